This design comes from an exercise in tuning for small area on the open sky130 flow, not from production work. At most, simulation tests tie the RTL to the original design; equivalence was not proved. Order is by start time. A run may have started before the one above it ended, and the first run may already hold edits. Some runs may be left out. An edit can pass the tests and still lose a function that they never use. The RTL of run 15 was laid out without a check of its function. Power figures rest on the tool's default switching activity, not on a simulated workload. No driver is modelled on the clock port, so clocking that relies on it looks cheaper here than on a real chip.

[design/flow/run.sh]
#!/bin/bash
# synth_recipe.tcl (not shown) runs the flow's synth.tcl, then flattens the netlist and writes it again
# the make line also repeats each setting of config.mk as NAME=value (left out here)
make -C /OpenROAD-flow-scripts/flow DESIGN_CONFIG=/design/flow/config.mk WORK_HOME=/design/flow/orfs CLKGATE_MAP_FILE= SYNTH_SCRIPT=/design/flow/synth_recipe.tcl finish
[design/flow/constraint.sdc]
create_clock -name core_clock -period 5.0 [get_ports {clk}]
set_input_delay 1.0000 -clock core_clock [delete_from_list [all_inputs] [get_ports {clk}]]
set_output_delay 1.0000 -clock core_clock [all_outputs]
set_load 0.01 [all_outputs]
[design/flow/config.mk]
export PLATFORM = sky130hd
export DESIGN_NAME = prach_hb1_sched
export DESIGN_NICKNAME = prach_hb1_sched
export VERILOG_FILES = /design/flow/design.v
export SDC_FILE = /design/flow/constraint.sdc
export NUM_CORES = 4
export LEC_CHECK = 0
export CAP_MARGIN = 20
export CORE_MARGIN = 2
export CORE_UTILIZATION = 40
export SLEW_MARGIN = 20
[design/flow/design.v]
module prach_hb1_sched #(
  parameter int NUM_CHANNEL = 16,
  parameter int CHN_WIDTH   = 8
) (
  input  logic                  clk,
  input  logic                  rst,
  input  logic signed [15:0]    din_dq,
  input  logic                  din_dv,
  input  logic [CHN_WIDTH-1:0]  din_chn,
  input  logic                  sync_in,
  input  logic                  clr_sticky,
  output logic signed [15:0]    dout_dp1,
  output logic signed [15:0]    dout_dp2,
  output logic                  dout_dv,
  output logic [CHN_WIDTH-1:0]  dout_chn,
  output logic                  sync_out,
  output logic                  underrun,
  output logic                  overrun,
  output logic [15:0]           underrun_cnt,
  output logic [15:0]           overrun_cnt
);
  localparam int                   IDX_W     = (NUM_CHANNEL > 1) ? $clog2(NUM_CHANNEL) : 1;
  localparam logic [IDX_W-1:0]     LAST_SLOT = IDX_W'(NUM_CHANNEL - 1);
  localparam logic [CHN_WIDTH-1:0] NUM_CHN_C = CHN_WIDTH'(NUM_CHANNEL);
  logic [NUM_CHANNEL-1:0] phase_r;      
  logic [NUM_CHANNEL-1:0] pending_r;    
  logic signed [15:0]     stage_r  [NUM_CHANNEL];
  logic signed [15:0]     buf_p1_r [NUM_CHANNEL];
  logic signed [15:0]     buf_p2_r [NUM_CHANNEL];
  logic [IDX_W-1:0]       slot_r;
  logic [IDX_W-1:0]       slot_nxt_s;
  logic                   first_frame_r;    
  logic                   first_frame_nxt_s;
  logic [IDX_W-1:0]       din_idx_s;
  logic                   din_ok_s;
  logic                   complete_s;
  logic                   issue_s;
  logic                   underrun_ev_s;
  logic                   overrun_ev_s;
  logic signed [15:0]     dout_dp1_r;
  logic signed [15:0]     dout_dp2_r;
  logic                   dout_dv_r;
  logic [CHN_WIDTH-1:0]   dout_chn_r;
  logic                   sync_out_r;
  logic                   underrun_r;
  logic                   overrun_r;
  assign din_idx_s = din_chn[IDX_W-1:0];
  always_ff @(posedge clk or posedge rst) begin
    if (rst) begin
      slot_r        <= '0;
      first_frame_r <= 1'b1;
    end else begin
      slot_r        <= slot_nxt_s;
      first_frame_r <= first_frame_nxt_s;
    end
  end
  always_comb begin
    slot_nxt_s        = slot_r;
    first_frame_nxt_s = first_frame_r;
    issue_s           = 1'b0;
    underrun_ev_s     = 1'b0;
    if (sync_in) begin
      slot_nxt_s        = '0;
      first_frame_nxt_s = 1'b1;
    end else begin
      issue_s       = pending_r[slot_r];
      underrun_ev_s = !pending_r[slot_r] && !first_frame_r;
      if (slot_r == LAST_SLOT) begin
        slot_nxt_s        = '0;
        first_frame_nxt_s = 1'b0;
      end else begin
        slot_nxt_s        = slot_r + IDX_W'(1);
        first_frame_nxt_s = first_frame_r;
      end
    end
  end
  always_comb begin
    din_ok_s     = 1'b0;
    complete_s   = 1'b0;
    overrun_ev_s = 1'b0;
    if (din_dv && (din_chn < NUM_CHN_C)) begin
      din_ok_s = 1'b1;
      if (!sync_in && phase_r[din_idx_s]) begin
        complete_s = 1'b1;
        overrun_ev_s = pending_r[din_idx_s] &&
                       !(issue_s && (din_idx_s == slot_r));
      end else begin
        complete_s   = 1'b0;
        overrun_ev_s = 1'b0;
      end
    end else begin
      din_ok_s = 1'b0;
    end
  end
  always_ff @(posedge clk or posedge rst) begin
    if (rst) begin
      phase_r   <= '0;
      pending_r <= '0;
      for (int k = 0; k < NUM_CHANNEL; k++) begin
        stage_r[k]  <= 16'sd0;
        buf_p1_r[k] <= 16'sd0;
        buf_p2_r[k] <= 16'sd0;
      end
    end else if (sync_in) begin
      phase_r   <= '0;
      pending_r <= '0;
      if (din_ok_s) begin
        stage_r[din_idx_s] <= din_dq;
        phase_r[din_idx_s] <= 1'b1;
      end
    end else begin
      if (issue_s) begin
        pending_r[slot_r] <= 1'b0;
      end
      if (din_ok_s) begin
        if (complete_s) begin
          buf_p2_r[din_idx_s]  <= stage_r[din_idx_s];
          buf_p1_r[din_idx_s]  <= din_dq;
          phase_r[din_idx_s]   <= 1'b0;
          pending_r[din_idx_s] <= 1'b1;
        end else begin
          stage_r[din_idx_s]   <= din_dq;
          phase_r[din_idx_s]   <= 1'b1;
        end
      end
    end
  end
  always_ff @(posedge clk or posedge rst) begin
    if (rst) begin
      dout_dp1_r <= 16'sd0;
      dout_dp2_r <= 16'sd0;
      dout_dv_r  <= 1'b0;
      dout_chn_r <= '0;
      sync_out_r <= 1'b0;
    end else begin
      dout_chn_r <= CHN_WIDTH'(slot_r);
      sync_out_r <= (slot_r == IDX_W'(0));
      if (issue_s) begin
        dout_dp1_r <= buf_p1_r[slot_r];
        dout_dp2_r <= buf_p2_r[slot_r];
        dout_dv_r  <= 1'b1;
      end else begin
        dout_dp1_r <= 16'sd0;
        dout_dp2_r <= 16'sd0;
        dout_dv_r  <= 1'b0;
      end
    end
  end
  always_ff @(posedge clk or posedge rst) begin
    if (rst) begin
      underrun_r <= 1'b0;
      overrun_r  <= 1'b0;
    end else begin
      underrun_r <= underrun_ev_s | (underrun_r & ~clr_sticky);
      overrun_r  <= overrun_ev_s  | (overrun_r  & ~clr_sticky);
    end
  end
  assign dout_dp1 = dout_dp1_r;
  assign dout_dp2 = dout_dp2_r;
  assign dout_dv  = dout_dv_r;
  assign dout_chn = dout_chn_r;
  assign sync_out = sync_out_r;
  assign underrun = underrun_r;
  assign overrun  = overrun_r;
  logic [15:0] underrun_cnt_r;
  logic [15:0] overrun_cnt_r;
  function automatic logic [15:0] sat_inc(input logic [15:0] v);
    sat_inc = (v == 16'hFFFF) ? v : (v + 16'd1);
  endfunction
  always_ff @(posedge clk or posedge rst) begin
    if (rst) begin
      underrun_cnt_r <= 16'd0;
      overrun_cnt_r  <= 16'd0;
    end else if (clr_sticky) begin
      underrun_cnt_r <= {15'd0, underrun_ev_s};
      overrun_cnt_r  <= {15'd0, overrun_ev_s};
    end else begin
      if (underrun_ev_s) begin
        underrun_cnt_r <= sat_inc(underrun_cnt_r);
      end
      if (overrun_ev_s) begin
        overrun_cnt_r <= sat_inc(overrun_cnt_r);
      end
    end
  end
  assign underrun_cnt = underrun_cnt_r;
  assign overrun_cnt  = overrun_cnt_r;
endmodule
==> results of run 1 <==
## area by class of cell
cell class / count / area [um^2] / share of cell area, %
clock inverters: 33 / 474 / 1.05
diodes: 1 / 2.50 / 0.00555
flip-flops and latches: 877 / 21900 / 48.6
multi-input cells: 1742 / 16000 / 35.5
well taps: 1287 / 1610 / 3.57
inverters: 31 / 120 / 0.266
clock buffers: 138 / 2830 / 6.27
repair buffers: 207 / 2120 / 4.70
## registers in the layout, indices dropped and copies added (netlist names), 4 cells and up, named ones only
register and cells:
dout_dp1_r 16, buf_p1_r 256, underrun_cnt_r 16, dout_dp2_r 16
slot_r 4, stage_r 256, dout_chn_r 4, overrun_cnt_r 16
buf_p2_r 256, pending_r 16
## final timing paths
check                                     startpoint                         end  slack [ps]  cells past startpoint
setup / recovery                          din_chn[3]  stage_r[12][6]$_DFFE_PP0P_        1000                      6
hold / removal             first_frame_r$_DFFE_PP1P_   first_frame_r$_DFFE_PP1P_         480                      2
setup reg to reg                 slot_r[1]$_DFF_PP0_    dout_dp2_r[11]$_DFF_PP0_        1360                      9
hold reg to reg            first_frame_r$_DFFE_PP1P_   first_frame_r$_DFFE_PP1P_         480                      2
max in group asynchronous                        rst  buf_p1_r[5][0]$_DFFE_PP0P_        2750                      3
min in group asynchronous                        rst  buf_p1_r[6][3]$_DFFE_PP0P_         860                      2
## layout by cell type, fill, tap and decap left out, types with 36 or more instances in the layout
cell type        instances
nand4_1                 61
a22oi_1                225
clkbuf_16               96
clkdlybuf4s50_1         90
mux2_4                  80
dfrtp_1                876
a221oi_1                52
nor2_1                  70
a22o_1                  51
mux2_2                 674
mux2_1                  36
nand2_1                 36
nor2b_1                 40
nand3_1                 51
o21ai_0                 37
a21oi_1                 41
buf_4                   77
## report_power, final
part / leakage, uW / switching (uW) / internal [uW]
sequential: 0.0122 / 80.2 / 7230
combinational: 0.00771 / 650 / 298
clock: 0.00163 / 2960 / 4400
## worst max-delay path: cells and delay by family
kind | cells | cell delay (ps)
multiplexers | 1 | 520
buffers and inverters | 3 | 1600
AND/OR/NAND/NOR | 2 | 1400
## kinds of logic after synthesis
kind of cell,Yosys count,share of synthesized area (%)
AO/OA/AOI/OAI,523,10.1
adder cells (fa/ha/maj),12,0.380
XOR/XNOR,10,0.222
multiplexers,809,23.9
other,1,0.00950
buffers and inverters,320,4.02
AND/OR/NAND/NOR,384,5.71
flip-flops,877,55.6
## per-stage QoR
step | hold WS [ps] | setup WS, ps
after CTS | 483 | 1090
after detailed placement | 473 | 389
after floorplan | 389 | -8060
final | 484 | 996
after global placement | 463 | 385
after global routing | 506 | 899
## per-layer routing
metal  vias up  global-route usage, %  part of all wire [%]
li1      10900                      -                     -
met1     13900                   31.7                    44
met2       886                   37.7                    48
met3       177                   3.38                   5.7
met4         0                   7.05                   2.5
met5         -                      0                     0
==> run_results.csv, run 1 <==
group,metric,value,unit
outcome,outcome,"no timing/DRC/antenna violations",
detailed_routing,firstDrtPassIters,5,
die,coreArea,0.0981,mm^2
die,fp-row-count,115,
global_route,antenna_found_initial,1,
clock_tree,cts_sinks,877,
clock_tree,path_clk_slew,70,ps
synthesis,yosysUniqueCellTypes,70,
timing,drv_slew,0,
detailed_routing,drt_iter0_drc,2280,
timing,finalCritPeriodShare,80.1,%
finish,area_growth,14.3,%
synthesis,yosys_warnings,4,
synthesis,syn_avg_cell_area,13.4,um^2
global_route,grt_max_degree,149,
global_route,grt_overflow,0,
power_and_ir_drop,irDropWorstVdd,226,uV
synthesis,synth_edf_count,0,
die,dieArea,0.101,mm^2
synthesis,synth_area,0.0395,mm^2
setup_path,endpoint_kind,"flip-flop",
finish,final_cells,4316,
setup_path,path_cells,"clkdlybuf4s50_1, buf_4, and3_1, buf_4, nand3_2, mux2_2",
timing,tns,0,ps
timing,max_freq,0.250,GHz
synthesis,synth.most_common_cell,"dfrtp_1",
synthesis,synth.yosys.seq_area_share,55.6,%
setup_path,required,5530,ps
synthesis,yosysTopAreaCellShare,55.5,%
place,dp_cells,4143,
setup_path,arrival,4540,ps
timing,rsz0062_at_grt,"no",
timing,setup_viol,0,
timing,max_slew.worst_pin.slew,1160,ps
detailed_routing,wl_per_cell,27.2,um
die,dieHeight,318,um
setup_path,cpMostUsedCell,"buf_4",
clock_tree,cts_hold_buf,0,
run,cap_violations,0,
detailed_routing,ant_nets,0,
die,ios,105,
setup_path,slowest_stage,"clkdlybuf4s50_1",
timing,skew,35.9,ps
synthesis,synth_commonest_cells,"876 x dfrtp_1, 674 x mux2_2, 225 x a22oi_1",
clock_tree,clkLatencyLatePin,680,ps
power_and_ir_drop,leakage,0.0215,uW
finish,final_area,0.0451,mm^2
timing,fin_crit,4000,ps
clock_tree,cts-resized-gates,0,
min_path,hold_class,"flip-flop to flip-flop",
global_route,grt_pass1_vias,27200,
finish,nNetsFinal,2995,
setup_path,slowest_delay,930,ps
detailed_routing,vias,26000,
clock_tree,cts_max_level,3,
timing,relSlewSlack,22.7,%
power_and_ir_drop,power_density,346,mW/mm^2
die,die_w,318,um
synthesis,ys.flop_type,"dfrtp_1",
clock_tree,numCtsBuffers,95,
synthesis,synth_async_sr_flop_share,100,%
detailed_routing,drc,0,
clock_tree,cts_root_buf,"clkbuf_16",
clock_tree,clock_tree.buffer_depth,3,
global_route,grtUsageTotal,23.0,%
setup_path,critPathMaxFanout,16,
setup_path,setup.worst_path.start_class,"input pin",
synthesis,ys_seq_elements,877,
detailed_routing,viasPerCell,6.01,
place,placed_area,0.0419,mm^2
detailed_routing,routed_wl,118000,um
setup_path,critPathKind,"input pin to flip-flop",
power_and_ir_drop,finalPower,15600,uW
global_route,grt_pass1_wl,178000,um
synthesis,synthTopCellsByArea,"dfrtp_1 56%, mux2_2 19%, a22oi_1 4.3%",
clock_tree,cts_tree,"done",
clock_tree,post-cts-setup-buffers,0,
finish,fillCellCount,8639,
synthesis,syn_inst,2936,
place,dp_hpwl,69000,um
finish,utilization,46.0,%
place,gp_congestion,0.826,
place,io_buffers,100,
finish,layout-drive-gt1-share,36.8,%
die,start_util,40.2,%
timing,hold_violations,0,
synthesis,synth_top_area_cell,"dfrtp_1",
==> inputs of run 2 (changes only) <==
==> design/flow/design.v (replaced) <==
module prach_hb1_sched #(
  parameter int NUM_CHANNEL = 16,
  parameter int CHN_WIDTH   = 8
) (
  input  logic                  clk,
  input  logic                  rst,
  input  logic signed [15:0]    din_dq,
  input  logic                  din_dv,
  input  logic [CHN_WIDTH-1:0]  din_chn,
  input  logic                  sync_in,
  input  logic                  clr_sticky,
  output logic signed [15:0]    dout_dp1,
  output logic signed [15:0]    dout_dp2,
  output logic                  dout_dv,
  output logic [CHN_WIDTH-1:0]  dout_chn,
  output logic                  sync_out,
  output logic                  underrun,
  output logic                  overrun,
  output logic [15:0]           underrun_cnt,
  output logic [15:0]           overrun_cnt
);
  localparam int N = 16;    
  logic [3:0]         slot_r;
  logic               first_frame_r;
  logic [N-1:0]       phase_r;      
  logic [N-1:0]       pending_r;    
  logic [15:0]        stage_r [N];  
  logic [15:0]        p1_r    [N];
  logic [15:0]        p2_r    [N];
  logic [15:0]        dout_dp1_r;   
  logic [15:0]        dout_dp2_r;
  logic               dout_dv_r;
  logic [3:0]         dout_chn_r;
  logic               sync_out_r;
  logic               underrun_r;
  logic               overrun_r;
  logic               issue_s, underrun_ev_s, overrun_ev_s, din_ok_s;
  logic [3:0]         slot_nxt_s, wpos_s;
  logic [N-1:0]       hit_s, src_ph_s, src_pd_s, comp_s, stw_s;
  assign issue_s       = !sync_in && pending_r[0];
  assign underrun_ev_s = !sync_in && !pending_r[0] && !first_frame_r;
  assign slot_nxt_s    = sync_in ? 4'd0 : slot_r + 4'd1;
  assign din_ok_s      = din_dv && (din_chn[CHN_WIDTH-1:4] == '0);
  assign wpos_s        = din_chn[3:0] - slot_nxt_s;
  always_comb begin
    for (int k = 0; k < N; k++) begin
      src_ph_s[k] = phase_r[(k + 1) % N];
      src_pd_s[k] = (k == N - 1) ? 1'b0 : pending_r[(k + 1) % N];
      hit_s[k]    = din_ok_s && (wpos_s == 4'(k));
      comp_s[k]   = hit_s[k] && !sync_in && src_ph_s[k];
      stw_s[k]    = hit_s[k] && (sync_in || !src_ph_s[k]);
    end
  end
  assign overrun_ev_s = |(comp_s & src_pd_s);
  always_ff @(posedge clk or posedge rst) begin
    if (rst) begin
      slot_r        <= '0;
      first_frame_r <= 1'b1;
      phase_r       <= '0;
      pending_r     <= '0;
    end else begin
      slot_r        <= slot_nxt_s;
      if (sync_in)
        first_frame_r <= 1'b1;
      else if (slot_r == 4'd15)
        first_frame_r <= 1'b0;
      for (int k = 0; k < N; k++) begin
        phase_r[k]   <= hit_s[k] ^ (src_ph_s[k] && !sync_in);
        pending_r[k] <= !sync_in && (comp_s[k] || src_pd_s[k]);
      end
    end
  end
  always_ff @(posedge clk) begin
    for (int k = 0; k < N; k++) begin
      stage_r[k] <= stw_s[k]  ? din_dq                 : stage_r[(k + 1) % N];
      p1_r[k]    <= comp_s[k] ? din_dq                 : p1_r[(k + 1) % N];
      p2_r[k]    <= comp_s[k] ? stage_r[(k + 1) % N]   : p2_r[(k + 1) % N];
    end
    dout_dp1_r <= p1_r[0];
    dout_dp2_r <= p2_r[0];
  end
  always_ff @(posedge clk or posedge rst) begin
    if (rst) begin
      dout_dv_r  <= 1'b0;
      dout_chn_r <= '0;
      sync_out_r <= 1'b0;
    end else begin
      dout_dv_r  <= issue_s;
      dout_chn_r <= slot_r;
      sync_out_r <= (slot_r == 4'd0);
    end
  end
  always_ff @(posedge clk or posedge rst) begin
    if (rst) begin
      underrun_r <= 1'b0;
      overrun_r  <= 1'b0;
    end else begin
      underrun_r <= underrun_ev_s | (underrun_r & ~clr_sticky);
      overrun_r  <= overrun_ev_s  | (overrun_r  & ~clr_sticky);
    end
  end
  assign dout_dp1 = dout_dv_r ? dout_dp1_r : 16'd0;
  assign dout_dp2 = dout_dv_r ? dout_dp2_r : 16'd0;
  assign dout_dv  = dout_dv_r;
  assign dout_chn = CHN_WIDTH'(dout_chn_r);
  assign sync_out = sync_out_r;
  assign underrun = underrun_r;
  assign overrun  = overrun_r;
  logic [15:0] underrun_cnt_r;
  logic [15:0] overrun_cnt_r;
  function automatic logic [15:0] sat_inc(input logic [15:0] v);
    sat_inc = (v == 16'hFFFF) ? v : (v + 16'd1);
  endfunction
  always_ff @(posedge clk or posedge rst) begin
    if (rst) begin
      underrun_cnt_r <= 16'd0;
      overrun_cnt_r  <= 16'd0;
    end else if (clr_sticky) begin
      underrun_cnt_r <= {15'd0, underrun_ev_s};
      overrun_cnt_r  <= {15'd0, overrun_ev_s};
    end else begin
      if (underrun_ev_s) begin
        underrun_cnt_r <= sat_inc(underrun_cnt_r);
      end
      if (overrun_ev_s) begin
        overrun_cnt_r <= sat_inc(overrun_cnt_r);
      end
    end
  end
  assign underrun_cnt = underrun_cnt_r;
  assign overrun_cnt  = overrun_cnt_r;
endmodule
==> run_results.csv, run 2 <==
group,metric,value,unit
synthesis,ys_seq_elements,877,
clock_tree,path_clk_slew,60,ps
setup_path,setup.worst_path.start_class,"input pin",
timing,fin_crit,4120,ps
timing,drv_slew,0,
setup_path,slowest_delay,550,ps
setup_path,arrival,4640,ps
setup_path,path_delay_family,"compound AO/OA/AOI/OAI gates",
min_path,min_path_cells,0,
detailed_routing,wl_per_cell,19.5,um
synthesis,yosysTopAreaCellShare,54.4,%
setup_path,reg2regPathDepth,13,
place,io_buffers,100,
power_and_ir_drop,internal-power,11400,uW
timing,skew,16.8,ps
outcome,outcome,"no timing/DRC/antenna violations",
timing,tns,0,ps
clock_tree,cts_sinks,877,
detailed_routing,drc,0,
power_and_ir_drop,p_sw,3000,uW
detailed_routing,firstDrtPassIters,5,
timing,relSlewSlack,29.7,%
clock_tree,cts_tree,"done",
setup_path,critPathKind,"input pin to flip-flop",
timing,rsz0062_at_grt,"no",
finish,area_growth,17.8,%
setup_path,r2r_start,"slot_r[0]$_DFF_PP0_",
place,gp_congestion,0.821,
power_and_ir_drop,finalPower,14400,uW
timing,hold_violations,0,
power_and_ir_drop,switching_share,20.9,%
clock_tree,post-cts-setup-buffers,0,
power_and_ir_drop,combPwrFrac,2.8,%
run,cap_violations,0,
global_route,grt_max_degree,43,
clock_tree,clock_tree.buffer_depth,3,
place,dp_worst_setup_slack,271,ps
die,ios,105,
global_route,grtUsageTotal,17.2,%
finish,final_cells,3302,
synthesis,synth_edf_count,0,
synthesis,ys.flop_type,"dfxtp_1",
setup_path,r2r-end,"overrun_cnt_r[7]$_DFFE_PP0P_",
die,start_util,40.4,%
power_and_ir_drop,clkPwrFrac,46.4,%
synthesis,synth_top_area_cell,"dfxtp_1",
detailed_routing,ant_nets,0,
synthesis,synth_commonest_cells,"800 x dfxtp_1, 771 x mux2_2, 95 x clkbuf_1",
clock_tree,cts_hold_buf,0,
synthesis,yosysUniqueCellTypes,52,
synthesis,synth_area,0.0294,mm^2
synthesis,yosys_warnings,4,
synthesis,synthTopCellsByArea,"dfxtp_1 54%, mux2_2 30%, dfrtp_1 6.5%",
detailed_routing,viasPerCell,4.86,
clock_tree,numCtsBuffers,91,
die,dieHeight,275,um
synthesis,synth.most_common_cell,"dfxtp_1",
setup_path,slowest_stage,"xor2_1",
setup_path,critPathMaxFanout,20,
power_and_ir_drop,irDropWorstVdd,251,uV
finish,reg_top3,"p1_r (256), p2_r (256), stage_r (256)",
global_route,grt_pass1_wl,99600,um
global_route,grt_pass1_vias,17000,
finish,utilization,47.6,%
detailed_routing,drt_iter0_drc,683,
setup_path,rrSetupSlack,1290,ps
min_path,hp-start,"p2_r[0][9]$_DFF_P_",
timing,finalCritPeriodShare,82.4,%
die,fp-row-count,99,
finish,nNetsFinal,2321,
min_path,worst_hold_path.endpoint,"dout_dp2_r[9]$_DFF_P_",
finish,layout_common_cells,"800 x dfxtp_1, 771 x mux2_2, 92 x clkbuf_16",
synthesis,synth.yosys.seq_area_share,61.0,%
detailed_routing,vias,16100,
clock_tree,cts_max_level,3,
place,dp_cells,3134,
global_route,grt_overflow,0,
timing,setup_ws,878,ps
clock_tree,cts_root_buf,"clkbuf_16",
synthesis,synth_async_sr_flop_share,8.78,%
synthesis,syn_avg_cell_area,13.6,um^2
finish,layout-drive-gt1-share,43.1,%
timing,setup_viol,0,
clock_tree,clkLatencyLatePin,640,ps
timing,max_slew.worst_pin.slew,1050,ps
clock_tree,cts-resized-gates,0,
setup_path,path_cells,"clkdlybuf4s50_1, nor2_1, ha_1, inv_1, fa_1, xor2_1, buf_4, a211oi_1, o21ai_0, a31oi_1, mux2i_1, a21bo_1, nor4_1, mux2_2",
power_and_ir_drop,pwr-share-seq,50.8,%
setup_path,crit_buf_inv,3,
power_and_ir_drop,leakage,0.0149,uW
power_and_ir_drop,power_density,414,mW/mm^2
place,dp_hpwl,38400,um
setup_path,required,5520,ps
timing,max_freq,0.243,GHz
synthesis,syn_inst,2156,
detailed_routing,routed_wl,64200,um
setup_path,endpoint_kind,"flip-flop",
min_path,hold_class,"flip-flop to flip-flop",
die,die_w,275,um
die,coreArea,0.0728,mm^2
global_route,antenna_found_initial,2,
die,dieArea,0.0758,mm^2
finish,final_common_cell,"dfxtp_1",
[run 2: cell types whose count changed after synthesis, moves of 41 or more]
cell	delta
dfrtp_1	-800
dfxtp_1	+800
a22oi_1	-225
mux2_2	+97
mux2_4	-80
clkbuf_1	-67
nand4_1	-54
a221oi_1	-52
a22o_1	-51
and3_1	-41
[run 2: worst max-delay path by stage]
| stage | depth (start not counted) | end | startpoint |
|---|---|---|---|
| 2_1_floorplan | 12 | stage_r[12][10]$_DFF_P_ | sync_in |
| 3_5_place_dp | 14 | overrun_cnt_r[7]$_DFFE_PP0P_ | sync_in |
| 5_1_grt | 13 | overrun_cnt_r[7]$_DFFE_PP0P_ | sync_in |
| 3_3_place_gp | 13 | overrun_cnt_r[7]$_DFFE_PP0P_ | sync_in |
| 6_report | 14 | overrun_cnt_r[7]$_DFFE_PP0P_ | sync_in |
| 4_1_cts | 12 | stage_r[14][10]$_DFF_P_ | sync_in |
[run 2: final cells by class]
class                      instances  area, um^2
timing repair buffer             165        1580
tap                              959        1200
sequential                       877       17900
fill                            6395       38200
antenna                            1        2.50
multi-input combinational       1093       10800
clock buffer                     139        2680
inverter                          40         150
clock inverter                    28         309
[run 2: power groups by stage]
stage | logic [uW] | clock network [uW] | registers, uW
2_1_floorplan | 290 | 0 | 7420
3_3_place_gp | 395 | 0 | 7450
3_5_place_dp | 407 | 0 | 7460
4_1_cts | 409 | 6830 | 7310
5_1_grt | 441 | 7120 | 7330
6_report | 402 | 6660 | 7310
[run 2: cells by family (layout without fill, tap and decap cells)]
logic type | count (synthesis) | in the layout | synth area share, %
DFF | 877 | 877 | 61.0
muxes | 775 | 775 | 29.6
and+or+nand+nor | 213 | 213 | 3.79
buffers and inverters | 189 | 372 | 2.64
AOI/OAI and AO/OA | 59 | 59 | 1.31
adders and majority gates | 24 | 24 | 1.05
xor gates and xnor gates | 18 | 18 | 0.587
other | 1 | 5 | 0.0127
[run 2: per-layer routing]
| layer | global-route usage [%] | share of wire, % | up-vias |
|---|---|---|---|
| met4 | 6.13 | 2.6 | 0 |
| met2 | 27.8 | 46 | 298 |
| met1 | 23.2 | 47 | 8030 |
| met5 | 0 | 0 | - |
| met3 | 2.77 | 4.0 | 106 |
| li1 | - | - | 7627 |
[run 2: metrics by stage]
stage               hold slack [ps]  cell area [um^2]
detailed placement              336             31700
global placement                344             31700
finish                          347             34700
CTS                             349             34700
floorplan                       327             29400
global route                    356             34700
[run 2: worst register-to-register path, stage by stage (launching register included)]
cell	delay, ps
dfrtp_1	410
inv_1	60
ha_1	280
nand2_1	100
fa_1	450
xor2_1	550
buf_4	240
a211oi_1	40
o21ai_0	170
a31oi_1	110
mux2i_1	250
a21bo_1	510
nor4_1	120
mux2_2	300
==> inputs of run 3 (changes only) <==
--- a/design/flow/design.v
+++ b/design/flow/design.v
@@ -26,5 +26,5 @@
   logic [N-1:0]       pending_r;    
-  logic [15:0]        stage_r [N];  
-  logic [15:0]        p1_r    [N];
-  logic [15:0]        p2_r    [N];
+  logic [N-1:0][15:0] stage_r;      
+  logic [N-1:0][15:0] p1_r;
+  logic [N-1:0][15:0] p2_r;
   logic [15:0]        dout_dp1_r;   
@@ -72,7 +72,31 @@
   end
+  logic [15:0]  din_n_s;
+  logic [N-1:0] stw_n_s, comp_n_s;
+  logic [N-1:0][15:0] stage_d, p1_d, p2_d;
+  assign din_n_s  = ~din_dq;
+  assign stw_n_s  = ~stw_s;
+  assign comp_n_s = ~comp_s;
+  for (genvar gk = 0; gk < N; gk++) begin : g_pos
+    localparam int NX = (gk + 1) % N;    
+    localparam bit EV = (gk % 2 == 0);   
+    for (genvar gb = 0; gb < 16; gb++) begin : g_bit
+      prach_hb1_sched_oai22 u_st (
+        .a(stage_r[NX][gb]), .a_blk(stw_s[gk]),
+        .b(EV ? din_n_s[gb] : din_dq[gb]), .b_blk(stw_n_s[gk]),
+        .y(stage_d[gk][gb]));
+      prach_hb1_sched_oai22 u_p1 (
+        .a(p1_r[NX][gb]), .a_blk(comp_s[gk]),
+        .b(EV ? din_n_s[gb] : din_dq[gb]), .b_blk(comp_n_s[gk]),
+        .y(p1_d[gk][gb]));
+      prach_hb1_sched_oai22 u_p2 (
+        .a(p2_r[NX][gb]), .a_blk(comp_s[gk]),
+        .b(stage_r[NX][gb]), .b_blk(comp_n_s[gk]),
+        .y(p2_d[gk][gb]));
+    end
+  end
   always_ff @(posedge clk) begin
     for (int k = 0; k < N; k++) begin
-      stage_r[k] <= stw_s[k]  ? din_dq                 : stage_r[(k + 1) % N];
-      p1_r[k]    <= comp_s[k] ? din_dq                 : p1_r[(k + 1) % N];
-      p2_r[k]    <= comp_s[k] ? stage_r[(k + 1) % N]   : p2_r[(k + 1) % N];
+      stage_r[k] <= stage_d[k];
+      p1_r[k]    <= p1_d[k];
+      p2_r[k]    <= p2_d[k];
     end
@@ -132 +156,10 @@
 endmodule
+module prach_hb1_sched_oai22 (
+  input  logic a,
+  input  logic a_blk,
+  input  logic b,
+  input  logic b_blk,
+  output logic y
+);
+  assign y = ~((a | a_blk) & (b | b_blk));
+endmodule
--- a/design/flow/config.mk
+++ b/design/flow/config.mk
@@ -11 +11,3 @@
 export SLEW_MARGIN = 20
+export SYNTH_HIERARCHICAL = 1
+export SYNTH_MINIMUM_KEEP_SIZE = 0
==> run_results.csv, run 3 <==
group,metric,value,unit
timing,setup_viol,0,
finish,layout_common_cells,"800 x dfxtp_1, 769 x o22ai_1, 100 x clkdlybuf4s50_1",
detailed_routing,vias,19500,
synthesis,yosysUniqueCellTypes,49,
timing,drv_slew,0,
synthesis,ys_seq_elements,877,
timing,max_slew.worst_pin.slew,1270,ps
place,dp_cells,3089,
setup_path,path_cells,"clkdlybuf4s50_1, inv_1, nand2_1, ha_1, a21o_1, a31oi_1, xnor2_1, xor2_1, buf_4, nand2_1, nor2_1, ha_1, inv_1, o22ai_1",
global_route,grt_max_degree,41,
timing,rsz0062_at_grt,"no",
setup_path,arrival,4500,ps
timing,finalCritPeriodShare,79.5,%
finish,area_growth,22.3,%
timing,relSlewSlack,15.2,%
synthesis,synthTopCellsByArea,"dfxtp_1 63%, o22ai_1 19%, dfrtp_1 7.5%",
finish,layout-drive-gt1-share,9.82,%
finish,utilization,49.3,%
die,start_util,40.3,%
timing,fin_crit,3980,ps
place,dp_hpwl,54000,um
setup_path,slowest_stage,"ha_1",
synthesis,synth_commonest_cells,"800 x dfxtp_1, 769 x o22ai_1, 83 x inv_1",
setup_path,path_delay_family,"buffers and inverters",
setup_path,critPathKind,"input pin to flip-flop",
place,io_buffers,100,
run,cap_violations,0,
setup_path,critPathMaxFanout,17,
synthesis,syn_avg_cell_area,12.2,um^2
power_and_ir_drop,leakage,0.0123,uW
clock_tree,cts_hold_buf,0,
setup_path,required,5530,ps
place,placed_area,0.0280,mm^2
outcome,outcome,"no timing/DRC/antenna violations",
setup_path,slowest_delay,520,ps
clock_tree,clkLatencyLatePin,630,ps
clock_tree,cts-resized-gates,0,
power_and_ir_drop,power_density,478,mW/mm^2
clock_tree,cts_root_buf,"clkbuf_16",
timing,max_freq,0.252,GHz
synthesis,synth.most_common_cell,"dfxtp_1",
setup_path,setup.worst_path.start_class,"input pin",
synthesis,ys.flop_type,"dfxtp_1",
detailed_routing,drc,0,
power_and_ir_drop,irDropWorstVdd,278,uV
finish,final_cells,3241,
finish,final_common_cell,"dfxtp_1",
die,fp-row-count,92,
power_and_ir_drop,finalPower,14800,uW
synthesis,yosys_warnings,7,
detailed_routing,ant_nets,0,
timing,tns,0,ps
global_route,grt_pass1_vias,18800,
clock_tree,cts_tree,"done",
detailed_routing,wl_per_cell,26.8,um
clock_tree,clock_tree.buffer_depth,3,
finish,fillCellCount,5528,
global_route,antenna_found_initial,0,
timing,skew,32.1,ps
clock_tree,cts_max_level,3,
die,die_w,255,um
finish,reg_top3,"p1_r (256), p2_r (256), stage_r (256)",
die,dieArea,0.0652,mm^2
global_route,grt_pass1_wl,127000,um
clock_tree,numCtsBuffers,83,
synthesis,synth.yosys.seq_area_share,71.0,%
synthesis,synth_top_area_cell,"dfxtp_1",
detailed_routing,viasPerCell,6.02,
place,gp_congestion,0.894,
clock_tree,post-cts-setup-buffers,0,
detailed_routing,drt_iter0_drc,2142,
setup_path,endpoint_kind,"flip-flop",
synthesis,synth_async_sr_flop_share,8.78,%
die,ios,105,
detailed_routing,routed_wl,86900,um
die,coreArea,0.0627,mm^2
min_path,hold_class,"flip-flop to flip-flop",
die,dieHeight,255,um
timing,hold_violations,0,
synthesis,synth_area,0.0253,mm^2
detailed_routing,firstDrtPassIters,6,
clock_tree,cts_sinks,877,
finish,nNetsFinal,2381,
global_route,grtUsageTotal,25.9,%
global_route,grt_overflow,0,
setup_path,crit_buf_inv,4,
finish,final_area,0.0309,mm^2
clock_tree,path_clk_slew,60,ps
synthesis,syn_inst,2079,
synthesis,yosysTopAreaCellShare,63.4,%
synthesis,synth_edf_count,0,
-- run 3: changes by cell type in the layout (fill, tap and decap cells not counted), moves of 8 or more --
cell	delta
o21ai_0	+10
nor2_1	-11
mux2_2	-770
buf_2	-10
nand2_1	-8
inv_1	+43
or3_1	+15
nand4_1	+13
clkbuf_1	-12
clkdlybuf4s50_1	+10
o22ai_1	+768
a21oi_1	+9
buf_12	-8
buf_4	+26
-- run 3: area by class of cell --
cell class	count	area [um^2]	area share, %
clock buffer	123	2530	8.20
clock inverter	28	414	1.34
tap	846	1060	3.42
timing repair buffer	184	1700	5.49
antenna	1	2.50	0.00810
multi-input combinational	1099	6950	22.5
sequential	877	17900	58.0
inverter	83	313	1.01
-- run 3: Yosys stat by module (local to each module, per instance) --
module,copies in the design,cells,flip-flops and latches,area (um^2)
prach_hb1_sched,1,1311,877,20500
prach_hb1_sched_oai22,768,1,0,6.26
-- run 3: worst paths after layout --
check	to	slack, ps	depth (start not counted)	from
setup / recovery	stage_r[73]$_DFF_P_	1020	14	sync_in
hold / removal	dout_dp1_r[11]$_DFF_P_	350	0	p1_r[11]$_DFF_P_
setup reg to reg	stage_r[73]$_DFF_P_	1080	14	slot_r[0]$_DFF_PP0_
hold reg to reg	dout_dp1_r[11]$_DFF_P_	350	0	p1_r[11]$_DFF_P_
max in group asynchronous	phase_r[10]$_DFF_PP0_	3240	3	rst
min in group asynchronous	underrun_cnt_r[8]$_DFFE_PP0P_	800	2	rst
-- run 3: per-layer routing --
layer	share of wire, %	wire, um	vias up	track usage (%)
met1	43	37100	9580	36.3
met4	3.6	3150	0	10.1
met2	43	37700	1175	38.6
met5	0	0	-	0
li1	-	-	8562	-
met3	10	9000	203	6.12
-- run 3: metrics by stage --
stage / setup slack [ps] / hold slack, ps
final: 1020 / 352
after global routing: 702 / 362
after CTS: 1050 / 354
after detailed placement: 406 / 343
after global placement: 399 / 343
after floorplan: 5.46 / 332
-- run 3: cells by family after synthesis --
group | after synthesis | share of synthesized area (%)
XOR/XNOR | 16 | 0.555
buffers and inverters | 106 | 1.70
flip-flops | 877 | 71.0
AND/OR/NAND/NOR | 213 | 4.62
multiplexers | 3 | 0.124
other | 1 | 0.0148
adder cells (fa/ha/maj) | 24 | 1.22
AO/OA/AOI/OAI | 839 | 20.8
-- run 3: worst reg2reg max path, delay by kind of cell, from the launching register on --
family                   cells  cell delay [ps]
buffers and inverters        2              530
AO/OA/AOI/OAI                3              630
adder cells (fa/ha/maj)      3             1120
AND/OR/NAND/NOR              3              500
flip-flops                   1              420
XOR/XNOR                     3              630
-- run 3: power breakdown --
| part | internal, uW | total (uW) | switching (uW) |
|---|---|---|---|
| Sequential | 7300 | 7530 | 226 |
| Clock | 3900 | 6620 | 2710 |
| Combinational | 249 | 635 | 386 |
| Total | 11500 | 14800 | 3320 |
==> inputs of run 4 (changes only) <==
--- a/design/flow/config.mk
+++ b/design/flow/config.mk
@@ -7,6 +7,8 @@
 export LEC_CHECK = 0
-export CAP_MARGIN = 20
+export CAP_MARGIN = 0
 export CORE_MARGIN = 2
 export CORE_UTILIZATION = 40
-export SLEW_MARGIN = 20
+export CTS_BUF_LIST = sky130_fd_sc_hd__clkbuf_8
+export CTS_CLUSTER_SIZE = 30
+export SLEW_MARGIN = 0
 export SYNTH_HIERARCHICAL = 1
==> run_results.csv, run 4 <==
group,metric,value,unit
timing,max_freq,0.255,GHz
synthesis,yosys_warnings,7,
finish,reg_top3,"p1_r (256), p2_r (256), stage_r (256)",
global_route,antenna_found_initial,2,
clock_tree,cts-resized-gates,0,
setup_path,cpMostUsedCell,"ha_1",
clock_tree,clkLatencyLatePin,800,ps
finish,final_common_cell,"dfxtp_1",
power_and_ir_drop,switching_share,23.8,%
global_route,grt_overflow,0,
place,dp_hpwl,53800,um
setup_path,endpoint_kind,"flip-flop",
min_path,min_path_cells,0,
timing,skew,38.3,ps
die,coreArea,0.0627,mm^2
clock_tree,cts_sinks,877,
run,cap_violations,0,
synthesis,syn_inst,2079,
synthesis,synthTopCellsByArea,"dfxtp_1 63%, o22ai_1 19%, dfrtp_1 7.5%",
timing,drv_slew,0,
die,dieHeight,255,um
synthesis,ys.flop_type,"dfxtp_1",
setup_path,slowest_stage,"ha_1",
detailed_routing,vias,19700,
timing,hold_violations,0,
setup_path,r2r-end,"stage_r[66]$_DFF_P_",
power_and_ir_drop,irDropWorstVdd,217,uV
finish,area_growth,21.3,%
setup_path,critPathKind,"flip-flop to flip-flop",
detailed_routing,ant_nets,0,
outcome,outcome,"no timing/DRC/antenna violations",
global_route,grt_pass1_wl,128000,um
setup_path,slowest_delay,540,ps
min_path,hold_class,"flip-flop to flip-flop",
min_path,hp-start,"p1_r[11]$_DFF_P_",
synthesis,synth.most_common_cell,"dfxtp_1",
finish,layout-drive-gt1-share,11.3,%
setup_path,arrival,4590,ps
clock_tree,path_clk_slew,60,ps
die,ios,105,
detailed_routing,drt_iter0_drc,2196,
synthesis,syn_avg_cell_area,12.2,um^2
detailed_routing,firstDrtPassIters,5,
synthesis,synth_async_sr_flop_share,8.78,%
synthesis,synth_edf_count,0,
timing,relSlewSlack,8.32,%
clock_tree,clock_tree.buffer_depth,3,
setup_path,path_delay_family,"adder cells",
synthesis,yosysUniqueCellTypes,49,
setup_path,rrSetupSlack,1080,ps
clock_tree,cts_root_buf,"clkbuf_8",
detailed_routing,drc,0,
die,die_w,255,um
place,gp_congestion,0.894,
setup_path,r2r_start,"slot_r[0]$_DFF_PP0_",
power_and_ir_drop,p_sw,3370,uW
timing,setup_viol,0,
min_path,worst_hold_path.endpoint,"dout_dp1_r[11]$_DFF_P_",
clock_tree,cts_max_level,4,
detailed_routing,routed_wl,87600,um
detailed_routing,wl_per_cell,26.4,um
timing,rsz0062_at_grt,"no",
global_route,grtUsageTotal,26.3,%
synthesis,synth_area,0.0253,mm^2
detailed_routing,viasPerCell,5.94,
clock_tree,post-cts-setup-buffers,0,
clock_tree,cts_hold_buf,0,
synthesis,synth_commonest_cells,"800 x dfxtp_1, 769 x o22ai_1, 83 x inv_1",
die,start_util,40.3,%
synthesis,synth.yosys.seq_area_share,71.0,%
setup_path,path_cells,"ha_1, xor2_1, nand2_1, ha_1, a21o_1, a31oi_1, xnor2_1, xor2_1, buf_4, nand2_1, nor2_1, ha_1, inv_1, o22ai_1",
place,dp_cells,3087,
power_and_ir_drop,combPwrFrac,4.5,%
timing,fin_crit,3920,ps
setup_path,critPathMaxFanout,17,
global_route,grt_max_degree,41,
die,dieArea,0.0652,mm^2
finish,layout_common_cells,"800 x dfxtp_1, 769 x o22ai_1, 160 x clkbuf_8",
timing,setup_ws,1080,ps
die,fp-row-count,92,
synthesis,ys_seq_elements,877,
power_and_ir_drop,pwr-share-seq,53.2,%
setup_path,cp.depth,14,
setup_path,reg2regPathDepth,14,
place,dp_worst_setup_slack,369,ps
power_and_ir_drop,power_density,462,mW/mm^2
setup_path,crit_buf_inv,2,
setup_path,setup.worst_path.start_class,"flip-flop",
power_and_ir_drop,clkPwrFrac,42.3,%
clock_tree,cts_tree,"done",
global_route,grt_pass1_vias,19200,
setup_path,required,5670,ps
power_and_ir_drop,internal-power,10800,uW
finish,nNetsFinal,2429,
timing,finalCritPeriodShare,78.4,%
power_and_ir_drop,leakage,0.0124,uW
finish,final_cells,3323,
synthesis,yosysTopAreaCellShare,63.4,%
timing,max_slew.worst_pin.slew,1370,ps
clock_tree,numCtsBuffers,133,
place,io_buffers,100,
timing,tns,0,ps
synthesis,synth_top_area_cell,"dfxtp_1",
[run 4: cell count changes in the layout (fill, tap and decap cells not counted), sizes merged]
| cell | previous run | this run |
|---|---|---|
| buf | 84 | 82 |
| bufinv | 7 | 6 |
| clkbuf | 123 | 160 |
| clkinv | 19 | 13 |
| clkinvlp | 2 | 3 |
| inv | 83 | 136 |
[run 4: worst reg2reg max path, stage by stage, from the launching register on]
cell	delay [ps]
dfrtp_1	420
ha_1	250
xor2_1	210
nand2_1	120
ha_1	350
a21o_1	190
a31oi_1	170
xnor2_1	210
xor2_1	180
buf_4	160
nand2_1	200
nor2_1	180
ha_1	540
inv_1	400
o22ai_1	250
[run 4: cells by family after synthesis]
kind of cell / share of synthesized area, %
adder cells (fa/ha/maj): 1.22
multiplexers: 0.124
other: 0.0148
AO/OA/AOI/OAI: 20.8
buffers and inverters: 1.70
flip-flops: 71.0
AND/OR/NAND/NOR: 4.62
XOR/XNOR: 0.555
[run 4: per-module statistics from Yosys (local to each module, per instance)]
module,copies in the design,flip-flops and latches
prach_hb1_sched_oai22,768,0
prach_hb1_sched,1,877
[run 4: layout make-up]
cell class	count	area, um^2
Antenna cell	1	2.50
Timing Repair Buffer	182	1650
Fill cell	5608	32100
Inverter	83	313
Sequential cell	877	17900
Multi-Input combinational cell	1099	6950
Clock buffer	160	2200
Tap cell	846	1060
Clock inverter	75	536
[run 4: worst max-delay path by stage]
stage	startpoint	endpoint
6_report	slot_r[0]$_DFF_PP0_	stage_r[66]$_DFF_P_
5_1_grt	slot_r[0]$_DFF_PP0_	stage_r[66]$_DFF_P_
4_1_cts	slot_r[0]$_DFF_PP0_	p2_r[13]$_DFF_P_
3_5_place_dp	sync_in	p2_r[13]$_DFF_P_
3_3_place_gp	sync_in	p1_r[12]$_DFF_P_
2_1_floorplan	sync_in	overrun_cnt_r[15]$_DFFE_PP0P_
[run 4: per-layer routing]
metal	routed length, um	global-route usage, %	vias to the layer above
li1	-	-	8672
met1	37200	36.2	9715
met2	38100	38.9	1163
met3	9070	7.09	192
met4	3220	10.8	2
met5	17	0	-
[run 4: per-stage QoR]
stage | hold WS [ps] | total power (uW) | utilization (%) | instance area (um^2)
CTS | 355 | 14200 | 48.9 | 30700
global route | 357 | 14600 | 48.9 | 30700
global placement | 343 | 8270 | 44.5 | 27900
finish | 356 | 14200 | 48.9 | 30700
floorplan | 332 | 7910 | - | 25300
detailed placement | 345 | 8270 | 44.5 | 27900
[run 4: power by group through the flow]
stage	combinational (uW)	clock (uW)	sequential, uW
final	634	5990	7530
after global routing	662	6360	7540
after CTS	612	6040	7520
after detailed placement	606	0	7670
after global placement	600	0	7670
after floorplan	333	0	7570
==> inputs of run 5 (changes only) <==
--- a/design/flow/design.v
+++ b/design/flow/design.v
@@ -30,3 +30,3 @@
   logic [15:0]        dout_dp1_r;   
-  logic [15:0]        dout_dp2_r;
+  logic               defer_r;      
   logic               dout_dv_r;
@@ -73,3 +73,3 @@
   logic [15:0]  din_n_s;
-  logic [N-1:0] stw_n_s, comp_n_s;
+  logic [N-1:0] stw_n_s, ld2_s, ld2_n_s;
   logic [N-1:0][15:0] stage_d, p1_d, p2_d;
@@ -77,3 +77,10 @@
   assign stw_n_s  = ~stw_s;
-  assign comp_n_s = ~comp_s;
+  always_comb begin
+    for (int k = 0; k < N; k++) begin
+      if (k == N - 1)      ld2_s[k] = 1'b0;
+      else if (k == N - 2) ld2_s[k] = comp_s[k] || defer_r;
+      else                 ld2_s[k] = comp_s[k];
+    end
+  end
+  assign ld2_n_s = ~ld2_s;
   for (genvar gk = 0; gk < N; gk++) begin : g_pos
@@ -88,7 +95,7 @@
         .a(p1_r[NX][gb]), .a_blk(comp_s[gk]),
-        .b(EV ? din_n_s[gb] : din_dq[gb]), .b_blk(comp_n_s[gk]),
+        .b(EV ? din_n_s[gb] : din_dq[gb]), .b_blk(!comp_s[gk]),
         .y(p1_d[gk][gb]));
       prach_hb1_sched_oai22 u_p2 (
-        .a(p2_r[NX][gb]), .a_blk(comp_s[gk]),
-        .b(stage_r[NX][gb]), .b_blk(comp_n_s[gk]),
+        .a(p2_r[NX][gb]), .a_blk(ld2_s[gk]),
+        .b(stage_r[NX][gb]), .b_blk(ld2_n_s[gk]),
         .y(p2_d[gk][gb]));
@@ -103,3 +110,3 @@
     dout_dp1_r <= p1_r[0];
-    dout_dp2_r <= p2_r[0];
+    defer_r    <= comp_s[N-1];
   end
@@ -126,3 +133,3 @@
   assign dout_dp1 = dout_dv_r ? dout_dp1_r : 16'd0;
-  assign dout_dp2 = dout_dv_r ? dout_dp2_r : 16'd0;
+  assign dout_dp2 = dout_dv_r ? ~p2_r[N-1] : 16'd0;
   assign dout_dv  = dout_dv_r;
--- a/design/flow/config.mk
+++ b/design/flow/config.mk
@@ -7,8 +7,6 @@
 export LEC_CHECK = 0
-export CAP_MARGIN = 0
+export CAP_MARGIN = 20
 export CORE_MARGIN = 2
 export CORE_UTILIZATION = 40
-export CTS_BUF_LIST = sky130_fd_sc_hd__clkbuf_8
-export CTS_CLUSTER_SIZE = 30
-export SLEW_MARGIN = 0
+export SLEW_MARGIN = 20
 export SYNTH_HIERARCHICAL = 1
==> run_results.csv, run 5 <==
group,metric,value,unit
finish,final_cells,3250,
synthesis,yosysUniqueCellTypes,53,
synthesis,synth_top_area_cell,"dfxtp_1",
timing,max_slew.worst_pin.slew,1120,ps
setup_path,r2r-end,"p2_r[233]$_DFF_P_",
finish,reg_top3,"p1_r (256), p2_r (256), stage_r (256)",
min_path,hp-start,"p1_r[7]$_DFF_P_",
synthesis,synthTopCellsByArea,"dfxtp_1 63%, o22ai_1 19%, dfrtp_1 7.6%",
synthesis,yosysTopAreaCellShare,62.7,%
place,dp_cells,3102,
synthesis,synth_commonest_cells,"785 x dfxtp_1, 770 x o22ai_1, 93 x inv_1",
detailed_routing,drc,0,
synthesis,ys.flop_type,"dfxtp_1",
timing,setup_viol,0,
clock_tree,cts_root_buf,"clkbuf_16",
timing,fin_crit,4040,ps
place,dp_worst_setup_slack,335,ps
place,io_buffers,100,
global_route,grt_max_degree,46,
detailed_routing,viasPerCell,5.72,
die,dieArea,0.0647,mm^2
setup_path,critPathMaxFanout,27,
setup_path,required,5540,ps
die,start_util,40.5,%
finish,final_common_cell,"dfxtp_1",
synthesis,syn_avg_cell_area,12.0,um^2
timing,max_freq,0.248,GHz
clock_tree,clock_tree.buffer_depth,3,
synthesis,synthAdderAreaFrac,1.23,%
finish,area_growth,21.4,%
detailed_routing,firstDrtPassIters,7,
min_path,hold_class,"flip-flop to flip-flop",
die,coreArea,0.0618,mm^2
global_route,grt_pass1_vias,18400,
clock_tree,clkLatencyLatePin,630,ps
place,gp_congestion,0.888,
clock_tree,cts_sinks,862,
global_route,grtUsageTotal,23.3,%
finish,fillCellCount,5467,
timing,hold_violations,0,
clock_tree,cts_tree,"done",
timing,drv_slew,0,
timing,hold_ws,353,ps
min_path,min_path_cells,0,
die,fp-row-count,91,
synthesis,synth_comb_area_leader,"compound AO/OA/AOI/OAI gates",
synthesis,synth_area,0.0251,mm^2
global_route,grt_overflow,0,
synthesis,synth.yosys.seq_area_share,70.4,%
setup_path,arrival,4580,ps
setup_path,critPathKind,"input pin to flip-flop",
timing,relSlewSlack,25.4,%
power_and_ir_drop,irDropWorstVdd,240,uV
clock_tree,post-cts-setup-buffers,0,
run,cap_violations,0,
clock_tree,cts-resized-gates,0,
die,ios,105,
synthesis,synth_simple_gate_area_share,4.85,%
synthesis,synth_async_sr_flop_share,8.93,%
detailed_routing,ant_nets,0,
detailed_routing,vias,18600,
power_and_ir_drop,power_density,475,mW/mm^2
timing,tns,0,ps
synthesis,yosys_warnings,7,
clock_tree,cts_max_level,3,
setup_path,setup.worst_path.start_class,"input pin",
synthesis,synth_xor_area_share,0.629,%
finish,utilization,49.2,%
power_and_ir_drop,leakage,0.0120,uW
finish,nNetsFinal,2401,
timing,setup_ws,963,ps
setup_path,reg2regPathDepth,13,
detailed_routing,routed_wl,76200,um
synthesis,synth_compound_area_share,20.7,%
setup_path,rrSetupSlack,1160,ps
synthesis,synth_edf_count,0,
synthesis,synth.most_common_cell,"dfxtp_1",
clock_tree,cts_hold_buf,0,
clock_tree,path_clk_slew,70,ps
die,die_w,254,um
finish,layout-drive-gt1-share,9.12,%
timing,skew,33.4,ps
timing,rsz0062_at_grt,"no",
global_route,grt_pass1_wl,116000,um
detailed_routing,wl_per_cell,23.4,um
setup_path,r2r_start,"slot_r[0]$_DFF_PP0_",
die,dieHeight,254,um
finish,layout_common_cells,"785 x dfxtp_1, 770 x o22ai_1, 100 x clkdlybuf4s50_1",
timing,finalCritPeriodShare,80.7,%
outcome,outcome,"no timing/DRC/antenna violations",
place,dp_hpwl,47500,um
min_path,worst_hold_path.endpoint,"dout_dp1_r[7]$_DFF_P_",
global_route,antenna_found_initial,0,
clock_tree,numCtsBuffers,80,
detailed_routing,drt_iter0_drc,1733,
setup_path,endpoint_kind,"flip-flop",
synthesis,ys_seq_elements,862,
synthesis,syn_inst,2086,
synthesis,synth_mux_area_share,0.325,%
run 5: cell types whose count changed after synthesis, sizes merged, moves of 10 or more:
cell | previous run | this run
inv | 83 | 93
a21o | 13 | 1
dfxtp | 800 | 785
and2 | 34 | 17
o21ai | 21 | 31
nor2b | 4 | 18
nand2b | 2 | 22
run 5: metal layers:
layer / vias up / part of all wire [%] / GRT usage, %
met4: 0 / 1.7 / 6.84
met5: - / 0 / 0
met1: 9136 / 46 / 34.2
met3: 96 / 8.1 / 4.51
met2: 805 / 44 / 34.9
li1: 8548 / - / -
run 5: worst max-delay path by stage:
stage / slack [ps] / endpoint / startpoint / cells past startpoint
6_report: 960 / overrun_cnt_r[15]$_DFFE_PP0P_ / sync_in / 12
5_1_grt: 750 / overrun_cnt_r[15]$_DFFE_PP0P_ / sync_in / 12
4_1_cts: 980 / overrun_cnt_r[15]$_DFFE_PP0P_ / sync_in / 12
3_5_place_dp: 330 / overrun_cnt_r[15]$_DFFE_PP0P_ / sync_in / 12
3_3_place_gp: 330 / overrun_cnt_r[15]$_DFFE_PP0P_ / sync_in / 12
2_1_floorplan: -310 / p1_r[0]$_DFF_P_ / sync_in / 13
run 5: modules after synthesis, one instance, submodules excluded:
module,flops+latches,area [um^2],cells inside
prach_hb1_sched,862,20300,1318
prach_hb1_sched_oai22,0,6.26,1
run 5: logic make-up after synthesis:
family | after synthesis
DFF | 862
AOI/OAI and AO/OA | 834
and+or+nand+nor | 224
buffers and inverters | 116
adders and majority gates | 24
xor gates and xnor gates | 18
muxes | 6
other | 2
run 5: cell type report:
class | instances | area [um^2] | area share [%]
Multi-Input combinational cell | 1142 | 7200 | 23.7
Clock inverter | 29 | 312 | 1.02
Tap cell | 837 | 1050 | 3.44
Clock buffer | 117 | 2330 | 7.67
Antenna cell | 1 | 2.50 | 0.00823
Timing Repair Buffer | 169 | 1530 | 5.02
Sequential cell | 862 | 17600 | 58.0
Inverter | 93 | 350 | 1.15
run 5: critical path, cell delays in order:
cell and delay, ps:
clkdlybuf4s50_1 460, nor2_1 150, ha_1 190, inv_1 60
fa_1 670, nand4b_1 210, or4_1 560, o211ai_2 100
nor2_1 60, mux2_4 390, or4_1 540, a21oi_1 170
run 5: stage by stage:
| step | area (um^2) | total power [uW] |
|---|---|---|
| 2_1_floorplan | 25300 | 8100 |
| 3_3_place_gp | 27800 | 8440 |
| 3_5_place_dp | 27800 | 8440 |
| 4_1_cts | 30400 | 14500 |
| 5_1_grt | 30400 | 14900 |
| 6_report | 30400 | 14500 |
run 5: where the power goes:
part	switching (uW)	leakage, uW	total, uW	internal [uW]
registers	284	0.00811	7670	7390
logic	367	0.00255	674	307
clock network	2600	0.00130	6110	3520
total	3250	0.0120	14500	11200
==> inputs of run 6 (changes only) <==
==> design/flow/flow/run.sh (new file) <==
#!/bin/bash
set -e
export BUFFER_PORTS_ARGS="-buffer_cell sky130_fd_sc_hd__buf_1"
export CTS_ARGS="-sink_clustering_enable -repair_clock_nets -dont_use_dummy_load"
bash standard.sh > standard.log 2>&1
==> design/flow/standard.sh (new file) <==
#!/bin/bash
# synth_recipe.tcl (not shown) runs the flow's synth.tcl, then flattens the netlist and writes it again
# the make line also repeats each setting of config.mk as NAME=value (left out here)
make -C /OpenROAD-flow-scripts/flow DESIGN_CONFIG=/design/flow/config.mk WORK_HOME=/design/flow/orfs CLKGATE_MAP_FILE= SYNTH_SCRIPT=/design/flow/synth_recipe.tcl "${@:-finish}"
removed: design/flow/run.sh
==> run_results.csv, run 6 <==
group,metric,value,unit
outcome,outcome,"no timing/DRC/antenna violations",
setup_path,r2r_start,"slot_r[0]$_DFF_PP0_",
clock_tree,cts_tree,"done",
detailed_routing,routed_wl,73300,um
die,coreArea,0.0618,mm^2
die,ios,105,
synthesis,synth.most_common_cell,"dfxtp_1",
global_route,antenna_found_initial,0,
finish,final_common_cell,"dfxtp_1",
die,dieHeight,254,um
detailed_routing,wl_per_cell,23.1,um
synthesis,synth.yosys.seq_area_share,70.4,%
place,dp_hpwl,46200,um
min_path,min_path_cells,0,
die,start_util,40.5,%
setup_path,endpoint_kind,"flip-flop",
min_path,hold_class,"flip-flop to flip-flop",
detailed_routing,drt_iter0_drc,1613,
power_and_ir_drop,finalPower,13400,uW
clock_tree,cts-resized-gates,0,
timing,max_freq,0.246,GHz
clock_tree,cts_hold_buf,0,
synthesis,yosys_warnings,7,
die,fp-row-count,91,
die,dieArea,0.0647,mm^2
global_route,grt_overflow,0,
detailed_routing,viasPerCell,5.79,
setup_path,arrival,4560,ps
timing,setup_viol,0,
setup_path,r2r-end,"stage_r[226]$_DFF_P_",
global_route,grt_pass1_wl,113000,um
synthesis,synth_top_area_cell,"dfxtp_1",
min_path,worst_hold_path.endpoint,"dout_dp1_r[5]$_DFF_P_",
synthesis,syn_inst,2086,
global_route,grt_max_degree,49,
min_path,hp-start,"p1_r[5]$_DFF_P_",
clock_tree,cts_root_buf,"clkbuf_16",
synthesis,synth_area,0.0251,mm^2
place,gp_congestion,0.843,
finish,layout-drive-gt1-share,7.06,%
place,io_buffers,100,
timing,relSlewSlack,24.8,%
synthesis,synth_commonest_cells,"785 x dfxtp_1, 770 x o22ai_1, 93 x inv_1",
detailed_routing,ant_nets,0,
synthesis,synthTopCellsByArea,"dfxtp_1 63%, o22ai_1 19%, dfrtp_1 7.6%",
finish,area_growth,16.0,%
die,die_w,254,um
detailed_routing,firstDrtPassIters,5,
synthesis,synth_async_sr_flop_share,8.93,%
setup_path,critPathKind,"flip-flop to flip-flop",
global_route,grtUsageTotal,22.5,%
synthesis,ys.flop_type,"dfxtp_1",
detailed_routing,drc,0,
setup_path,required,5500,ps
timing,tns,0,ps
clock_tree,clock_tree.buffer_depth,3,
power_and_ir_drop,leakage,0.0114,uW
timing,drv_slew,0,
setup_path,setup.worst_path.start_class,"flip-flop",
setup_path,reg2regPathDepth,14,
synthesis,yosysUniqueCellTypes,53,
synthesis,synth_edf_count,0,
clock_tree,path_clk_slew,70,ps
timing,fin_crit,4060,ps
synthesis,syn_avg_cell_area,12.0,um^2
finish,layout_common_cells,"785 x dfxtp_1, 770 x o22ai_1, 100 x buf_1",
finish,num_antenna_cells,0,
synthesis,ys_seq_elements,862,
timing,max_slew.worst_pin.slew,1130,ps
timing,hold_violations,0,
power_and_ir_drop,power_density,460,mW/mm^2
detailed_routing,vias,18400,
clock_tree,numCtsBuffers,79,
timing,rsz0062_at_grt,"no",
global_route,grt_pass1_vias,18100,
finish,nNetsFinal,2391,
clock_tree,clkLatencyLatePin,630,ps
clock_tree,cts_sinks,862,
run,cap_violations,0,
setup_path,rrSetupSlack,940,ps
finish,reg_top3,"p1_r (256), p2_r (256), stage_r (256)",
timing,skew,58.8,ps
synthesis,yosysTopAreaCellShare,62.7,%
power_and_ir_drop,irDropWorstVdd,244,uV
setup_path,critPathMaxFanout,17,
timing,finalCritPeriodShare,81.3,%
clock_tree,post-cts-setup-buffers,0,
clock_tree,cts_max_level,3,
setup_path,crit_path_start,"slot_r[0]$_DFF_PP0_",
==> run 6: cell counts after synthesis <==
Identical to the previous run, type by type.
==> run 6: how the worst max path moves through the flow <==
stage                           end  slack [ps]
2_1_floorplan       p1_r[0]$_DFF_P_        -310
3_3_place_gp      p1_r[208]$_DFF_P_         590
3_5_place_dp      p1_r[250]$_DFF_P_         620
4_1_cts           p1_r[250]$_DFF_P_         940
5_1_grt        stage_r[112]$_DFF_P_         540
6_report       stage_r[226]$_DFF_P_         940
==> run 6: cell families after synthesis <==
| group | share of synthesized area (%) |
|---|---|
| DFF | 70.4 |
| AOI/OAI and AO/OA | 20.7 |
| and+or+nand+nor | 4.85 |
| buffers and inverters | 1.83 |
| adders and majority gates | 1.23 |
| xor gates and xnor gates | 0.629 |
| muxes | 0.324 |
| other | 0.0300 |
==> run 6: power breakdown <==
group	total (uW)	switching [uW]	internal [uW]
sequential	7670	276	7390
combinational	651	366	285
clock	5070	2300	2770
==> run 6: layout make-up <==
class	instances	area, um^2
repair buffers	160	846
inverters	93	350
flip-flops and latches	862	17600
multi-input cells	1142	7200
well taps	837	1050
clock buffers	79	1980
fillers	5607	32800
==> run 6: per-module statistics from Yosys (local to each module, per instance) <==
module	area, um^2	times used	flops+latches	cells inside
prach_hb1_sched	20300	1	862	1318
prach_hb1_sched_oai22	6.26	768	0	1
==> run 6: critical path: stages, from the launching register on <==
cell	delay, ps
dfrtp_1	430
ha_1	250
xor2_1	220
nand2b_1	110
ha_1	360
a21oi_1	160
nand2_1	80
xor2_1	170
xnor2_1	480
nand2_1	400
nor2_1	220
ha_1	200
buf_4	270
inv_1	380
o22ai_1	240
==> run 6: metrics by stage <==
step                cell area (um^2)  setup WS [ps]  hold WS, ps  instances  util (%)
CTS                            29000            942          349       3172      47.0
finish                         29100            936          347       3173      47.0
floorplan                      25300           -315          332       2120         -
global placement               27100            592          344       3093      43.8
global route                   29100            537          354       3173      47.0
detailed placement             27100            623          341       3093      43.8
==> run 6: routing by layer <==
layer / part of all wire [%] / track usage (%) / vias to the layer above
met5: 0 / 0 / -
li1: - / - / 8451
met4: 1.7 / 5.97 / 0
met2: 43 / 33.3 / 795
met3: 7.7 / 3.47 / 78
met1: 48 / 34.1 / 9046
==> inputs of run 7 (changes only) <==
--- a/design/flow/design.v
+++ b/design/flow/design.v
@@ -30,3 +30,3 @@
   logic [15:0]        dout_dp1_r;   
-  logic               defer_r;      
+  logic [15:0]        dout_dp2_r;
   logic               dout_dv_r;
@@ -73,3 +73,3 @@
   logic [15:0]  din_n_s;
-  logic [N-1:0] stw_n_s, ld2_s, ld2_n_s;
+  logic [N-1:0] stw_n_s, comp_n_s;
   logic [N-1:0][15:0] stage_d, p1_d, p2_d;
@@ -77,10 +77,3 @@
   assign stw_n_s  = ~stw_s;
-  always_comb begin
-    for (int k = 0; k < N; k++) begin
-      if (k == N - 1)      ld2_s[k] = 1'b0;
-      else if (k == N - 2) ld2_s[k] = comp_s[k] || defer_r;
-      else                 ld2_s[k] = comp_s[k];
-    end
-  end
-  assign ld2_n_s = ~ld2_s;
+  assign comp_n_s = ~comp_s;
   for (genvar gk = 0; gk < N; gk++) begin : g_pos
@@ -95,7 +88,7 @@
         .a(p1_r[NX][gb]), .a_blk(comp_s[gk]),
-        .b(EV ? din_n_s[gb] : din_dq[gb]), .b_blk(!comp_s[gk]),
+        .b(EV ? din_n_s[gb] : din_dq[gb]), .b_blk(comp_n_s[gk]),
         .y(p1_d[gk][gb]));
       prach_hb1_sched_oai22 u_p2 (
-        .a(p2_r[NX][gb]), .a_blk(ld2_s[gk]),
-        .b(stage_r[NX][gb]), .b_blk(ld2_n_s[gk]),
+        .a(p2_r[NX][gb]), .a_blk(comp_s[gk]),
+        .b(stage_r[NX][gb]), .b_blk(comp_n_s[gk]),
         .y(p2_d[gk][gb]));
@@ -110,3 +103,3 @@
     dout_dp1_r <= p1_r[0];
-    defer_r    <= comp_s[N-1];
+    dout_dp2_r <= p2_r[0];
   end
@@ -133,3 +126,3 @@
   assign dout_dp1 = dout_dv_r ? dout_dp1_r : 16'd0;
-  assign dout_dp2 = dout_dv_r ? ~p2_r[N-1] : 16'd0;
+  assign dout_dp2 = dout_dv_r ? dout_dp2_r : 16'd0;
   assign dout_dv  = dout_dv_r;
==> design/flow/flow/run.sh (replaced) <==
#!/bin/bash
set -e
export BUFFER_PORTS_ARGS="-buffer_cell sky130_fd_sc_hd__buf_1"
export CTS_ARGS="-sink_clustering_enable -repair_clock_nets -dont_use_dummy_load -sink_clustering_size 30 -sink_clustering_max_diameter 100 -buf_list {sky130_fd_sc_hd__clkbuf_8 sky130_fd_sc_hd__clkbuf_16}"
bash standard.sh > standard.log 2>&1
--- a/design/flow/config.mk
+++ b/design/flow/config.mk
@@ -7,6 +7,6 @@
 export LEC_CHECK = 0
-export CAP_MARGIN = 20
+export CAP_MARGIN = 0
 export CORE_MARGIN = 2
-export CORE_UTILIZATION = 40
-export SLEW_MARGIN = 20
+export CORE_UTILIZATION = 60
+export SLEW_MARGIN = 0
 export SYNTH_HIERARCHICAL = 1
==> run_results.csv, run 7 <==
group,metric,value,unit
timing,skew,66.9,ps
setup_path,path_delay_family,"adder cells",
detailed_routing,wl_per_cell,28.6,um
clock_tree,cts_sinks,877,
setup_path,crit_buf_inv,1,
finish,area_growth,9.14,%
die,start_util,60.5,%
run,cap_violations,0,
die,dieArea,0.0438,mm^2
power_and_ir_drop,leakage,0.0109,uW
place,gp_congestion,0.942,
synthesis,synth_edf_count,0,
clock_tree,path_clk_slew,120,ps
synthesis,synth_top_area_cell,"dfxtp_1",
synthesis,ys_seq_elements,877,
global_route,grt_overflow,0,
finish,num_antenna_cells,0,
die,coreArea,0.0418,mm^2
timing,hold_ws,360,ps
timing,tns,0,ps
timing,relSlewSlack,14.2,%
setup_path,endpoint_kind,"flip-flop",
min_path,hold_class,"flip-flop to flip-flop",
power_and_ir_drop,power_density,413,mW/mm^2
finish,layout-drive-gt1-share,4.75,%
clock_tree,numCtsBuffers,35,
global_route,grt_pass1_wl,116000,um
setup_path,slowest_delay,580,ps
finish,layout_common_cells,"800 x dfxtp_1, 769 x o22ai_1, 100 x buf_1",
clock_tree,post-cts-setup-buffers,0,
detailed_routing,ant_nets,0,
synthesis,synthTopCellsByArea,"dfxtp_1 63%, o22ai_1 19%, dfrtp_1 7.5%",
die,die_w,209,um
global_route,antenna_found_initial,0,
clock_tree,clkLatencyLatePin,590,ps
setup_path,critPathKind,"flip-flop to flip-flop",
finish,reg_top3,"p1_r (256), p2_r (256), stage_r (256)",
clock_tree,cts-resized-gates,0,
synthesis,synth_async_sr_flop_share,8.78,%
timing,rsz0062_at_grt,"no",
global_route,grtUsageTotal,35.9,%
setup_path,arrival,4760,ps
detailed_routing,drc,0,
power_and_ir_drop,irDropWorstVdd,353,uV
clock_tree,clock_tree.buffer_depth,3,
timing,finalCritPeriodShare,85.7,%
synthesis,ys.flop_type,"dfxtp_1",
synthesis,syn_avg_cell_area,12.2,um^2
clock_tree,cts_max_level,2,
power_and_ir_drop,clkPwrFrac,28.7,%
finish,nNetsFinal,2308,
setup_path,setup.worst_path.start_class,"flip-flop",
die,fp-row-count,75,
timing,max_freq,0.233,GHz
synthesis,synth_commonest_cells,"800 x dfxtp_1, 769 x o22ai_1, 83 x inv_1",
clock_tree,cts_tree,"done",
die,ios,105,
power_and_ir_drop,pwr-share-seq,66.1,%
global_route,grt_max_degree,55,
detailed_routing,viasPerCell,6.69,
setup_path,path_cells,"ha_1, xor2_1, nand2_1, ha_1, a21o_1, a31oi_1, xnor2_1, xor2_1, nand2_1, nor3_1, ha_1, inv_1, o22ai_1",
detailed_routing,drt_iter0_drc,2245,
synthesis,yosysTopAreaCellShare,63.4,%
power_and_ir_drop,combPwrFrac,5.2,%
synthesis,yosysUniqueCellTypes,49,
synthesis,synth.yosys.seq_area_share,71.0,%
setup_path,required,5480,ps
timing,hold_violations,0,
setup_path,slowest_stage,"ha_1",
finish,fillCellCount,3203,
place,io_buffers,100,
detailed_routing,routed_wl,79700,um
power_and_ir_drop,switching_share,22.8,%
clock_tree,cts_hold_buf,0,
timing,drv_slew,0,
timing,fin_crit,4290,ps
die,dieHeight,209,um
setup_path,critPathMaxFanout,17,
clock_tree,cts_root_buf,"clkbuf_16",
setup_path,cpMostUsedCell,"ha_1",
place,dp_hpwl,50800,um
timing,setup_viol,0,
outcome,outcome,"no timing/DRC/antenna violations",
detailed_routing,firstDrtPassIters,5,
synthesis,yosys_warnings,7,
synthesis,syn_inst,2079,
power_and_ir_drop,internal-power,8790,uW
finish,final_common_cell,"dfxtp_1",
synthesis,synth_area,0.0253,mm^2
global_route,grt_pass1_vias,17500,
synthesis,synth.most_common_cell,"dfxtp_1",
power_and_ir_drop,p_sw,2600,uW
timing,max_slew.worst_pin.slew,1290,ps
detailed_routing,vias,18700,
## run 7: layout make-up
| cell class | instances | area, um^2 | share of cell area [%] |
|---|---|---|---|
| well taps | 539 | 674 | 2.45 |
| clock buffers | 35 | 876 | 3.18 |
| inverters | 83 | 313 | 1.13 |
| flip-flops and latches | 877 | 17900 | 65.1 |
| repair buffers | 159 | 818 | 2.97 |
| multi-input cells | 1099 | 6950 | 25.2 |
## run 7: path summary, 6_finish.rpt
check,from,to,slack [ps],cells past startpoint
max,slot_r[0]$_DFF_PP0_,stage_r[106]$_DFF_P_,710,13
min,p1_r[8]$_DFF_P_,dout_dp1_r[8]$_DFF_P_,360,0
max reg2reg,slot_r[0]$_DFF_PP0_,stage_r[106]$_DFF_P_,710,13
min reg2reg,p1_r[8]$_DFF_P_,dout_dp1_r[8]$_DFF_P_,360,0
max in group asynchronous,rst,dout_dv_r$_DFF_PP0_,3540,3
min in group asynchronous,rst,overrun_r$_DFF_PP0_,570,2
## run 7: metal layers
metal | vias up | global-route usage (%) | wire [um]
li1 | 8337 | - | -
met1 | 9096 | 52.9 | 34500
met2 | 1069 | 52.1 | 33700
met3 | 180 | 6.54 | 7910
met4 | 0 | 15.6 | 3550
met5 | - | 0 | 0
## run 7: worst reg2reg max path, cell delays in order (launching register included)
cell	delay [ps]
dfrtp_1	450
ha_1	250
xor2_1	200
nand2_1	100
ha_1	350
a21o_1	210
a31oi_1	170
xnor2_1	200
xor2_1	430
nand2_1	310
nor3_1	240
ha_1	580
inv_1	440
o22ai_1	250
## run 7: cells by family (layout without fill, tap and decap cells)
| group | after synthesis | in the layout | share of synthesized area, % |
|---|---|---|---|
| DFF | 877 | 877 | 71.0 |
| AOI/OAI and AO/OA | 839 | 839 | 20.8 |
| and+or+nand+nor | 213 | 213 | 4.62 |
| buffers and inverters | 106 | 277 | 1.70 |
| adders and majority gates | 24 | 24 | 1.22 |
| xor gates and xnor gates | 16 | 16 | 0.555 |
| muxes | 3 | 3 | 0.124 |
| other | 1 | 4 | 0.0148 |
## run 7: stage by stage
step | total power, uW | setup slack [ps] | cells | util (%) | cell area, um^2
final | 11400 | 714 | 2792 | 66.0 | 27600
after global routing | 11700 | 363 | 2792 | 66.0 | 27600
after floorplan | 7910 | 5.46 | 2082 | - | 25300
after global placement | 8230 | 329 | 2757 | 63.9 | 26700
after detailed placement | 8230 | 283 | 2757 | 63.9 | 26700
after CTS | 11400 | 747 | 2792 | 66.0 | 27600
## run 7: power groups by stage
stage	sequential, uW	combinational, uW	clock, uW
2_1_floorplan	7570	333	0
3_3_place_gp	7670	559	0
3_5_place_dp	7660	570	0
4_1_cts	7510	575	3280
5_1_grt	7550	622	3500
6_report	7530	594	3270
## run 7: per-module statistics from Yosys (local to each module, per instance)
module,copies in the design,cells inside,area [um^2],flops+latches
prach_hb1_sched_oai22,768,1,6.26,0
prach_hb1_sched,1,1311,20500,877
==> inputs of run 8 (changes only) <==
==> design/flow/flow/run.sh (replaced) <==
#!/bin/bash
set -e
export BUFFER_PORTS_ARGS="-buffer_cell sky130_fd_sc_hd__buf_1"
export CTS_ARGS="-sink_clustering_enable -repair_clock_nets -dont_use_dummy_load -buf_list {sky130_fd_sc_hd__clkbuf_4}"
bash standard.sh > standard.log 2>&1
==> run_results.csv, run 8 <==
group,metric,value,unit
clock_tree,cts_max_level,4,
synthesis,synth_edf_count,0,
outcome,outcome,"no timing/DRC/antenna violations",
clock_tree,numCtsBuffers,202,
timing,max_slew.worst_pin.slew,1320,ps
place,placed_area,0.0267,mm^2
min_path,hold_class,"input pin to asynchronous set/reset pin",
power_and_ir_drop,irDropWorstVdd,318,uV
clock_tree,post-cts-setup-buffers,0,
synthesis,synthTopCellsByArea,"dfxtp_1 63%, o22ai_1 19%, dfrtp_1 7.5%",
timing,max_freq,0.234,GHz
synthesis,synth_area,0.0253,mm^2
finish,layout_common_cells,"800 x dfxtp_1, 769 x o22ai_1, 202 x clkbuf_4",
finish,area_growth,11.7,%
detailed_routing,ant_nets,0,
setup_path,required,5860,ps
global_route,grt_max_degree,55,
detailed_routing,drt_iter0_drc,2125,
synthesis,synth.most_common_cell,"dfxtp_1",
global_route,grt_pass1_wl,120000,um
global_route,grt_pass1_vias,18900,
clock_tree,cts-resized-gates,0,
die,dieHeight,209,um
place,gp_congestion,0.942,
finish,final_area,0.0282,mm^2
power_and_ir_drop,internal-power,9350,uW
finish,layout-drive-gt1-share,11.3,%
synthesis,syn_inst,2079,
die,start_util,60.5,%
setup_path,critPathMaxFanout,17,
die,ios,105,
power_and_ir_drop,combPwrFrac,4.8,%
timing,drv_slew,0,
place,io_buffers,100,
power_and_ir_drop,switching_share,23.9,%
timing,skew,76.5,ps
finish,fillCellCount,3223,
clock_tree,cts_tree,"done",
timing,relSlewSlack,11.7,%
timing,hold_ws,170,ps
power_and_ir_drop,p_sw,2940,uW
synthesis,yosysUniqueCellTypes,49,
timing,finalCritPeriodShare,85.6,%
power_and_ir_drop,pwr-share-seq,61.3,%
timing,setup_viol,0,
clock_tree,clkLatencyLatePin,1010,ps
synthesis,synth.yosys.seq_area_share,71.0,%
finish,nNetsFinal,2475,
timing,rsz0062_at_grt,"no",
timing,fin_crit,4280,ps
finish,final_common_cell,"dfxtp_1",
setup_path,endpoint_kind,"flip-flop",
power_and_ir_drop,finalPower,12300,uW
setup_path,critPathKind,"flip-flop to flip-flop",
setup_path,setup.worst_path.start_class,"flip-flop",
power_and_ir_drop,clkPwrFrac,33.9,%
global_route,antenna_found_initial,1,
detailed_routing,vias,19600,
detailed_routing,routed_wl,81600,um
synthesis,yosys_warnings,7,
detailed_routing,firstDrtPassIters,6,
synthesis,ys.flop_type,"dfxtp_1",
timing,tns,0,ps
power_and_ir_drop,leakage,0.0114,uW
die,dieArea,0.0438,mm^2
synthesis,synth_commonest_cells,"800 x dfxtp_1, 769 x o22ai_1, 83 x inv_1",
finish,utilization,67.6,%
clock_tree,cts_sinks,877,
detailed_routing,viasPerCell,6.61,
setup_path,arrival,5140,ps
die,fp-row-count,75,
global_route,grtUsageTotal,37.4,%
detailed_routing,drc,0,
synthesis,syn_avg_cell_area,12.2,um^2
finish,reg_top3,"p1_r (256), p2_r (256), stage_r (256)",
clock_tree,cts_root_buf,"clkbuf_4",
synthesis,synth_async_sr_flop_share,8.78,%
clock_tree,path_clk_slew,60,ps
power_and_ir_drop,power_density,436,mW/mm^2
timing,hold_violations,0,
synthesis,synth_top_area_cell,"dfxtp_1",
die,die_w,209,um
die,coreArea,0.0418,mm^2
clock_tree,cts_hold_buf,0,
global_route,grt_overflow,0,
synthesis,yosysTopAreaCellShare,63.4,%
synthesis,ys_seq_elements,877,
run,cap_violations,0,
place,dp_hpwl,50800,um
clock_tree,clock_tree.buffer_depth,3,
detailed_routing,wl_per_cell,27.6,um
[run 8: cell counts after synthesis]
Identical to the previous run, type by type.
[run 8: power groups by stage]
stage	logic, uW	clock network, uW	registers [uW]
3_5_place_dp	570	0	7660
2_1_floorplan	333	0	7570
6_report	596	4160	7530
5_1_grt	622	4570	7550
4_1_cts	574	4220	7520
3_3_place_gp	559	0	7670
[run 8: final timing paths]
| path | from | cells after the start | slack [ps] | endpoint |
|---|---|---|---|---|
| setup / recovery | slot_r[0]$_DFF_PP0_ | 13 | 720 | stage_r[106]$_DFF_P_ |
| setup reg to reg | slot_r[0]$_DFF_PP0_ | 13 | 720 | stage_r[106]$_DFF_P_ |
| hold reg to reg | p1_r[13]$_DFF_P_ | 0 | 350 | dout_dp1_r[13]$_DFF_P_ |
| hold / removal | rst | 2 | 170 | slot_r[3]$_DFF_PP0_ |
| min in group core_clock | p1_r[13]$_DFF_P_ | 0 | 350 | dout_dp1_r[13]$_DFF_P_ |
| max in group asynchronous | rst | 3 | 3900 | pending_r[5]$_DFF_PP0_ |
[run 8: cell type report]
| class | count | area (um^2) | area share, % |
|---|---|---|---|
| Timing Repair Buffer | 159 | 818 | 2.90 |
| Inverter | 83 | 313 | 1.11 |
| Clock buffer | 202 | 1520 | 5.37 |
| Multi-Input combinational cell | 1099 | 6950 | 24.6 |
| Tap cell | 539 | 674 | 2.39 |
| Antenna cell | 2 | 5.00 | 0.0177 |
| Sequential cell | 877 | 17900 | 63.6 |
[run 8: stage by stage]
step                cells  worst slack (ps)
floorplan            2082              5.46
global placement     2757               329
detailed placement   2757               283
CTS                  2959               799
global route         2961               432
finish               2961               720
[run 8: metal layers]
layer | vias up | global-route usage (%) | part of all wire, %
met5 | - | 0 | 0
met4 | 0 | 20.4 | 4.9
met3 | 210 | 10.3 | 11
met2 | 1248 | 52.2 | 42
met1 | 9381 | 52.9 | 43
li1 | 8729 | - | -
[run 8: cell families (layout without fill, tap and decap cells)]
kind of cell / count (synthesis) / after routing / synth area share [%]
DFF: 877 / 877 / 71.0
AOI/OAI and AO/OA: 839 / 839 / 20.8
and+or+nand+nor: 213 / 213 / 4.62
buffers and inverters: 106 / 444 / 1.70
adders and majority gates: 24 / 24 / 1.22
xor gates and xnor gates: 16 / 16 / 0.555
muxes: 3 / 3 / 0.124
other: 1 / 6 / 0.0148
[run 8: worst max-delay path: stages (launching register included)]
cell and delay, ps:
dfrtp_1 430, ha_1 250, xor2_1 200, nand2_1 100, ha_1 350, a21o_1 210, a31oi_1 170, xnor2_1 200
xor2_1 420, nand2_1 300, nor3_1 230, ha_1 590, inv_1 440, o22ai_1 250
[run 8: modules after synthesis (local to each module, per instance)]
module,cells inside,copies in the design
prach_hb1_sched,1311,1
prach_hb1_sched_oai22,1,768
==> inputs of run 9 (changes only) <==
==> design/flow/flow/run.sh (replaced) <==
#!/bin/bash
set -e
export BUFFER_PORTS_ARGS="-buffer_cell sky130_fd_sc_hd__buf_1"
export CTS_ARGS="-sink_clustering_enable -repair_clock_nets -dont_use_dummy_load -buf_list {sky130_fd_sc_hd__clkbuf_8}"
bash standard.sh > standard.log 2>&1
==> run_results.csv, run 9 <==
group,metric,value,unit
detailed_routing,drt_iter0_drc,2323,
setup_path,crit_path_end,"stage_r[106]$_DFF_P_",
synthesis,syn_inst,2079,
die,die_w,209,um
finish,utilization,68.3,%
power_and_ir_drop,clkPwrFrac,36.5,%
finish,layout_common_cells,"800 x dfxtp_1, 769 x o22ai_1, 132 x clkbuf_8",
timing,drv_slew,0,
timing,max_slew.worst_pin.slew,1300,ps
setup_path,setup.worst_path.start_class,"flip-flop",
finish,nNetsFinal,2405,
clock_tree,cts_hold_buf,0,
timing,skew,65.2,ps
global_route,grtUsageTotal,36.8,%
global_route,grt_max_degree,55,
detailed_routing,viasPerCell,6.63,
synthesis,syn_avg_cell_area,12.2,um^2
setup_path,crit_path_start,"slot_r[0]$_DFF_PP0_",
timing,relSlewSlack,13.0,%
finish,area_growth,12.9,%
finish,final_common_cell,"dfxtp_1",
synthesis,synth_edf_count,0,
synthesis,ys_seq_elements,877,
synthesis,synthTopCellsByArea,"dfxtp_1 63%, o22ai_1 19%, dfrtp_1 7.5%",
timing,fin_crit,4270,ps
place,dp_worst_setup_slack,283,ps
power_and_ir_drop,internal-power,9860,uW
outcome,outcome,"no timing/DRC/antenna violations",
finish,num_antenna_cells,0,
synthesis,synth_async_sr_flop_share,8.78,%
synthesis,yosysUniqueCellTypes,49,
detailed_routing,routed_wl,81100,um
clock_tree,cts_root_buf,"clkbuf_8",
power_and_ir_drop,combPwrFrac,4.7,%
setup_path,r2r-end,"stage_r[106]$_DFF_P_",
power_and_ir_drop,switching_share,23.0,%
setup_path,rrSetupSlack,730,ps
global_route,grt_pass1_wl,119000,um
place,dp_hpwl,50800,um
power_and_ir_drop,pwr-share-seq,58.9,%
die,dieHeight,209,um
setup_path,endpoint_kind,"flip-flop",
die,ios,105,
timing,hold_violations,0,
detailed_routing,firstDrtPassIters,5,
clock_tree,path_clk_slew,60,ps
setup_path,critPathKind,"flip-flop to flip-flop",
timing,setup_ws,730,ps
finish,final_cells,2889,
place,gp_congestion,0.942,
detailed_routing,drc,0,
die,start_util,60.5,%
clock_tree,post-cts-setup-buffers,0,
setup_path,slowest_delay,600,ps
timing,rsz0062_at_grt,"no",
setup_path,r2r_start,"slot_r[0]$_DFF_PP0_",
timing,setup_viol,0,
synthesis,synth_top_area_cell,"dfxtp_1",
run,cap_violations,0,
power_and_ir_drop,leakage,0.0114,uW
finish,reg_top3,"p1_r (256), p2_r (256), stage_r (256)",
power_and_ir_drop,irDropWorstVdd,325,uV
global_route,grt_pass1_vias,18400,
clock_tree,numCtsBuffers,132,
detailed_routing,vias,19200,
die,coreArea,0.0418,mm^2
clock_tree,cts_max_level,4,
synthesis,synth.most_common_cell,"dfxtp_1",
place,io_buffers,100,
synthesis,synth_commonest_cells,"800 x dfxtp_1, 769 x o22ai_1, 83 x inv_1",
synthesis,yosysTopAreaCellShare,63.4,%
timing,finalCritPeriodShare,85.4,%
detailed_routing,ant_nets,0,
setup_path,required,5570,ps
place,dp_cells,2757,
clock_tree,cts_sinks,877,
setup_path,slowest_stage,"ha_1",
power_and_ir_drop,finalPower,12800,uW
min_path,hold_class,"flip-flop to flip-flop",
clock_tree,clock_tree.buffer_depth,3,
setup_path,critPathMaxFanout,17,
die,fp-row-count,75,
clock_tree,clkLatencyLatePin,710,ps
synthesis,synth.yosys.seq_area_share,71.0,%
power_and_ir_drop,p_sw,2950,uW
synthesis,synth_area,0.0253,mm^2
power_and_ir_drop,power_density,449,mW/mm^2
clock_tree,cts-resized-gates,0,
setup_path,arrival,4840,ps
global_route,antenna_found_initial,0,
finish,fillCellCount,3111,
timing,tns,0,ps
setup_path,reg2regPathDepth,13,
die,dieArea,0.0438,mm^2
clock_tree,cts_tree,"done",
synthesis,ys.flop_type,"dfxtp_1",
timing,max_freq,0.234,GHz
setup_path,path_cells,"ha_1, xor2_1, nand2_1, ha_1, a21o_1, a31oi_1, xnor2_1, xor2_1, nand2_1, nor3_1, ha_1, inv_1, o22ai_1",
setup_path,cpMostUsedCell,"ha_1",
finish,layout-drive-gt1-share,8.68,%
synthesis,yosys_warnings,7,
global_route,grt_overflow,0,
detailed_routing,wl_per_cell,28.1,um
## run 9: changes by cell type in the layout (fill, tap and decap cells not counted)
cell,change
clkbuf_4,-202
diode_2,-2
clkbuf_8,+132
## run 9: how the worst min path moves through the flow
stage | slack [ps] | to | from | depth (start not counted)
4_1_cts | 350 | dout_dp1_r[8]$_DFF_P_ | p1_r[8]$_DFF_P_ | 0
6_report | 350 | dout_dp1_r[8]$_DFF_P_ | p1_r[8]$_DFF_P_ | 0
3_5_place_dp | 340 | dout_dp1_r[8]$_DFF_P_ | p1_r[8]$_DFF_P_ | 0
2_1_floorplan | 330 | dout_dp1_r[0]$_DFF_P_ | p1_r[0]$_DFF_P_ | 0
3_3_place_gp | 340 | dout_dp1_r[8]$_DFF_P_ | p1_r[8]$_DFF_P_ | 0
5_1_grt | 360 | dout_dp1_r[8]$_DFF_P_ | p1_r[8]$_DFF_P_ | 0
## run 9: area by class of cell
cell class | instances | area (um^2) | area share [%]
sequential | 877 | 17900 | 62.9
multi-input combinational | 1099 | 6950 | 24.4
clock buffer | 132 | 1820 | 6.37
tap | 539 | 674 | 2.37
timing repair buffer | 159 | 818 | 2.87
inverter | 83 | 313 | 1.10
## run 9: cell families (layout without fill, tap and decap cells)
group                    after synthesis  in the layout  synth area share, %
flip-flops                           877            877                 71.0
AO/OA/AOI/OAI                        839            839                 20.8
AND/OR/NAND/NOR                      213            213                 4.62
buffers and inverters                106            374                 1.70
adder cells (fa/ha/maj)               24             24                 1.22
XOR/XNOR                              16             16                0.555
multiplexers                           3              3                0.124
other                                  1              4               0.0148
## run 9: critical path, delay by kind of cell, from the launching register on
kind | cells | cell delay (ps)
buffers and inverters | 1 | 440
AND/OR/NAND/NOR | 3 | 660
flip-flops | 1 | 430
adder cells (fa/ha/maj) | 3 | 1200
AO/OA/AOI/OAI | 3 | 630
XOR/XNOR | 3 | 840
## run 9: layer usage
metal	vias up	track usage, %	wire length (um)
li1	8537	-	-
met1	9231	53.1	34900
met2	1157	52.4	34000
met3	233	8.42	8320
met4	0	18.1	3920
met5	-	0	0
## run 9: stage by stage
stage / hold slack [ps] / cell area, um^2
6_report: 352 / 28500
5_1_grt: 357 / 28500
4_1_cts: 355 / 28500
3_5_place_dp: 344 / 26700
3_3_place_gp: 339 / 26700
2_1_floorplan: 332 / 25300
## run 9: power by group through the flow
stage | combinational [uW] | sequential [uW] | clock [uW]
finish | 596 | 7540 | 4670
global route | 621 | 7550 | 4980
CTS | 574 | 7520 | 4690
detailed placement | 570 | 7660 | 0
global placement | 559 | 7670 | 0
floorplan | 333 | 7570 | 0
## run 9: per-module statistics from Yosys (local to each module, per instance)
module                 flip-flops and latches  cells inside  copies in the design  cell area [um^2]
prach_hb1_sched                           877          1311                     1             20500
prach_hb1_sched_oai22                       0             1                   768              6.26
==> inputs of run 10 (changes only) <==
--- a/design/flow/design.v
+++ b/design/flow/design.v
@@ -30,3 +30,3 @@
   logic [15:0]        dout_dp1_r;   
-  logic [15:0]        dout_dp2_r;
+  logic               defer_r;      
   logic               dout_dv_r;
@@ -73,3 +73,3 @@
   logic [15:0]  din_n_s;
-  logic [N-1:0] stw_n_s, comp_n_s;
+  logic [N-1:0] stw_n_s, ld2_s, ld2_n_s;
   logic [N-1:0][15:0] stage_d, p1_d, p2_d;
@@ -77,3 +77,10 @@
   assign stw_n_s  = ~stw_s;
-  assign comp_n_s = ~comp_s;
+  always_comb begin
+    for (int k = 0; k < N; k++) begin
+      if (k == N - 1)      ld2_s[k] = 1'b0;
+      else if (k == N - 2) ld2_s[k] = comp_s[k] || defer_r;
+      else                 ld2_s[k] = comp_s[k];
+    end
+  end
+  assign ld2_n_s = ~ld2_s;
   for (genvar gk = 0; gk < N; gk++) begin : g_pos
@@ -88,7 +95,7 @@
         .a(p1_r[NX][gb]), .a_blk(comp_s[gk]),
-        .b(EV ? din_n_s[gb] : din_dq[gb]), .b_blk(comp_n_s[gk]),
+        .b(EV ? din_n_s[gb] : din_dq[gb]), .b_blk(!comp_s[gk]),
         .y(p1_d[gk][gb]));
       prach_hb1_sched_oai22 u_p2 (
-        .a(p2_r[NX][gb]), .a_blk(comp_s[gk]),
-        .b(stage_r[NX][gb]), .b_blk(comp_n_s[gk]),
+        .a(p2_r[NX][gb]), .a_blk(ld2_s[gk]),
+        .b(stage_r[NX][gb]), .b_blk(ld2_n_s[gk]),
         .y(p2_d[gk][gb]));
@@ -103,3 +110,3 @@
     dout_dp1_r <= p1_r[0];
-    dout_dp2_r <= p2_r[0];
+    defer_r    <= comp_s[N-1];
   end
@@ -126,3 +133,3 @@
   assign dout_dp1 = dout_dv_r ? dout_dp1_r : 16'd0;
-  assign dout_dp2 = dout_dv_r ? dout_dp2_r : 16'd0;
+  assign dout_dp2 = dout_dv_r ? ~p2_r[N-1] : 16'd0;
   assign dout_dv  = dout_dv_r;
==> design/flow/flow/run.sh (replaced) <==
#!/bin/bash
set -e
export BUFFER_PORTS_ARGS="-buffer_cell sky130_fd_sc_hd__buf_1"
export CTS_ARGS="-sink_clustering_enable -repair_clock_nets -dont_use_dummy_load -sink_clustering_size 30 -sink_clustering_max_diameter 100 -buf_list {sky130_fd_sc_hd__clkbuf_8 sky130_fd_sc_hd__clkbuf_16}"
bash standard.sh > standard.log 2>&1
==> run_results.csv, run 10 <==
group,metric,value,unit
clock_tree,numCtsBuffers,34,
clock_tree,cts_root_buf,"clkbuf_16",
synthesis,ys.flop_type,"dfxtp_1",
min_path,hold_class,"flip-flop to flip-flop",
finish,final_area,0.0275,mm^2
timing,relSlewSlack,14.7,%
detailed_routing,drc,0,
clock_tree,cts_sinks,862,
synthesis,syn_inst,2086,
finish,regArea,0.0176,mm^2
finish,layout_common_cells,"785 x dfxtp_1, 770 x o22ai_1, 100 x buf_1",
timing,hold_violations,0,
timing,fin_crit,4370,ps
setup_path,path_cells,"ha_1, xor2_1, nand2b_1, ha_1, a21oi_1, nand2_1, xor2_1, xor2_1, nand2_1, nor2_1, ha_1, inv_1, o22ai_1",
place,dp_worst_setup_slack,293,ps
synthesis,synth_edf_count,0,
synthesis,yosys_warnings,7,
finish,layout-drive-gt1-share,4.73,%
die,ios,105,
detailed_routing,drt_iter0_drc,2686,
synthesis,ys_seq_elements,862,
clock_tree,cts_tree,"done",
timing,setup_viol,0,
place,dp_hpwl,51500,um
synthesis,synth.most_common_cell,"dfxtp_1",
detailed_routing,vias,18800,
global_route,grt_pass1_wl,119000,um
power_and_ir_drop,finalPower,11700,uW
synthesis,synth.yosys.seq_area_share,70.4,%
die,start_util,61.1,%
finish,final_cells,2814,
setup_path,crit_path_end,"stage_r[107]$_DFF_P_",
setup_path,slowest_stage,"ha_1",
finish,multi_input_area,0.00720,mm^2
setup_path,endpoint_kind,"flip-flop",
setup_path,slowest_delay,600,ps
finish,num_antenna_cells,0,
clock_tree,clock_tree.buffer_depth,3,
synthesis,synth_top_area_cell,"dfxtp_1",
global_route,grt_use_met3,7.46,%
setup_path,r2r-end,"stage_r[107]$_DFF_P_",
die,die_w,208,um
detailed_routing,ant_nets,0,
die,fp-row-count,74,
synthesis,syn_avg_cell_area,12.0,um^2
setup_path,setup.worst_path.start_class,"flip-flop",
finish,reg_top3,"p1_r (256), p2_r (256), stage_r (256)",
clock_tree,cts-resized-gates,0,
timing,max_freq,0.229,GHz
min_path,hp-start,"p1_r[6]$_DFF_P_",
die,coreArea,0.0410,mm^2
finish,fillCellCount,3184,
power_and_ir_drop,leakage,0.0108,uW
setup_path,arrival,4840,ps
setup_path,path_delay_family,"adder cells",
synthesis,synth_area,0.0251,mm^2
synthesis,synth_commonest_cells,"785 x dfxtp_1, 770 x o22ai_1, 93 x inv_1",
setup_path,crit_buf_inv,1,
finish,final_common_cell,"dfxtp_1",
setup_path,reg2regPathDepth,13,
clock_tree,post-cts-setup-buffers,0,
place,dp_cells,2780,
power_and_ir_drop,power_density,424,mW/mm^2
place,placed_area,0.0266,mm^2
place,io_buffers,100,
place,gp_congestion,0.945,
clock_tree,clkLatencyLatePin,590,ps
global_route,grt_max_degree,49,
die,dieArea,0.0434,mm^2
clock_tree,path_clk_slew,110,ps
finish,nNetsFinal,2337,
global_route,gr-usage-met1,53.5,%
global_route,top_usage_layer,"met2",
clock_tree,cts_max_level,2,
setup_path,required,5470,ps
synthesis,synthTopCellsByArea,"dfxtp_1 63%, o22ai_1 19%, dfrtp_1 7.6%",
clock_tree,cts_hold_buf,0,
timing,finalCritPeriodShare,87.3,%
timing,rsz0062_at_grt,"no",
synthesis,yosysTopAreaCellShare,62.7,%
detailed_routing,routed_wl,80800,um
die,dieHeight,208,um
outcome,outcome,"no timing/DRC/antenna violations",
global_route,antenna_found_initial,0,
timing,skew,43.1,ps
setup_path,critPathMaxFanout,16,
timing,max_slew.worst_pin.slew,1280,ps
setup_path,cp.depth,13,
synthesis,yosysUniqueCellTypes,53,
timing,setup_ws,634,ps
setup_path,crit_path_start,"slot_r[0]$_DFF_PP0_",
setup_path,r2r_start,"slot_r[0]$_DFF_PP0_",
global_route,grt_pass1_vias,18000,
synthesis,synth_async_sr_flop_share,8.93,%
setup_path,rrSetupSlack,630,ps
global_route,grt_overflow,0,
finish,area_growth,9.62,%
detailed_routing,firstDrtPassIters,7,
power_and_ir_drop,irDropWorstVdd,381,uV
detailed_routing,viasPerCell,6.69,
global_route,use_met2,53.8,%
run,cap_violations,0,
timing,drv_slew,0,
global_route,grtUsageTotal,36.7,%
setup_path,critPathKind,"flip-flop to flip-flop",
detailed_routing,wl_per_cell,28.7,um
run 10: area by class of cell:
class,count,share of cell area [%]
timing repair buffer,151,2.76
clock buffer,34,3.10
multi-input combinational,1142,26.2
inverter,93,1.28
sequential,862,64.2
tap,532,2.42
run 10: report_power, final:
part           switching (uW)  leakage [uW]  internal (uW)
Sequential                335       0.00811           7380
Clock                    1990      0.000419           1240
Combinational             435       0.00222            285
run 10: layer usage:
metal | share of wire (%) | wire, um | up-vias
li1 | - | - | 8357
met2 | 43 | 34300 | 1078
met5 | 0 | 0 | -
met4 | 4.4 | 3520 | 0
met3 | 11 | 8600 | 207
met1 | 42 | 34300 | 9187
run 10: worst reg2reg max path, stage by stage (launching register included):
cell and delay [ps]:
dfrtp_1 460, ha_1 250, xor2_1 180, nand2b_1 100, ha_1 360, a21oi_1 170, nand2_1 80, xor2_1 250
xor2_1 490, nand2_1 390, nor2_1 190, ha_1 600, inv_1 510, o22ai_1 240
run 10: cells by family (layout without fill, tap and decap cells):
logic type,after synthesis,in the layout,synth area share (%)
multiplexers,6,6,0.324
XOR/XNOR,18,18,0.629
adder cells (fa/ha/maj),24,24,1.23
flip-flops,862,862,70.4
other,2,36,0.0300
AO/OA/AOI/OAI,834,834,20.7
buffers and inverters,116,278,1.83
AND/OR/NAND/NOR,224,224,4.85
run 10: worst min-delay path by stage:
stage,endpoint,slack [ps],depth (start not counted)
2_1_floorplan,dout_dp1_r[0]$_DFF_P_,330,0
3_3_place_gp,dout_dp1_r[6]$_DFF_P_,340,0
3_5_place_dp,dout_dp1_r[8]$_DFF_P_,340,0
4_1_cts,dout_dp1_r[8]$_DFF_P_,360,0
5_1_grt,dout_dp1_r[6]$_DFF_P_,370,0
6_report,dout_dp1_r[6]$_DFF_P_,360,0
run 10: per-stage QoR:
stage | util, % | TNS (ps) | hold WS (ps)
after floorplan | - | -20730 | 332
after global placement | 64.9 | 0 | 342
after detailed placement | 64.9 | 0 | 342
after CTS | 67.0 | 0 | 361
after global routing | 67.0 | 0 | 366
final | 67.0 | 0 | 356
run 10: per-module statistics from Yosys (local to each module, per instance):
| module | times used | cells |
|---|---|---|
| prach_hb1_sched | 1 | 1318 |
| prach_hb1_sched_oai22 | 768 | 1 |
==> inputs of run 11 (changes only) <==
--- a/design/flow/design.v
+++ b/design/flow/design.v
@@ -93,10 +93,15 @@
         .y(stage_d[gk][gb]));
-      prach_hb1_sched_oai22 u_p1 (
-        .a(p1_r[NX][gb]), .a_blk(comp_s[gk]),
-        .b(EV ? din_n_s[gb] : din_dq[gb]), .b_blk(!comp_s[gk]),
-        .y(p1_d[gk][gb]));
-      prach_hb1_sched_oai22 u_p2 (
-        .a(p2_r[NX][gb]), .a_blk(ld2_s[gk]),
-        .b(stage_r[NX][gb]), .b_blk(ld2_n_s[gk]),
-        .y(p2_d[gk][gb]));
+      if (gk == N - 1) begin : g_last
+        assign p1_d[gk][gb] = ~(din_dq[gb] | !comp_s[gk]);
+        assign p2_d[gk][gb] = ~p2_r[NX][gb];
+      end else begin : g_mid
+        prach_hb1_sched_oai22 u_p1 (
+          .a(p1_r[NX][gb]), .a_blk(comp_s[gk]),
+          .b(EV ? din_n_s[gb] : din_dq[gb]), .b_blk(!comp_s[gk]),
+          .y(p1_d[gk][gb]));
+        prach_hb1_sched_oai22 u_p2 (
+          .a(p2_r[NX][gb]), .a_blk(ld2_s[gk]),
+          .b(stage_r[NX][gb]), .b_blk(ld2_n_s[gk]),
+          .y(p2_d[gk][gb]));
+      end
     end
==> run_results.csv, run 11 <==
group,metric,value,unit
synthesis,ys.flop_type,"dfxtp_1",
global_route,grt_pass1_wl,113000,um
detailed_routing,wl_per_cell,27.8,um
synthesis,synth_area,0.0249,mm^2
setup_path,endpoint_kind,"flip-flop",
clock_tree,numCtsBuffers,34,
global_route,grtUsageTotal,34.7,%
detailed_routing,drt_iter0_drc,2410,
setup_path,setup.worst_path.start_class,"input pin",
detailed_routing,routed_wl,76800,um
timing,relSlewSlack,10.7,%
finish,layout-drive-gt1-share,5.56,%
synthesis,synth_async_sr_flop_share,8.93,%
die,dieArea,0.0431,mm^2
synthesis,yosysTopAreaCellShare,63.1,%
clock_tree,cts_root_buf,"clkbuf_16",
setup_path,path_cells,"buf_1, nor2_1, ha_1, inv_1, fa_1, nand3b_1, buf_4, nor2_1, ha_1, inv_1, o22ai_1",
synthesis,yosys_warnings,7,
timing,fin_crit,4210,ps
setup_path,critPathKind,"input pin to flip-flop",
finish,reg_top3,"p1_r (256), p2_r (256), stage_r (256)",
synthesis,synth_edf_count,0,
place,gp_congestion,0.961,
clock_tree,post-cts-setup-buffers,0,
die,ios,105,
die,coreArea,0.0409,mm^2
setup_path,critPathMaxFanout,17,
setup_path,required,5460,ps
detailed_routing,drc,0,
synthesis,synth_top_area_cell,"dfxtp_1",
power_and_ir_drop,power_density,408,mW/mm^2
place,dp_worst_setup_slack,356,ps
clock_tree,path_clk_slew,110,ps
power_and_ir_drop,irDropWorstVdd,264,uV
finish,nNetsFinal,2285,
synthesis,synthTopCellsByArea,"dfxtp_1 63%, o22ai_1 18%, dfrtp_1 7.6%",
outcome,outcome,"no timing/DRC/antenna violations",
synthesis,synth_commonest_cells,"785 x dfxtp_1, 736 x o22ai_1, 98 x inv_1",
place,io_buffers,100,
synthesis,synth.yosys.seq_area_share,70.9,%
setup_path,slowest_stage,"ha_1",
clock_tree,clock_tree.buffer_depth,3,
min_path,hp-start,"p1_r[8]$_DFF_P_",
global_route,grt_pass1_vias,17300,
die,dieHeight,208,um
global_route,grt_overflow,0,
synthesis,synth.most_common_cell,"dfxtp_1",
setup_path,arrival,4670,ps
synthesis,syn_avg_cell_area,12.1,um^2
place,dp_hpwl,48500,um
clock_tree,cts_max_level,2,
timing,tns,0,ps
setup_path,crit_path_start,"sync_in",
detailed_routing,viasPerCell,6.72,
timing,finalCritPeriodShare,84.1,%
setup_path,r2r_start,"slot_r[0]$_DFF_PP0_",
setup_path,slowest_delay,720,ps
timing,setup_ws,793,ps
finish,utilization,66.7,%
finish,layout_common_cells,"785 x dfxtp_1, 736 x o22ai_1, 100 x buf_1",
die,die_w,208,um
timing,drv_slew,0,
global_route,antenna_found_initial,1,
finish,final_common_cell,"dfxtp_1",
timing,skew,41.7,ps
power_and_ir_drop,leakage,0.0108,uW
global_route,grt_max_degree,61,
timing,hold_violations,0,
die,fp-row-count,74,
min_path,hold_class,"flip-flop to flip-flop",
synthesis,syn_inst,2056,
timing,rsz0062_at_grt,"no",
synthesis,ys_seq_elements,862,
detailed_routing,firstDrtPassIters,5,
clock_tree,clkLatencyLatePin,590,ps
clock_tree,cts_sinks,862,
clock_tree,cts_tree,"done",
detailed_routing,ant_nets,0,
timing,max_slew.worst_pin.slew,1340,ps
timing,setup_viol,0,
clock_tree,cts-resized-gates,0,
die,start_util,60.8,%
run,cap_violations,0,
synthesis,yosysUniqueCellTypes,58,
finish,area_growth,9.69,%
detailed_routing,vias,18600,
timing,max_freq,0.238,GHz
clock_tree,cts_hold_buf,0,
==> run 11: cell types whose count changed in the layout (fill, tap and decap cells not counted), sizes merged, moves of 3 or more <==
cell	previous run	this run
nand2b	22	4
buf	151	161
o22ai	770	736
nor2	43	54
nand2	28	38
xnor2	7	4
inv	92	95
nor3	23	15
nand4	12	5
nand3	15	18
conb	36	4
o21ai	31	20
a21o	1	15
mux2	4	0
==> run 11: worst paths after layout <==
kind,to,slack (ps),depth (start not counted)
setup / recovery,stage_r[207]$_DFF_P_,790,11
min in group asynchronous,phase_r[8]$_DFF_PP0_,350,2
hold reg to reg,dout_dp1_r[8]$_DFF_P_,330,0
hold / removal,dout_dp1_r[8]$_DFF_P_,330,0
setup reg to reg,p2_r[239]$_DFF_P_,810,12
max in group asynchronous,underrun_cnt_r[3]$_DFFE_PP0P_,3550,3
==> run 11: area by class of cell <==
type                    count  area, um^2
diodes                      1        2.50
flip-flops and latches    862       17600
clock buffers              34         851
inverters                  98         377
fillers                  3153       13600
well taps                 532         666
multi-input cells        1075        6940
repair buffers            161         833
==> run 11: report_power, final <==
group | leakage (uW) | switching [uW] | internal (uW) | total, uW
Sequential | 0.00789 | 212 | 7160 | 7370
Combinational | 0.00245 | 350 | 205 | 555
Clock | 0.000419 | 1970 | 1240 | 3200
==> run 11: through the flow <==
stage / instance area (um^2) / hold WS (ps) / power, uW / instances
after global placement: 26500 / 310 / 8040 / 2728
after global routing: 27300 / 337 / 11400 / 2762
after floorplan: 25100 / 310 / 7750 / 2059
after detailed placement: 26500 / 312 / 8040 / 2728
final: 27300 / 327 / 11100 / 2763
after CTS: 27300 / 326 / 11100 / 2762
==> run 11: kinds of logic (layout without fill, tap and decap cells) <==
logic type      after synthesis  after routing  synth area share, %
flops                       862            862                 70.9
compound gates              811            811                 20.6
simple gates                220            220                 4.75
buf+inv                     122            293                 1.96
fa+ha+maj                    24             24                 1.24
xor+xnor                     13             13                0.457
mux                           3              3                0.121
other cells                   1              5               0.0151
==> run 11: modules after synthesis (local to each module, per instance) <==
| module | copies in the design | area, um^2 | cells |
|---|---|---|---|
| prach_hb1_sched | 1 | 20300 | 1320 |
| prach_hb1_sched_oai22 | 736 | 6.26 | 1 |
==> run 11: critical path: cells and delay by family <==
kind	cells	cell delay, ps
buffers and inverters	4	980
AO/OA/AOI/OAI	1	370
adder cells (fa/ha/maj)	3	1600
AND/OR/NAND/NOR	3	690
==> run 11: metal layers <==
layer,GRT usage (%),wire (um),vias to the layer above
li1,-,-,8194
met5,0,13,-
met1,52.1,33400,9118
met2,48.6,31600,1057
met4,13.7,3530,2
met3,8.00,8320,192
==> inputs of run 12 (changes only) <==
--- a/design/flow/design.v
+++ b/design/flow/design.v
@@ -39,2 +39,3 @@
   logic [N-1:0]       hit_s, src_ph_s, src_pd_s, comp_s, stw_s;
+  logic [N-1:0]       comp_n_s, stw_n_s, phase_d_s, pending_d_s, ov_s;
   assign issue_s       = !sync_in && pending_r[0];
@@ -49,7 +50,15 @@
       hit_s[k]    = din_ok_s && (wpos_s == 4'(k));
-      comp_s[k]   = hit_s[k] && !sync_in && src_ph_s[k];
-      stw_s[k]    = hit_s[k] && (sync_in || !src_ph_s[k]);
-    end
-  end
-  assign overrun_ev_s = |(comp_s & src_pd_s);
+    end
+  end
+  logic sync_n_s;
+  assign sync_n_s = !sync_in;
+  for (genvar gk = 0; gk < N; gk++) begin : g_ctl
+    prach_hb1_sched_posctl u_ctl (
+      .hit(hit_s[gk]), .src_ph(src_ph_s[gk]), .src_pd(src_pd_s[gk]),
+      .sync_n(sync_n_s),
+      .comp(comp_s[gk]), .comp_n(comp_n_s[gk]),
+      .stw(stw_s[gk]), .stw_n(stw_n_s[gk]),
+      .phase_d(phase_d_s[gk]), .pending_d(pending_d_s[gk]), .ov(ov_s[gk]));
+  end
+  assign overrun_ev_s = |ov_s;
   always_ff @(posedge clk or posedge rst) begin
@@ -67,4 +76,4 @@
       for (int k = 0; k < N; k++) begin
-        phase_r[k]   <= hit_s[k] ^ (src_ph_s[k] && !sync_in);
-        pending_r[k] <= !sync_in && (comp_s[k] || src_pd_s[k]);
+        phase_r[k]   <= phase_d_s[k];
+        pending_r[k] <= pending_d_s[k];
       end
@@ -73,6 +82,5 @@
   logic [15:0]  din_n_s;
-  logic [N-1:0] stw_n_s, ld2_s, ld2_n_s;
+  logic [N-1:0] ld2_s, ld2_n_s;
   logic [N-1:0][15:0] stage_d, p1_d, p2_d;
   assign din_n_s  = ~din_dq;
-  assign stw_n_s  = ~stw_s;
   always_comb begin
@@ -94,3 +102,3 @@
       if (gk == N - 1) begin : g_last
-        assign p1_d[gk][gb] = ~(din_dq[gb] | !comp_s[gk]);
+        assign p1_d[gk][gb] = ~(din_dq[gb] | comp_n_s[gk]);
         assign p2_d[gk][gb] = ~p2_r[NX][gb];
@@ -99,3 +107,3 @@
           .a(p1_r[NX][gb]), .a_blk(comp_s[gk]),
-          .b(EV ? din_n_s[gb] : din_dq[gb]), .b_blk(!comp_s[gk]),
+          .b(EV ? din_n_s[gb] : din_dq[gb]), .b_blk(comp_n_s[gk]),
           .y(p1_d[gk][gb]));
@@ -177 +185,42 @@
 endmodule
+module prach_hb1_sched_posctl (
+  input  logic hit,
+  input  logic src_ph,
+  input  logic src_pd,
+  input  logic sync_n,
+  output logic comp,
+  output logic comp_n,
+  output logic stw,
+  output logic stw_n,
+  output logic phase_d,
+  output logic pending_d,
+  output logic ov
+);
+  logic held;    
+  prach_hb1_sched_g_and2  u_held (.a(src_ph), .b(sync_n), .y(held));
+  prach_hb1_sched_g_nand2 u_cn   (.a(hit), .b(held), .y(comp_n));
+  prach_hb1_sched_g_inv   u_c    (.a(comp_n), .y(comp));
+  prach_hb1_sched_g_ornb  u_sn   (.a(held), .b_n(hit), .y(stw_n));
+  prach_hb1_sched_g_inv   u_s    (.a(stw_n), .y(stw));
+  prach_hb1_sched_g_ao21  u_ph   (.a1(held), .a2(comp_n), .b(stw), .y(phase_d));
+  prach_hb1_sched_g_oa21  u_pd   (.a1(comp), .a2(src_pd), .b(sync_n), .y(pending_d));
+  prach_hb1_sched_g_and2  u_ov   (.a(comp), .b(src_pd), .y(ov));
+endmodule
+module prach_hb1_sched_g_inv (input logic a, output logic y);
+  assign y = ~a;
+endmodule
+module prach_hb1_sched_g_nand2 (input logic a, b, output logic y);
+  assign y = ~(a & b);
+endmodule
+module prach_hb1_sched_g_and2 (input logic a, b, output logic y);
+  assign y = a & b;
+endmodule
+module prach_hb1_sched_g_ornb (input logic a, b_n, output logic y);
+  assign y = a | ~b_n;
+endmodule
+module prach_hb1_sched_g_ao21 (input logic a1, a2, b, output logic y);
+  assign y = (a1 & a2) | b;
+endmodule
+module prach_hb1_sched_g_oa21 (input logic a1, a2, b, output logic y);
+  assign y = (a1 | a2) & b;
+endmodule
==> run_results.csv, run 12 <==
group,metric,value,unit
die,ios,105,
setup_path,critPathMaxFanout,8,
detailed_routing,ant_nets,0,
setup_path,endpoint_kind,"flip-flop",
detailed_routing,vias,18400,
synthesis,synth.yosys.seq_area_share,70.8,%
power_and_ir_drop,leakage,0.0106,uW
timing,finalCritPeriodShare,84.3,%
detailed_routing,wl_per_cell,28.9,um
setup_path,path_cells,"inv_1, ha_1, nand2_1, ha_1, a21o_1, a21oi_1, xnor3_1, nor3_1, buf_4, nand2_1, clkinvlp_4, and2_1, nor4_1, and4_1, nor3b_2, nand3_1, mux2_2",
synthesis,ys.flop_type,"dfxtp_1",
timing,tns,0,ps
setup_path,arrival,4690,ps
place,dp_hpwl,50900,um
clock_tree,cts_sinks,862,
place,placed_area,0.0264,mm^2
die,fp-row-count,74,
clock_tree,numCtsBuffers,34,
timing,skew,30.7,ps
global_route,grt_pass1_vias,17500,
timing,drv_slew,0,
synthesis,synth_top_area_cell,"dfxtp_1",
outcome,outcome,"no timing/DRC/antenna violations",
setup_path,crit_buf_inv,3,
setup_path,path_delay_family,"simple AND/OR/NAND/NOR gates",
detailed_routing,drt_iter0_drc,2026,
global_route,grt_max_degree,47,
finish,area_growth,9.34,%
setup_path,required,5470,ps
timing,fin_crit,4210,ps
clock_tree,path_clk_slew,110,ps
synthesis,yosysUniqueCellTypes,57,
finish,reg_top3,"p1_r (256), p2_r (256), stage_r (256)",
clock_tree,cts-resized-gates,0,
setup_path,setup.worst_path.start_class,"flip-flop",
clock_tree,cts_tree,"done",
setup_path,slowest_delay,580,ps
timing,max_slew.worst_pin.slew,1310,ps
timing,relSlewSlack,12.4,%
timing,hold_violations,0,
setup_path,slowest_stage,"and4_1",
detailed_routing,routed_wl,79900,um
finish,fillCellCount,3188,
timing,setup_ws,786,ps
global_route,grt_overflow,0,
synthesis,ys_seq_elements,862,
finish,layout-drive-gt1-share,5.82,%
run,cap_violations,0,
detailed_routing,viasPerCell,6.66,
timing,max_freq,0.237,GHz
global_route,grtUsageTotal,36.0,%
finish,multi_input_area,0.00687,mm^2
timing,setup_viol,0,
synthesis,syn_avg_cell_area,12.1,um^2
place,dp_worst_setup_slack,332,ps
finish,final_common_cell,"dfxtp_1",
clock_tree,clkLatencyLatePin,590,ps
setup_path,critPathKind,"flip-flop to flip-flop",
synthesis,synth_area,0.0249,mm^2
finish,final_area,0.0273,mm^2
finish,regArea,0.0176,mm^2
synthesis,synth_commonest_cells,"785 x dfxtp_1, 736 x o22ai_1, 93 x inv_1",
global_route,antenna_found_initial,1,
synthesis,syn_inst,2054,
clock_tree,cts_max_level,2,
die,dieArea,0.0432,mm^2
clock_tree,clock_tree.buffer_depth,3,
clock_tree,post-cts-setup-buffers,0,
synthesis,synthTopCellsByArea,"dfxtp_1 63%, o22ai_1 18%, dfrtp_1 7.6%",
global_route,grt_pass1_wl,116000,um
finish,nNetsFinal,2274,
timing,hold_ws,336,ps
detailed_routing,drc,0,
synthesis,synth_async_sr_flop_share,8.93,%
place,gp_congestion,0.926,
die,start_util,60.9,%
die,die_w,208,um
die,coreArea,0.0409,mm^2
synthesis,synth.most_common_cell,"dfxtp_1",
place,io_buffers,100,
clock_tree,cts_root_buf,"clkbuf_16",
power_and_ir_drop,power_density,408,mW/mm^2
detailed_routing,firstDrtPassIters,5,
synthesis,yosysTopAreaCellShare,63.0,%
synthesis,yosys_warnings,7,
min_path,hold_class,"flip-flop to flip-flop",
finish,layout_common_cells,"785 x dfxtp_1, 736 x o22ai_1, 100 x buf_1",
die,dieHeight,208,um
power_and_ir_drop,irDropWorstVdd,344,uV
synthesis,synth_edf_count,0,
timing,rsz0062_at_grt,"no",
clock_tree,cts_hold_buf,0,
==> run 12: modules after synthesis (local to each module, per instance), excerpt <==
module	cells	flip-flops and latches
prach_hb1_sched	1190	862
prach_hb1_sched_g_ao21	1	0
prach_hb1_sched_g_oa21	1	0
prach_hb1_sched_g_and2	1	0
prach_hb1_sched_g_ornb	1	0
prach_hb1_sched_oai22	1	0
prach_hb1_sched_g_inv	1	0
prach_hb1_sched_g_nand2	1	0
==> run 12: metal layers <==
layer,vias to the layer above,track usage (%),part of all wire (%)
met5,-,0,0
met4,0,12.9,3.6
met3,175,8.76,11
met2,1053,51.9,43
met1,9054,52.9,43
li1,8161,-,-
==> run 12: worst paths after layout <==
kind / slack (ps) / from / cells after the start / endpoint
max: 790 / slot_r[0]$_DFF_PP0_ / 17 / overrun_cnt_r[13]$_DFFE_PP0P_
min: 340 / p1_r[2]$_DFF_P_ / 0 / dout_dp1_r[2]$_DFF_P_
max reg2reg: 790 / slot_r[0]$_DFF_PP0_ / 17 / overrun_cnt_r[13]$_DFFE_PP0P_
min reg2reg: 340 / p1_r[2]$_DFF_P_ / 0 / dout_dp1_r[2]$_DFF_P_
max in group asynchronous: 3500 / rst / 3 / overrun_cnt_r[3]$_DFFE_PP0P_
min in group asynchronous: 540 / rst / 2 / dout_chn_r[1]$_DFF_PP0_
==> run 12: worst reg2reg max path: stages (launching register included) <==
cell and delay (ps):
dfrtp_1 440, inv_1 60, ha_1 310, nand2_1 150, ha_1 250, a21o_1 180, a21oi_1 230, xnor3_1 370
nor3_1 110, buf_4 150, nand2_1 110, clkinvlp_4 100, and2_1 160, nor4_1 280, and4_1 580, nor3b_2 180
nand3_1 140, mux2_2 330
==> run 12: stage by stage <==
step / std cells / utilization [%] / total power, uW
finish: 2768 / 66.6 / 11100
global route: 2767 / 66.6 / 11400
CTS: 2767 / 66.6 / 11100
detailed placement: 2733 / 64.5 / 8000
global placement: 2733 / 64.5 / 7990
floorplan: 2059 / - / 7700
==> run 12: cell families after synthesis <==
kind of cell             share of synthesized area, %
flip-flops                                       70.8
AO/OA/AOI/OAI                                    20.1
AND/OR/NAND/NOR                                  5.82
buffers and inverters                            1.76
XOR/XNOR                                        0.958
adder cells (fa/ha/maj)                         0.431
multiplexers                                    0.125
other                                          0.0150
==> run 12: cell type report <==
type                       count  share of cell area (%)
clock buffer                  34                    3.12
multi-input combinational   1086                    25.2
sequential                   862                    64.7
timing repair buffer         160                    3.03
tap                          532                    2.44
antenna                        1                 0.00918
inverter                      93                    1.48
==> run 12: power by group <==
| group | total, uW | internal (uW) | switching (uW) |
|---|---|---|---|
| sequential | 7390 | 7170 | 219 |
| combinational | 495 | 189 | 306 |
| clock | 3230 | 1240 | 1990 |
| total | 11100 | 8600 | 2520 |
==> inputs of run 13 (changes only) <==
--- a/design/flow/flow/run.sh
+++ b/design/flow/flow/run.sh
@@ -2,2 +2,3 @@
 set -e
+export REMOVE_ABC_BUFFERS=1
 export BUFFER_PORTS_ARGS="-buffer_cell sky130_fd_sc_hd__buf_1"
==> run_results.csv, run 13 <==
group,metric,value,unit
finish,num_antenna_cells,0,
finish,area_growth,9.12,%
place,io_buffers,100,
finish,utilization,66.5,%
detailed_routing,drt_iter0_drc,2183,
setup_path,arrival,4600,ps
setup_path,required,5480,ps
setup_path,critPathKind,"flip-flop to flip-flop",
timing,max_freq,0.243,GHz
clock_tree,cts-resized-gates,0,
detailed_routing,firstDrtPassIters,5,
setup_path,critPathMaxFanout,8,
synthesis,syn_avg_cell_area,12.1,um^2
die,dieHeight,208,um
power_and_ir_drop,power_density,407,mW/mm^2
timing,setup_ws,877,ps
detailed_routing,wl_per_cell,27.0,um
synthesis,synth.most_common_cell,"dfxtp_1",
finish,layout-drive-gt1-share,5.19,%
global_route,grt_max_degree,40,
place,dp_worst_setup_slack,539,ps
detailed_routing,met3WireLength,7330,um
synthesis,synth.yosys.seq_area_share,70.8,%
place,dp_cells,2733,
synthesis,synth_commonest_cells,"785 x dfxtp_1, 736 x o22ai_1, 93 x inv_1",
place,gp_congestion,0.877,
finish,final_cells,2767,
die,die_w,208,um
global_route,grt_pass1_vias,17000,
synthesis,synthTopCellsByArea,"dfxtp_1 63%, o22ai_1 18%, dfrtp_1 7.6%",
detailed_routing,routed_wl,74600,um
power_and_ir_drop,combPwrFrac,4.4,%
power_and_ir_drop,clkPwrFrac,29.0,%
detailed_routing,vias,18200,
finish,layout_common_cells,"785 x dfxtp_1, 736 x o22ai_1, 100 x buf_1",
clock_tree,cts_tree,"done",
power_and_ir_drop,internal-power,8600,uW
clock_tree,post-cts-setup-buffers,0,
finish,fillCellCount,3195,
global_route,grt_pass1_wl,110000,um
power_and_ir_drop,pwr-share-seq,66.6,%
clock_tree,clock_tree.buffer_depth,3,
global_route,antenna_found_initial,1,
timing,max_slew.worst_pin.slew,1270,ps
timing,finalCritPeriodShare,82.5,%
global_route,grtUsageTotal,33.8,%
synthesis,yosysTopAreaCellShare,63.0,%
detailed_routing,ant_nets,0,
synthesis,synth_top_area_cell,"dfxtp_1",
die,start_util,60.9,%
finish,reg_top3,"p1_r (256), p2_r (256), stage_r (256)",
synthesis,syn_inst,2054,
synthesis,ys_seq_elements,862,
setup_path,rrSetupSlack,880,ps
power_and_ir_drop,irDropWorstVdd,374,uV
timing,relSlewSlack,15.1,%
setup_path,setup.worst_path.start_class,"flip-flop",
synthesis,synth_async_sr_flop_share,8.93,%
detailed_routing,viasPerCell,6.59,
die,fp-row-count,74,
synthesis,ys.flop_type,"dfxtp_1",
detailed_routing,met2_length,31900,um
power_and_ir_drop,switching_share,22.3,%
detailed_routing,top_layer,"met4",
finish,final_common_cell,"dfxtp_1",
power_and_ir_drop,leakage,0.0107,uW
timing,hold_violations,0,
clock_tree,cts_max_level,2,
power_and_ir_drop,p_sw,2470,uW
timing,skew,29.6,ps
global_route,grt_overflow,0,
die,ios,105,
finish,nNetsFinal,2274,
timing,drv_slew,0,
run,cap_violations,0,
detailed_routing,wl_met1,34000,um
timing,fin_crit,4120,ps
timing,rsz0062_at_grt,"no",
setup_path,endpoint_kind,"flip-flop",
clock_tree,cts_root_buf,"clkbuf_16",
synthesis,synth_area,0.0249,mm^2
clock_tree,path_clk_slew,110,ps
synthesis,synth_edf_count,0,
clock_tree,clkLatencyLatePin,590,ps
detailed_routing,drc,0,
outcome,outcome,"no timing/DRC/antenna violations",
synthesis,yosys_warnings,7,
clock_tree,numCtsBuffers,34,
timing,setup_viol,0,
clock_tree,cts_sinks,862,
min_path,hold_class,"flip-flop to flip-flop",
clock_tree,cts_hold_buf,0,
die,dieArea,0.0432,mm^2
die,coreArea,0.0409,mm^2
synthesis,yosysUniqueCellTypes,57,
place,dp_hpwl,46100,um
-- run 13: cells by family after synthesis --
group | share of synthesized area [%]
and+or+nand+nor | 5.82
xor gates and xnor gates | 0.958
adders and majority gates | 0.431
AOI/OAI and AO/OA | 20.1
buffers and inverters | 1.76
other | 0.0150
DFF | 70.8
muxes | 0.125
-- run 13: worst paths after layout --
check | startpoint | end | cells past startpoint
worst max-delay path | slot_r[0]$_DFF_PP0_ | overrun_cnt_r[13]$_DFFE_PP0P_ | 16
worst min-delay path | p1_r[0]$_DFF_P_ | dout_dp1_r[0]$_DFF_P_ | 0
worst min register to register | p1_r[0]$_DFF_P_ | dout_dp1_r[0]$_DFF_P_ | 0
max in group asynchronous | rst | overrun_r$_DFF_PP0_ | 3
min in group asynchronous | rst | sync_out_r$_DFF_PP0_ | 2
worst max register to register | slot_r[0]$_DFF_PP0_ | overrun_cnt_r[13]$_DFFE_PP0P_ | 16
-- run 13: metal layers --
metal,track usage [%],vias up
met3,5.67,90
met1,53.2,9077
met5,0,-
met4,7.48,0
met2,49.0,916
li1,-,8159
-- run 13: metrics by stage --
step	instance area (um^2)	hold slack [ps]	setup TNS, ps	power (uW)
after CTS	27200	340	0	11100
after global routing	27200	338	0	11300
final	27200	335	0	11100
after global placement	26400	311	0	7970
after floorplan	24900	310	-804	7700
after detailed placement	26400	315	0	7980
-- run 13: worst max-delay path, stage by stage (launching register included) --
cell and delay (ps):
dfrtp_1 470, inv_1 70, ha_1 310, nand2_1 130, ha_1 300, a21o_1 170, a21oi_1 230, xor3_1 380
nor3_1 380, nand2_1 130, inv_1 80, and2_1 130, nor4_1 50, and4_1 270, nor3b_2 450, nand3_1 140
mux2_2 290
-- run 13: power by group through the flow --
stage	clock network, uW	logic (uW)	registers, uW
final	3210	490	7370
after global routing	3440	513	7390
after CTS	3220	475	7360
after detailed placement	0	470	7510
after global placement	0	461	7510
after floorplan	0	264	7430
-- run 13: per-module statistics from Yosys, one instance, submodules excluded, a selection --
module,cell area [um^2],flip-flops and latches
prach_hb1_sched_g_nand2,3.75,0
prach_hb1_sched_oai22,6.26,0
prach_hb1_sched,19600,862
prach_hb1_sched_g_and2,6.26,0
prach_hb1_sched_g_oa21,7.51,0
prach_hb1_sched_g_inv,3.75,0
prach_hb1_sched_g_ao21,7.51,0
prach_hb1_sched_g_ornb,6.26,0
-- run 13: final cells by class --
class	count	area (um^2)	share of cell area [%]
Sequential cell	862	17600	64.8
Multi-Input combinational cell	1086	6870	25.3
Inverter	93	350	1.29
Timing Repair Buffer	160	826	3.03
Clock buffer	34	851	3.13
Tap cell	532	666	2.45
==> inputs of run 14 (changes only) <==
==> design/flow/flow/run.sh (replaced) <==
#!/bin/bash
set -e
export REMOVE_ABC_BUFFERS=1
export BUFFER_PORTS_ARGS="-buffer_cell sky130_fd_sc_hd__buf_1"
export CTS_ARGS="-sink_clustering_enable -repair_clock_nets -dont_use_dummy_load -sink_clustering_size 32 -sink_clustering_max_diameter 80 -buf_list {sky130_fd_sc_hd__clkbuf_8 sky130_fd_sc_hd__clkbuf_16}"
bash standard.sh > standard.log 2>&1
--- a/design/flow/config.mk
+++ b/design/flow/config.mk
@@ -9,3 +9,3 @@
 export CORE_MARGIN = 2
-export CORE_UTILIZATION = 60
+export CORE_UTILIZATION = 70
 export SLEW_MARGIN = 0
==> run_results.csv, run 14 <==
group,metric,value,unit
finish,final_common_cell,"dfxtp_1",
timing,rsz0062_at_grt,"no",
clock_tree,cts_hold_buf,0,
min_path,hp-start,"p1_r[15]$_DFF_P_",
synthesis,yosysUniqueCellTypes,57,
detailed_routing,firstDrtPassIters,5,
setup_path,critPathMaxFanout,8,
synthesis,synth_commonest_cells,"785 x dfxtp_1, 736 x o22ai_1, 93 x inv_1",
min_path,hold_class,"flip-flop to flip-flop",
clock_tree,cts-resized-gates,0,
detailed_routing,drc,0,
setup_path,required,5450,ps
timing,hold_violations,0,
synthesis,synth.most_common_cell,"dfxtp_1",
synthesis,ys_seq_elements,862,
clock_tree,cts_tree,"done",
detailed_routing,viasPerCell,6.77,
power_and_ir_drop,switching_share,21.9,%
global_route,grt_pass1_wl,103000,um
die,ios,105,
detailed_routing,routed_wl,68800,um
setup_path,endpoint_kind,"flip-flop",
setup_path,reg2regPathDepth,16,
min_path,worst_hold_path.endpoint,"dout_dp1_r[15]$_DFF_P_",
finish,nNetsFinal,2271,
timing,setup_ws,817,ps
detailed_routing,drt_iter0_drc,2057,
setup_path,arrival,4630,ps
place,placed_area,0.0262,mm^2
power_and_ir_drop,clkPwrFrac,28.7,%
clock_tree,clock_tree.buffer_depth,3,
timing,max_slew.worst_pin.slew,1240,ps
timing,skew,70.1,ps
power_and_ir_drop,p_sw,2410,uW
detailed_routing,vias,18200,
power_and_ir_drop,leakage,0.0107,uW
finish,area_growth,8.67,%
timing,hold_ws,337,ps
die,dieHeight,193,um
clock_tree,post-cts-setup-buffers,0,
outcome,outcome,"no timing/DRC/antenna violations",
power_and_ir_drop,internal-power,8600,uW
global_route,grt_max_degree,41,
die,coreArea,0.0353,mm^2
run,cap_violations,0,
die,start_util,70.6,%
place,io_buffers,100,
finish,reg_top3,"p1_r (256), p2_r (256), stage_r (256)",
place,gp_congestion,0.910,
setup_path,critPathKind,"flip-flop to flip-flop",
power_and_ir_drop,combPwrFrac,4.4,%
finish,final_area,0.0271,mm^2
global_route,antenna_found_initial,0,
place,dp_worst_setup_slack,380,ps
timing,setup_viol,0,
timing,max_freq,0.239,GHz
power_and_ir_drop,irDropWorstVdd,454,uV
global_route,grt_pass1_vias,16800,
synthesis,ys.flop_type,"dfxtp_1",
clock_tree,path_clk_slew,110,ps
clock_tree,cts_sinks,862,
timing,finalCritPeriodShare,83.7,%
die,dieArea,0.0371,mm^2
synthesis,syn_inst,2054,
synthesis,syn_avg_cell_area,12.1,um^2
clock_tree,cts_max_level,2,
power_and_ir_drop,finalPower,11000,uW
synthesis,yosysTopAreaCellShare,63.0,%
synthesis,yosys_warnings,7,
timing,fin_crit,4180,ps
power_and_ir_drop,pwr-share-seq,66.9,%
finish,layout_common_cells,"785 x dfxtp_1, 736 x o22ai_1, 100 x buf_1",
clock_tree,clkLatencyLatePin,570,ps
place,dp_hpwl,42600,um
finish,layout-drive-gt1-share,5.06,%
global_route,grtUsageTotal,37.0,%
die,fp-row-count,69,
clock_tree,cts_root_buf,"clkbuf_16",
die,die_w,193,um
synthesis,synth_async_sr_flop_share,8.93,%
synthesis,synthTopCellsByArea,"dfxtp_1 63%, o22ai_1 18%, dfrtp_1 7.6%",
setup_path,rrSetupSlack,820,ps
power_and_ir_drop,power_density,406,mW/mm^2
timing,relSlewSlack,17.2,%
setup_path,r2r-end,"overrun_cnt_r[13]$_DFFE_PP0P_",
synthesis,synth_top_area_cell,"dfxtp_1",
global_route,grt_overflow,0,
synthesis,synth_edf_count,0,
synthesis,synth_area,0.0249,mm^2
finish,num_antenna_cells,0,
detailed_routing,wl_per_cell,25.5,um
timing,drv_slew,0,
detailed_routing,ant_nets,0,
synthesis,synth.yosys.seq_area_share,70.8,%
clock_tree,numCtsBuffers,34,
setup_path,setup.worst_path.start_class,"flip-flop",
finish,utilization,76.7,%
setup_path,r2r_start,"slot_r[1]$_DFF_PP0_",
min_path,min_path_cells,0,
-- run 14: cell counts after synthesis --
No cell type changed its count.
-- run 14: worst max path at each step --
stage	endpoint	slack, ps	depth (start not counted)	from
floorplan	overrun_cnt_r[13]$_DFFE_PP0P_	-260	15	sync_in
global placement	overrun_cnt_r[13]$_DFFE_PP0P_	580	16	sync_in
detailed placement	overrun_cnt_r[10]$_DFFE_PP0P_	380	17	sync_in
CTS	overrun_cnt_r[10]$_DFFE_PP0P_	830	17	slot_r[1]$_DFF_PP0_
global route	overrun_cnt_r[10]$_DFFE_PP0P_	530	17	slot_r[1]$_DFF_PP0_
finish	overrun_cnt_r[13]$_DFFE_PP0P_	820	16	slot_r[1]$_DFF_PP0_
-- run 14: cell families after synthesis --
logic type / count (synthesis) / synth area share [%]
flip-flops: 862 / 70.8
AO/OA/AOI/OAI: 794 / 20.1
AND/OR/NAND/NOR: 251 / 5.82
buffers and inverters: 111 / 1.76
XOR/XNOR: 24 / 0.958
adder cells (fa/ha/maj): 8 / 0.431
multiplexers: 3 / 0.125
other: 1 / 0.0150
-- run 14: stage by stage --
step / TNS [ps] / cells
finish: 0 / 2693
global route: 0 / 2693
CTS: 0 / 2693
detailed placement: 0 / 2659
global placement: 0 / 2659
floorplan: -804 / 2041
-- run 14: routing by layer --
| layer | global-route usage (%) | part of all wire [%] | up-vias |
|---|---|---|---|
| li1 | - | - | 8149 |
| met4 | 10.0 | 2.7 | 0 |
| met3 | 9.66 | 13 | 124 |
| met5 | 0 | 0 | - |
| met2 | 51.0 | 41 | 1032 |
| met1 | 57.6 | 44 | 8917 |
-- run 14: power groups by stage --
stage / combinational [uW] / clock, uW / sequential, uW
global route: 508 / 3390 / 7380
detailed placement: 462 / 0 / 7490
CTS: 467 / 3170 / 7350
finish: 488 / 3160 / 7360
global placement: 451 / 0 / 7490
floorplan: 264 / 0 / 7430
-- run 14: modules after synthesis (local to each module, per instance), a selection --
| module | cells inside | flops+latches | times used |
|---|---|---|---|
| prach_hb1_sched | 1190 | 862 | 1 |
| prach_hb1_sched_g_and2 | 1 | 0 | 32 |
| prach_hb1_sched_g_inv | 1 | 0 | 32 |
| prach_hb1_sched_g_nand2 | 1 | 0 | 16 |
| prach_hb1_sched_g_oa21 | 1 | 0 | 16 |
| prach_hb1_sched_g_ornb | 1 | 0 | 16 |
| prach_hb1_sched_oai22 | 1 | 0 | 736 |
-- run 14: critical path: stages (launching register included) --
cell	delay, ps
dfrtp_1	450
inv_1	60
ha_1	310
nand2_1	120
ha_1	300
a21o_1	180
a21oi_1	270
xor3_1	440
nor3_1	400
nand2_1	150
inv_1	100
and2_1	130
nor4_1	40
and4_1	250
nor3b_2	440
nand3_1	140
mux2_2	290
-- run 14: cell type report --
cell class / instances / area (um^2)
Clock buffer: 34 / 851
Fill cell: 2348 / 8210
Inverter: 93 / 350
Multi-Input combinational cell: 1086 / 6870
Sequential cell: 862 / 17600
Tap cell: 461 / 577
Timing Repair Buffer: 157 / 803
==> inputs of run 15 (changes only) <==
--- a/design/flow/design.v
+++ b/design/flow/design.v
@@ -37,3 +37,3 @@
   logic               issue_s, underrun_ev_s, overrun_ev_s, din_ok_s;
-  logic [3:0]         slot_nxt_s, wpos_s;
+  logic [3:0]         slot_nxt_s;
   logic [N-1:0]       hit_s, src_ph_s, src_pd_s, comp_s, stw_s;
@@ -44,3 +44,5 @@
   assign din_ok_s      = din_dv && (din_chn[CHN_WIDTH-1:4] == '0);
-  assign wpos_s        = din_chn[3:0] - slot_nxt_s;
+  prach_hb1_sched_dec u_dec (
+    .chn(din_chn[3:0]), .ok(din_ok_s), .slot(slot_r), .sync(sync_in),
+    .hit(hit_s));
   always_comb begin
@@ -49,3 +51,2 @@
       src_pd_s[k] = (k == N - 1) ? 1'b0 : pending_r[(k + 1) % N];
-      hit_s[k]    = din_ok_s && (wpos_s == 4'(k));
     end
@@ -226 +227,48 @@
 endmodule
+module prach_hb1_sched_dec (
+  input  logic [3:0]  chn,
+  input  logic        ok,
+  input  logic [3:0]  slot,
+  input  logic        sync,
+  output logic [15:0] hit
+);
+  logic [3:0] ofs, pos, pos_n;
+  logic [3:1] cy;
+  logic [3:0] lo_n, hi_n;
+  for (genvar i = 0; i < 4; i++) begin : g_ofs
+    prach_hb1_sched_g_nor2 u_o (.a(slot[i]), .b(sync), .y(ofs[i]));
+  end
+  prach_hb1_sched_g_ha  u_a0 (.a(chn[0]), .b(ofs[0]), .s(pos[0]), .co(cy[1]));
+  prach_hb1_sched_g_fa  u_a1 (.a(chn[1]), .b(ofs[1]), .ci(cy[1]), .s(pos[1]), .co(cy[2]));
+  prach_hb1_sched_g_fa  u_a2 (.a(chn[2]), .b(ofs[2]), .ci(cy[2]), .s(pos[2]), .co(cy[3]));
+  prach_hb1_sched_g_xor3 u_a3 (.a(chn[3]), .b(ofs[3]), .c(cy[3]), .y(pos[3]));
+  for (genvar i = 0; i < 4; i++) begin : g_inv
+    prach_hb1_sched_g_inv u_i (.a(pos[i]), .y(pos_n[i]));
+  end
+  for (genvar j = 0; j < 4; j++) begin : g_pre
+    prach_hb1_sched_g_nand2 u_lo (
+      .a(j[0] ? pos[0] : pos_n[0]), .b(j[1] ? pos[1] : pos_n[1]), .y(lo_n[j]));
+    prach_hb1_sched_g_nand3 u_hi (
+      .a(ok), .b(j[0] ? pos[2] : pos_n[2]), .c(j[1] ? pos[3] : pos_n[3]), .y(hi_n[j]));
+  end
+  for (genvar k = 0; k < 16; k++) begin : g_hit
+    prach_hb1_sched_g_nor2 u_h (.a(lo_n[k % 4]), .b(hi_n[k / 4]), .y(hit[k]));
+  end
+endmodule
+module prach_hb1_sched_g_nor2 (input logic a, b, output logic y);
+  assign y = ~(a | b);
+endmodule
+module prach_hb1_sched_g_nand3 (input logic a, b, c, output logic y);
+  assign y = ~(a & b & c);
+endmodule
+module prach_hb1_sched_g_xor3 (input logic a, b, c, output logic y);
+  assign y = a ^ b ^ c;
+endmodule
+module prach_hb1_sched_g_ha (input logic a, b, output logic s, co);
+  assign s  = a ^ b;
+  assign co = a & b;
+endmodule
+module prach_hb1_sched_g_fa (input logic a, b, ci, output logic s, co);
+  assign s  = a ^ b ^ ci;
+  assign co = (a & b) | (ci & (a ^ b));
+endmodule
==> design/flow/flow/run.sh (replaced) <==
#!/bin/bash
set -e
export REMOVE_ABC_BUFFERS=1
export BUFFER_PORTS_ARGS="-buffer_cell sky130_fd_sc_hd__buf_1"
export CTS_ARGS="-sink_clustering_enable -repair_clock_nets -dont_use_dummy_load -sink_clustering_size 30 -sink_clustering_max_diameter 100 -buf_list {sky130_fd_sc_hd__clkbuf_8 sky130_fd_sc_hd__clkbuf_16}"
bash standard.sh > standard.log 2>&1
--- a/design/flow/config.mk
+++ b/design/flow/config.mk
@@ -9,3 +9,3 @@
 export CORE_MARGIN = 2
-export CORE_UTILIZATION = 70
+export CORE_UTILIZATION = 60
 export SLEW_MARGIN = 0
==> run_results.csv, run 15 <==
group,metric,value,unit
global_route,top_usage_layer,"met1",
power_and_ir_drop,combPwrFrac,4.5,%
clock_tree,clock_tree.buffer_depth,3,
timing,rsz0062_at_grt,"no",
clock_tree,path_clk_slew,110,ps
synthesis,synth_edf_count,0,
detailed_routing,ant_nets,0,
synthesis,synth_async_sr_flop_share,8.93,%
global_route,gr-usage-met1,51.5,%
run,cap_violations,0,
finish,final_common_cell,"dfxtp_1",
clock_tree,cts_sinks,862,
die,fp-row-count,74,
setup_path,reg2regPathDepth,15,
global_route,grtUsageTotal,33.0,%
die,dieArea,0.0432,mm^2
finish,num_antenna_cells,0,
synthesis,synth.most_common_cell,"dfxtp_1",
setup_path,r2r_start,"slot_r[0]$_DFF_PP0_",
detailed_routing,drc,0,
place,io_buffers,100,
timing,max_slew.worst_pin.slew,1250,ps
power_and_ir_drop,internal-power,8610,uW
die,ios,105,
global_route,grt_max_degree,43,
setup_path,critPathKind,"input pin to flip-flop",
timing,tns,0,ps
power_and_ir_drop,pwr-share-seq,66.6,%
place,gp_congestion,0.895,
timing,skew,56.5,ps
power_and_ir_drop,switching_share,22.2,%
synthesis,yosys_warnings,7,
global_route,use_met2,45.9,%
min_path,min_path_cells,0,
setup_path,setup.worst_path.start_class,"input pin",
synthesis,synth_commonest_cells,"785 x dfxtp_1, 736 x o22ai_1, 91 x inv_1",
clock_tree,cts_root_buf,"clkbuf_16",
setup_path,r2r-end,"overrun_cnt_r[15]$_DFFE_PP0P_",
synthesis,ys.flop_type,"dfxtp_1",
timing,hold_violations,0,
clock_tree,cts_hold_buf,0,
global_route,grt_pass1_vias,17000,
synthesis,synthTopCellsByArea,"dfxtp_1 63%, o22ai_1 18%, dfrtp_1 7.6%",
power_and_ir_drop,clkPwrFrac,28.9,%
detailed_routing,drt_iter0_drc,2108,
timing,hold_ws,337,ps
power_and_ir_drop,power_density,407,mW/mm^2
setup_path,critPathMaxFanout,22,
synthesis,syn_inst,2066,
setup_path,required,5480,ps
detailed_routing,firstDrtPassIters,5,
outcome,outcome,"no timing/DRC/antenna violations",
synthesis,synth.yosys.seq_area_share,70.8,%
min_path,hp-start,"p1_r[4]$_DFF_P_",
die,start_util,60.9,%
setup_path,rrSetupSlack,1030,ps
finish,fillCellCount,3191,
global_route,antenna_found_initial,1,
synthesis,synth_top_area_cell,"dfxtp_1",
clock_tree,clkLatencyLatePin,600,ps
place,dp_hpwl,43900,um
setup_path,endpoint_kind,"flip-flop",
finish,reg_top3,"p1_r (256), p2_r (256), stage_r (256)",
finish,layout-drive-gt1-share,5.11,%
finish,layout_common_cells,"785 x dfxtp_1, 736 x o22ai_1, 100 x buf_1",
synthesis,ys_seq_elements,862,
synthesis,syn_avg_cell_area,12.1,um^2
min_path,worst_hold_path.endpoint,"dout_dp1_r[4]$_DFF_P_",
timing,relSlewSlack,16.5,%
die,coreArea,0.0409,mm^2
synthesis,synth_area,0.0249,mm^2
detailed_routing,wl_per_cell,26.3,um
timing,fin_crit,4250,ps
detailed_routing,vias,18400,
timing,finalCritPeriodShare,85.0,%
finish,nNetsFinal,2288,
power_and_ir_drop,irDropWorstVdd,382,uV
power_and_ir_drop,finalPower,11100,uW
die,dieHeight,208,um
global_route,grt_pass1_wl,108000,um
clock_tree,cts-resized-gates,0,
global_route,grt_overflow,0,
detailed_routing,viasPerCell,6.60,
global_route,grt_use_met3,8.35,%
detailed_routing,routed_wl,73200,um
min_path,hold_class,"flip-flop to flip-flop",
clock_tree,cts_max_level,2,
power_and_ir_drop,leakage,0.0107,uW
die,die_w,208,um
power_and_ir_drop,p_sw,2460,uW
synthesis,yosysTopAreaCellShare,63.1,%
timing,max_freq,0.235,GHz
timing,drv_slew,0,
clock_tree,numCtsBuffers,34,
clock_tree,cts_tree,"done",
clock_tree,post-cts-setup-buffers,0,
synthesis,yosysUniqueCellTypes,49,
timing,setup_viol,0,
finish,area_growth,9.24,%
setup_path,arrival,4730,ps
[run 15: cell count changes in the layout (fill, tap and decap cells not counted), moves of 8 or more]
cell | previous run | this run
or4_1 | 0 | 15
nor2b_1 | 17 | 25
nand3_1 | 8 | 18
o31ai_1 | 0 | 13
buf_4 | 57 | 66
xnor2_1 | 19 | 1
a21oi_1 | 9 | 19
nor3_1 | 28 | 3
[run 15: how the worst max path moves through the flow]
| stage | depth (start not counted) | slack [ps] | startpoint | endpoint |
|---|---|---|---|---|
| 2_1_floorplan | 15 | 160 | sync_in | overrun_cnt_r[12]$_DFFE_PP0P_ |
| 3_3_place_gp | 16 | 260 | sync_in | overrun_cnt_r[15]$_DFFE_PP0P_ |
| 3_5_place_dp | 16 | 210 | sync_in | overrun_cnt_r[13]$_DFFE_PP0P_ |
| 4_1_cts | 16 | 840 | sync_in | overrun_cnt_r[13]$_DFFE_PP0P_ |
| 5_1_grt | 17 | 540 | sync_in | overrun_cnt_r[12]$_DFFE_PP0P_ |
| 6_report | 16 | 750 | sync_in | overrun_cnt_r[15]$_DFFE_PP0P_ |
[run 15: cells by family (layout without fill, tap and decap cells)]
family,after synthesis,after routing,share of synthesized area (%)
flip-flops,862,862,70.8
AO/OA/AOI/OAI,817,817,20.7
buffers and inverters,112,291,1.79
XOR/XNOR,3,3,0.166
adder cells (fa/ha/maj),7,7,0.412
AND/OR/NAND/NOR,256,256,5.72
other,1,6,0.0151
multiplexers,8,8,0.357
[run 15: worst max-delay path, cell delays in order]
cell and delay [ps]:
buf_1 250, nor2_1 90, ha_1 200, fa_1 400, fa_1 390, xor3_1 260
nand3_1 180, nor2_1 80, nand2_1 100, inv_1 50, and2_1 160, nor4_1 590
and4_1 330, buf_4 250, nor4_1 90, mux2_2 290
[run 15: metal layers]
metal / up-vias / part of all wire [%]
met4: 2 / 2.1
met3: 90 / 12
met1: 9092 / 45
met5: - / 0.018
li1: 8259 / -
met2: 909 / 41
[run 15: area by class of cell]
type	count	area [um^2]	share of cell area [%]
flip-flops and latches	862	17600	64.8
multi-input cells	1097	6840	25.1
repair buffers	166	871	3.20
clock buffers	34	851	3.13
well taps	532	666	2.45
inverters	91	343	1.26
[run 15: per-stage QoR]
stage | util (%) | std cells | area (um^2) | worst slack, ps
finish | 66.5 | 2782 | 27200 | 752
global route | 66.5 | 2782 | 27200 | 542
CTS | 66.5 | 2782 | 27200 | 838
detailed placement | 64.4 | 2748 | 26400 | 206
global placement | 64.4 | 2748 | 26400 | 262
floorplan | - | 2050 | 24800 | 160
[run 15: Yosys stat by module, one instance, submodules excluded, a selection]
module | copies in the design | cell area, um^2 | flops+latches | cells
prach_hb1_sched_g_nand2 | 20 | 3.75 | 0 | 1
prach_hb1_sched_oai22 | 736 | 6.26 | 0 | 1
prach_hb1_sched | 1 | 19400 | 862 | 1166
prach_hb1_sched_g_fa | 2 | 20.0 | 0 | 1
prach_hb1_sched_g_xor3 | 1 | 23.8 | 0 | 1
prach_hb1_sched_g_ornb | 16 | 6.26 | 0 | 1
prach_hb1_sched_g_inv | 36 | 3.75 | 0 | 1
prach_hb1_sched_g_and2 | 32 | 6.26 | 0 | 1
prach_hb1_sched_g_ha | 1 | 12.5 | 0 | 1
prach_hb1_sched_g_oa21 | 16 | 7.51 | 0 | 1
prach_hb1_sched_g_nor2 | 20 | 3.75 | 0 | 1
prach_hb1_sched_g_ao21 | 16 | 7.51 | 0 | 1
prach_hb1_sched_g_nand3 | 4 | 5.00 | 0 | 1
[run 15: power groups by stage]
stage               logic, uW  clock network (uW)  registers, uW
finish                    494                3200           7370
global route              518                3450           7400
CTS                       476                3230           7360
detailed placement        470                   0           7510
global placement          467                   0           7510
floorplan                 265                   0           7450

[port drivers added, routing unchanged]
No port has a modelled driver above. Below, the same layouts with a new extraction and two added sets of constraints.
Step 1 (the two cells are an assumption about what drives the block):
set clk [get_ports {clk}]
set_driving_cell -lib_cell sky130_fd_sc_hd__clkbuf_16 $clk
set_driving_cell -lib_cell sky130_fd_sc_hd__buf_2 [delete_from_list [all_inputs] $clk]
Step 2 times the ports against the registers' clock, not the clock port: input delays grow and output delays shrink by t, the midpoint of the rising clock arrivals with the driver on.
a / b / c = no drivers / after step 1 / after step 2; a / b = the first two.
| run | shift t [ns] | setup WS [ns] | hold slack, ns | slew at the worst register clock pin (ns) |
|---|---|---|---|---|
| run 1 | 0.728 | 0.996 / 1.030 / 0.302 | 0.484 / 0.484 / 0.484 | 0.07 / 0.07 |
| run 2 | 0.695 | 0.878 / 0.913 / 0.218 | 0.347 / 0.347 / 0.347 | 0.06 / 0.06 |
| run 3 | 0.683 | 1.024 / 1.063 / 0.380 | 0.352 / 0.352 / 0.352 | 0.07 / 0.07 |
| run 4 | 0.838 | 1.081 / 1.081 / 0.339 | 0.356 / 0.356 / 0.356 | 0.07 / 0.07 |
| run 5 | 0.674 | 0.963 / 0.991 / 0.316 | 0.353 / 0.353 / 0.353 | 0.07 / 0.07 |
| run 6 | 0.657 | 0.936 / 0.936 / 0.507 | 0.347 / 0.347 / 0.347 | 0.07 / 0.07 |
| run 7 | 0.611 | 0.714 / 0.714 / 0.238 | 0.360 / 0.360 / 0.360 | 0.12 / 0.12 |
| run 8 | 1.031 | 0.720 / 0.720 / 0.196 | 0.170 / 0.137 / 0.350 | 0.07 / 0.07 |
| run 9 | 0.736 | 0.730 / 0.730 / 0.169 | 0.352 / 0.352 / 0.352 | 0.07 / 0.07 |
| run 10 | 0.633 | 0.634 / 0.634 / 0.212 | 0.356 / 0.356 / 0.356 | 0.11 / 0.11 |
| run 11 | 0.630 | 0.793 / 0.815 / 0.202 | 0.327 / 0.307 / 0.327 | 0.11 / 0.11 |
| run 12 | 0.637 | 0.786 / 0.786 / 0.242 | 0.336 / 0.336 / 0.336 | 0.12 / 0.12 |
| run 13 | 0.639 | 0.877 / 0.877 / 0.486 | 0.335 / 0.335 / 0.335 | 0.11 / 0.11 |
| run 14 | 0.592 | 0.817 / 0.817 / 0.347 | 0.337 / 0.337 / 0.337 | 0.12 / 0.12 |
| run 15 | 0.629 | 0.752 / 0.790 / 0.161 | 0.337 / 0.337 / 0.337 | 0.11 / 0.11 |
After both steps setup and hold are still met in every run listed. The setup slack of run 4, which loses most, moves by 0.000 ns with the drivers and by -0.742 ns with both steps.
